What follows belongs to an exercise in optimizing a design on an open flow for small area, a short achievable clock period and few clock cycles per item; a production flow would make more cautious choices.
Only simulation tests tie the RTL to the original design; equivalence was not proved.
Order is by start time. A run may have started before the one above it ended, and the first run may already hold edits.
Not every run is shown, and edits may drop behaviour that the tests do not exercise.
Power figures rest on the tool's default switching activity, not on a simulated workload.

## flow/run.sh

```bash
#!/bin/bash
# synth_recipe.tcl (not shown) runs the flow's synth.tcl, then flattens the netlist and writes it again
# the make line also repeats each setting of config.mk as NAME=value (left out here)
make -C /OpenROAD-flow-scripts/flow DESIGN_CONFIG=/design/flow/config.mk WORK_HOME=/design/flow/orfs CLKGATE_MAP_FILE= SYNTH_SCRIPT=/design/flow/synth_recipe.tcl finish
```

## flow/config.mk

```make
export PLATFORM = sky130hd
export DESIGN_NAME = idct_block
export DESIGN_NICKNAME = idct_block
export VERILOG_FILES = /design/flow/design.v
export SDC_FILE = /design/flow/constraint.sdc
export NUM_CORES = 4
export LEC_CHECK = 0
export CAP_MARGIN = 20
export CORE_MARGIN = 2
export CORE_UTILIZATION = 35
export PLACE_DENSITY_LB_ADDON = 0.2
export SLEW_MARGIN = 20
```

## flow/constraint.sdc

```tcl
create_clock -name core_clock -period 10.0 [get_ports {CLOCK}]
set_input_delay 2.0000 -clock core_clock [delete_from_list [all_inputs] [get_ports {CLOCK}]]
set_output_delay 2.0000 -clock core_clock [all_outputs]
set_load 0.01 [all_outputs]
```

## flow/design.v

```verilog
`timescale 1ns/10ps
`default_nettype none
module idct_block (
    input  logic        CLOCK,
    input  logic        Resetn,
    input  logic        in_valid,
    input  logic [15:0] in_data,
    output logic        in_ready,
    output logic        out_valid,
    output logic [31:0] out_data,
    input  logic        out_ready
);
    logic [2:0]  ph;           
    logic [5:0]  wn;           
    logic        xv;           
    logic        pv;           
    logic        ldp;          
    logic [2:0]  ldk;          
    logic        sv;           
    logic [2:0]  sk;           
    logic        w_act;        
    logic        w_first;      
    logic        w_xfer;       
    logic [2:0]  w_k;          
    logic        sfull;        
    logic        obv;          
    logic [5:0]  ow;           
    logic        take;
    logic        out_load;
    logic        obe;
    logic        in_take;
    assign in_ready = (ph == wn[2:0]) && !((wn[2:0] == 3'd7) && sv);
    assign in_take  = in_valid && in_ready;
    assign out_load = obv && (ph - 3'd4 == ow[2:0]) && (!out_valid || out_ready);
    assign obe      = !obv || (out_load && (ow == 6'd63));
    always_ff @(posedge CLOCK or negedge Resetn) begin
        if (!Resetn) begin
            ph      <= 3'd7;
            wn      <= '0;
            xv      <= 1'b0;
            pv      <= 1'b0;
            ldp     <= 1'b0;
            ldk     <= '0;
            sv      <= 1'b0;
            sk      <= '0;
            w_act   <= 1'b0;
            w_first <= 1'b0;
            w_xfer  <= 1'b0;
            w_k     <= '0;
            sfull   <= 1'b0;
            obv     <= 1'b0;
            ow      <= '0;
            out_valid <= 1'b0;
        end else begin
            ph <= ph + 3'd1;
            if (in_take) wn <= wn + 6'd1;
            xv  <= in_take;
            pv  <= xv;
            ldp <= pv && (ph == 3'd1);
            if (pv && (ph == 3'd1)) ldk <= wn[5:3] - 3'd1;
            if (ldp) begin
                sv <= 1'b1;
                sk <= ldk;
            end
            if (ph == 3'd3) begin
                w_act   <= 1'b0;
                w_first <= 1'b0;
                w_xfer  <= 1'b0;
                w_k     <= sk;
                if (sv && (sk != 3'd0)) begin
                    w_act <= 1'b1;
                    sv    <= 1'b0;
                    if (sk == 3'd7) sfull <= 1'b1;
                end else if (sv && (!sfull || obe)) begin
                    w_act   <= 1'b1;
                    w_first <= 1'b1;
                    w_xfer  <= sfull;
                    sv      <= 1'b0;
                    sfull   <= 1'b0;
                end else if (sfull && obe) begin
                    w_xfer  <= 1'b1;
                    sfull   <= 1'b0;
                end
            end
            if (ph == 3'd3 && (sfull && obe) && (!sv || sk == 3'd0)) begin
                obv <= 1'b1;
                ow  <= '0;
            end else if (out_load) begin
                ow <= ow + 6'd1;
                if (ow == 6'd63) obv <= 1'b0;
            end
            if (out_load) out_valid <= 1'b1;
            else if (out_ready) out_valid <= 1'b0;
        end
    end
    logic signed [15:0] x_q;
    always_ff @(posedge CLOCK) x_q <= in_data;
    logic signed [25:0] m1_x;
    logic signed [25:0] m1_x3;
    logic signed [25:0] m1_x5;
    logic signed [25:0] m1_x7;
    logic signed [25:0] m1_x9;
    logic signed [25:0] m1_x15;
    logic signed [25:0] m1_x27;
    logic signed [25:0] m1_x25;
    logic signed [25:0] m1_x45;
    logic signed [25:0] m1_x49;
    logic signed [25:0] m1_x71;
    logic signed [25:0] m1_p502;
    logic signed [25:0] m1_p213;
    logic signed [25:0] m1_p473;
    logic signed [25:0] m1_p181;
    assign m1_x   = 26'($signed(x_q));
    assign m1_x3  = m1_x + (m1_x <<< 1);
    assign m1_x5  = m1_x + (m1_x <<< 2);
    assign m1_x7  = (m1_x <<< 3) - m1_x;
    assign m1_x9  = (m1_x <<< 3) + m1_x;
    assign m1_x15 = (m1_x <<< 4) - m1_x;
    assign m1_x27 = m1_x3 + (m1_x3 <<< 3);
    assign m1_x25 = m1_x5 + (m1_x5 <<< 2);
    assign m1_x45 = m1_x5 + (m1_x5 <<< 3);
    assign m1_x49 = (m1_x7 <<< 3) - m1_x7;
    assign m1_x71 = (m1_x9 <<< 3) - m1_x;
    assign m1_p502 = (m1_x <<< 9) - (m1_x5 <<< 1);
    assign m1_p213 = (m1_x27 <<< 3) - m1_x3;
    assign m1_p473 = (m1_x15 <<< 5) - m1_x7;
    assign m1_p181 = (m1_x45 <<< 2) + m1_x;
    logic [6:0][16:0] q1;
    logic [2:0] z1;
    always_ff @(posedge CLOCK) begin
        q1[0] <= 17'((m1_p181 <<< 1) >>> 8);
        q1[1] <= 17'(m1_p502 >>> 8);
        q1[2] <= 17'(m1_p473 >>> 8);
        q1[3] <= 17'((m1_p213 <<< 1) >>> 8);
        q1[4] <= 17'((m1_x71 <<< 2) >>> 8);
        q1[5] <= 17'((m1_x49 <<< 2) >>> 8);
        q1[6] <= 17'((m1_x25 <<< 2) >>> 8);
        z1[0] <= (x_q[7:0] == 8'd0);
        z1[1] <= (x_q[6:0] == 7'd0);
        z1[2] <= (x_q[5:0] == 6'd0);
    end
    logic [2:0] n1;
    assign n1 = ph - 3'd2;
    logic [7:0][19:0] tacc;
    logic [3:0][16:0] s1q;
    logic [3:0] s1z;
    logic [7:0] s1n;
    always_comb begin
        case (n1)
            3'd0: begin s1q[0] = q1[0]; s1z[0] = z1[1]; s1n[0] = 1'b0; s1n[7] = 1'b0; end
            3'd1: begin s1q[0] = q1[1]; s1z[0] = z1[1]; s1n[0] = 1'b0; s1n[7] = 1'b1; end
            3'd2: begin s1q[0] = q1[2]; s1z[0] = z1[0]; s1n[0] = 1'b0; s1n[7] = 1'b0; end
            3'd3: begin s1q[0] = q1[3]; s1z[0] = z1[1]; s1n[0] = 1'b0; s1n[7] = 1'b1; end
            3'd4: begin s1q[0] = q1[0]; s1z[0] = z1[1]; s1n[0] = 1'b0; s1n[7] = 1'b0; end
            3'd5: begin s1q[0] = q1[4]; s1z[0] = z1[2]; s1n[0] = 1'b0; s1n[7] = 1'b1; end
            3'd6: begin s1q[0] = q1[5]; s1z[0] = z1[2]; s1n[0] = 1'b0; s1n[7] = 1'b0; end
            3'd7: begin s1q[0] = q1[6]; s1z[0] = z1[2]; s1n[0] = 1'b0; s1n[7] = 1'b1; end
            default: begin s1q[0] = 'x; s1z[0] = 1'bx; s1n[0] = 1'bx; s1n[7] = 1'bx; end
        endcase
        case (n1)
            3'd0: begin s1q[1] = q1[0]; s1z[1] = z1[1]; s1n[1] = 1'b0; s1n[6] = 1'b0; end
            3'd1: begin s1q[1] = q1[3]; s1z[1] = z1[1]; s1n[1] = 1'b0; s1n[6] = 1'b1; end
            3'd2: begin s1q[1] = q1[5]; s1z[1] = z1[2]; s1n[1] = 1'b0; s1n[6] = 1'b0; end
            3'd3: begin s1q[1] = q1[6]; s1z[1] = z1[2]; s1n[1] = 1'b1; s1n[6] = 1'b0; end
            3'd4: begin s1q[1] = q1[0]; s1z[1] = z1[1]; s1n[1] = 1'b1; s1n[6] = 1'b1; end
            3'd5: begin s1q[1] = q1[1]; s1z[1] = z1[1]; s1n[1] = 1'b1; s1n[6] = 1'b0; end
            3'd6: begin s1q[1] = q1[2]; s1z[1] = z1[0]; s1n[1] = 1'b1; s1n[6] = 1'b1; end
            3'd7: begin s1q[1] = q1[4]; s1z[1] = z1[2]; s1n[1] = 1'b1; s1n[6] = 1'b0; end
            default: begin s1q[1] = 'x; s1z[1] = 1'bx; s1n[1] = 1'bx; s1n[6] = 1'bx; end
        endcase
        case (n1)
            3'd0: begin s1q[2] = q1[0]; s1z[2] = z1[1]; s1n[2] = 1'b0; s1n[5] = 1'b0; end
            3'd1: begin s1q[2] = q1[4]; s1z[2] = z1[2]; s1n[2] = 1'b0; s1n[5] = 1'b1; end
            3'd2: begin s1q[2] = q1[5]; s1z[2] = z1[2]; s1n[2] = 1'b1; s1n[5] = 1'b1; end
            3'd3: begin s1q[2] = q1[1]; s1z[2] = z1[1]; s1n[2] = 1'b1; s1n[5] = 1'b0; end
            3'd4: begin s1q[2] = q1[0]; s1z[2] = z1[1]; s1n[2] = 1'b1; s1n[5] = 1'b1; end
            3'd5: begin s1q[2] = q1[6]; s1z[2] = z1[2]; s1n[2] = 1'b0; s1n[5] = 1'b1; end
            3'd6: begin s1q[2] = q1[2]; s1z[2] = z1[0]; s1n[2] = 1'b0; s1n[5] = 1'b0; end
            3'd7: begin s1q[2] = q1[3]; s1z[2] = z1[1]; s1n[2] = 1'b0; s1n[5] = 1'b1; end
            default: begin s1q[2] = 'x; s1z[2] = 1'bx; s1n[2] = 1'bx; s1n[5] = 1'bx; end
        endcase
        case (n1)
            3'd0: begin s1q[3] = q1[0]; s1z[3] = z1[1]; s1n[3] = 1'b0; s1n[4] = 1'b0; end
            3'd1: begin s1q[3] = q1[6]; s1z[3] = z1[2]; s1n[3] = 1'b0; s1n[4] = 1'b1; end
            3'd2: begin s1q[3] = q1[2]; s1z[3] = z1[0]; s1n[3] = 1'b1; s1n[4] = 1'b1; end
            3'd3: begin s1q[3] = q1[4]; s1z[3] = z1[2]; s1n[3] = 1'b1; s1n[4] = 1'b0; end
            3'd4: begin s1q[3] = q1[0]; s1z[3] = z1[1]; s1n[3] = 1'b0; s1n[4] = 1'b0; end
            3'd5: begin s1q[3] = q1[3]; s1z[3] = z1[1]; s1n[3] = 1'b0; s1n[4] = 1'b1; end
            3'd6: begin s1q[3] = q1[5]; s1z[3] = z1[2]; s1n[3] = 1'b1; s1n[4] = 1'b1; end
            3'd7: begin s1q[3] = q1[1]; s1z[3] = z1[1]; s1n[3] = 1'b1; s1n[4] = 1'b0; end
            default: begin s1q[3] = 'x; s1z[3] = 1'bx; s1n[3] = 1'bx; s1n[4] = 1'bx; end
        endcase
    end
    always_ff @(posedge CLOCK) begin
        if (pv) begin
            tacc[0] <= ((n1 == 3'd0) ? 20'd0 : tacc[0]) + ({{3{s1q[0][16]}}, s1q[0]} ^ {20{s1n[0]}}) + {19'd0, s1n[0] & s1z[0]};
            tacc[1] <= ((n1 == 3'd0) ? 20'd0 : tacc[1]) + ({{3{s1q[1][16]}}, s1q[1]} ^ {20{s1n[1]}}) + {19'd0, s1n[1] & s1z[1]};
            tacc[2] <= ((n1 == 3'd0) ? 20'd0 : tacc[2]) + ({{3{s1q[2][16]}}, s1q[2]} ^ {20{s1n[2]}}) + {19'd0, s1n[2] & s1z[2]};
            tacc[3] <= ((n1 == 3'd0) ? 20'd0 : tacc[3]) + ({{3{s1q[3][16]}}, s1q[3]} ^ {20{s1n[3]}}) + {19'd0, s1n[3] & s1z[3]};
            tacc[4] <= ((n1 == 3'd0) ? 20'd0 : tacc[4]) + ({{3{s1q[3][16]}}, s1q[3]} ^ {20{s1n[4]}}) + {19'd0, s1n[4] & s1z[3]};
            tacc[5] <= ((n1 == 3'd0) ? 20'd0 : tacc[5]) + ({{3{s1q[2][16]}}, s1q[2]} ^ {20{s1n[5]}}) + {19'd0, s1n[5] & s1z[2]};
            tacc[6] <= ((n1 == 3'd0) ? 20'd0 : tacc[6]) + ({{3{s1q[1][16]}}, s1q[1]} ^ {20{s1n[6]}}) + {19'd0, s1n[6] & s1z[1]};
            tacc[7] <= ((n1 == 3'd0) ? 20'd0 : tacc[7]) + ({{3{s1q[0][16]}}, s1q[0]} ^ {20{s1n[7]}}) + {19'd0, s1n[7] & s1z[0]};
        end
    end
    logic [7:0][19:0] stg;
    always_ff @(posedge CLOCK) begin
        for (int j = 0; j < 7; j++) stg[j] <= ldp ? tacc[j] : stg[j+1];
        stg[7] <= ldp ? tacc[7] : stg[0];
    end
    logic signed [29:0] m2_x;
    logic signed [29:0] m2_x3;
    logic signed [29:0] m2_x5;
    logic signed [29:0] m2_x7;
    logic signed [29:0] m2_x9;
    logic signed [29:0] m2_x15;
    logic signed [29:0] m2_x27;
    logic signed [29:0] m2_x25;
    logic signed [29:0] m2_x45;
    logic signed [29:0] m2_x49;
    logic signed [29:0] m2_x71;
    logic signed [29:0] m2_p502;
    logic signed [29:0] m2_p213;
    logic signed [29:0] m2_p473;
    logic signed [29:0] m2_p181;
    assign m2_x   = 30'($signed(stg[0]));
    assign m2_x3  = m2_x + (m2_x <<< 1);
    assign m2_x5  = m2_x + (m2_x <<< 2);
    assign m2_x7  = (m2_x <<< 3) - m2_x;
    assign m2_x9  = (m2_x <<< 3) + m2_x;
    assign m2_x15 = (m2_x <<< 4) - m2_x;
    assign m2_x27 = m2_x3 + (m2_x3 <<< 3);
    assign m2_x25 = m2_x5 + (m2_x5 <<< 2);
    assign m2_x45 = m2_x5 + (m2_x5 <<< 3);
    assign m2_x49 = (m2_x7 <<< 3) - m2_x7;
    assign m2_x71 = (m2_x9 <<< 3) - m2_x;
    assign m2_p502 = (m2_x <<< 9) - (m2_x5 <<< 1);
    assign m2_p213 = (m2_x27 <<< 3) - m2_x3;
    assign m2_p473 = (m2_x15 <<< 5) - m2_x7;
    assign m2_p181 = (m2_x45 <<< 2) + m2_x;
    logic [6:0][20:0] q2;
    logic [2:0] z2;
    always_ff @(posedge CLOCK) begin
        q2[0] <= 21'((m2_p181 <<< 1) >>> 8);
        q2[1] <= 21'(m2_p502 >>> 8);
        q2[2] <= 21'(m2_p473 >>> 8);
        q2[3] <= 21'((m2_p213 <<< 1) >>> 8);
        q2[4] <= 21'((m2_x71 <<< 2) >>> 8);
        q2[5] <= 21'((m2_x49 <<< 2) >>> 8);
        q2[6] <= 21'((m2_x25 <<< 2) >>> 8);
        z2[0] <= (stg[0][7:0] == 8'd0);
        z2[1] <= (stg[0][6:0] == 7'd0);
        z2[2] <= (stg[0][5:0] == 6'd0);
    end
    logic [3:0][20:0] s2q;
    logic [3:0] s2z;
    logic [7:0] s2n;
    always_comb begin
        case (w_k)
            3'd0: begin s2q[0] = q2[0]; s2z[0] = z2[1]; s2n[0] = 1'b0; s2n[7] = 1'b0; end
            3'd1: begin s2q[0] = q2[1]; s2z[0] = z2[1]; s2n[0] = 1'b0; s2n[7] = 1'b1; end
            3'd2: begin s2q[0] = q2[2]; s2z[0] = z2[0]; s2n[0] = 1'b0; s2n[7] = 1'b0; end
            3'd3: begin s2q[0] = q2[3]; s2z[0] = z2[1]; s2n[0] = 1'b0; s2n[7] = 1'b1; end
            3'd4: begin s2q[0] = q2[0]; s2z[0] = z2[1]; s2n[0] = 1'b0; s2n[7] = 1'b0; end
            3'd5: begin s2q[0] = q2[4]; s2z[0] = z2[2]; s2n[0] = 1'b0; s2n[7] = 1'b1; end
            3'd6: begin s2q[0] = q2[5]; s2z[0] = z2[2]; s2n[0] = 1'b0; s2n[7] = 1'b0; end
            3'd7: begin s2q[0] = q2[6]; s2z[0] = z2[2]; s2n[0] = 1'b0; s2n[7] = 1'b1; end
            default: begin s2q[0] = 'x; s2z[0] = 1'bx; s2n[0] = 1'bx; s2n[7] = 1'bx; end
        endcase
        case (w_k)
            3'd0: begin s2q[1] = q2[0]; s2z[1] = z2[1]; s2n[1] = 1'b0; s2n[6] = 1'b0; end
            3'd1: begin s2q[1] = q2[3]; s2z[1] = z2[1]; s2n[1] = 1'b0; s2n[6] = 1'b1; end
            3'd2: begin s2q[1] = q2[5]; s2z[1] = z2[2]; s2n[1] = 1'b0; s2n[6] = 1'b0; end
            3'd3: begin s2q[1] = q2[6]; s2z[1] = z2[2]; s2n[1] = 1'b1; s2n[6] = 1'b0; end
            3'd4: begin s2q[1] = q2[0]; s2z[1] = z2[1]; s2n[1] = 1'b1; s2n[6] = 1'b1; end
            3'd5: begin s2q[1] = q2[1]; s2z[1] = z2[1]; s2n[1] = 1'b1; s2n[6] = 1'b0; end
            3'd6: begin s2q[1] = q2[2]; s2z[1] = z2[0]; s2n[1] = 1'b1; s2n[6] = 1'b1; end
            3'd7: begin s2q[1] = q2[4]; s2z[1] = z2[2]; s2n[1] = 1'b1; s2n[6] = 1'b0; end
            default: begin s2q[1] = 'x; s2z[1] = 1'bx; s2n[1] = 1'bx; s2n[6] = 1'bx; end
        endcase
        case (w_k)
            3'd0: begin s2q[2] = q2[0]; s2z[2] = z2[1]; s2n[2] = 1'b0; s2n[5] = 1'b0; end
            3'd1: begin s2q[2] = q2[4]; s2z[2] = z2[2]; s2n[2] = 1'b0; s2n[5] = 1'b1; end
            3'd2: begin s2q[2] = q2[5]; s2z[2] = z2[2]; s2n[2] = 1'b1; s2n[5] = 1'b1; end
            3'd3: begin s2q[2] = q2[1]; s2z[2] = z2[1]; s2n[2] = 1'b1; s2n[5] = 1'b0; end
            3'd4: begin s2q[2] = q2[0]; s2z[2] = z2[1]; s2n[2] = 1'b1; s2n[5] = 1'b1; end
            3'd5: begin s2q[2] = q2[6]; s2z[2] = z2[2]; s2n[2] = 1'b0; s2n[5] = 1'b1; end
            3'd6: begin s2q[2] = q2[2]; s2z[2] = z2[0]; s2n[2] = 1'b0; s2n[5] = 1'b0; end
            3'd7: begin s2q[2] = q2[3]; s2z[2] = z2[1]; s2n[2] = 1'b0; s2n[5] = 1'b1; end
            default: begin s2q[2] = 'x; s2z[2] = 1'bx; s2n[2] = 1'bx; s2n[5] = 1'bx; end
        endcase
        case (w_k)
            3'd0: begin s2q[3] = q2[0]; s2z[3] = z2[1]; s2n[3] = 1'b0; s2n[4] = 1'b0; end
            3'd1: begin s2q[3] = q2[6]; s2z[3] = z2[2]; s2n[3] = 1'b0; s2n[4] = 1'b1; end
            3'd2: begin s2q[3] = q2[2]; s2z[3] = z2[0]; s2n[3] = 1'b1; s2n[4] = 1'b1; end
            3'd3: begin s2q[3] = q2[4]; s2z[3] = z2[2]; s2n[3] = 1'b1; s2n[4] = 1'b0; end
            3'd4: begin s2q[3] = q2[0]; s2z[3] = z2[1]; s2n[3] = 1'b0; s2n[4] = 1'b0; end
            3'd5: begin s2q[3] = q2[3]; s2z[3] = z2[1]; s2n[3] = 1'b0; s2n[4] = 1'b1; end
            3'd6: begin s2q[3] = q2[5]; s2z[3] = z2[2]; s2n[3] = 1'b1; s2n[4] = 1'b1; end
            3'd7: begin s2q[3] = q2[1]; s2z[3] = z2[1]; s2n[3] = 1'b1; s2n[4] = 1'b0; end
            default: begin s2q[3] = 'x; s2z[3] = 1'bx; s2n[3] = 1'bx; s2n[4] = 1'bx; end
        endcase
    end
    logic [7:0][7:0][22:0] sr;    
    logic [7:0][7:0][22:0] ob;    
    always_ff @(posedge CLOCK) begin
        for (int r = 0; r < 8; r++) begin
            for (int j = 0; j < 7; j++) begin
                sr[r][j] <= sr[r][j+1];
                ob[r][j] <= ob[r][j+1];
            end
            ob[r][7] <= w_xfer ? sr[r][0] : ob[r][0];
        end
        sr[0][7] <= ((w_act && w_first) ? 23'd0 : sr[0][0]) + (w_act ? (({{2{s2q[0][20]}}, s2q[0]} ^ {23{s2n[0]}}) + {22'd0, s2n[0] & s2z[0]}) : 23'd0);
        sr[1][7] <= ((w_act && w_first) ? 23'd0 : sr[1][0]) + (w_act ? (({{2{s2q[1][20]}}, s2q[1]} ^ {23{s2n[1]}}) + {22'd0, s2n[1] & s2z[1]}) : 23'd0);
        sr[2][7] <= ((w_act && w_first) ? 23'd0 : sr[2][0]) + (w_act ? (({{2{s2q[2][20]}}, s2q[2]} ^ {23{s2n[2]}}) + {22'd0, s2n[2] & s2z[2]}) : 23'd0);
        sr[3][7] <= ((w_act && w_first) ? 23'd0 : sr[3][0]) + (w_act ? (({{2{s2q[3][20]}}, s2q[3]} ^ {23{s2n[3]}}) + {22'd0, s2n[3] & s2z[3]}) : 23'd0);
        sr[4][7] <= ((w_act && w_first) ? 23'd0 : sr[4][0]) + (w_act ? (({{2{s2q[3][20]}}, s2q[3]} ^ {23{s2n[4]}}) + {22'd0, s2n[4] & s2z[3]}) : 23'd0);
        sr[5][7] <= ((w_act && w_first) ? 23'd0 : sr[5][0]) + (w_act ? (({{2{s2q[2][20]}}, s2q[2]} ^ {23{s2n[5]}}) + {22'd0, s2n[5] & s2z[2]}) : 23'd0);
        sr[6][7] <= ((w_act && w_first) ? 23'd0 : sr[6][0]) + (w_act ? (({{2{s2q[1][20]}}, s2q[1]} ^ {23{s2n[6]}}) + {22'd0, s2n[6] & s2z[1]}) : 23'd0);
        sr[7][7] <= ((w_act && w_first) ? 23'd0 : sr[7][0]) + (w_act ? (({{2{s2q[0][20]}}, s2q[0]} ^ {23{s2n[7]}}) + {22'd0, s2n[7] & s2z[0]}) : 23'd0);
    end
    logic [22:0] o_q;
    always_ff @(posedge CLOCK) begin
        if (out_load) o_q <= w_xfer ? sr[0][0] : ob[ow[5:3]][0];
    end
    assign out_data = {{9{o_q[22]}}, o_q};
endmodule
`default_nettype wire
```

==> results of run 1 <==
==> routing by layer <==
layer | GRT usage | up-vias
met4 | 0.0804 | 2
li1 | - | 41700
met5 | 0 | -
met1 | 0.251 | 41100
met2 | 0.317 | 1916
met3 | 0.0249 | 584
==> metrics by stage <==
step	worst slack (ns)	total power, W	instance area [um2]	instances
after global routing	1.99	0.0530	152000	17500
after floorplan	3.83	0.0302	133000	11900
after detailed placement	2.49	0.0367	139000	16800
after CTS	2.44	0.0506	152000	17400
after global placement	2.55	0.0365	139000	16800
final	2.19	0.0502	152000	17500
==> layout make-up <==
cell class | instances | area, um2 | share of cell area
diodes | 22 | 55.1 | 0.000363
multi-input cells | 7543 | 55700 | 0.367
flip-flops and latches | 3607 | 74200 | 0.489
clock inverters | 153 | 2000 | 0.0132
repair buffers | 175 | 1500 | 0.00986
well taps | 5016 | 6280 | 0.0414
clock buffers | 497 | 10200 | 0.0675
inverters | 455 | 1710 | 0.0113
==> state kept, by name, summed over array words and instances (netlist names), 3 cells and up <==
signal,count
ow,6
tacc,160
ph,3
o_q,23
sr,1472
q1,118
stg,160
z1,3
z2,3
w_k,3
q2,146
ldk,3
ob,1472
sk,3
x_q,16
wn,6
==> final timing paths <==
path	slack [ns]	start	end
worst max-delay path	2.19	w_k[2]	sr[1470]
worst min-delay path	0.26	ob[707]	ob[684]
worst max register to register	2.19	w_k[2]	sr[1470]
worst min register to register	0.26	ob[707]	ob[684]
max in group asynchronous	8.21	Resetn	ldp
min in group asynchronous	1.18	Resetn	w_k[2]
==> cell families after synthesis <==
| family | Yosys count | synth area share |
|---|---|---|
| flip-flops | 3607 | 0.558 |
| AND/OR/NAND/NOR | 2746 | 0.100 |
| multiplexers | 512 | 0.0487 |
| adder cells (fa/ha/maj) | 891 | 0.0857 |
| XOR/XNOR | 1082 | 0.0715 |
| AO/OA/AOI/OAI | 2312 | 0.112 |
| buffers and inverters | 776 | 0.0241 |
==> power by group through the flow <==
stage	sequential [W]	combinational, W	clock [W]
4_1_cts	0.0167	0.0199	0.0140
6_report	0.0167	0.0199	0.0136
2_1_floorplan	0.0165	0.0137	0
5_1_grt	0.0167	0.0217	0.0146
3_3_place_gp	0.0170	0.0195	0
3_5_place_dp	0.0170	0.0197	0
==> cells in the final DEF (no fill, tap or decap), drive strengths merged, types with 75 or more instances in the layout <==
cell type,Yosys,final
nor3,178,178
and3,75,75
nor2b,103,103
nor2,664,664
mux2i,118,118
buf,112,123
o21a,118,118
edfxtp,183,183
inv,454,474
nand3,162,162
o21ai,542,542
mux4,75,75
a21o,248,248
o21bai,104,104
mux2,319,319
nand2b,132,132
and2,380,380
xnor2,707,707
clkbuf,209,497
xor2,373,373
dfxtp,3390,3390
ha,856,856
a21oi,670,670
a211oi,82,82
nand2,810,810
clkinv,1,89
==> results.sh, run 1 <==
export IMPL_status="finished clean"
export IMPL_min_path_type="flip-flop to flip-flop"
export IMPL_crit_required_ns=10.84
export IMPL_cpMaxStageDelayCell="a221oi_1"
export IMPL_grt_max_degree=114
export IMPL_drtPass1Iterations=6
export IMPL_die_h_um=620
export IMPL_power_density_mw_per_mm2=331
export IMPL_io_pins=54
export IMPL_cts_setup_buffers=0
export IMPL_ys_types=117
export IMPL_seq_power_share=0.332
export IMPL_p_leak_nw=63.9
export IMPL_wl_met1_um=172000
export IMPL_clkTransAtPathRegs_ns=0.06
export IMPL_start_kind="flip-flop"
export IMPL_grt_pass1_vias=83400
export IMPL_cts_tree="done"
export IMPL_path_class="flip-flop to flip-flop"
export IMPL_async_flop_share=0.00943
export IMPL_post_drt_wl_per_cell_um=21.6
export IMPL_cp_max_fo=113
export IMPL_drive_gt1_frac=0.0990
export IMPL_crit_buf_inv=1
export IMPL_r2r_worst_path_cells=19
export IMPL_comb_power_share=0.396
export IMPL_vdd_drop_max_v=0.000456
export IMPL_worstPathCellList="buf_12 > nand2b_1 > o221ai_1 > o21ai_0 > nand2_1 > ha_1 > ha_1 > and2_0 > nand4_1 > or3_1 > a21oi_1 > ha_1 > a21oi_1 > a31oi_2 > a221oi_1 > a21oi_1 > a21o_1 > a21oi_1 > xnor2_1"
export IMPL_vias=85300
export IMPL_finClkSkew_ns=0.109
export IMPL_worst_pin_slew_ns=1.23
export IMPL_yosys_top_cells_count="3390 x dfxtp_1, 856 x ha_1, 808 x nand2_1"
export IMPL_ys_flop_type="dfxtp_1"
export IMPL_syn_num_nets=12800
export IMPL_remaining_drc_errors=0
export IMPL_p_sw_w=0.0187
export IMPL_slew_headroom=0.175
export IMPL_syn_to_final_growth_pct=14.1
export IMPL_max_cap_viol_count=0
export IMPL_synth_area_mm2=0.133
export IMPL_first_iter_violations=5385
export IMPL_dp_hpwl_um=289000
export IMPL_num_rows=226
export IMPL_rsz0062_at_grt="false"
export IMPL_end_kind="flip-flop"
export IMPL_tns_ns=0
export IMPL_htree_levels=5
export IMPL_cts_resized=0
export IMPL_hold_depth=0
export IMPL_critPathMaxStageDelay_ns=0.97
export IMPL_finalCritPeriodShare=0.781
export IMPL_wl_um=378000
export IMPL_period_minus_slack_ns=7.81
export IMPL_netlist_area_leader_share=0.510
export IMPL_grt_overflow_total=0
export IMPL_grt_total_usage=0.192
export IMPL_clock_root_buffer="clkbuf_16"
export IMPL_start_util=0.351
export IMPL_grt_pass1_wl_um=551000
export IMPL_clock_path_buffers=4
export IMPL_ys_warn_count=1
export IMPL_via_per_inst=4.88
export IMPL_synth_edf_count=183
export IMPL_synth_seq_cells=3607
export IMPL_wl_met3_um=14900
export IMPL_insertion_delay_ns=1.00
export IMPL_wl_met2_um=174000
export IMPL_finish_net_count=13000
export IMPL_synthCells=11900
export IMPL_finalHoldViolations=0
export IMPL_port_buffers=53
export IMPL_yosys_top_cells_area="dfxtp_1 51%, ha_1 8.1%, xnor2_1 4.7%"
export IMPL_fin_hold_ws_ns=0.258
export IMPL_clock_sinks=3607
export IMPL_grt_antenna_before_repair=22
export IMPL_fp_coreArea_mm2=0.379
export IMPL_final_util=0.401
export IMPL_crit_arrival_ns=8.65
export IMPL_cellInternalPower_w=0.0315
export IMPL_fillers=36000
export IMPL_synth_avg_cell_area_um2=11.1
export IMPL_crit_top_cell="a21oi_1"
export IMPL_cp_depth=19
export IMPL_hold_buffers=0
export IMPL_die_x_um=620
export IMPL_numCtsBuffers=356
export IMPL_fmax_mhz=128
export IMPL_p_clk_frac=0.272
export IMPL_gp_congestion=0.913
export IMPL_synth_most_common_cell="dfxtp_1"
export IMPL_die_area_mm2=0.385
export IMPL_switching_share=0.373
export IMPL_drv_slew=0
export IMPL_path_delay_family="compound AO/OA/AOI/OAI gates"
export IMPL_ys_seq_area_frac=0.558
export IMPL_top_layer="met5"
export IMPL_antenna_left=0
export IMPL_yosys_area_top_type="dfxtp_1"
export IMPL_finalSetupViolCount=0
Testbench counts, summed over its fixed seeds: cycles 6,760, blocks 96.
==> run 2: changes to the inputs <==
==> flow/design.v (replaced) <==
`timescale 1ns/10ps
`default_nettype none
module idct_block (
    input  logic        CLOCK,
    input  logic        Resetn,
    input  logic        in_valid,
    input  logic [15:0] in_data,
    output logic        in_ready,
    output logic        out_valid,
    output logic [31:0] out_data,
    input  logic        out_ready
);
    logic [2:0]  ph;           
    logic [5:0]  wn;           
    logic        xv;           
    logic        bv;           
    logic        ldp;          
    logic [2:0]  ldk;          
    logic        sv;           
    logic [2:0]  sk;           
    logic        w_xfer;       
    logic        sfull;        
    logic        obv;          
    logic [5:0]  ow;           
    logic        out_load;
    logic        obe;
    logic        in_take;
    logic        d_act, d_first, d_xfer;
    logic [5:0]  wn_nx;
    logic        pv1;          
    assign in_take  = in_valid && in_ready;
    assign wn_nx    = wn + {5'd0, in_take};
    logic        o_first, o_src_s;
    assign o_first  = (ph == 3'd5) && d_xfer;
    assign out_load = (obv || o_first) && (ph - 3'd5 == ow[2:0] || o_first) && (!out_valid || out_ready);
    assign o_src_s  = o_first || (w_xfer && (ph != 3'd5));
    assign obe      = !obv;
    always_comb begin
        d_act = 1'b0; d_first = 1'b0; d_xfer = 1'b0;
        if (sv && (sk != 3'd0)) begin
            d_act = 1'b1;
        end else if (sv && (!sfull || obe)) begin
            d_act = 1'b1; d_first = 1'b1; d_xfer = sfull;
        end else if (sfull && obe) begin
            d_xfer = 1'b1;
        end
    end
    always_ff @(posedge CLOCK or negedge Resetn) begin
        if (!Resetn) begin
            ph       <= 3'd7;
            wn       <= '0;
            in_ready <= 1'b0;
            xv       <= 1'b0;
            bv       <= 1'b0;
            ldp      <= 1'b0;
            ldk      <= '0;
            sv       <= 1'b0;
            sk       <= '0;
            w_xfer   <= 1'b0;
            sfull    <= 1'b0;
            obv      <= 1'b0;
            ow       <= '0;
            out_valid <= 1'b0;
        end else begin
            ph <= ph + 3'd1;
            wn <= wn_nx;
            in_ready <= (ph + 3'd1 == wn_nx[2:0]) && !((wn_nx[2:0] == 3'd7) && sv);
            xv  <= in_take;
            bv  <= xv;
            ldp <= pv1 && (ph == 3'd2);
            if (pv1 && (ph == 3'd2)) ldk <= wn[5:3] - 3'd1;
            if (ldp) begin
                sv <= 1'b1;
                sk <= ldk;
            end
            if (ph == 3'd5) begin
                w_xfer <= d_xfer;
                if (d_act) sv <= 1'b0;
                if (d_act && (sk == 3'd7)) sfull <= 1'b1;
                else if (d_xfer) sfull <= 1'b0;
            end
            if (o_first) begin
                obv <= 1'b1;
                ow  <= {5'd0, out_load};
            end else if (out_load) begin
                ow <= ow + 6'd1;
                if (ow == 6'd63) obv <= 1'b0;
            end
            if (out_load) out_valid <= 1'b1;
            else if (out_ready) out_valid <= 1'b0;
        end
    end
    logic [15:0] x_q;
    always_ff @(posedge CLOCK) x_q <= in_data;
    logic signed [15:0] m1_b1;
    logic signed [17:0] m1_b3;
    logic signed [18:0] m1_b5;
    logic [6:0][16:0] m1_q;
    logic [2:0] m1_zb, m1_z;
    always_ff @(posedge CLOCK) begin
        m1_b1 <= $signed(x_q);
        m1_b3 <= 18'($signed(x_q)) + (18'($signed(x_q)) <<< 1);
        m1_b5 <= 19'($signed(x_q)) + (19'($signed(x_q)) <<< 2);
        m1_zb <= {(x_q[5:0] == 6'd0), (x_q[6:0] == 7'd0), (x_q[7:0] == 8'd0)};
        m1_z <= m1_zb;
        m1_q[0] <= 17'(((26'(m1_b5) <<< 6) + (26'(m1_b5) <<< 3) + (26'(m1_b1) <<< 1)) >>> 8);   
        m1_q[1] <= 17'(((26'(m1_b1) <<< 9) - (26'(m1_b5) <<< 1)) >>> 8);   
        m1_q[2] <= 17'(((26'(m1_b1) <<< 9) - (26'(m1_b5) <<< 3) + 26'(m1_b1)) >>> 8);   
        m1_q[3] <= 17'(((26'(m1_b1) <<< 9) - (26'(m1_b5) <<< 4) - (26'(m1_b3) <<< 1)) >>> 8);   
        m1_q[4] <= 17'(((26'(m1_b1) <<< 8) + (26'(m1_b1) <<< 5) - (26'(m1_b1) <<< 2)) >>> 8);   
        m1_q[5] <= 17'(((26'(m1_b3) <<< 6) + (26'(m1_b1) <<< 2)) >>> 8);   
        m1_q[6] <= 17'(((26'(m1_b5) <<< 4) + (26'(m1_b5) <<< 2)) >>> 8);   
    end
    logic        clr1;             
    logic [3:0][6:0] sel1;         
    logic [7:0]  neg1;             
    logic [2:0]  n1n;
    assign n1n = ph - 3'd2;
    always_ff @(posedge CLOCK or negedge Resetn) begin
        if (!Resetn) begin
            pv1 <= 1'b0; clr1 <= 1'b0; sel1 <= '0; neg1 <= '0;
        end else begin
            pv1  <= bv;
            clr1 <= bv && (n1n == 3'd0);
            sel1 <= '0; neg1 <= '0;
            if (bv) begin
                case (n1n)
                    3'd0: begin sel1[0] <= 7'd1; sel1[1] <= 7'd1; sel1[2] <= 7'd1; sel1[3] <= 7'd1; neg1 <= 8'b00000000; end
                    3'd1: begin sel1[0] <= 7'd2; sel1[1] <= 7'd8; sel1[2] <= 7'd16; sel1[3] <= 7'd64; neg1 <= 8'b11110000; end
                    3'd2: begin sel1[0] <= 7'd4; sel1[1] <= 7'd32; sel1[2] <= 7'd32; sel1[3] <= 7'd4; neg1 <= 8'b00111100; end
                    3'd3: begin sel1[0] <= 7'd8; sel1[1] <= 7'd64; sel1[2] <= 7'd2; sel1[3] <= 7'd16; neg1 <= 8'b10001110; end
                    3'd4: begin sel1[0] <= 7'd1; sel1[1] <= 7'd1; sel1[2] <= 7'd1; sel1[3] <= 7'd1; neg1 <= 8'b01100110; end
                    3'd5: begin sel1[0] <= 7'd16; sel1[1] <= 7'd2; sel1[2] <= 7'd64; sel1[3] <= 7'd8; neg1 <= 8'b10110010; end
                    3'd6: begin sel1[0] <= 7'd32; sel1[1] <= 7'd4; sel1[2] <= 7'd4; sel1[3] <= 7'd32; neg1 <= 8'b01011010; end
                    3'd7: begin sel1[0] <= 7'd64; sel1[1] <= 7'd16; sel1[2] <= 7'd8; sel1[3] <= 7'd2; neg1 <= 8'b10101010; end
                    default: ;
                endcase
            end
        end
    end
    logic [3:0][16:0] t1q;
    logic [3:0]       t1z;
    always_comb begin
        for (int i = 0; i < 4; i++) begin
            t1q[i] = '0; t1z[i] = 1'b0;
            for (int j = 0; j < 7; j++) t1q[i] = t1q[i] | (m1_q[j] & {17{sel1[i][j]}});
            t1z[i] = (m1_z[0] & (sel1[i][2])) | (m1_z[1] & (sel1[i][0] | sel1[i][1] | sel1[i][3])) | (m1_z[2] & (sel1[i][4] | sel1[i][5] | sel1[i][6]));
        end
    end
    logic [7:0][19:0] tacc;
    always_ff @(posedge CLOCK) begin
        tacc[0] <= (clr1 ? 20'd0 : tacc[0]) + ({{3{t1q[0][16]}}, t1q[0]} ^ {20{neg1[0]}}) + {19'd0, neg1[0] & t1z[0]};
        tacc[1] <= (clr1 ? 20'd0 : tacc[1]) + ({{3{t1q[1][16]}}, t1q[1]} ^ {20{neg1[1]}}) + {19'd0, neg1[1] & t1z[1]};
        tacc[2] <= (clr1 ? 20'd0 : tacc[2]) + ({{3{t1q[2][16]}}, t1q[2]} ^ {20{neg1[2]}}) + {19'd0, neg1[2] & t1z[2]};
        tacc[3] <= (clr1 ? 20'd0 : tacc[3]) + ({{3{t1q[3][16]}}, t1q[3]} ^ {20{neg1[3]}}) + {19'd0, neg1[3] & t1z[3]};
        tacc[4] <= (clr1 ? 20'd0 : tacc[4]) + ({{3{t1q[3][16]}}, t1q[3]} ^ {20{neg1[4]}}) + {19'd0, neg1[4] & t1z[3]};
        tacc[5] <= (clr1 ? 20'd0 : tacc[5]) + ({{3{t1q[2][16]}}, t1q[2]} ^ {20{neg1[5]}}) + {19'd0, neg1[5] & t1z[2]};
        tacc[6] <= (clr1 ? 20'd0 : tacc[6]) + ({{3{t1q[1][16]}}, t1q[1]} ^ {20{neg1[6]}}) + {19'd0, neg1[6] & t1z[1]};
        tacc[7] <= (clr1 ? 20'd0 : tacc[7]) + ({{3{t1q[0][16]}}, t1q[0]} ^ {20{neg1[7]}}) + {19'd0, neg1[7] & t1z[0]};
    end
    logic [7:0][19:0] stg;
    always_ff @(posedge CLOCK) begin
        for (int j = 0; j < 7; j++) stg[j] <= ldp ? tacc[j] : stg[j+1];
        stg[7] <= ldp ? tacc[7] : stg[0];
    end
    logic signed [19:0] m2_b1;
    logic signed [21:0] m2_b3;
    logic signed [22:0] m2_b5;
    logic [6:0][20:0] m2_q;
    logic [2:0] m2_zb, m2_z;
    always_ff @(posedge CLOCK) begin
        m2_b1 <= $signed(stg[0]);
        m2_b3 <= 22'($signed(stg[0])) + (22'($signed(stg[0])) <<< 1);
        m2_b5 <= 23'($signed(stg[0])) + (23'($signed(stg[0])) <<< 2);
        m2_zb <= {(stg[0][5:0] == 6'd0), (stg[0][6:0] == 7'd0), (stg[0][7:0] == 8'd0)};
        m2_z <= m2_zb;
        m2_q[0] <= 21'(((30'(m2_b5) <<< 6) + (30'(m2_b5) <<< 3) + (30'(m2_b1) <<< 1)) >>> 8);   
        m2_q[1] <= 21'(((30'(m2_b1) <<< 9) - (30'(m2_b5) <<< 1)) >>> 8);   
        m2_q[2] <= 21'(((30'(m2_b1) <<< 9) - (30'(m2_b5) <<< 3) + 30'(m2_b1)) >>> 8);   
        m2_q[3] <= 21'(((30'(m2_b1) <<< 9) - (30'(m2_b5) <<< 4) - (30'(m2_b3) <<< 1)) >>> 8);   
        m2_q[4] <= 21'(((30'(m2_b1) <<< 8) + (30'(m2_b1) <<< 5) - (30'(m2_b1) <<< 2)) >>> 8);   
        m2_q[5] <= 21'(((30'(m2_b3) <<< 6) + (30'(m2_b1) <<< 2)) >>> 8);   
        m2_q[6] <= 21'(((30'(m2_b5) <<< 4) + (30'(m2_b5) <<< 2)) >>> 8);   
    end
    logic        clr2;             
    logic [3:0][6:0] sel2;         
    logic [7:0]  neg2;
    always_ff @(posedge CLOCK or negedge Resetn) begin
        if (!Resetn) begin
            clr2 <= 1'b0; sel2 <= '0; neg2 <= '0;
        end else if (ph == 3'd5) begin
            clr2 <= d_first;
            sel2 <= '0; neg2 <= '0;
            if (d_act) begin
                case (sk)
                    3'd0: begin sel2[0] <= 7'd1; sel2[1] <= 7'd1; sel2[2] <= 7'd1; sel2[3] <= 7'd1; neg2 <= 8'b00000000; end
                    3'd1: begin sel2[0] <= 7'd2; sel2[1] <= 7'd8; sel2[2] <= 7'd16; sel2[3] <= 7'd64; neg2 <= 8'b11110000; end
                    3'd2: begin sel2[0] <= 7'd4; sel2[1] <= 7'd32; sel2[2] <= 7'd32; sel2[3] <= 7'd4; neg2 <= 8'b00111100; end
                    3'd3: begin sel2[0] <= 7'd8; sel2[1] <= 7'd64; sel2[2] <= 7'd2; sel2[3] <= 7'd16; neg2 <= 8'b10001110; end
                    3'd4: begin sel2[0] <= 7'd1; sel2[1] <= 7'd1; sel2[2] <= 7'd1; sel2[3] <= 7'd1; neg2 <= 8'b01100110; end
                    3'd5: begin sel2[0] <= 7'd16; sel2[1] <= 7'd2; sel2[2] <= 7'd64; sel2[3] <= 7'd8; neg2 <= 8'b10110010; end
                    3'd6: begin sel2[0] <= 7'd32; sel2[1] <= 7'd4; sel2[2] <= 7'd4; sel2[3] <= 7'd32; neg2 <= 8'b01011010; end
                    3'd7: begin sel2[0] <= 7'd64; sel2[1] <= 7'd16; sel2[2] <= 7'd8; sel2[3] <= 7'd2; neg2 <= 8'b10101010; end
                    default: ;
                endcase
            end
        end
    end
    logic [3:0][20:0] t2q;
    logic [3:0]       t2z;
    always_comb begin
        for (int i = 0; i < 4; i++) begin
            t2q[i] = '0; t2z[i] = 1'b0;
            for (int j = 0; j < 7; j++) t2q[i] = t2q[i] | (m2_q[j] & {21{sel2[i][j]}});
            t2z[i] = (m2_z[0] & (sel2[i][2])) | (m2_z[1] & (sel2[i][0] | sel2[i][1] | sel2[i][3])) | (m2_z[2] & (sel2[i][4] | sel2[i][5] | sel2[i][6]));
        end
    end
    logic [7:0][7:0][22:0] sr;    
    logic [7:0][7:0][22:0] ob;    
    always_ff @(posedge CLOCK) begin
        for (int r = 0; r < 8; r++) begin
            for (int j = 0; j < 7; j++) begin
                sr[r][j] <= sr[r][j+1];
                ob[r][j] <= ob[r][j+1];
            end
            ob[r][7] <= w_xfer ? sr[r][0] : ob[r][0];
        end
        sr[0][7] <= (clr2 ? 23'd0 : sr[0][0]) + ({{2{t2q[0][20]}}, t2q[0]} ^ {23{neg2[0]}}) + {22'd0, neg2[0] & t2z[0]};
        sr[1][7] <= (clr2 ? 23'd0 : sr[1][0]) + ({{2{t2q[1][20]}}, t2q[1]} ^ {23{neg2[1]}}) + {22'd0, neg2[1] & t2z[1]};
        sr[2][7] <= (clr2 ? 23'd0 : sr[2][0]) + ({{2{t2q[2][20]}}, t2q[2]} ^ {23{neg2[2]}}) + {22'd0, neg2[2] & t2z[2]};
        sr[3][7] <= (clr2 ? 23'd0 : sr[3][0]) + ({{2{t2q[3][20]}}, t2q[3]} ^ {23{neg2[3]}}) + {22'd0, neg2[3] & t2z[3]};
        sr[4][7] <= (clr2 ? 23'd0 : sr[4][0]) + ({{2{t2q[3][20]}}, t2q[3]} ^ {23{neg2[4]}}) + {22'd0, neg2[4] & t2z[3]};
        sr[5][7] <= (clr2 ? 23'd0 : sr[5][0]) + ({{2{t2q[2][20]}}, t2q[2]} ^ {23{neg2[5]}}) + {22'd0, neg2[5] & t2z[2]};
        sr[6][7] <= (clr2 ? 23'd0 : sr[6][0]) + ({{2{t2q[1][20]}}, t2q[1]} ^ {23{neg2[6]}}) + {22'd0, neg2[6] & t2z[1]};
        sr[7][7] <= (clr2 ? 23'd0 : sr[7][0]) + ({{2{t2q[0][20]}}, t2q[0]} ^ {23{neg2[7]}}) + {22'd0, neg2[7] & t2z[0]};
    end
    logic [22:0] o_q;
    always_ff @(posedge CLOCK) begin
        if (out_load) o_q <= o_src_s ? sr[0][1] : ob[ow[5:3]][1];
    end
    assign out_data = {{9{o_q[22]}}, o_q};
endmodule
`default_nettype wire
--- a/flow/config.mk
+++ b/flow/config.mk
@@ -8,5 +8,6 @@
 export CAP_MARGIN = 20
 export CORE_MARGIN = 2
-export CORE_UTILIZATION = 35
+export CORE_UTILIZATION = 40
 export PLACE_DENSITY_LB_ADDON = 0.2
+export SETUP_SLACK_MARGIN = 5
 export SLEW_MARGIN = 20
==> run 2 against run 1 <==
  * Still clean on timing, DRC and antenna
  * Area after synthesis fell by 6.4%
  * Global-route usage fell by 0.66 points
  * Wire length fell by 21%
  * Setup slack improved by 3.1 ns
  * Combinational power fell by about 50%
  * Die area fell by 18%
  * Sequential cell count rose by 139
  * Cell count fell by 15%
  * Synthesized cell count fell by 15%
  * Clock skew fell by 0.038 ns
  * Power fell by 17%
  * Largest cell class unchanged
  * Highest routed layer unchanged
==> results.sh, run 2 <==
export IMPL_status="finished clean"
export IMPL_top_regs="ob (1472), sr (1472)"
export IMPL_vdd_drop_max_v=0.000162
export IMPL_dp_hpwl_um=219000
export IMPL_clock_root_buffer="clkbuf_16"
export IMPL_power_density_mw_per_mm2=292
export IMPL_antenna_left=0
export IMPL_ys_types=89
export IMPL_numCtsBuffers=360
export IMPL_htree_levels=5
export IMPL_grt_pass1_vias=72800
export IMPL_synth_seq_cells=3746
export IMPL_p_clk_frac=0.330
export IMPL_grt_total_usage=0.185
export IMPL_die_x_um=562
export IMPL_finish_net_count=11300
export IMPL_placed_cell_area_mm2=0.130
export IMPL_drtPass1Iterations=8
export IMPL_end_kind="flip-flop"
export IMPL_placed_cells=14100
export IMPL_crit_arrival_ns=5.56
export IMPL_synth_most_common_cell="dfxtp_1"
export IMPL_finalCritPeriodShare=0.474
export IMPL_hold_buffers=0
export IMPL_crit_required_ns=10.81
export IMPL_insertion_delay_ns=0.92
export IMPL_postLayoutSetupSlackWorst_ns=5.26
export IMPL_vias=72700
export IMPL_synth_avg_cell_area_um2=12.3
export IMPL_synthCells=10100
export IMPL_fillers=27900
export IMPL_final_cell_area_mm2=0.142
export IMPL_ys_flop_type="dfxtp_1"
export IMPL_yosys_top_cells_count="3662 x dfxtp_1, 738 x ha_1, 462 x xnor2_1"
export IMPL_drv_slew=0
export IMPL_gp_congestion=0.914
export IMPL_period_minus_slack_ns=4.74
export IMPL_seq_power_share=0.429
export IMPL_synth_area_mm2=0.124
export IMPL_p_sw_w=0.0128
export IMPL_max_cap_viol_count=0
export IMPL_clkTransAtPathRegs_ns=0.07
export IMPL_grt_overflow_total=0
export IMPL_netlist_area_leader_share=0.589
export IMPL_p_leak_nw=62.5
export IMPL_rsz0062_at_grt="true"
export IMPL_cellInternalPower_w=0.0286
export IMPL_fp_coreArea_mm2=0.309
export IMPL_clock_sinks=3746
export IMPL_synth_edf_count=23
export IMPL_via_per_inst=4.93
export IMPL_start_kind="flip-flop"
export IMPL_final_cell_mix="3662 x dfxtp_1, 738 x ha_1, 462 x xnor2_1"
export IMPL_tns_ns=0
export IMPL_io_pins=54
export IMPL_syn_to_final_growth_pct=14.1
export IMPL_fin_hold_ws_ns=0.280
export IMPL_grt_antenna_before_repair=33
export IMPL_ys_warn_count=1
export IMPL_yosys_area_top_type="dfxtp_1"
export IMPL_switching_share=0.309
export IMPL_layout_commonest_cell="dfxtp_1"
export IMPL_grt_pass1_wl_um=447000
export IMPL_fmax_mhz=211
export IMPL_pre_cts_slack_ns=4.61
export IMPL_die_h_um=562
export IMPL_die_area_mm2=0.316
export IMPL_cp_max_fo=46
export IMPL_stdcell_count=14800
export IMPL_post_drt_wl_per_cell_um=20.2
export IMPL_finalSetupViolCount=0
export IMPL_start_util=0.402
export IMPL_grt_max_degree=81
export IMPL_min_path_type="flip-flop to flip-flop"
export IMPL_cts_tree="done"
export IMPL_num_rows=204
export IMPL_wl_um=298000
export IMPL_finalHoldViolations=0
export IMPL_slew_headroom=0.290
export IMPL_finClkSkew_ns=0.0714
export IMPL_ys_seq_area_frac=0.607
export IMPL_async_flop_share=0.0163
export IMPL_worst_pin_slew_ns=1.07
export IMPL_path_class="flip-flop to flip-flop"
export IMPL_comb_power_share=0.240
export IMPL_syn_num_nets=11100
export IMPL_port_buffers=53
export IMPL_drive_gt1_frac=0.105
export IMPL_clock_path_buffers=4
export IMPL_yosys_top_cells_area="dfxtp_1 59%, ha_1 7.4%, xnor2_1 3.3%"
export IMPL_remaining_drc_errors=0
export IMPL_first_iter_violations=4902
run 2: path summary, 6_finish.rpt:
check | start | endpoint | slack [ns] | depth (start not counted)
setup / recovery | sel2[21] | sr[735] | 5.26 | 16
hold / removal | ob[428] | ob[405] | 0.28 | 0
setup reg to reg | sel2[21] | sr[735] | 5.26 | 16
hold reg to reg | ob[428] | ob[405] | 0.28 | 0
max in group asynchronous | Resetn | clr2 | 7.82 | 2
min in group asynchronous | Resetn | out_valid | 0.94 | 1
run 2: layout make-up:
cell class	count	area [um2]	share of cell area
diodes	5	12.5	0.0000881
clock buffers	505	10300	0.0725
clock inverters	140	1910	0.0134
inverters	429	1610	0.0113
multi-input cells	5706	46400	0.327
flip-flops and latches	3746	75600	0.532
well taps	4120	5150	0.0363
repair buffers	110	1020	0.00716
run 2: stage by stage:
step | util | total power [W]
floorplan | - | 0.0247
global placement | 0.419 | 0.0277
detailed placement | 0.419 | 0.0279
CTS | 0.459 | 0.0417
global route | 0.459 | 0.0436
finish | 0.459 | 0.0414
run 2: logic make-up after synthesis:
kind of cell / after synthesis / share of synthesized area
muxes: 412 / 0.0412
DFF: 3746 / 0.607
xor gates and xnor gates: 849 / 0.0597
and+or+nand+nor: 1750 / 0.0728
buffers and inverters: 691 / 0.0212
adders and majority gates: 893 / 0.0990
AOI/OAI and AO/OA: 1802 / 0.0993
run 2: per-layer routing:
metal / wire (um) / global-route usage / vias to the layer above
met4: 12600 / 0.0766 / 2
li1: - / - / 35600
met1: 138000 / 0.249 / 35100
met3: 11400 / 0.0220 / 523
met2: 135000 / 0.301 / 1577
met5: 7 / 0 / -
run 2: power by group through the flow:
| stage | logic [W] | clock network, W | registers, W |
|---|---|---|---|
| 2_1_floorplan | 0.00725 | 0 | 0.0175 |
| 3_3_place_gp | 0.00967 | 0 | 0.0181 |
| 3_5_place_dp | 0.00982 | 0 | 0.0181 |
| 4_1_cts | 0.00989 | 0.0140 | 0.0178 |
| 5_1_grt | 0.0110 | 0.0147 | 0.0179 |
| 6_report | 0.00997 | 0.0137 | 0.0178 |
run 2: worst max-delay path, stage by stage, from the launching register on:
cell	delay [ns]
dfrtp_1	0.39
buf_4	0.29
a222oi_1	0.48
nand3_1	0.22
xor2_1	0.22
fa_1	0.24
inv_1	0.07
fa_1	0.47
nor2b_1	0.13
o21ai_0	0.17
a2111oi_2	0.43
nor2_1	0.21
a211oi_2	0.42
o2111ai_2	0.23
a31oi_2	0.24
mux2i_1	0.11
nor4b_1	0.30
run 2: timing repair:
action	in CTS	in global routing
hold endpoints to repair	0	0
resized for setup	7	24
endpoints found under the setup margin	23	35
pin swaps	1	6
setup buffers	2	2
Testbench counts for the RTL of run 2, summed over its fixed seeds: cycles 6,768, blocks 96.
==> run 3: changes to the inputs <==
--- a/flow/design.v
+++ b/flow/design.v
@@ -29,4 +29,10 @@
     logic [5:0]  wn_nx;
     logic        pv1;          
+    logic        w_act, w_first, w_cp;
+    logic [2:0]  w_k;
+    logic        d_cp;
+    logic [7:0]  m0;           
+    logic        done_all;
+    logic        clr0, cpy0;   
     assign in_take  = in_valid && in_ready;
     assign wn_nx    = wn + {5'd0, in_take};
@@ -34,9 +40,12 @@
     assign o_first  = (ph == 3'd5) && d_xfer;
     assign out_load = (obv || o_first) && (ph - 3'd5 == ow[2:0] || o_first) && (!out_valid || out_ready);
-    assign o_src_s  = o_first || (w_xfer && (ph != 3'd5));
+    assign o_src_s  = o_first || (ow[5:3] == 3'd0);
+    assign done_all = &(m0 | {((clr0 || cpy0) && (ph == 3'd5)), 7'd0});
     assign obe      = !obv;
     always_comb begin
-        d_act = 1'b0; d_first = 1'b0; d_xfer = 1'b0;
-        if (sv && (sk != 3'd0)) begin
+        d_act = 1'b0; d_first = 1'b0; d_xfer = 1'b0; d_cp = !done_all;
+        if (!done_all) begin
+            d_act = 1'b0;
+        end else if (sv && (sk != 3'd0)) begin
             d_act = 1'b1;
         end else if (sv && (!sfull || obe)) begin
@@ -58,4 +67,8 @@
             sk       <= '0;
             w_xfer   <= 1'b0;
+            w_act    <= 1'b0;
+            w_first  <= 1'b0;
+            w_cp     <= 1'b0;
+            w_k      <= '0;
             sfull    <= 1'b0;
             obv      <= 1'b0;
@@ -76,4 +89,8 @@
             if (ph == 3'd5) begin
                 w_xfer <= d_xfer;
+                w_act  <= d_act;
+                w_first <= d_first;
+                w_cp   <= d_cp;
+                w_k    <= sk;
                 if (d_act) sv <= 1'b0;
                 if (d_act && (sk == 3'd7)) sfull <= 1'b1;
@@ -150,12 +167,12 @@
     logic [7:0][19:0] tacc;
     always_ff @(posedge CLOCK) begin
-        tacc[0] <= (clr1 ? 20'd0 : tacc[0]) + ({{3{t1q[0][16]}}, t1q[0]} ^ {20{neg1[0]}}) + {19'd0, neg1[0] & t1z[0]};
-        tacc[1] <= (clr1 ? 20'd0 : tacc[1]) + ({{3{t1q[1][16]}}, t1q[1]} ^ {20{neg1[1]}}) + {19'd0, neg1[1] & t1z[1]};
-        tacc[2] <= (clr1 ? 20'd0 : tacc[2]) + ({{3{t1q[2][16]}}, t1q[2]} ^ {20{neg1[2]}}) + {19'd0, neg1[2] & t1z[2]};
-        tacc[3] <= (clr1 ? 20'd0 : tacc[3]) + ({{3{t1q[3][16]}}, t1q[3]} ^ {20{neg1[3]}}) + {19'd0, neg1[3] & t1z[3]};
-        tacc[4] <= (clr1 ? 20'd0 : tacc[4]) + ({{3{t1q[3][16]}}, t1q[3]} ^ {20{neg1[4]}}) + {19'd0, neg1[4] & t1z[3]};
-        tacc[5] <= (clr1 ? 20'd0 : tacc[5]) + ({{3{t1q[2][16]}}, t1q[2]} ^ {20{neg1[5]}}) + {19'd0, neg1[5] & t1z[2]};
-        tacc[6] <= (clr1 ? 20'd0 : tacc[6]) + ({{3{t1q[1][16]}}, t1q[1]} ^ {20{neg1[6]}}) + {19'd0, neg1[6] & t1z[1]};
-        tacc[7] <= (clr1 ? 20'd0 : tacc[7]) + ({{3{t1q[0][16]}}, t1q[0]} ^ {20{neg1[7]}}) + {19'd0, neg1[7] & t1z[0]};
+        tacc[0] <= 20'((({(clr1 ? 20'd0 : tacc[0]), 1'b1}) + {({{3{t1q[0][16]}}, t1q[0]} ^ {20{neg1[0]}}), neg1[0] & t1z[0]}) >> 1);
+        tacc[1] <= 20'((({(clr1 ? 20'd0 : tacc[1]), 1'b1}) + {({{3{t1q[1][16]}}, t1q[1]} ^ {20{neg1[1]}}), neg1[1] & t1z[1]}) >> 1);
+        tacc[2] <= 20'((({(clr1 ? 20'd0 : tacc[2]), 1'b1}) + {({{3{t1q[2][16]}}, t1q[2]} ^ {20{neg1[2]}}), neg1[2] & t1z[2]}) >> 1);
+        tacc[3] <= 20'((({(clr1 ? 20'd0 : tacc[3]), 1'b1}) + {({{3{t1q[3][16]}}, t1q[3]} ^ {20{neg1[3]}}), neg1[3] & t1z[3]}) >> 1);
+        tacc[4] <= 20'((({(clr1 ? 20'd0 : tacc[4]), 1'b1}) + {({{3{t1q[3][16]}}, t1q[3]} ^ {20{neg1[4]}}), neg1[4] & t1z[3]}) >> 1);
+        tacc[5] <= 20'((({(clr1 ? 20'd0 : tacc[5]), 1'b1}) + {({{3{t1q[2][16]}}, t1q[2]} ^ {20{neg1[5]}}), neg1[5] & t1z[2]}) >> 1);
+        tacc[6] <= 20'((({(clr1 ? 20'd0 : tacc[6]), 1'b1}) + {({{3{t1q[1][16]}}, t1q[1]} ^ {20{neg1[6]}}), neg1[6] & t1z[1]}) >> 1);
+        tacc[7] <= 20'((({(clr1 ? 20'd0 : tacc[7]), 1'b1}) + {({{3{t1q[0][16]}}, t1q[0]} ^ {20{neg1[7]}}), neg1[7] & t1z[0]}) >> 1);
     end
     logic [7:0][19:0] stg;
@@ -207,4 +224,51 @@
         end
     end
+    logic [6:0]  sel0;
+    logic        neg0;
+    logic [2:0]  c_nx, c_now;
+    logic        nx_act, nx_first, nx_cp, pend_nx;
+    logic [2:0]  nx_k;
+    logic [5:0]  ow_e;
+    assign c_nx     = ph - 3'd5;
+    assign c_now    = ph - 3'd6;
+    assign nx_act   = (ph == 3'd5) ? d_act   : w_act;
+    assign nx_first = (ph == 3'd5) ? d_first : w_first;
+    assign nx_cp    = (ph == 3'd5) ? d_cp    : w_cp;
+    assign nx_k     = (ph == 3'd5) ? sk      : w_k;
+    assign ow_e     = o_first ? 6'd0 : ow;
+    assign pend_nx  = (obv || o_first) && (ow_e[5:3] == 3'd0) && (ow_e[2:0] <= c_nx) && !out_load;
+    always_ff @(posedge CLOCK or negedge Resetn) begin
+        if (!Resetn) begin
+            sel0 <= '0; neg0 <= 1'b0; clr0 <= 1'b0; cpy0 <= 1'b0; m0 <= 8'hff;
+        end else begin
+            sel0 <= '0; neg0 <= 1'b0; clr0 <= 1'b0; cpy0 <= 1'b0;
+            if (nx_act && nx_first) begin
+                if (!pend_nx) begin sel0 <= 7'd1; clr0 <= 1'b1; end
+            end else if (nx_act) begin
+                case (nx_k)
+                    3'd0: begin sel0 <= 7'd1; neg0 <= 1'b0; end
+                    3'd1: begin sel0 <= 7'd2; neg0 <= 1'b0; end
+                    3'd2: begin sel0 <= 7'd4; neg0 <= 1'b0; end
+                    3'd3: begin sel0 <= 7'd8; neg0 <= 1'b0; end
+                    3'd4: begin sel0 <= 7'd1; neg0 <= 1'b0; end
+                    3'd5: begin sel0 <= 7'd16; neg0 <= 1'b0; end
+                    3'd6: begin sel0 <= 7'd32; neg0 <= 1'b0; end
+                    3'd7: begin sel0 <= 7'd64; neg0 <= 1'b0; end
+                    default: ;
+                endcase
+            end else if (nx_cp && !m0[c_nx] && !pend_nx) begin
+                cpy0 <= 1'b1;
+            end
+            if ((ph == 3'd5) && d_first) m0 <= '0;
+            else if (clr0 || cpy0) m0[c_now] <= 1'b1;
+        end
+    end
+    logic [20:0] t0q;
+    logic        t0z;
+    always_comb begin
+        t0q = '0;
+        for (int j = 0; j < 7; j++) t0q = t0q | (m2_q[j] & {21{sel0[j]}});
+        t0z = (m2_z[0] & (sel0[2])) | (m2_z[1] & (sel0[0] | sel0[1] | sel0[3])) | (m2_z[2] & (sel0[4] | sel0[5] | sel0[6]));
+    end
     logic [3:0][20:0] t2q;
     logic [3:0]       t2z;
@@ -217,25 +281,35 @@
     end
     logic [7:0][7:0][22:0] sr;    
-    logic [7:0][7:0][22:0] ob;    
-    always_ff @(posedge CLOCK) begin
-        for (int r = 0; r < 8; r++) begin
-            for (int j = 0; j < 7; j++) begin
-                sr[r][j] <= sr[r][j+1];
-                ob[r][j] <= ob[r][j+1];
-            end
+    logic [7:1][7:0][22:0] ob;    
+    always_ff @(posedge CLOCK) begin
+        for (int r = 0; r < 8; r++)
+            for (int j = 0; j < 7; j++) sr[r][j] <= sr[r][j+1];
+        for (int r = 1; r < 8; r++) begin
+            for (int j = 0; j < 7; j++) ob[r][j] <= ob[r][j+1];
             ob[r][7] <= w_xfer ? sr[r][0] : ob[r][0];
         end
-        sr[0][7] <= (clr2 ? 23'd0 : sr[0][0]) + ({{2{t2q[0][20]}}, t2q[0]} ^ {23{neg2[0]}}) + {22'd0, neg2[0] & t2z[0]};
-        sr[1][7] <= (clr2 ? 23'd0 : sr[1][0]) + ({{2{t2q[1][20]}}, t2q[1]} ^ {23{neg2[1]}}) + {22'd0, neg2[1] & t2z[1]};
-        sr[2][7] <= (clr2 ? 23'd0 : sr[2][0]) + ({{2{t2q[2][20]}}, t2q[2]} ^ {23{neg2[2]}}) + {22'd0, neg2[2] & t2z[2]};
-        sr[3][7] <= (clr2 ? 23'd0 : sr[3][0]) + ({{2{t2q[3][20]}}, t2q[3]} ^ {23{neg2[3]}}) + {22'd0, neg2[3] & t2z[3]};
-        sr[4][7] <= (clr2 ? 23'd0 : sr[4][0]) + ({{2{t2q[3][20]}}, t2q[3]} ^ {23{neg2[4]}}) + {22'd0, neg2[4] & t2z[3]};
-        sr[5][7] <= (clr2 ? 23'd0 : sr[5][0]) + ({{2{t2q[2][20]}}, t2q[2]} ^ {23{neg2[5]}}) + {22'd0, neg2[5] & t2z[2]};
-        sr[6][7] <= (clr2 ? 23'd0 : sr[6][0]) + ({{2{t2q[1][20]}}, t2q[1]} ^ {23{neg2[6]}}) + {22'd0, neg2[6] & t2z[1]};
-        sr[7][7] <= (clr2 ? 23'd0 : sr[7][0]) + ({{2{t2q[0][20]}}, t2q[0]} ^ {23{neg2[7]}}) + {22'd0, neg2[7] & t2z[0]};
+        sr[0][7] <= 23'((({(cpy0 ? sr[7][0] : (clr0 ? 23'd0 : sr[0][0])), 1'b1}) + {({{2{t0q[20]}}, t0q} ^ {23{neg0}}), neg0 & t0z}) >> 1);
+        sr[1][7] <= 23'((({(clr2 ? 23'd0 : sr[1][0]), 1'b1}) + {({{2{t2q[1][20]}}, t2q[1]} ^ {23{neg2[1]}}), neg2[1] & t2z[1]}) >> 1);
+        sr[2][7] <= 23'((({(clr2 ? 23'd0 : sr[2][0]), 1'b1}) + {({{2{t2q[2][20]}}, t2q[2]} ^ {23{neg2[2]}}), neg2[2] & t2z[2]}) >> 1);
+        sr[3][7] <= 23'((({(clr2 ? 23'd0 : sr[3][0]), 1'b1}) + {({{2{t2q[3][20]}}, t2q[3]} ^ {23{neg2[3]}}), neg2[3] & t2z[3]}) >> 1);
+        sr[4][7] <= 23'((({(clr2 ? 23'd0 : sr[4][0]), 1'b1}) + {({{2{t2q[3][20]}}, t2q[3]} ^ {23{neg2[4]}}), neg2[4] & t2z[3]}) >> 1);
+        sr[5][7] <= 23'((({(clr2 ? 23'd0 : sr[5][0]), 1'b1}) + {({{2{t2q[2][20]}}, t2q[2]} ^ {23{neg2[5]}}), neg2[5] & t2z[2]}) >> 1);
+        sr[6][7] <= 23'((({(clr2 ? 23'd0 : sr[6][0]), 1'b1}) + {({{2{t2q[1][20]}}, t2q[1]} ^ {23{neg2[6]}}), neg2[6] & t2z[1]}) >> 1);
+        sr[7][7] <= 23'((({(clr2 ? 23'd0 : sr[7][0]), 1'b1}) + {({{2{t2q[0][20]}}, t2q[0]} ^ {23{neg2[7]}}), neg2[7] & t2z[0]}) >> 1);
     end
     logic [22:0] o_q;
     always_ff @(posedge CLOCK) begin
-        if (out_load) o_q <= o_src_s ? sr[0][1] : ob[ow[5:3]][1];
+        if (out_load) begin
+            case (o_src_s ? 3'd0 : ow[5:3])
+                3'd1: o_q <= ob[1][1];
+                3'd2: o_q <= ob[2][1];
+                3'd3: o_q <= ob[3][1];
+                3'd4: o_q <= ob[4][1];
+                3'd5: o_q <= ob[5][1];
+                3'd6: o_q <= ob[6][1];
+                3'd7: o_q <= ob[7][1];
+                default: o_q <= sr[0][1];
+            endcase
+        end
     end
     assign out_data = {{9{o_q[22]}}, o_q};
==> run 3 against run 2 <==
  * Critical endpoint is now o_q[11]
  * Maximum frequency is 0.40% lower
  * Hold slack worse by 0.018 ns
  * Area after synthesis is 2.2% lower
  * Wire length is 5.7% higher
  * Critical path type unchanged
  * Via count is 2.1% higher
  * Still clean on timing, DRC and antenna
  * Clock power hardly changed
  * Highest routed layer is now met4
  * Non-clock buffer count is 14 higher
  * Sequential cell count is 161 lower
  * Power is 6.8% lower
  * Global-route usage is 1.4 points higher
  * Register-to-register slack worse by 0.02 ns
==> results.sh, run 3 <==
export IMPL_period_minus_slack_ns=4.76
export IMPL_io_pins=54
export IMPL_rsz0062_at_grt="false"
export IMPL_synth_comb_area_leader="compound AO/OA/AOI/OAI gates"
export IMPL_seq_power_share=0.431
export IMPL_fmax_mhz=210
export IMPL_grt_use_met1=0.262
export IMPL_power_density_mw_per_mm2=277
export IMPL_synth_compound_area_frac=0.115
export IMPL_insertion_delay_ns=0.95
export IMPL_fin_hold_ws_ns=0.262
export IMPL_remaining_drc_errors=0
export IMPL_p_clk_frac=0.360
export IMPL_netlist_area_leader_share=0.572
export IMPL_ys_warn_count=1
export IMPL_post_drt_wl_per_cell_um=21.5
export IMPL_worstPathCellList="ha_1 > nand2_2 > nor3_2 > and2_1 > nor3_2 > buf_4 > a22o_1 > a221oi_1 > nand3_1"
export IMPL_grt_overflow_total=0
export IMPL_first_iter_violations=5483
export IMPL_hold_depth=0
export IMPL_final_cell_mix="3478 x dfxtp_1, 753 x ha_1, 483 x xnor2_1"
export IMPL_finalSetupViolCount=0
export IMPL_crit_buf_inv=1
export IMPL_max_cap_viol_count=0
export IMPL_grt_total_usage=0.199
export IMPL_clkTransAtPathRegs_ns=0.06
export IMPL_layout_commonest_cell="dfxtp_1"
export IMPL_grt_pass1_vias=74100
export IMPL_largest_reg_flops=1472
export IMPL_cpMaxStageDelayCell="a221oi_1"
export IMPL_comb_power_share=0.208
export IMPL_die_area_mm2=0.309
export IMPL_pre_cts_slack_ns=4.96
export IMPL_cellInternalPower_w=0.0271
export IMPL_synthCells=10100
export IMPL_drive_gt1_frac=0.107
export IMPL_numCtsBuffers=354
export IMPL_r2r_worst_path_cells=9
export IMPL_total_power_w=0.0386
export IMPL_top_regs="sr (1472), ob (1288)"
export IMPL_min_to="ob[314]"
export IMPL_synth_most_common_cell="dfxtp_1"
export IMPL_wl_um=314000
export IMPL_finClkSkew_ns=0.102
export IMPL_dp_hpwl_um=231000
export IMPL_synth_seq_cells=3585
export IMPL_crit_arrival_ns=5.36
export IMPL_drv_slew=0
export IMPL_yosys_top_cells_count="3478 x dfxtp_1, 753 x ha_1, 483 x xnor2_1"
export IMPL_async_flop_share=0.0234
export IMPL_htree_levels=5
export IMPL_syn_num_nets=11000
export IMPL_vdd_drop_max_v=0.000168
export IMPL_ys_types=100
export IMPL_gp_congestion=0.931
export IMPL_clock_root_buffer="clkbuf_16"
export IMPL_crit_top_cell="nor3_2"
export IMPL_path_delay_family="simple AND/OR/NAND/NOR gates"
export IMPL_largest_register="sr"
export IMPL_finalCritPeriodShare=0.476
export IMPL_clock_sinks=3585
export IMPL_port_buffers=53
export IMPL_grt_pass1_wl_um=465000
export IMPL_synth_mux_area_frac=0.0300
export IMPL_rrSetupSlack_ns=5.24
export IMPL_r2r_start="ph[0]"
export IMPL_vias=74300
export IMPL_hold_path_startpoint="ob[337]"
export IMPL_die_h_um=556
export IMPL_synthXorXnorAreaFrac=0.0602
export IMPL_gr_usage_met3=0.0236
export IMPL_status="finished clean"
export IMPL_busiest_layer="met2"
export IMPL_multiInputGateArea_mm2=0.0468
export IMPL_fp_coreArea_mm2=0.303
export IMPL_drtPass1Iterations=12
export IMPL_end_kind="flip-flop"
export IMPL_finish_net_count=11300
export IMPL_fillers=27300
export IMPL_use_met2=0.331
export IMPL_worst_pin_slew_ns=1.02
export IMPL_die_x_um=556
export IMPL_grt_antenna_before_repair=15
export IMPL_ys_flop_type="dfxtp_1"
export IMPL_syn_to_final_growth_pct=14.6
export IMPL_ys_seq_area_frac=0.595
export IMPL_slew_headroom=0.323
export IMPL_path_class="flip-flop to flip-flop"
export IMPL_switching_share=0.298
export IMPL_critPathMaxStageDelay_ns=0.69
export IMPL_synth_edf_count=23
export IMPL_postLayoutSetupSlackWorst_ns=5.24
export IMPL_cts_tree="done"
export IMPL_grt_max_degree=127
export IMPL_start_kind="flip-flop"
export IMPL_finalHoldViolations=0
export IMPL_min_path_type="flip-flop to flip-flop"
export IMPL_rr_endpoint="o_q[11]"
export IMPL_p_leak_nw=61.3
export IMPL_start_util=0.402
export IMPL_tns_ns=0
export IMPL_clock_path_buffers=4
export IMPL_num_rows=202
export IMPL_regArea_mm2=0.0725
export IMPL_crit_required_ns=10.60
export IMPL_synth_avg_cell_area_um2=12.0
export IMPL_p_sw_w=0.0115
export IMPL_cp_max_fo=24
export IMPL_antenna_left=0
export IMPL_synth_simple_area_share=0.0783
export IMPL_via_per_inst=5.08
export IMPL_yosys_top_cells_area="dfxtp_1 57%, ha_1 7.7%, xnor2_1 3.5%"
export IMPL_synthAdderAreaFrac=0.100
export IMPL_synth_area_mm2=0.122
export IMPL_yosys_area_top_type="dfxtp_1"
run 3: what timing repair did:
action	CTS	global route
setup buffers	0	1
pin swaps	0	1
gates resized for setup	3	9
setup endpoints to repair	3	16
hold buffers	0	0
run 3: stage by stage:
stage,cells,utilization,area [um2]
2_1_floorplan,10100,-,122000
3_3_place_gp,14000,0.419,127000
3_5_place_dp,14000,0.419,127000
4_1_cts,14600,0.460,139000
5_1_grt,14600,0.461,139000
6_report,14600,0.461,140000
run 3: final cells by class:
| cell class | instances | area share |
|---|---|---|
| Tap cell | 3978 | 0.0357 |
| Clock buffer | 486 | 0.0739 |
| Sequential cell | 3585 | 0.519 |
| Inverter | 410 | 0.0110 |
| Clock inverter | 161 | 0.0162 |
| Timing Repair Buffer | 124 | 0.00798 |
| Antenna cell | 6 | 0.000108 |
| Multi-Input combinational cell | 5865 | 0.336 |
run 3: power by group through the flow:
stage / registers (W) / logic (W) / clock network [W]
after detailed placement: 0.0169 / 0.00796 / 0
after floorplan: 0.0164 / 0.00584 / 0
after global routing: 0.0168 / 0.00888 / 0.0148
after global placement: 0.0169 / 0.00781 / 0
final: 0.0167 / 0.00805 / 0.0139
after CTS: 0.0166 / 0.00802 / 0.0143
run 3: layer usage:
layer  wire length (um)  up-vias
li1                   -    35800
met1             143000    36100
met2             146000     1776
met3              12400      552
met4              13100        0
met5                  0        -
run 3: cells by family (layout without fill, tap and decap cells):
logic type | Yosys count | count (layout)
DFF | 3585 | 3585
AOI/OAI and AO/OA | 1967 | 1967
and+or+nand+nor | 1845 | 1845
adders and majority gates | 893 | 893
xor gates and xnor gates | 837 | 837
buffers and inverters | 683 | 1181
muxes | 323 | 323
other | 0 | 6
run 3: how the worst max path moves through the flow:
stage,startpoint,endpoint,cells after the start
after CTS,ph[0],o_q[11],9
after global routing,ph[0],o_q[11],9
after detailed placement,ph[0],o_q[15],9
after global placement,ph[0],o_q[13],9
after floorplan,m1_b1[15],m1_q[50],14
final,ph[0],o_q[11],9
Testbench counts for the RTL of run 3, summed over its fixed seeds: cycles 6,768, blocks 96.
==> run 4: changes to the inputs <==
==> flow/flow/run.sh (new file) <==
#!/bin/bash
set -euo pipefail
W=$(cd "$(dirname "$0")/.." && pwd)
cd "$W"
MARGIN=6.5
{ cat config.mk; echo "export SETUP_SLACK_MARGIN = $MARGIN"; } > flow_config.mk
sed "s|DESIGN_CONFIG=[^ ]*|DESIGN_CONFIG=$W/flow_config.mk|" standard.sh > flow_standard.sh
bash flow_standard.sh > flow_make.log 2>&1
==> flow/standard.sh (new file) <==
#!/bin/bash
# synth_recipe.tcl (not shown) runs the flow's synth.tcl, then flattens the netlist and writes it again
# the make line also repeats each setting of config.mk as NAME=value (left out here)
make -C /OpenROAD-flow-scripts/flow DESIGN_CONFIG=/design/flow/config.mk WORK_HOME=/design/flow/orfs CLKGATE_MAP_FILE= SYNTH_SCRIPT=/design/flow/synth_recipe.tcl "${@:-finish}"
--- a/flow/config.mk
+++ b/flow/config.mk
@@ -8,6 +8,5 @@
 export CAP_MARGIN = 20
 export CORE_MARGIN = 2
-export CORE_UTILIZATION = 40
+export CORE_UTILIZATION = 55
 export PLACE_DENSITY_LB_ADDON = 0.2
-export SETUP_SLACK_MARGIN = 5
 export SLEW_MARGIN = 20
removed: flow/run.sh
==> run 4 against run 3 <==
  * Clock power decreased by 6%
  * Die area is 27% lower
  * Critical endpoint is now tacc[158]
  * Area after synthesis did not move
  * Clock skew rose by 0.015 ns
  * Still clean on timing, DRC and antenna
  * Wire length is 6.2% higher
  * Global-route usage is 8.8 points higher
  * Sequential power about the same
  * Design area increased by 5.4%
  * Highest routed layer is now met5
==> results.sh, run 4 <==
export IMPL_min_path_type="flip-flop to flip-flop"
export IMPL_cts_tree="done"
export IMPL_yosys_top_cells_count="3478 x dfxtp_1, 753 x ha_1, 483 x xnor2_1"
export IMPL_syn_to_final_growth_pct=20.7
export IMPL_die_x_um=475
export IMPL_fin_hold_ws_ns=0.259
export IMPL_grt_overflow_total=0
export IMPL_r2r_start="sel1[21]"
export IMPL_synth_simple_area_share=0.0783
export IMPL_ys_flop_type="dfxtp_1"
export IMPL_finalHoldViolations=0
export IMPL_synth_most_common_cell="dfxtp_1"
export IMPL_vias=78300
export IMPL_largest_reg_flops=1472
export IMPL_clkTransAtPathRegs_ns=0.07
export IMPL_synthCells=10100
export IMPL_crit_arrival_ns=4.87
export IMPL_finClkSkew_ns=0.117
export IMPL_synth_area_mm2=0.122
export IMPL_crit_buf_inv=2
export IMPL_synth_avg_cell_area_um2=12.0
export IMPL_drv_slew=0
export IMPL_finish_net_count=11800
export IMPL_max_cap_viol_count=0
export IMPL_numCtsBuffers=348
export IMPL_syn_num_nets=11000
export IMPL_finalSetupViolCount=0
export IMPL_grt_pass1_wl_um=483000
export IMPL_tns_ns=0
export IMPL_path_class="flip-flop to flip-flop"
export IMPL_grt_antenna_before_repair=18
export IMPL_fmax_mhz=246
export IMPL_power_density_mw_per_mm2=267
export IMPL_die_h_um=475
export IMPL_io_pins=54
export IMPL_status="finished clean"
export IMPL_gp_congestion=0.928
export IMPL_top_regs="sr (1472), ob (1288)"
export IMPL_post_drt_wl_per_cell_um=23.7
export IMPL_startpoint="sel1[21]"
export IMPL_ys_seq_area_frac=0.595
export IMPL_die_area_mm2=0.225
export IMPL_yosys_top_cells_area="dfxtp_1 57%, ha_1 7.7%, xnor2_1 3.5%"
export IMPL_clock_root_buffer="clkbuf_16"
export IMPL_ys_warn_count=1
export IMPL_layout_commonest_cell="dfxtp_1"
export IMPL_insertion_delay_ns=0.98
export IMPL_synthAdderAreaFrac=0.100
export IMPL_slew_headroom=0.301
export IMPL_clock_sinks=3585
export IMPL_htree_levels=5
export IMPL_via_per_inst=5.55
export IMPL_synth_mux_area_frac=0.0300
export IMPL_clock_path_buffers=4
export IMPL_grt_total_usage=0.287
export IMPL_worst_pin_slew_ns=1.05
export IMPL_period_minus_slack_ns=4.06
export IMPL_placed_cell_area_mm2=0.126
export IMPL_largest_register="sr"
export IMPL_fp_coreArea_mm2=0.220
export IMPL_rr_endpoint="tacc[158]"
export IMPL_dp_hpwl_um=234000
export IMPL_drive_gt1_frac=0.213
export IMPL_antenna_left=0
export IMPL_synth_compound_area_frac=0.115
export IMPL_final_cell_mix="3424 x dfxtp_1, 707 x ha_1, 484 x buf_4"
export IMPL_rsz0062_at_grt="true"
export IMPL_synthXorXnorAreaFrac=0.0602
export IMPL_path_delay_family="compound AO/OA/AOI/OAI gates"
export IMPL_yosys_area_top_type="dfxtp_1"
export IMPL_end_kind="flip-flop"
export IMPL_start_util=0.554
export IMPL_cp_depth=15
export IMPL_r2r_worst_path_cells=15
export IMPL_start_kind="flip-flop"
export IMPL_worstPathCellList="buf_12 > buf_6 > a222oi_1 > nand3_1 > xor2_2 > ha_1 > a21oi_2 > a31oi_2 > a311o_1 > o31ai_4 > o21ai_2 > o41a_1 > a21bo_1 > a21oi_2 > xnor2_1"
export IMPL_wl_um=334000
export IMPL_critPathMaxStageDelay_ns=0.50
export IMPL_drtPass1Iterations=10
export IMPL_cp_max_fo=6
export IMPL_first_iter_violations=6992
export IMPL_cpMaxStageDelayCell="a222oi_1"
export IMPL_crit_top_cell="a21oi_2"
export IMPL_vdd_drop_max_v=0.000218
export IMPL_crit_required_ns=10.81
export IMPL_p_leak_nw=65.2
export IMPL_total_power_w=0.0392
export IMPL_netlist_area_leader_share=0.572
export IMPL_hold_buffers=0
export IMPL_async_flop_share=0.0234
export IMPL_rrSetupSlack_ns=5.94
export IMPL_synth_comb_area_leader="compound AO/OA/AOI/OAI gates"
export IMPL_ys_types=100
export IMPL_num_rows=172
export IMPL_grt_pass1_vias=77600
export IMPL_grt_max_degree=79
export IMPL_remaining_drc_errors=0
export IMPL_cp_endpoint="tacc[158]"
export IMPL_final_cell_area_mm2=0.147
export IMPL_synth_edf_count=23
export IMPL_synth_seq_cells=3585
export IMPL_finalCritPeriodShare=0.406
export IMPL_port_buffers=53
run 4: cell counts after synthesis:
Identical to the previous run, type by type.
run 4: worst min path at each step:
stage | depth (start not counted) | endpoint | slack, ns | startpoint
after floorplan | 0 | m1_z[0] | 0.31 | m1_zb[0]
after global placement | 0 | ob[872] | 0.31 | ob[895]
after detailed placement | 0 | ob[411] | 0.31 | ob[434]
after CTS | 0 | sr[507] | 0.26 | sr[530]
after global routing | 0 | sr[507] | 0.26 | sr[530]
final | 0 | sr[507] | 0.26 | sr[530]
run 4: cell families after synthesis:
family | after synthesis
flops | 3585
compound gates | 1967
simple gates | 1845
fa+ha+maj | 893
xor+xnor | 837
buf+inv | 683
mux | 323
run 4: power by group:
part           total (W)  switching [W]  internal (W)
clock network     0.0130        0.00537       0.00768
logic            0.00941        0.00534       0.00407
registers         0.0167        0.00122        0.0155
run 4: layer usage:
| layer | part of all wire | track usage | vias up |
|---|---|---|---|
| li1 | - | - | 36900 |
| met1 | 0.41 | 0.354 | 38100 |
| met2 | 0.48 | 0.484 | 2457 |
| met3 | 0.048 | 0.0402 | 775 |
| met4 | 0.061 | 0.161 | 2 |
| met5 | 0.000039 | 0 | - |
run 4: metrics by stage:
step / instances / util / setup slack, ns
4_1_cts: 13900 / 0.648 / 6.13
5_1_grt: 14100 / 0.668 / 5.89
3_3_place_gp: 12900 / 0.571 / 4.66
3_5_place_dp: 12900 / 0.571 / 5.05
6_report: 14100 / 0.668 / 5.94
2_1_floorplan: 10100 / - / 6.29
run 4: area by class of cell:
cell class                 instances  area, um2
fill                           15900      73000
sequential                      3585      72600
multi-input combinational       5865      51500
clock buffer                     489      10000
timing repair buffer             664       6040
tap                             2958       3700
inverter                         410       1620
clock inverter                   130       1460
antenna                            4       10.0
run 4: repair_timing:
item                                    CTS  global route
gates resized for setup                 785           525
pin swaps                               268           429
gates cloned                              8             7
setup buffers                           293           233
endpoints found under the setup margin  414           245
==> run 5: changes to the inputs <==
--- a/flow/design.v
+++ b/flow/design.v
@@ -165,19 +165,49 @@
         end
     end
-    logic [7:0][19:0] tacc;
+    logic [7:0][9:0] tlo, thi, thi_nx;
+    logic [7:0]      tcy;
+    logic [3:0][6:0] t1hd;            
+    logic [7:0]      neg1d;
+    logic            clr1d;
+    always_comb begin
+        thi_nx[0] = 10'((({(clr1d ? 10'd0 : thi[0]), 1'b1}) + {({{3{t1hd[0][6]}}, t1hd[0]} ^ {10{neg1d[0]}}), tcy[0]}) >> 1);
+        thi_nx[1] = 10'((({(clr1d ? 10'd0 : thi[1]), 1'b1}) + {({{3{t1hd[1][6]}}, t1hd[1]} ^ {10{neg1d[1]}}), tcy[1]}) >> 1);
+        thi_nx[2] = 10'((({(clr1d ? 10'd0 : thi[2]), 1'b1}) + {({{3{t1hd[2][6]}}, t1hd[2]} ^ {10{neg1d[2]}}), tcy[2]}) >> 1);
+        thi_nx[3] = 10'((({(clr1d ? 10'd0 : thi[3]), 1'b1}) + {({{3{t1hd[3][6]}}, t1hd[3]} ^ {10{neg1d[3]}}), tcy[3]}) >> 1);
+        thi_nx[4] = 10'((({(clr1d ? 10'd0 : thi[4]), 1'b1}) + {({{3{t1hd[3][6]}}, t1hd[3]} ^ {10{neg1d[4]}}), tcy[4]}) >> 1);
+        thi_nx[5] = 10'((({(clr1d ? 10'd0 : thi[5]), 1'b1}) + {({{3{t1hd[2][6]}}, t1hd[2]} ^ {10{neg1d[5]}}), tcy[5]}) >> 1);
+        thi_nx[6] = 10'((({(clr1d ? 10'd0 : thi[6]), 1'b1}) + {({{3{t1hd[1][6]}}, t1hd[1]} ^ {10{neg1d[6]}}), tcy[6]}) >> 1);
+        thi_nx[7] = 10'((({(clr1d ? 10'd0 : thi[7]), 1'b1}) + {({{3{t1hd[0][6]}}, t1hd[0]} ^ {10{neg1d[7]}}), tcy[7]}) >> 1);
+    end
+    always_ff @(posedge CLOCK or negedge Resetn) begin
+        if (!Resetn) begin
+            neg1d <= '0; clr1d <= 1'b0;
+        end else begin
+            neg1d <= neg1; clr1d <= clr1;
+        end
+    end
     always_ff @(posedge CLOCK) begin
-        tacc[0] <= 20'((({(clr1 ? 20'd0 : tacc[0]), 1'b1}) + {({{3{t1q[0][16]}}, t1q[0]} ^ {20{neg1[0]}}), neg1[0] & t1z[0]}) >> 1);
-        tacc[1] <= 20'((({(clr1 ? 20'd0 : tacc[1]), 1'b1}) + {({{3{t1q[1][16]}}, t1q[1]} ^ {20{neg1[1]}}), neg1[1] & t1z[1]}) >> 1);
-        tacc[2] <= 20'((({(clr1 ? 20'd0 : tacc[2]), 1'b1}) + {({{3{t1q[2][16]}}, t1q[2]} ^ {20{neg1[2]}}), neg1[2] & t1z[2]}) >> 1);
-        tacc[3] <= 20'((({(clr1 ? 20'd0 : tacc[3]), 1'b1}) + {({{3{t1q[3][16]}}, t1q[3]} ^ {20{neg1[3]}}), neg1[3] & t1z[3]}) >> 1);
-        tacc[4] <= 20'((({(clr1 ? 20'd0 : tacc[4]), 1'b1}) + {({{3{t1q[3][16]}}, t1q[3]} ^ {20{neg1[4]}}), neg1[4] & t1z[3]}) >> 1);
-        tacc[5] <= 20'((({(clr1 ? 20'd0 : tacc[5]), 1'b1}) + {({{3{t1q[2][16]}}, t1q[2]} ^ {20{neg1[5]}}), neg1[5] & t1z[2]}) >> 1);
-        tacc[6] <= 20'((({(clr1 ? 20'd0 : tacc[6]), 1'b1}) + {({{3{t1q[1][16]}}, t1q[1]} ^ {20{neg1[6]}}), neg1[6] & t1z[1]}) >> 1);
-        tacc[7] <= 20'((({(clr1 ? 20'd0 : tacc[7]), 1'b1}) + {({{3{t1q[0][16]}}, t1q[0]} ^ {20{neg1[7]}}), neg1[7] & t1z[0]}) >> 1);
+        for (int i = 0; i < 4; i++) t1hd[i] <= t1q[i][16:10];
+        {tcy[0], tlo[0]} <= 11'((({1'b0, (clr1 ? 10'd0 : tlo[0]), 1'b1}) + {1'b0, (t1q[0][9:0] ^ {10{neg1[0]}}), neg1[0] & t1z[0]}) >> 1);
+        thi[0] <= thi_nx[0];
+        {tcy[1], tlo[1]} <= 11'((({1'b0, (clr1 ? 10'd0 : tlo[1]), 1'b1}) + {1'b0, (t1q[1][9:0] ^ {10{neg1[1]}}), neg1[1] & t1z[1]}) >> 1);
+        thi[1] <= thi_nx[1];
+        {tcy[2], tlo[2]} <= 11'((({1'b0, (clr1 ? 10'd0 : tlo[2]), 1'b1}) + {1'b0, (t1q[2][9:0] ^ {10{neg1[2]}}), neg1[2] & t1z[2]}) >> 1);
+        thi[2] <= thi_nx[2];
+        {tcy[3], tlo[3]} <= 11'((({1'b0, (clr1 ? 10'd0 : tlo[3]), 1'b1}) + {1'b0, (t1q[3][9:0] ^ {10{neg1[3]}}), neg1[3] & t1z[3]}) >> 1);
+        thi[3] <= thi_nx[3];
+        {tcy[4], tlo[4]} <= 11'((({1'b0, (clr1 ? 10'd0 : tlo[4]), 1'b1}) + {1'b0, (t1q[3][9:0] ^ {10{neg1[4]}}), neg1[4] & t1z[3]}) >> 1);
+        thi[4] <= thi_nx[4];
+        {tcy[5], tlo[5]} <= 11'((({1'b0, (clr1 ? 10'd0 : tlo[5]), 1'b1}) + {1'b0, (t1q[2][9:0] ^ {10{neg1[5]}}), neg1[5] & t1z[2]}) >> 1);
+        thi[5] <= thi_nx[5];
+        {tcy[6], tlo[6]} <= 11'((({1'b0, (clr1 ? 10'd0 : tlo[6]), 1'b1}) + {1'b0, (t1q[1][9:0] ^ {10{neg1[6]}}), neg1[6] & t1z[1]}) >> 1);
+        thi[6] <= thi_nx[6];
+        {tcy[7], tlo[7]} <= 11'((({1'b0, (clr1 ? 10'd0 : tlo[7]), 1'b1}) + {1'b0, (t1q[0][9:0] ^ {10{neg1[7]}}), neg1[7] & t1z[0]}) >> 1);
+        thi[7] <= thi_nx[7];
     end
     logic [7:0][19:0] stg;
     always_ff @(posedge CLOCK) begin
-        for (int j = 0; j < 7; j++) stg[j] <= ldp ? tacc[j] : stg[j+1];
-        stg[7] <= ldp ? tacc[7] : stg[0];
+        for (int j = 0; j < 7; j++) stg[j] <= ldp ? {thi_nx[j], tlo[j]} : stg[j+1];
+        stg[7] <= ldp ? {thi_nx[7], tlo[7]} : stg[0];
     end
     logic signed [19:0] m2_b1;
@@ -282,19 +312,49 @@
     logic [7:0][7:0][22:0] sr;    
     logic [7:1][7:0][22:0] ob;    
+    logic [7:0][12:0] rlo;
+    logic [7:0][10:0] rhi;
+    logic [7:0]       rcy;
+    logic [3:0][8:0]  t2hd;           
+    logic [8:0]       t0hd;
+    logic [7:0]       neg2d;
+    logic             clr2d, neg0d, clr0d, cpy0d;
+    always_ff @(posedge CLOCK or negedge Resetn) begin
+        if (!Resetn) begin
+            neg2d <= '0; clr2d <= 1'b0; neg0d <= 1'b0; clr0d <= 1'b0; cpy0d <= 1'b0;
+        end else begin
+            neg2d <= neg2; clr2d <= clr2; neg0d <= neg0; clr0d <= clr0; cpy0d <= cpy0;
+        end
+    end
+    always_comb begin
+        rlo[0] = 13'((({1'b0, (cpy0 ? sr[7][0][11:0] : (clr0 ? 12'd0 : sr[0][0][11:0])), 1'b1}) + {1'b0, (t0q[11:0] ^ {12{neg0}}), neg0 & t0z}) >> 1);
+        rhi[0] = 11'((({(cpy0d ? sr[7][7][22:12] : (clr0d ? 11'd0 : sr[0][7][22:12])), 1'b1}) + {({{2{t0hd[8]}}, t0hd} ^ {11{neg0d}}), rcy[0]}) >> 1);
+        rlo[1] = 13'((({1'b0, (clr2 ? 12'd0 : sr[1][0][11:0]), 1'b1}) + {1'b0, (t2q[1][11:0] ^ {12{neg2[1]}}), neg2[1] & t2z[1]}) >> 1);
+        rhi[1] = 11'((({(clr2d ? 11'd0 : sr[1][7][22:12]), 1'b1}) + {({{2{t2hd[1][8]}}, t2hd[1]} ^ {11{neg2d[1]}}), rcy[1]}) >> 1);
+        rlo[2] = 13'((({1'b0, (clr2 ? 12'd0 : sr[2][0][11:0]), 1'b1}) + {1'b0, (t2q[2][11:0] ^ {12{neg2[2]}}), neg2[2] & t2z[2]}) >> 1);
+        rhi[2] = 11'((({(clr2d ? 11'd0 : sr[2][7][22:12]), 1'b1}) + {({{2{t2hd[2][8]}}, t2hd[2]} ^ {11{neg2d[2]}}), rcy[2]}) >> 1);
+        rlo[3] = 13'((({1'b0, (clr2 ? 12'd0 : sr[3][0][11:0]), 1'b1}) + {1'b0, (t2q[3][11:0] ^ {12{neg2[3]}}), neg2[3] & t2z[3]}) >> 1);
+        rhi[3] = 11'((({(clr2d ? 11'd0 : sr[3][7][22:12]), 1'b1}) + {({{2{t2hd[3][8]}}, t2hd[3]} ^ {11{neg2d[3]}}), rcy[3]}) >> 1);
+        rlo[4] = 13'((({1'b0, (clr2 ? 12'd0 : sr[4][0][11:0]), 1'b1}) + {1'b0, (t2q[3][11:0] ^ {12{neg2[4]}}), neg2[4] & t2z[3]}) >> 1);
+        rhi[4] = 11'((({(clr2d ? 11'd0 : sr[4][7][22:12]), 1'b1}) + {({{2{t2hd[3][8]}}, t2hd[3]} ^ {11{neg2d[4]}}), rcy[4]}) >> 1);
+        rlo[5] = 13'((({1'b0, (clr2 ? 12'd0 : sr[5][0][11:0]), 1'b1}) + {1'b0, (t2q[2][11:0] ^ {12{neg2[5]}}), neg2[5] & t2z[2]}) >> 1);
+        rhi[5] = 11'((({(clr2d ? 11'd0 : sr[5][7][22:12]), 1'b1}) + {({{2{t2hd[2][8]}}, t2hd[2]} ^ {11{neg2d[5]}}), rcy[5]}) >> 1);
+        rlo[6] = 13'((({1'b0, (clr2 ? 12'd0 : sr[6][0][11:0]), 1'b1}) + {1'b0, (t2q[1][11:0] ^ {12{neg2[6]}}), neg2[6] & t2z[1]}) >> 1);
+        rhi[6] = 11'((({(clr2d ? 11'd0 : sr[6][7][22:12]), 1'b1}) + {({{2{t2hd[1][8]}}, t2hd[1]} ^ {11{neg2d[6]}}), rcy[6]}) >> 1);
+        rlo[7] = 13'((({1'b0, (clr2 ? 12'd0 : sr[7][0][11:0]), 1'b1}) + {1'b0, (t2q[0][11:0] ^ {12{neg2[7]}}), neg2[7] & t2z[0]}) >> 1);
+        rhi[7] = 11'((({(clr2d ? 11'd0 : sr[7][7][22:12]), 1'b1}) + {({{2{t2hd[0][8]}}, t2hd[0]} ^ {11{neg2d[7]}}), rcy[7]}) >> 1);
+    end
     always_ff @(posedge CLOCK) begin
-        for (int r = 0; r < 8; r++)
-            for (int j = 0; j < 7; j++) sr[r][j] <= sr[r][j+1];
+        for (int i = 0; i < 4; i++) t2hd[i] <= t2q[i][20:12];
+        t0hd <= t0q[20:12];
+        for (int r = 0; r < 8; r++) begin
+            for (int j = 0; j < 6; j++) sr[r][j] <= sr[r][j+1];
+            sr[r][6] <= {rhi[r], sr[r][7][11:0]};
+            sr[r][7] <= {sr[r][0][22:12], rlo[r][11:0]};
+            rcy[r]   <= rlo[r][12];
+        end
         for (int r = 1; r < 8; r++) begin
             for (int j = 0; j < 7; j++) ob[r][j] <= ob[r][j+1];
             ob[r][7] <= w_xfer ? sr[r][0] : ob[r][0];
         end
-        sr[0][7] <= 23'((({(cpy0 ? sr[7][0] : (clr0 ? 23'd0 : sr[0][0])), 1'b1}) + {({{2{t0q[20]}}, t0q} ^ {23{neg0}}), neg0 & t0z}) >> 1);
-        sr[1][7] <= 23'((({(clr2 ? 23'd0 : sr[1][0]), 1'b1}) + {({{2{t2q[1][20]}}, t2q[1]} ^ {23{neg2[1]}}), neg2[1] & t2z[1]}) >> 1);
-        sr[2][7] <= 23'((({(clr2 ? 23'd0 : sr[2][0]), 1'b1}) + {({{2{t2q[2][20]}}, t2q[2]} ^ {23{neg2[2]}}), neg2[2] & t2z[2]}) >> 1);
-        sr[3][7] <= 23'((({(clr2 ? 23'd0 : sr[3][0]), 1'b1}) + {({{2{t2q[3][20]}}, t2q[3]} ^ {23{neg2[3]}}), neg2[3] & t2z[3]}) >> 1);
-        sr[4][7] <= 23'((({(clr2 ? 23'd0 : sr[4][0]), 1'b1}) + {({{2{t2q[3][20]}}, t2q[3]} ^ {23{neg2[4]}}), neg2[4] & t2z[3]}) >> 1);
-        sr[5][7] <= 23'((({(clr2 ? 23'd0 : sr[5][0]), 1'b1}) + {({{2{t2q[2][20]}}, t2q[2]} ^ {23{neg2[5]}}), neg2[5] & t2z[2]}) >> 1);
-        sr[6][7] <= 23'((({(clr2 ? 23'd0 : sr[6][0]), 1'b1}) + {({{2{t2q[1][20]}}, t2q[1]} ^ {23{neg2[6]}}), neg2[6] & t2z[1]}) >> 1);
-        sr[7][7] <= 23'((({(clr2 ? 23'd0 : sr[7][0]), 1'b1}) + {({{2{t2q[0][20]}}, t2q[0]} ^ {23{neg2[7]}}), neg2[7] & t2z[0]}) >> 1);
     end
     logic [22:0] o_q;
==> flow/flow/run.sh (replaced) <==
#!/bin/bash
set -euo pipefail
W=$(cd "$(dirname "$0")/.." && pwd)
cd "$W"
MARGIN=6.4
{ cat config.mk; echo "export SETUP_SLACK_MARGIN = $MARGIN"; } > flow_config.mk
sed "s|DESIGN_CONFIG=[^ ]*|DESIGN_CONFIG=$W/flow_config.mk|" standard.sh > flow_standard.sh
bash flow_standard.sh > flow_make.log 2>&1
--- a/flow/config.mk
+++ b/flow/config.mk
@@ -9,4 +9,6 @@
 export CORE_MARGIN = 2
 export CORE_UTILIZATION = 55
+export CTS_CLUSTER_DIAMETER = 100
+export CTS_CLUSTER_SIZE = 24
 export PLACE_DENSITY_LB_ADDON = 0.2
 export SLEW_MARGIN = 20
==> run 5 against run 4 <==
  * Largest power group unchanged
  * Critical path depth is 4 lower
  * Wire length is 13% lower
  * Cell count is 7.1% lower
  * Die area is 0.19% higher
  * Clock skew is 0.046 ns lower
  * Sequential cell count is 107 higher
  * Register-to-register slack better by 0.39 ns
  * Maximum frequency is 11% higher
  * Area after synthesis is 0.20% higher
  * Synthesized cell count is 2.0% lower
==> results.sh, run 5 <==
export IMPL_num_rows=172
export IMPL_fmax_mhz=272
export IMPL_finClkSkew_ns=0.0714
export IMPL_synth_avg_cell_area_um2=12.3
export IMPL_htree_levels=4
export IMPL_insertion_delay_ns=0.90
export IMPL_cp_max_fo=11
export IMPL_drv_slew=0
export IMPL_rsz0062_at_grt="true"
export IMPL_slew_headroom=0.240
export IMPL_path_delay_family="compound AO/OA/AOI/OAI gates"
export IMPL_drive_gt1_frac=0.106
export IMPL_cts_tree="done"
export IMPL_worstPathCellList="buf_4 > clkbuf_16 > a222oi_1 > nand3_2 > xor2_1 > ha_1 > nor2b_1 > o21a_1 > o31a_1 > o41ai_2 > xnor2_1"
export IMPL_dp_hpwl_um=213000
export IMPL_path_class="flip-flop to flip-flop"
export IMPL_ys_warn_count=1
export IMPL_clock_path_buffers=3
export IMPL_async_flop_share=0.0276
export IMPL_io_pins=54
export IMPL_max_cap_viol_count=0
export IMPL_yosys_area_top_type="dfxtp_1"
export IMPL_clock_sinks=3692
export IMPL_min_path_type="flip-flop to flip-flop"
export IMPL_grt_total_usage=0.254
export IMPL_yosys_top_cells_count="3567 x dfxtp_1, 750 x ha_1, 450 x xnor2_1"
export IMPL_status="finished clean"
export IMPL_die_area_mm2=0.226
export IMPL_clock_root_buffer="clkbuf_16"
export IMPL_start_kind="flip-flop"
export IMPL_critPathMaxStageDelay_ns=0.62
export IMPL_end_kind="flip-flop"
export IMPL_synth_seq_cells=3692
export IMPL_layout_commonest_cell="dfxtp_1"
export IMPL_gp_congestion=0.928
export IMPL_start_util=0.554
export IMPL_die_h_um=475
export IMPL_fp_coreArea_mm2=0.220
export IMPL_rr_endpoint="sr[908]"
export IMPL_largest_reg_flops=1472
export IMPL_grt_overflow_total=0
export IMPL_wl_um=292000
export IMPL_grt_antenna_before_repair=12
export IMPL_worst_pin_slew_ns=1.14
export IMPL_hold_depth=0
export IMPL_fin_hold_ws_ns=0.307
export IMPL_die_x_um=475
export IMPL_ys_flop_type="dfxtp_1"
export IMPL_crit_required_ns=10.80
export IMPL_synth_edf_count=23
export IMPL_cpMaxStageDelayCell="a222oi_1"
export IMPL_syn_num_nets=10900
export IMPL_p_leak_nw=58.5
export IMPL_min_to="sr[1371]"
export IMPL_synthCells=9932
export IMPL_numCtsBuffers=177
export IMPL_top_regs="sr (1472), ob (1288), stg (160)"
export IMPL_finish_net_count=11000
export IMPL_synth_area_mm2=0.122
export IMPL_postLayoutSetupSlackWorst_ns=6.33
export IMPL_antenna_left=0
export IMPL_grt_pass1_vias=69900
export IMPL_vias=71200
export IMPL_placed_cell_area_mm2=0.126
export IMPL_synth_most_common_cell="dfxtp_1"
export IMPL_via_per_inst=5.43
export IMPL_grt_max_degree=131
export IMPL_power_density_mw_per_mm2=265
export IMPL_ys_seq_area_frac=0.612
export IMPL_r2r_start="sel2[26]"
export IMPL_crit_buf_inv=2
export IMPL_final_cell_mix="3513 x dfxtp_1, 744 x ha_1, 449 x xnor2_1"
export IMPL_grt_pass1_wl_um=434000
export IMPL_first_iter_violations=5307
export IMPL_tns_ns=0
export IMPL_syn_to_final_growth_pct=9.39
export IMPL_finalHoldViolations=0
export IMPL_hold_path_startpoint="sr[1394]"
export IMPL_final_cell_area_mm2=0.133
export IMPL_ys_types=101
export IMPL_remaining_drc_errors=0
export IMPL_post_drt_wl_per_cell_um=22.3
export IMPL_yosys_top_cells_area="dfxtp_1 59%, ha_1 7.7%, xnor2_1 3.2%"
export IMPL_pre_cts_slack_ns=4.92
export IMPL_netlist_area_leader_share=0.585
export IMPL_clkTransAtPathRegs_ns=0.10
export IMPL_drtPass1Iterations=10
export IMPL_period_minus_slack_ns=3.67
export IMPL_rrSetupSlack_ns=6.33
export IMPL_port_buffers=53
export IMPL_finalCritPeriodShare=0.367
export IMPL_finalSetupViolCount=0
export IMPL_vdd_drop_max_v=0.000177
export IMPL_crit_arrival_ns=4.47
export IMPL_largest_register="sr"
export IMPL_r2r_worst_path_cells=11
==> run 5: changes by cell type after synthesis, moves of 26 or more <==
cell | previous run | this run
dfxtp_1 | 3478 | 3567
o21bai_1 | 61 | 136
xnor2_1 | 483 | 450
nand2_1 | 280 | 210
a21o_1 | 184 | 146
nor2_1 | 372 | 401
a21oi_1 | 408 | 382
inv_1 | 406 | 436
xor2_1 | 354 | 388
o21ai_0 | 234 | 169
nor2b_1 | 391 | 364
nand2b_1 | 93 | 51
==> run 5: cell families (layout without fill, tap and decap cells) <==
| family | Yosys count | in the layout | synth area share |
|---|---|---|---|
| buffers and inverters | 715 | 919 | 0.0224 |
| other | 0 | 5 | 0 |
| AO/OA/AOI/OAI | 1826 | 1826 | 0.105 |
| XOR/XNOR | 838 | 838 | 0.0602 |
| adder cells (fa/ha/maj) | 906 | 906 | 0.103 |
| AND/OR/NAND/NOR | 1654 | 1655 | 0.0696 |
| flip-flops | 3692 | 3692 | 0.612 |
| multiplexers | 301 | 301 | 0.0279 |
==> run 5: power breakdown <==
group | internal (W) | switching, W | total, W | leakage, nW
clock | 0.00336 | 0.00455 | 0.00791 | 2.46
combinational | 0.00428 | 0.00588 | 0.0102 | 25.6
sequential | 0.0161 | 0.00128 | 0.0174 | 30.5
==> run 5: final cells by class <==
cell class	instances	area (um2)
Fill cell	17400	86700
Multi-Input combinational cell	5526	45900
Antenna cell	5	12.5
Timing Repair Buffer	230	2140
Tap cell	2958	3700
Clock inverter	28	464
Inverter	438	1700
Clock buffer	223	4640
Sequential cell	3692	74900
==> run 5: per-stage QoR <==
step,cells,utilization,total power [W]
3_3_place_gp,12700,0.570,0.0270
4_1_cts,13000,0.599,0.0353
3_5_place_dp,12700,0.571,0.0272
2_1_floorplan,9932,-,0.0240
5_1_grt,13100,0.606,0.0373
6_report,13100,0.606,0.0354
==> run 5: how the worst max path moves through the flow <==
stage               cells after the start            to  startpoint  slack (ns)
floorplan                              14     m2_q[103]    m2_b5[0]        6.43
global placement                       11       o_q[22]       ph[0]        4.99
detailed placement                     11       o_q[22]       ph[0]        4.92
CTS                                     2  out_data[30]     o_q[22]        6.20
global route                           15       tlo[39]    sel1[21]        6.20
finish                                 11       sr[908]    sel2[26]        6.33
==> run 5: layer usage <==
layer	GRT usage	vias to the layer above	routed length (um)
met3	0.0366	379	14300
met2	0.409	1622	132000
met1	0.357	34700	136000
met5	0	-	0
met4	0.0731	0	8570
li1	-	34500	-
==> run 5: timing repair <==
item / 4_1_cts / 5_1_grt
pin swaps: 24 / 86
hold buffers: 0 / 0
setup buffers: 48 / 81
gates cloned: 1 / 6
resized for setup: 321 / 199
setup endpoints to repair: 289 / 134
Testbench counts for the RTL of run 5, summed over its fixed seeds: cycles 6,768, blocks 96.
==> run 6: changes to the inputs <==
--- a/flow/design.v
+++ b/flow/design.v
@@ -14,5 +14,4 @@
     logic [5:0]  wn;           
     logic        xv;           
-    logic        bv;           
     logic        ldp;          
     logic [2:0]  ldk;          
@@ -38,8 +37,8 @@
     assign wn_nx    = wn + {5'd0, in_take};
     logic        o_first, o_src_s;
-    assign o_first  = (ph == 3'd5) && d_xfer;
-    assign out_load = (obv || o_first) && (ph - 3'd5 == ow[2:0] || o_first) && (!out_valid || out_ready);
+    assign o_first  = (ph == 3'd4) && d_xfer;
+    assign out_load = (obv || o_first) && (ph - 3'd4 == ow[2:0] || o_first) && (!out_valid || out_ready);
     assign o_src_s  = o_first || (ow[5:3] == 3'd0);
-    assign done_all = &(m0 | {((clr0 || cpy0) && (ph == 3'd5)), 7'd0});
+    assign done_all = &(m0 | {((clr0 || cpy0) && (ph == 3'd4)), 7'd0});
     assign obe      = !obv;
     always_comb begin
@@ -61,5 +60,4 @@
             in_ready <= 1'b0;
             xv       <= 1'b0;
-            bv       <= 1'b0;
             ldp      <= 1'b0;
             ldk      <= '0;
@@ -80,12 +78,11 @@
             in_ready <= (ph + 3'd1 == wn_nx[2:0]) && !((wn_nx[2:0] == 3'd7) && sv);
             xv  <= in_take;
-            bv  <= xv;
-            ldp <= pv1 && (ph == 3'd2);
-            if (pv1 && (ph == 3'd2)) ldk <= wn[5:3] - 3'd1;
+            ldp <= pv1 && (ph == 3'd1);
+            if (pv1 && (ph == 3'd1)) ldk <= wn[5:3] - 3'd1;
             if (ldp) begin
                 sv <= 1'b1;
                 sk <= ldk;
             end
-            if (ph == 3'd5) begin
+            if (ph == 3'd4) begin
                 w_xfer <= d_xfer;
                 w_act  <= d_act;
@@ -108,6 +105,4 @@
         end
     end
-    logic [15:0] x_q;
-    always_ff @(posedge CLOCK) x_q <= in_data;
     logic signed [15:0] m1_b1;
     logic signed [17:0] m1_b3;
@@ -116,8 +111,8 @@
     logic [2:0] m1_zb, m1_z;
     always_ff @(posedge CLOCK) begin
-        m1_b1 <= $signed(x_q);
-        m1_b3 <= 18'($signed(x_q)) + (18'($signed(x_q)) <<< 1);
-        m1_b5 <= 19'($signed(x_q)) + (19'($signed(x_q)) <<< 2);
-        m1_zb <= {(x_q[5:0] == 6'd0), (x_q[6:0] == 7'd0), (x_q[7:0] == 8'd0)};
+        m1_b1 <= $signed(in_data);
+        m1_b3 <= 18'($signed(in_data)) + (18'($signed(in_data)) <<< 1);
+        m1_b5 <= 19'($signed(in_data)) + (19'($signed(in_data)) <<< 2);
+        m1_zb <= {(in_data[5:0] == 6'd0), (in_data[6:0] == 7'd0), (in_data[7:0] == 8'd0)};
         m1_z <= m1_zb;
         m1_q[0] <= 17'(((26'(m1_b5) <<< 6) + (26'(m1_b5) <<< 3) + (26'(m1_b1) <<< 1)) >>> 8);   
@@ -133,13 +128,13 @@
     logic [7:0]  neg1;             
     logic [2:0]  n1n;
-    assign n1n = ph - 3'd2;
+    assign n1n = ph - 3'd1;
     always_ff @(posedge CLOCK or negedge Resetn) begin
         if (!Resetn) begin
             pv1 <= 1'b0; clr1 <= 1'b0; sel1 <= '0; neg1 <= '0;
         end else begin
-            pv1  <= bv;
-            clr1 <= bv && (n1n == 3'd0);
+            pv1  <= xv;
+            clr1 <= xv && (n1n == 3'd0);
             sel1 <= '0; neg1 <= '0;
-            if (bv) begin
+            if (xv) begin
                 case (n1n)
                     3'd0: begin sel1[0] <= 7'd1; sel1[1] <= 7'd1; sel1[2] <= 7'd1; sel1[3] <= 7'd1; neg1 <= 8'b00000000; end
@@ -236,5 +231,5 @@
         if (!Resetn) begin
             clr2 <= 1'b0; sel2 <= '0; neg2 <= '0;
-        end else if (ph == 3'd5) begin
+        end else if (ph == 3'd4) begin
             clr2 <= d_first;
             sel2 <= '0; neg2 <= '0;
@@ -260,10 +255,10 @@
     logic [2:0]  nx_k;
     logic [5:0]  ow_e;
-    assign c_nx     = ph - 3'd5;
-    assign c_now    = ph - 3'd6;
-    assign nx_act   = (ph == 3'd5) ? d_act   : w_act;
-    assign nx_first = (ph == 3'd5) ? d_first : w_first;
-    assign nx_cp    = (ph == 3'd5) ? d_cp    : w_cp;
-    assign nx_k     = (ph == 3'd5) ? sk      : w_k;
+    assign c_nx     = ph - 3'd4;
+    assign c_now    = ph - 3'd5;
+    assign nx_act   = (ph == 3'd4) ? d_act   : w_act;
+    assign nx_first = (ph == 3'd4) ? d_first : w_first;
+    assign nx_cp    = (ph == 3'd4) ? d_cp    : w_cp;
+    assign nx_k     = (ph == 3'd4) ? sk      : w_k;
     assign ow_e     = o_first ? 6'd0 : ow;
     assign pend_nx  = (obv || o_first) && (ow_e[5:3] == 3'd0) && (ow_e[2:0] <= c_nx) && !out_load;
@@ -290,5 +285,5 @@
                 cpy0 <= 1'b1;
             end
-            if ((ph == 3'd5) && d_first) m0 <= '0;
+            if ((ph == 3'd4) && d_first) m0 <= '0;
             else if (clr0 || cpy0) m0[c_now] <= 1'b1;
         end
--- a/flow/config.mk
+++ b/flow/config.mk
@@ -8,7 +8,7 @@
 export CAP_MARGIN = 20
 export CORE_MARGIN = 2
-export CORE_UTILIZATION = 55
+export CORE_UTILIZATION = 62
 export CTS_CLUSTER_DIAMETER = 100
 export CTS_CLUSTER_SIZE = 24
-export PLACE_DENSITY_LB_ADDON = 0.2
+export PLACE_DENSITY_LB_ADDON = 0.15
 export SLEW_MARGIN = 20
==> run 6 against run 5 <==
  * Maximum frequency decreased by 0.25%
  * Largest cell class unchanged
  * Critical path type is now flip-flop to output pin
  * Utilization increased by 7.4 points
  * Still clean on timing, DRC and antenna
  * Non-clock buffer count increased by 19
  * Clock-buffer cell count decreased by 14
  * Synthesized cell count decreased by 1.4%
  * Critical path depth decreased by 8
  * Wire length decreased by 6.2%
==> results.sh, run 6 <==
export IMPL_gr_usage_met3=0.0361
export IMPL_crit_required_ns=8.00
export IMPL_total_power_w=0.0335
export IMPL_grt_total_usage=0.270
export IMPL_layout_commonest_cell="dfxtp_1"
export IMPL_fmax_mhz=272
export IMPL_synth_most_common_cell="dfxtp_1"
export IMPL_hold_buffers=0
export IMPL_syn_to_final_growth_pct=9.18
export IMPL_crit_buf_inv=3
export IMPL_drv_slew=0
export IMPL_top_regs="sr (1472), ob (1288), stg (160)"
export IMPL_via_per_inst=5.61
export IMPL_tns_ns=0
export IMPL_finalSetupViolCount=0
export IMPL_clock_path_buffers=3
export IMPL_slew_headroom=0.188
export IMPL_max_cap_viol_count=0
export IMPL_yosys_area_top_type="dfxtp_1"
export IMPL_use_met2=0.448
export IMPL_startpoint="o_q[22]"
export IMPL_wl_um=274000
export IMPL_synth_edf_count=23
export IMPL_crit_top_cell="buf_6"
export IMPL_die_h_um=446
export IMPL_critPathMaxStageDelay_ns=0.39
export IMPL_synth_seq_cells=3675
export IMPL_htree_levels=4
export IMPL_cts_tree="done"
export IMPL_numCtsBuffers=176
export IMPL_power_density_mw_per_mm2=254
export IMPL_path_delay_family="buffers and inverters"
export IMPL_fillers=13900
export IMPL_finish_net_count=10900
export IMPL_finalCritPeriodShare=0.368
export IMPL_largest_register="sr"
export IMPL_grt_use_met1=0.366
export IMPL_antenna_left=0
export IMPL_cpMaxStageDelayCell="edfxtp_1"
export IMPL_yosys_top_cells_area="dfxtp_1 59%, ha_1 7.8%, xnor2_1 3.9%"
export IMPL_drtPass1Iterations=15
export IMPL_start_util=0.623
export IMPL_drive_gt1_frac=0.118
export IMPL_placed_cell_area_mm2=0.124
export IMPL_ys_seq_area_frac=0.614
export IMPL_synthCells=9788
export IMPL_fp_coreArea_mm2=0.194
export IMPL_pre_cts_slack_ns=4.77
export IMPL_num_rows=162
export IMPL_crit_arrival_ns=1.68
export IMPL_syn_num_nets=10700
export IMPL_grt_antenna_before_repair=15
export IMPL_period_minus_slack_ns=3.68
export IMPL_rsz0062_at_grt="true"
export IMPL_vias=70500
export IMPL_path_class="flip-flop to output pin"
export IMPL_first_iter_violations=5745
export IMPL_start_kind="flip-flop"
export IMPL_finalHoldViolations=0
export IMPL_synth_area_mm2=0.121
export IMPL_finClkSkew_ns=0.0483
export IMPL_busiest_layer="met2"
export IMPL_grt_pass1_wl_um=411000
export IMPL_grt_max_degree=89
export IMPL_die_area_mm2=0.199
export IMPL_ys_flop_type="dfxtp_1"
export IMPL_r2r_start="sel1[21]"
export IMPL_p_leak_nw=57.8
export IMPL_async_flop_share=0.0275
export IMPL_worstPathCellList="buf_6 > buf_12 > buf_6"
export IMPL_cp_max_fo=5
export IMPL_min_path_type="flip-flop to flip-flop"
export IMPL_io_pins=54
export IMPL_vdd_drop_max_v=0.000204
export IMPL_clock_sinks=3675
export IMPL_remaining_drc_errors=0
export IMPL_grt_pass1_vias=69900
export IMPL_final_cell_area_mm2=0.132
export IMPL_synth_avg_cell_area_um2=12.4
export IMPL_dp_hpwl_um=196000
export IMPL_worst_pin_slew_ns=1.22
export IMPL_clkTransAtPathRegs_ns=0.09
export IMPL_largest_reg_flops=1472
export IMPL_end_kind="output pin"
export IMPL_ys_warn_count=1
export IMPL_status="finished clean"
export IMPL_final_cell_mix="3501 x dfxtp_1, 742 x ha_1, 535 x xnor2_1"
export IMPL_ys_types=99
export IMPL_yosys_top_cells_count="3551 x dfxtp_1, 754 x ha_1, 538 x xnor2_1"
export IMPL_netlist_area_leader_share=0.587
export IMPL_clock_root_buffer="clkbuf_16"
export IMPL_die_x_um=446
export IMPL_post_drt_wl_per_cell_um=21.8
export IMPL_gp_congestion=0.940
export IMPL_postLayoutSetupSlackWorst_ns=6.32
export IMPL_hold_path_startpoint="ob[996]"
export IMPL_insertion_delay_ns=0.87
export IMPL_grt_overflow_total=0
export IMPL_port_buffers=53
-- run 6: changes by cell type after synthesis, sizes merged, moves of 16 or more --
cell    previous run  this run
a211oi            47        16
a21oi            386       420
dfxtp           3567      3551
mux2             292       314
nand2            210       244
nand2b            51        80
nand3            263       223
nor2             401       330
nor2b            364       392
o21ai            194       211
or3               30        14
xnor2            450       538
xor2             388       310
-- run 6: what timing repair did --
item | CTS | global route
gates resized for setup | 424 | 238
setup endpoints to repair | 289 | 161
setup buffers | 67 | 81
cloned | 1 | 4
pin swaps | 47 | 105
endpoints found under the hold margin | 0 | 0
-- run 6: cell families (layout without fill, tap and decap cells) --
family,after synthesis,in the layout,synth area share
flip-flops,3675,3675,0.614
AO/OA/AOI/OAI,1781,1781,0.103
AND/OR/NAND/NOR,1555,1556,0.0658
adder cells (fa/ha/maj),910,910,0.104
XOR/XNOR,848,848,0.0614
buffers and inverters,698,918,0.0221
multiplexers,321,321,0.0300
other,0,4,0
-- run 6: worst reg2reg max path, cell delays in order, from the launching register on --
cell,delay [ns]
dfrtp_2,0.44
buf_12,0.15
a222oi_1,0.43
buf_4,0.18
nand3_1,0.08
buf_6,0.15
xor2_2,0.16
fa_2,0.39
a21o_1,0.23
a21oi_2,0.19
o21bai_2,0.09
a21oi_2,0.19
nor2b_1,0.10
o21a_1,0.20
o21ai_1,0.12
nand2b_1,0.14
a21oi_2,0.17
xnor2_1,0.13
-- run 6: per-stage QoR --
stage | hold WS [ns] | cells | utilization
floorplan | 0.310 | 9788 | -
global placement | 0.309 | 12200 | 0.639
detailed placement | 0.312 | 12200 | 0.639
CTS | 0.308 | 12500 | 0.672
global route | 0.320 | 12600 | 0.680
finish | 0.310 | 12600 | 0.680
-- run 6: layout make-up --
type	count	area, um2	share of cell area
diodes	4	10.0	0.0000758
clock buffers	209	4580	0.0347
clock inverters	23	400	0.00303
inverters	437	1720	0.0130
multi-input cells	5416	45500	0.344
flip-flops and latches	3675	74500	0.564
well taps	2542	3180	0.0241
repair buffers	249	2220	0.0168
-- run 6: path summary, 6_finish.rpt --
kind / end / slack, ns / cells after the start
worst max register to register: tlo[29] / 6.40 / 17
min in group asynchronous: neg1d[4] / 1.10 / 1
max in group asynchronous: ldp / 7.31 / 2
worst max-delay path: out_data[26] / 6.32 / 3
worst min-delay path: ob[973] / 0.31 / 0
worst min register to register: ob[973] / 0.31 / 0
-- run 6: power by group --
part / leakage (nW) / internal, W / switching (W)
Clock: 2.41 / 0.00331 / 0.00446
Sequential: 30.3 / 0.0159 / 0.00111
Combinational: 25.0 / 0.00371 / 0.00504
Total: 57.8 / 0.0229 / 0.0106
-- run 6: per-layer routing --
layer	part of all wire	wire length, um
met1	0.45	123000
met2	0.47	128000
met3	0.048	13100
met4	0.034	9360
met5	0.00018	48
Testbench counts for the RTL of run 6, summed over its fixed seeds: cycles 6,760, blocks 96.
==> run 7: changes to the inputs <==
--- a/flow/design.v
+++ b/flow/design.v
@@ -35,11 +35,13 @@
     logic        clr0, cpy0;   
     assign in_take  = in_valid && in_ready;
+    assign set_sready = (ph == 3'd4) && d_act && (sk == 3'd7);
     assign wn_nx    = wn + {5'd0, in_take};
-    logic        o_first, o_src_s;
-    assign o_first  = (ph == 3'd4) && d_xfer;
-    assign out_load = (obv || o_first) && (ph - 3'd4 == ow[2:0] || o_first) && (!out_valid || out_ready);
-    assign o_src_s  = o_first || (ow[5:3] == 3'd0);
+    logic        o_src_s, sready, obusy, o_start, o_last, set_sready;
+    assign out_load = obv && (ph + 3'd1 == ow[2:0]) && (!out_valid || out_ready);
+    assign o_last   = out_load && (ow == 6'd63);
+    assign o_start  = sready && (!obv || o_last);
+    assign o_src_s  = (ow[5:3] == 3'd0);
     assign done_all = &(m0 | {((clr0 || cpy0) && (ph == 3'd4)), 7'd0});
-    assign obe      = !obv;
+    assign obe      = !obusy;    
     always_comb begin
         d_act = 1'b0; d_first = 1'b0; d_xfer = 1'b0; d_cp = !done_all;
@@ -70,4 +72,6 @@
             w_k      <= '0;
             sfull    <= 1'b0;
+            sready   <= 1'b0;
+            obusy    <= 1'b0;
             obv      <= 1'b0;
             ow       <= '0;
@@ -94,10 +98,16 @@
                 else if (d_xfer) sfull <= 1'b0;
             end
-            if (o_first) begin
-                obv <= 1'b1;
-                ow  <= {5'd0, out_load};
-            end else if (out_load) begin
-                ow <= ow + 6'd1;
-                if (ow == 6'd63) obv <= 1'b0;
+            if ((ph == 3'd4) && d_xfer) obusy <= 1'b1;
+            else if (o_last) obusy <= 1'b0;
+            if (o_start) begin
+                obv    <= 1'b1;
+                ow     <= '0;
+                sready <= 1'b0;
+            end else begin
+                if (set_sready) sready <= 1'b1;
+                if (out_load) begin
+                    ow <= ow + 6'd1;
+                    if (ow == 6'd63) obv <= 1'b0;
+                end
             end
             if (out_load) out_valid <= 1'b1;
@@ -254,5 +264,6 @@
     logic        nx_act, nx_first, nx_cp, pend_nx;
     logic [2:0]  nx_k;
-    logic [5:0]  ow_e;
+    logic [5:0]  ow_nx;
+    logic        obv_nx, sready_nx;
     assign c_nx     = ph - 3'd4;
     assign c_now    = ph - 3'd5;
@@ -261,6 +272,8 @@
     assign nx_cp    = (ph == 3'd4) ? d_cp    : w_cp;
     assign nx_k     = (ph == 3'd4) ? sk      : w_k;
-    assign ow_e     = o_first ? 6'd0 : ow;
-    assign pend_nx  = (obv || o_first) && (ow_e[5:3] == 3'd0) && (ow_e[2:0] <= c_nx) && !out_load;
+    assign ow_nx    = o_start ? 6'd0 : (ow + {5'd0, out_load});
+    assign obv_nx   = o_start || (obv && !o_last);
+    assign sready_nx = !o_start && (sready || set_sready);
+    assign pend_nx  = sready_nx || (obv_nx && (ow_nx[5:3] == 3'd0) && (ow_nx[2:0] <= c_nx));
     always_ff @(posedge CLOCK or negedge Resetn) begin
         if (!Resetn) begin
@@ -357,12 +370,12 @@
         if (out_load) begin
             case (o_src_s ? 3'd0 : ow[5:3])
-                3'd1: o_q <= ob[1][1];
-                3'd2: o_q <= ob[2][1];
-                3'd3: o_q <= ob[3][1];
-                3'd4: o_q <= ob[4][1];
-                3'd5: o_q <= ob[5][1];
-                3'd6: o_q <= ob[6][1];
-                3'd7: o_q <= ob[7][1];
-                default: o_q <= sr[0][1];
+                3'd1: o_q <= ob[1][6];
+                3'd2: o_q <= ob[2][6];
+                3'd3: o_q <= ob[3][6];
+                3'd4: o_q <= ob[4][6];
+                3'd5: o_q <= ob[5][6];
+                3'd6: o_q <= ob[6][6];
+                3'd7: o_q <= ob[7][6];
+                default: o_q <= sr[0][6];
             endcase
         end
==> run 7 against run 6 <==
  * Wire length increased by 2.6%
  * Design area increased by 1.3%
  * Register-to-register slack got worse by 0.09 ns
  * Largest cell class unchanged
==> results.sh, run 7 <==
export IMPL_syn_num_nets=10900
export IMPL_final_cell_mix="3505 x dfxtp_1, 742 x ha_1, 443 x xnor2_1"
export IMPL_crit_arrival_ns=1.76
export IMPL_worst_pin_slew_ns=1.08
export IMPL_gp_congestion=0.922
export IMPL_finalCritPeriodShare=0.376
export IMPL_clock_root_buffer="clkbuf_16"
export IMPL_num_rows=162
export IMPL_grt_antenna_before_repair=15
export IMPL_top_regs="sr (1472), ob (1288), stg (160)"
export IMPL_min_path_type="flip-flop to flip-flop"
export IMPL_worstPathCellList="clkbuf_16 > buf_6"
export IMPL_hold_buffers=0
export IMPL_path_delay_family="flip-flops"
export IMPL_crit_required_ns=8.00
export IMPL_finish_net_count=11100
export IMPL_largest_reg_flops=1472
export IMPL_crit_buf_inv=2
export IMPL_p_leak_nw=59.4
export IMPL_dp_hpwl_um=202000
export IMPL_power_density_mw_per_mm2=252
export IMPL_numCtsBuffers=173
export IMPL_insertion_delay_ns=0.88
export IMPL_drive_gt1_frac=0.121
export IMPL_first_iter_violations=5820
export IMPL_wl_um=281000
export IMPL_post_drt_wl_per_cell_um=21.8
export IMPL_grt_total_usage=0.273
export IMPL_vias=71800
export IMPL_remaining_drc_errors=0
export IMPL_antenna_left=0
export IMPL_grt_max_degree=113
export IMPL_postLayoutSetupSlackWorst_ns=6.24
export IMPL_cts_tree="done"
export IMPL_fmax_mhz=266
export IMPL_synth_area_mm2=0.122
export IMPL_async_flop_share=0.0280
export IMPL_status="finished clean"
export IMPL_synthCells=9975
export IMPL_critPathMaxStageDelay_ns=0.55
export IMPL_total_power_w=0.0338
export IMPL_rsz0062_at_grt="true"
export IMPL_vdd_drop_max_v=0.000244
export IMPL_synth_most_common_cell="dfxtp_1"
export IMPL_end_kind="output pin"
export IMPL_die_x_um=448
export IMPL_slew_headroom=0.282
export IMPL_synth_edf_count=23
export IMPL_die_area_mm2=0.201
export IMPL_cp_max_fo=5
export IMPL_grt_pass1_vias=70800
export IMPL_ys_warn_count=1
export IMPL_synth_seq_cells=3677
export IMPL_pre_cts_slack_ns=3.96
export IMPL_synth_avg_cell_area_um2=12.3
export IMPL_start_util=0.626
export IMPL_path_class="flip-flop to output pin"
export IMPL_period_minus_slack_ns=3.76
export IMPL_fp_coreArea_mm2=0.195
export IMPL_yosys_top_cells_area="dfxtp_1 58%, ha_1 7.8%, xnor2_1 3.2%"
export IMPL_htree_levels=4
export IMPL_tns_ns=0
export IMPL_yosys_area_top_type="dfxtp_1"
export IMPL_port_buffers=53
export IMPL_grt_overflow_total=0
export IMPL_max_cap_viol_count=0
export IMPL_drtPass1Iterations=10
export IMPL_clock_sinks=3677
export IMPL_ys_types=94
export IMPL_grt_pass1_wl_um=418000
export IMPL_cpMaxStageDelayCell="edfxtp_1"
export IMPL_yosys_top_cells_count="3551 x dfxtp_1, 759 x ha_1, 454 x inv_1"
export IMPL_clkTransAtPathRegs_ns=0.09
export IMPL_via_per_inst=5.59
export IMPL_rrSetupSlack_ns=6.31
export IMPL_start_kind="flip-flop"
export IMPL_finalHoldViolations=0
export IMPL_netlist_area_leader_share=0.581
export IMPL_clock_path_buffers=3
export IMPL_drv_slew=0
export IMPL_die_h_um=448
export IMPL_finClkSkew_ns=0.0577
export IMPL_io_pins=54
export IMPL_ys_flop_type="dfxtp_1"
export IMPL_layout_commonest_cell="dfxtp_1"
export IMPL_syn_to_final_growth_pct=9.48
export IMPL_largest_register="sr"
export IMPL_ys_seq_area_frac=0.608
export IMPL_finalSetupViolCount=0
run 7: final timing paths:
path | start | depth (start not counted) | endpoint
max in group asynchronous | Resetn | 2 | sel0[6]
worst max register to register | ph[0] | 19 | sel0[0]
min in group asynchronous | Resetn | 1 | neg1d[4]
worst min register to register | sr[129] | 0 | sr[106]
worst min-delay path | sr[129] | 0 | sr[106]
worst max-delay path | o_q[22] | 2 | out_data[26]
run 7: layout make-up:
class,instances,area (um2)
Sequential cell,3677,74600
Fill cell,14000,61600
Multi-Input combinational cell,5565,46700
Clock buffer,208,4510
Tap cell,2624,3280
Timing Repair Buffer,292,2690
Inverter,454,1770
Clock inverter,20,318
Antenna cell,4,10.0
run 7: timing repair:
action | 4_1_cts | 5_1_grt
endpoints found under the setup margin | 235 | 124
pin swaps | 50 | 125
setup buffers | 69 | 121
gates cloned | 2 | 4
gates resized for setup | 330 | 264
run 7: routing by layer:
metal | GRT usage | routed length (um)
met1 | 0.375 | 127000
met2 | 0.449 | 131000
met3 | 0.0304 | 12200
met4 | 0.0997 | 10500
met5 | 0 | 0
run 7: where the power goes:
part / internal (W) / total [W] / switching, W
combinational: 0.00383 / 0.00908 / 0.00525
clock: 0.00325 / 0.00767 / 0.00443
sequential: 0.0159 / 0.0170 / 0.00109
run 7: kinds of logic (layout without fill, tap and decap cells):
kind of cell,Yosys count,in the layout,share of synthesized area
xor+xnor,849,849,0.0608
simple gates,1676,1676,0.0694
mux,358,358,0.0345
flops,3677,3677,0.608
compound gates,1767,1767,0.101
other cells,0,4,0
buf+inv,733,974,0.0229
fa+ha+maj,915,915,0.103
run 7: per-stage QoR:
stage	util	std cells	cell area, um2	hold slack (ns)
2_1_floorplan	-	9975	122000	0.310
4_1_cts	0.674	12700	132000	0.316
5_1_grt	0.685	12800	134000	0.321
6_report	0.685	12800	134000	0.312
3_3_place_gp	0.642	12400	125000	0.309
3_5_place_dp	0.642	12400	125000	0.312
Testbench counts for the RTL of run 7, summed over its fixed seeds: cycles 6,720, blocks 96.
==> run 8: changes to the inputs <==
--- a/flow/design.v
+++ b/flow/design.v
@@ -115,9 +115,20 @@
         end
     end
+    logic a473_1, a362_1, b196_1;    
+    always_ff @(posedge CLOCK or negedge Resetn) begin
+        if (!Resetn) begin a473_1 <= 1'b0; a362_1 <= 1'b0; b196_1 <= 1'b0; end
+        else begin
+            a473_1 <= (ph == 3'd2) || (ph == 3'd6);
+            a362_1 <= (ph == 3'd0) || (ph == 3'd4);
+            b196_1 <= (ph == 3'd2) || (ph == 3'd6);
+        end
+    end
     logic signed [15:0] m1_b1;
     logic signed [17:0] m1_b3;
     logic signed [18:0] m1_b5;
-    logic [6:0][16:0] m1_q;
-    logic [2:0] m1_zb, m1_z;
+    logic [3:0][16:0] m1_q;
+    logic [2:0] m1_zb;
+    logic [3:0] m1_zs;
+    logic signed [25:0] m1_x1, m1_x3, m1_x5, m1_pa, m1_pb, m1_pc, m1_pd;
     always_ff @(posedge CLOCK) begin
         m1_b1 <= $signed(in_data);
@@ -125,15 +136,26 @@
         m1_b5 <= 19'($signed(in_data)) + (19'($signed(in_data)) <<< 2);
         m1_zb <= {(in_data[5:0] == 6'd0), (in_data[6:0] == 7'd0), (in_data[7:0] == 8'd0)};
-        m1_z <= m1_zb;
-        m1_q[0] <= 17'(((26'(m1_b5) <<< 6) + (26'(m1_b5) <<< 3) + (26'(m1_b1) <<< 1)) >>> 8);   
-        m1_q[1] <= 17'(((26'(m1_b1) <<< 9) - (26'(m1_b5) <<< 1)) >>> 8);   
-        m1_q[2] <= 17'(((26'(m1_b1) <<< 9) - (26'(m1_b5) <<< 3) + 26'(m1_b1)) >>> 8);   
-        m1_q[3] <= 17'(((26'(m1_b1) <<< 9) - (26'(m1_b5) <<< 4) - (26'(m1_b3) <<< 1)) >>> 8);   
-        m1_q[4] <= 17'(((26'(m1_b1) <<< 8) + (26'(m1_b1) <<< 5) - (26'(m1_b1) <<< 2)) >>> 8);   
-        m1_q[5] <= 17'(((26'(m1_b3) <<< 6) + (26'(m1_b1) <<< 2)) >>> 8);   
-        m1_q[6] <= 17'(((26'(m1_b5) <<< 4) + (26'(m1_b5) <<< 2)) >>> 8);   
+    end
+    assign m1_x1 = 26'(m1_b1);
+    assign m1_x3 = 26'(m1_b3);
+    assign m1_x5 = 26'(m1_b5);
+    assign m1_pa = (a362_1 ? (m1_x5 <<< 6) : (m1_x1 <<< 9))
+                  + (a362_1 ? (m1_x5 <<< 3) : ~(a473_1 ? (m1_x5 <<< 3) : (m1_x5 <<< 1)))
+                  + (a473_1 ? m1_x1 : (a362_1 ? (m1_x1 <<< 1) : 26'sd0))
+                  + 26'({25'd0, !a362_1});
+    assign m1_pb = (b196_1 ? (m1_x3 <<< 6) : (m1_x3 <<< 7))
+                  + (b196_1 ? (m1_x1 <<< 2) : (m1_x5 <<< 3))
+                  + (b196_1 ? 26'sd0 : (m1_x1 <<< 1));
+    assign m1_pc = (m1_x1 <<< 8) + (m1_x1 <<< 5) - (m1_x1 <<< 2);   
+    assign m1_pd = (m1_x5 <<< 4) + (m1_x5 <<< 2);                    
+    always_ff @(posedge CLOCK) begin
+        m1_q[0] <= 17'(m1_pa >>> 8);
+        m1_q[1] <= 17'(m1_pb >>> 8);
+        m1_q[2] <= 17'(m1_pc >>> 8);
+        m1_q[3] <= 17'(m1_pd >>> 8);
+        m1_zs <= {m1_zb[2], m1_zb[2], (b196_1 ? m1_zb[2] : m1_zb[1]), (a473_1 ? m1_zb[0] : m1_zb[1])};
     end
     logic        clr1;             
-    logic [3:0][6:0] sel1;         
+    logic [3:0][3:0] sel1;         
     logic [7:0]  neg1;             
     logic [2:0]  n1n;
@@ -148,12 +170,12 @@
             if (xv) begin
                 case (n1n)
-                    3'd0: begin sel1[0] <= 7'd1; sel1[1] <= 7'd1; sel1[2] <= 7'd1; sel1[3] <= 7'd1; neg1 <= 8'b00000000; end
-                    3'd1: begin sel1[0] <= 7'd2; sel1[1] <= 7'd8; sel1[2] <= 7'd16; sel1[3] <= 7'd64; neg1 <= 8'b11110000; end
-                    3'd2: begin sel1[0] <= 7'd4; sel1[1] <= 7'd32; sel1[2] <= 7'd32; sel1[3] <= 7'd4; neg1 <= 8'b00111100; end
-                    3'd3: begin sel1[0] <= 7'd8; sel1[1] <= 7'd64; sel1[2] <= 7'd2; sel1[3] <= 7'd16; neg1 <= 8'b10001110; end
-                    3'd4: begin sel1[0] <= 7'd1; sel1[1] <= 7'd1; sel1[2] <= 7'd1; sel1[3] <= 7'd1; neg1 <= 8'b01100110; end
-                    3'd5: begin sel1[0] <= 7'd16; sel1[1] <= 7'd2; sel1[2] <= 7'd64; sel1[3] <= 7'd8; neg1 <= 8'b10110010; end
-                    3'd6: begin sel1[0] <= 7'd32; sel1[1] <= 7'd4; sel1[2] <= 7'd4; sel1[3] <= 7'd32; neg1 <= 8'b01011010; end
-                    3'd7: begin sel1[0] <= 7'd64; sel1[1] <= 7'd16; sel1[2] <= 7'd8; sel1[3] <= 7'd2; neg1 <= 8'b10101010; end
+                    3'd0: begin sel1[0] <= 4'd1; sel1[1] <= 4'd1; sel1[2] <= 4'd1; sel1[3] <= 4'd1; neg1 <= 8'b00000000; end
+                    3'd1: begin sel1[0] <= 4'd1; sel1[1] <= 4'd2; sel1[2] <= 4'd4; sel1[3] <= 4'd8; neg1 <= 8'b11110000; end
+                    3'd2: begin sel1[0] <= 4'd1; sel1[1] <= 4'd2; sel1[2] <= 4'd2; sel1[3] <= 4'd1; neg1 <= 8'b00111100; end
+                    3'd3: begin sel1[0] <= 4'd2; sel1[1] <= 4'd8; sel1[2] <= 4'd1; sel1[3] <= 4'd4; neg1 <= 8'b10001110; end
+                    3'd4: begin sel1[0] <= 4'd1; sel1[1] <= 4'd1; sel1[2] <= 4'd1; sel1[3] <= 4'd1; neg1 <= 8'b01100110; end
+                    3'd5: begin sel1[0] <= 4'd4; sel1[1] <= 4'd1; sel1[2] <= 4'd8; sel1[3] <= 4'd2; neg1 <= 8'b10110010; end
+                    3'd6: begin sel1[0] <= 4'd2; sel1[1] <= 4'd1; sel1[2] <= 4'd1; sel1[3] <= 4'd2; neg1 <= 8'b01011010; end
+                    3'd7: begin sel1[0] <= 4'd8; sel1[1] <= 4'd4; sel1[2] <= 4'd2; sel1[3] <= 4'd1; neg1 <= 8'b10101010; end
                     default: ;
                 endcase
@@ -166,6 +188,6 @@
         for (int i = 0; i < 4; i++) begin
             t1q[i] = '0; t1z[i] = 1'b0;
-            for (int j = 0; j < 7; j++) t1q[i] = t1q[i] | (m1_q[j] & {17{sel1[i][j]}});
-            t1z[i] = (m1_z[0] & (sel1[i][2])) | (m1_z[1] & (sel1[i][0] | sel1[i][1] | sel1[i][3])) | (m1_z[2] & (sel1[i][4] | sel1[i][5] | sel1[i][6]));
+            for (int j = 0; j < 4; j++) t1q[i] = t1q[i] | (m1_q[j] & {17{sel1[i][j]}});
+            t1z[i] = |(sel1[i] & m1_zs);
         end
     end
@@ -216,9 +238,20 @@
         stg[7] <= ldp ? {thi_nx[7], tlo[7]} : stg[0];
     end
+    logic a473_2, a362_2, b196_2;    
+    always_ff @(posedge CLOCK or negedge Resetn) begin
+        if (!Resetn) begin a473_2 <= 1'b0; a362_2 <= 1'b0; b196_2 <= 1'b0; end
+        else if (ph == 3'd3) begin
+            a473_2 <= (sk == 3'd2) || (sk == 3'd6);
+            a362_2 <= (sk == 3'd0) || (sk == 3'd4);
+            b196_2 <= (sk == 3'd2) || (sk == 3'd6);
+        end
+    end
     logic signed [19:0] m2_b1;
     logic signed [21:0] m2_b3;
     logic signed [22:0] m2_b5;
-    logic [6:0][20:0] m2_q;
-    logic [2:0] m2_zb, m2_z;
+    logic [3:0][20:0] m2_q;
+    logic [2:0] m2_zb;
+    logic [3:0] m2_zs;
+    logic signed [29:0] m2_x1, m2_x3, m2_x5, m2_pa, m2_pb, m2_pc, m2_pd;
     always_ff @(posedge CLOCK) begin
         m2_b1 <= $signed(stg[0]);
@@ -226,15 +259,26 @@
         m2_b5 <= 23'($signed(stg[0])) + (23'($signed(stg[0])) <<< 2);
         m2_zb <= {(stg[0][5:0] == 6'd0), (stg[0][6:0] == 7'd0), (stg[0][7:0] == 8'd0)};
-        m2_z <= m2_zb;
-        m2_q[0] <= 21'(((30'(m2_b5) <<< 6) + (30'(m2_b5) <<< 3) + (30'(m2_b1) <<< 1)) >>> 8);   
-        m2_q[1] <= 21'(((30'(m2_b1) <<< 9) - (30'(m2_b5) <<< 1)) >>> 8);   
-        m2_q[2] <= 21'(((30'(m2_b1) <<< 9) - (30'(m2_b5) <<< 3) + 30'(m2_b1)) >>> 8);   
-        m2_q[3] <= 21'(((30'(m2_b1) <<< 9) - (30'(m2_b5) <<< 4) - (30'(m2_b3) <<< 1)) >>> 8);   
-        m2_q[4] <= 21'(((30'(m2_b1) <<< 8) + (30'(m2_b1) <<< 5) - (30'(m2_b1) <<< 2)) >>> 8);   
-        m2_q[5] <= 21'(((30'(m2_b3) <<< 6) + (30'(m2_b1) <<< 2)) >>> 8);   
-        m2_q[6] <= 21'(((30'(m2_b5) <<< 4) + (30'(m2_b5) <<< 2)) >>> 8);   
+    end
+    assign m2_x1 = 30'(m2_b1);
+    assign m2_x3 = 30'(m2_b3);
+    assign m2_x5 = 30'(m2_b5);
+    assign m2_pa = (a362_2 ? (m2_x5 <<< 6) : (m2_x1 <<< 9))
+                  + (a362_2 ? (m2_x5 <<< 3) : ~(a473_2 ? (m2_x5 <<< 3) : (m2_x5 <<< 1)))
+                  + (a473_2 ? m2_x1 : (a362_2 ? (m2_x1 <<< 1) : 30'sd0))
+                  + 30'({29'd0, !a362_2});
+    assign m2_pb = (b196_2 ? (m2_x3 <<< 6) : (m2_x3 <<< 7))
+                  + (b196_2 ? (m2_x1 <<< 2) : (m2_x5 <<< 3))
+                  + (b196_2 ? 30'sd0 : (m2_x1 <<< 1));
+    assign m2_pc = (m2_x1 <<< 8) + (m2_x1 <<< 5) - (m2_x1 <<< 2);   
+    assign m2_pd = (m2_x5 <<< 4) + (m2_x5 <<< 2);                    
+    always_ff @(posedge CLOCK) begin
+        m2_q[0] <= 21'(m2_pa >>> 8);
+        m2_q[1] <= 21'(m2_pb >>> 8);
+        m2_q[2] <= 21'(m2_pc >>> 8);
+        m2_q[3] <= 21'(m2_pd >>> 8);
+        m2_zs <= {m2_zb[2], m2_zb[2], (b196_2 ? m2_zb[2] : m2_zb[1]), (a473_2 ? m2_zb[0] : m2_zb[1])};
     end
     logic        clr2;             
-    logic [3:0][6:0] sel2;         
+    logic [3:0][3:0] sel2;         
     logic [7:0]  neg2;
     always_ff @(posedge CLOCK or negedge Resetn) begin
@@ -246,12 +290,12 @@
             if (d_act) begin
                 case (sk)
-                    3'd0: begin sel2[0] <= 7'd1; sel2[1] <= 7'd1; sel2[2] <= 7'd1; sel2[3] <= 7'd1; neg2 <= 8'b00000000; end
-                    3'd1: begin sel2[0] <= 7'd2; sel2[1] <= 7'd8; sel2[2] <= 7'd16; sel2[3] <= 7'd64; neg2 <= 8'b11110000; end
-                    3'd2: begin sel2[0] <= 7'd4; sel2[1] <= 7'd32; sel2[2] <= 7'd32; sel2[3] <= 7'd4; neg2 <= 8'b00111100; end
-                    3'd3: begin sel2[0] <= 7'd8; sel2[1] <= 7'd64; sel2[2] <= 7'd2; sel2[3] <= 7'd16; neg2 <= 8'b10001110; end
-                    3'd4: begin sel2[0] <= 7'd1; sel2[1] <= 7'd1; sel2[2] <= 7'd1; sel2[3] <= 7'd1; neg2 <= 8'b01100110; end
-                    3'd5: begin sel2[0] <= 7'd16; sel2[1] <= 7'd2; sel2[2] <= 7'd64; sel2[3] <= 7'd8; neg2 <= 8'b10110010; end
-                    3'd6: begin sel2[0] <= 7'd32; sel2[1] <= 7'd4; sel2[2] <= 7'd4; sel2[3] <= 7'd32; neg2 <= 8'b01011010; end
-                    3'd7: begin sel2[0] <= 7'd64; sel2[1] <= 7'd16; sel2[2] <= 7'd8; sel2[3] <= 7'd2; neg2 <= 8'b10101010; end
+                    3'd0: begin sel2[0] <= 4'd1; sel2[1] <= 4'd1; sel2[2] <= 4'd1; sel2[3] <= 4'd1; neg2 <= 8'b00000000; end
+                    3'd1: begin sel2[0] <= 4'd1; sel2[1] <= 4'd2; sel2[2] <= 4'd4; sel2[3] <= 4'd8; neg2 <= 8'b11110000; end
+                    3'd2: begin sel2[0] <= 4'd1; sel2[1] <= 4'd2; sel2[2] <= 4'd2; sel2[3] <= 4'd1; neg2 <= 8'b00111100; end
+                    3'd3: begin sel2[0] <= 4'd2; sel2[1] <= 4'd8; sel2[2] <= 4'd1; sel2[3] <= 4'd4; neg2 <= 8'b10001110; end
+                    3'd4: begin sel2[0] <= 4'd1; sel2[1] <= 4'd1; sel2[2] <= 4'd1; sel2[3] <= 4'd1; neg2 <= 8'b01100110; end
+                    3'd5: begin sel2[0] <= 4'd4; sel2[1] <= 4'd1; sel2[2] <= 4'd8; sel2[3] <= 4'd2; neg2 <= 8'b10110010; end
+                    3'd6: begin sel2[0] <= 4'd2; sel2[1] <= 4'd1; sel2[2] <= 4'd1; sel2[3] <= 4'd2; neg2 <= 8'b01011010; end
+                    3'd7: begin sel2[0] <= 4'd8; sel2[1] <= 4'd4; sel2[2] <= 4'd2; sel2[3] <= 4'd1; neg2 <= 8'b10101010; end
                     default: ;
                 endcase
@@ -259,5 +303,5 @@
         end
     end
-    logic [6:0]  sel0;
+    logic [3:0]  sel0;
     logic        neg0;
     logic [2:0]  c_nx, c_now;
@@ -282,15 +326,15 @@
             sel0 <= '0; neg0 <= 1'b0; clr0 <= 1'b0; cpy0 <= 1'b0;
             if (nx_act && nx_first) begin
-                if (!pend_nx) begin sel0 <= 7'd1; clr0 <= 1'b1; end
+                if (!pend_nx) begin sel0 <= 4'd1; clr0 <= 1'b1; end
             end else if (nx_act) begin
                 case (nx_k)
-                    3'd0: begin sel0 <= 7'd1; neg0 <= 1'b0; end
-                    3'd1: begin sel0 <= 7'd2; neg0 <= 1'b0; end
-                    3'd2: begin sel0 <= 7'd4; neg0 <= 1'b0; end
-                    3'd3: begin sel0 <= 7'd8; neg0 <= 1'b0; end
-                    3'd4: begin sel0 <= 7'd1; neg0 <= 1'b0; end
-                    3'd5: begin sel0 <= 7'd16; neg0 <= 1'b0; end
-                    3'd6: begin sel0 <= 7'd32; neg0 <= 1'b0; end
-                    3'd7: begin sel0 <= 7'd64; neg0 <= 1'b0; end
+                    3'd0: begin sel0 <= 4'd1; neg0 <= 1'b0; end
+                    3'd1: begin sel0 <= 4'd1; neg0 <= 1'b0; end
+                    3'd2: begin sel0 <= 4'd1; neg0 <= 1'b0; end
+                    3'd3: begin sel0 <= 4'd2; neg0 <= 1'b0; end
+                    3'd4: begin sel0 <= 4'd1; neg0 <= 1'b0; end
+                    3'd5: begin sel0 <= 4'd4; neg0 <= 1'b0; end
+                    3'd6: begin sel0 <= 4'd2; neg0 <= 1'b0; end
+                    3'd7: begin sel0 <= 4'd8; neg0 <= 1'b0; end
                     default: ;
                 endcase
@@ -306,6 +350,6 @@
     always_comb begin
         t0q = '0;
-        for (int j = 0; j < 7; j++) t0q = t0q | (m2_q[j] & {21{sel0[j]}});
-        t0z = (m2_z[0] & (sel0[2])) | (m2_z[1] & (sel0[0] | sel0[1] | sel0[3])) | (m2_z[2] & (sel0[4] | sel0[5] | sel0[6]));
+        for (int j = 0; j < 4; j++) t0q = t0q | (m2_q[j] & {21{sel0[j]}});
+        t0z = |(sel0 & m2_zs);
     end
     logic [3:0][20:0] t2q;
@@ -314,6 +358,6 @@
         for (int i = 0; i < 4; i++) begin
             t2q[i] = '0; t2z[i] = 1'b0;
-            for (int j = 0; j < 7; j++) t2q[i] = t2q[i] | (m2_q[j] & {21{sel2[i][j]}});
-            t2z[i] = (m2_z[0] & (sel2[i][2])) | (m2_z[1] & (sel2[i][0] | sel2[i][1] | sel2[i][3])) | (m2_z[2] & (sel2[i][4] | sel2[i][5] | sel2[i][6]));
+            for (int j = 0; j < 4; j++) t2q[i] = t2q[i] | (m2_q[j] & {21{sel2[i][j]}});
+            t2z[i] = |(sel2[i] & m2_zs);
         end
     end
==> run 8 against run 7 <==
  * Power decreased by 9.5%
  * Hold slack lost 0.0021 ns
  * Design area fell by 5.3%
  * Wire length down 5.3%
  * Via count is 7.6% lower
  * Critical endpoint is now m2_q[15]
==> results.sh, run 8 <==
export IMPL_status="finished clean"
export IMPL_grt_antenna_before_repair=12
export IMPL_htree_levels=4
export IMPL_top_regs="sr (1472), ob (1288), stg (160)"
export IMPL_cpMaxStageDelayCell="dfrtp_4"
export IMPL_final_cell_area_mm2=0.127
export IMPL_rr_endpoint="m2_q[15]"
export IMPL_cp_depth=16
export IMPL_synth_area_mm2=0.116
export IMPL_netlist_area_leader_share=0.595
export IMPL_postLayoutSetupSlackWorst_ns=6.29
export IMPL_grt_total_usage=0.275
export IMPL_hold_buffers=0
export IMPL_start_kind="flip-flop"
export IMPL_finish_net_count=10300
export IMPL_finalHoldViolations=0
export IMPL_die_area_mm2=0.190
export IMPL_gp_congestion=0.952
export IMPL_finClkSkew_ns=0.0410
export IMPL_drive_gt1_frac=0.118
export IMPL_fmax_mhz=269
export IMPL_wl_um=266000
export IMPL_path_delay_family="simple AND/OR/NAND/NOR gates"
export IMPL_io_pins=54
export IMPL_crit_required_ns=10.81
export IMPL_p_leak_nw=55.2
export IMPL_syn_to_final_growth_pct=9.60
export IMPL_port_buffers=53
export IMPL_end_kind="flip-flop"
export IMPL_dp_hpwl_um=188000
export IMPL_antenna_left=0
export IMPL_path_class="flip-flop to flip-flop"
export IMPL_insertion_delay_ns=0.88
export IMPL_cts_tree="done"
export IMPL_clock_sinks=3576
export IMPL_vdd_drop_max_v=0.000216
export IMPL_tns_ns=0
export IMPL_worstPathCellList="buf_8 > clkbuf_16 > buf_4 > mux2i_1 > a21boi_1 > fa_1 > inv_1 > ha_2 > or3_1 > nor3_2 > or3_4 > a21oi_4 > o21a_1 > o21a_1 > or4_1 > nand3_1"
export IMPL_r2r_worst_path_cells=16
export IMPL_clkTransAtPathRegs_ns=0.10
export IMPL_ys_flop_type="dfxtp_1"
export IMPL_r2r_start="a473_2"
export IMPL_crit_top_cell="o21a_1"
export IMPL_via_per_inst=5.49
export IMPL_syn_num_nets=10200
export IMPL_placed_cell_area_mm2=0.119
export IMPL_hold_depth=0
export IMPL_yosys_top_cells_count="3439 x dfxtp_1, 637 x ha_1, 534 x nand2_1"
export IMPL_first_iter_violations=4884
export IMPL_max_cap_viol_count=0
export IMPL_total_power_w=0.0306
export IMPL_crit_arrival_ns=4.52
export IMPL_power_density_mw_per_mm2=241
export IMPL_grt_pass1_vias=66100
export IMPL_clock_root_buffer="clkbuf_16"
export IMPL_num_rows=158
export IMPL_fp_coreArea_mm2=0.185
export IMPL_hold_path_startpoint="sr[901]"
export IMPL_synth_seq_cells=3576
export IMPL_grt_pass1_wl_um=399000
export IMPL_post_drt_wl_per_cell_um=22.0
export IMPL_pre_cts_slack_ns=4.29
export IMPL_crit_buf_inv=4
export IMPL_ys_seq_area_frac=0.626
export IMPL_grt_max_degree=88
export IMPL_worst_pin_slew_ns=1.08
export IMPL_min_to="sr[878]"
export IMPL_layout_commonest_cell="dfxtp_1"
export IMPL_finalSetupViolCount=0
export IMPL_cp_max_fo=7
export IMPL_stdcell_count=12100
export IMPL_finalCritPeriodShare=0.371
export IMPL_yosys_area_top_type="dfxtp_1"
export IMPL_placed_cells=11700
export IMPL_synth_most_common_cell="dfxtp_1"
export IMPL_synth_edf_count=23
export IMPL_start_util=0.624
export IMPL_async_flop_share=0.0319
export IMPL_critPathMaxStageDelay_ns=0.53
export IMPL_period_minus_slack_ns=3.71
export IMPL_numCtsBuffers=169
export IMPL_drv_slew=0
export IMPL_die_x_um=436
export IMPL_drtPass1Iterations=6
export IMPL_min_path_type="flip-flop to flip-flop"
export IMPL_largest_reg_flops=1472
export IMPL_synthCells=9411
export IMPL_synth_avg_cell_area_um2=12.3
export IMPL_grt_overflow_total=0
export IMPL_ys_types=82
export IMPL_rsz0062_at_grt="true"
export IMPL_remaining_drc_errors=0
export IMPL_die_h_um=436
export IMPL_final_cell_mix="3424 x dfxtp_1, 603 x ha_1, 524 x nand2_1"
export IMPL_fillers=13300
export IMPL_rrSetupSlack_ns=6.29
export IMPL_yosys_top_cells_area="dfxtp_1 60%, ha_1 6.9%, xnor2_1 4.0%"
export IMPL_clock_path_buffers=3
export IMPL_largest_register="sr"
export IMPL_vias=66300
export IMPL_ys_warn_count=1
export IMPL_slew_headroom=0.281
run 8: cell count changes after synthesis, sizes merged, moves of 42 or more:
cell,previous run,this run
inv,454,364
nand3,284,83
xor2,401,238
a222oi,97,0
xnor2,448,523
nand2,242,534
a21oi,451,378
a31oi,53,11
ha,759,637
dfxtp,3551,3439
run 8: timing repair:
action / CTS / global route
setup buffers: 66 / 60
pin swaps: 39 / 89
endpoints found under the setup margin: 233 / 119
gates cloned: 9 / 4
gates resized for setup: 366 / 230
run 8: logic make-up (layout without fill, tap and decap cells):
kind of cell             after synthesis  after routing  share of synthesized area
flip-flops                          3576           3576                      0.626
AND/OR/NAND/NOR                     1690           1690                     0.0707
AO/OA/AOI/OAI                       1559           1559                     0.0908
adder cells (fa/ha/maj)              775            775                     0.0928
XOR/XNOR                             761            761                     0.0576
buffers and inverters                650            837                     0.0215
multiplexers                         400            400                     0.0410
other                                  0              6                          0
run 8: metrics by stage:
step                      hold slack [ns]  utilization
after floorplan                     0.310            -
after global placement              0.309        0.641
after detailed placement            0.312        0.641
after CTS                           0.311        0.676
after global routing                0.320        0.684
final                               0.310        0.684
run 8: area by class of cell:
type	instances	area, um2	area share
Tap cell	2480	3100	0.0245
Antenna cell	6	15.0	0.000118
Clock inverter	20	374	0.00295
Inverter	372	1490	0.0117
Multi-Input combinational cell	5185	42400	0.334
Sequential cell	3576	72500	0.572
Timing Repair Buffer	243	2540	0.0201
Clock buffer	202	4380	0.0346
run 8: worst register-to-register path, cell delays in order (launching register included):
cell	delay, ns
dfrtp_4	0.53
buf_8	0.16
clkbuf_16	0.17
buf_4	0.14
mux2i_1	0.13
a21boi_1	0.10
fa_1	0.50
inv_1	0.04
ha_2	0.17
or3_1	0.32
nor3_2	0.24
or3_4	0.20
a21oi_4	0.07
o21a_1	0.20
o21a_1	0.21
or4_1	0.40
nand3_1	0.09
run 8: worst max path at each step:
stage	start	endpoint	slack, ns
floorplan	out_ready	sel0[0]	5.47
global placement	a473_1	m1_q[33]	4.40
detailed placement	a473_1	m1_q[33]	4.29
CTS	a473_2	m2_q[20]	6.18
global route	a473_2	m2_q[40]	6.14
finish	a473_2	m2_q[15]	6.29
run 8: metal layers:
metal | global-route usage | routed length, um | vias up
li1 | - | - | 31900
met1 | 0.379 | 120000 | 32200
met2 | 0.441 | 121000 | 1788
met3 | 0.0397 | 13700 | 439
met4 | 0.103 | 10400 | 10
met5 | 0 | 92 | -
run 8: power by group:
group | total (W) | internal [W] | leakage [nW] | switching [W]
Sequential | 0.0161 | 0.0152 | 29.5 | 0.000900
Clock | 0.00753 | 0.00317 | 2.30 | 0.00436
Combinational | 0.00689 | 0.00304 | 23.4 | 0.00385
Testbench counts for the RTL of run 8, summed over its fixed seeds: cycles 6,720, blocks 96.
==> run 9: changes to the inputs <==
==> flow/flow/run.sh (replaced) <==
#!/bin/bash
set -euo pipefail
W=$(cd "$(dirname "$0")/.." && pwd)
cd "$W"
MARGIN=6.4
{
  cat config.mk
  echo "export SETUP_SLACK_MARGIN = $MARGIN"
  echo "export BUFFER_PORTS_ARGS = -buffer_cell sky130_fd_sc_hd__buf_4"
} > flow_config.mk
sed "s|DESIGN_CONFIG=[^ ]*|DESIGN_CONFIG=$W/flow_config.mk|" standard.sh > flow_standard.sh
bash flow_standard.sh > flow_make.log 2>&1
==> run 9 against run 8 <==
  * Largest power group unchanged
  * Still clean on timing, DRC and antenna
  * Critical endpoint is now m2_q[39]
  * Power rose by 0.61%
  * Utilization barely moved
  * Wire length is 0.98% lower
  * Critical path depth stayed put
  * Highest routed layer unchanged
==> results.sh, run 9 <==
export IMPL_status="finished clean"
export IMPL_via_per_inst=5.49
export IMPL_yosys_area_top_type="dfxtp_1"
export IMPL_grt_pass1_wl_um=394000
export IMPL_syn_num_nets=10200
export IMPL_power_density_mw_per_mm2=242
export IMPL_synth_seq_cells=3576
export IMPL_worstPathCellList="buf_6 > buf_16 > buf_16 > mux2_4 > fa_1 > ha_4 > o21ai_4 > a221oi_2 > o21a_1 > o32ai_4 > o31ai_4 > o41ai_2 > buf_4 > buf_6 > buf_6 > xnor2_2"
export IMPL_antenna_left=0
export IMPL_final_cell_mix="3426 x dfxtp_1, 599 x ha_1, 516 x nand2_1, 516 x xnor2_1, 381 x nor2_1"
export IMPL_clkTransAtPathRegs_ns=0.10
export IMPL_remaining_drc_errors=0
export IMPL_die_h_um=436
export IMPL_start_util=0.624
export IMPL_port_buffers=53
export IMPL_grt_overflow_total=0
export IMPL_min_to="sr[17]"
export IMPL_finish_net_count=10300
export IMPL_largest_reg_flops=1472
export IMPL_rrSetupSlack_ns=6.30
export IMPL_path_delay_family="compound AO/OA/AOI/OAI gates"
export IMPL_tns_ns=0
export IMPL_fmax_mhz=271
export IMPL_hold_depth=0
export IMPL_ys_types=82
export IMPL_finalHoldViolations=0
export IMPL_fillers=13300
export IMPL_cp_max_fo=5
export IMPL_ys_seq_area_frac=0.626
export IMPL_path_class="flip-flop to flip-flop"
export IMPL_post_drt_wl_per_cell_um=21.8
export IMPL_final_util=0.684
export IMPL_period_minus_slack_ns=3.70
export IMPL_grt_max_degree=85
export IMPL_rr_endpoint="m2_q[39]"
export IMPL_cpMaxStageDelayCell="fa_1"
export IMPL_synth_avg_cell_area_um2=12.3
export IMPL_fp_coreArea_mm2=0.185
export IMPL_ys_warn_count=1
export IMPL_numCtsBuffers=169
export IMPL_cts_tree="done"
export IMPL_crit_buf_inv=6
export IMPL_insertion_delay_ns=0.88
export IMPL_finalSetupViolCount=0
export IMPL_layout_commonest_cell="dfxtp_1"
export IMPL_largest_register="sr"
export IMPL_crit_top_cell="buf_6"
export IMPL_grt_antenna_before_repair=18
export IMPL_grt_pass1_vias=66400
export IMPL_multiInputGateArea_mm2=0.0424
export IMPL_drv_slew=0
export IMPL_finalCritPeriodShare=0.370
export IMPL_grt_total_usage=0.271
export IMPL_synth_most_common_cell="dfxtp_1"
export IMPL_min_path_type="flip-flop to flip-flop"
export IMPL_critPathMaxStageDelay_ns=0.51
export IMPL_vias=66300
export IMPL_num_rows=158
export IMPL_finClkSkew_ns=0.0536
export IMPL_die_area_mm2=0.190
export IMPL_gp_congestion=0.963
export IMPL_max_cap_viol_count=0
export IMPL_synth_area_mm2=0.116
export IMPL_die_x_um=436
export IMPL_wl_um=263000
export IMPL_netlist_area_leader_share=0.595
export IMPL_start_kind="flip-flop"
export IMPL_vdd_drop_max_v=0.000215
export IMPL_p_leak_nw=55.2
export IMPL_synth_edf_count=23
export IMPL_crit_required_ns=10.77
export IMPL_ys_flop_type="dfxtp_1"
export IMPL_slew_headroom=0.271
export IMPL_async_flop_share=0.0319
export IMPL_syn_to_final_growth_pct=9.56
export IMPL_clock_path_buffers=3
export IMPL_drive_gt1_frac=0.120
export IMPL_hold_path_startpoint="sr[40]"
export IMPL_rsz0062_at_grt="true"
export IMPL_clock_sinks=3576
export IMPL_htree_levels=4
export IMPL_yosys_top_cells_area="dfxtp_1 60%, ha_1 6.9%, xnor2_1 4.0%"
export IMPL_worst_pin_slew_ns=1.09
export IMPL_crit_arrival_ns=4.46
export IMPL_drtPass1Iterations=7
export IMPL_io_pins=54
export IMPL_r2r_worst_path_cells=16
export IMPL_clock_root_buffer="clkbuf_16"
export IMPL_first_iter_violations=4980
export IMPL_end_kind="flip-flop"
export IMPL_r2r_start="a473_2"
export IMPL_yosys_top_cells_count="3439 x dfxtp_1, 637 x ha_1, 534 x nand2_1"
export IMPL_regArea_mm2=0.0725
export IMPL_synthCells=9411
export IMPL_dp_hpwl_um=185000
export IMPL_top_regs="sr (1472), ob (1288), stg (160)"
==> run 9: cell types whose count changed in the layout (fill, tap and decap cells not counted), moves of 7 or more <==
| cell | change |
|---|---|
| a21oi_2 | -10 |
| nand2_1 | -8 |
| buf_4 | +24 |
| clkdlybuf4s50_1 | -11 |
| a21oi_1 | +10 |
| nand2_2 | +7 |
| buf_2 | -12 |
| o21ai_2 | +12 |
| clkdlybuf4s15_1 | -8 |
| o21ai_1 | -11 |
==> run 9: cell families (layout without fill, tap and decap cells) <==
| kind of cell | after synthesis | after routing | share of synthesized area |
|---|---|---|---|
| adder cells (fa/ha/maj) | 775 | 775 | 0.0928 |
| flip-flops | 3576 | 3576 | 0.626 |
| XOR/XNOR | 761 | 761 | 0.0576 |
| AO/OA/AOI/OAI | 1559 | 1559 | 0.0908 |
| other | 0 | 4 | 0 |
| multiplexers | 400 | 400 | 0.0410 |
| AND/OR/NAND/NOR | 1690 | 1690 | 0.0707 |
| buffers and inverters | 650 | 821 | 0.0215 |
==> run 9: final cells by class <==
cell class,instances,share of cell area
flip-flops and latches,3576,0.572
multi-input cells,5185,0.335
clock buffers,199,0.0345
well taps,2480,0.0245
repair buffers,227,0.0193
inverters,372,0.0118
clock inverters,23,0.00320
diodes,4,0.0000790
==> run 9: worst reg2reg max path: cells and delay by family (launching register included) <==
kind            cells  cell delay [ns]
flops               1             0.45
mux                 1             0.31
buf+inv             6             0.78
compound gates      6             1.13
fa+ha+maj           2             0.83
xor+xnor            1             0.12
==> run 9: routing by layer <==
| layer | track usage | share of wire |
|---|---|---|
| met4 | 0.0995 | 0.040 |
| met3 | 0.0374 | 0.051 |
| met5 | 0 | 0.000080 |
| met2 | 0.437 | 0.46 |
| met1 | 0.373 | 0.45 |
==> run 9: worst max-delay path by stage <==
stage | from | end | slack, ns | depth (start not counted)
after detailed placement | a473_1 | m1_q[30] | 4.77 | 13
final | a473_2 | m2_q[39] | 6.30 | 16
after floorplan | out_ready | sel0[0] | 5.47 | 15
after global routing | a473_2 | m2_q[39] | 6.19 | 16
after CTS | o_q[17] | out_data[17] | 6.36 | 1
after global placement | a473_1 | m1_q[30] | 4.76 | 13
==> run 9: power breakdown <==
part	internal, W	switching, W	total (W)
clock	0.00321	0.00435	0.00756
combinational	0.00309	0.00400	0.00709
sequential	0.0152	0.000855	0.0161
==> run 9: what timing repair did <==
action,CTS,global route
endpoints found under the setup margin,206,104
setup buffers,61,43
pin swaps,61,99
hold buffers,0,0
resized for setup,260,221
gates cloned,11,6
==> run 9: through the flow <==
stage / cell area (um2) / power (W) / hold slack (ns) / setup WS [ns] / instances
2_1_floorplan: 116000 / 0.0206 / 0.310 / 5.47 / 9411
3_3_place_gp: 119000 / 0.0224 / 0.309 / 4.76 / 11700
3_5_place_dp: 119000 / 0.0227 / 0.312 / 4.77 / 11700
4_1_cts: 125000 / 0.0304 / 0.289 / 6.36 / 12000
5_1_grt: 127000 / 0.0321 / 0.300 / 6.19 / 12100
6_report: 127000 / 0.0307 / 0.292 / 6.30 / 12100
==> run 10: changes to the inputs <==
--- a/flow/flow/run.sh
+++ b/flow/flow/run.sh
@@ -3,5 +3,5 @@
 W=$(cd "$(dirname "$0")/.." && pwd)
 cd "$W"
-MARGIN=6.4
+MARGIN=6.6
 {
   cat config.mk
==> run 10 against run 9 <==
  * Clock skew down 0.0090 ns
  * First-iteration DRC count up 5.5%
  * Via count rose by 1.2%
  * Register-to-register slack got worse by 0.11 ns
  * Clock power shrank 1%
  * Maximum frequency down 2.8%
  * Sequential cell count is the same
  * Clock-buffer cell count up 6
  * Largest cell class unchanged
==> results.sh, run 10 <==
export IMPL_io_pins=54
export IMPL_grt_max_degree=111
export IMPL_die_area_mm2=0.190
export IMPL_drive_gt1_frac=0.145
export IMPL_via_per_inst=5.52
export IMPL_final_cell_mix="3416 x dfxtp_1, 586 x ha_1, 509 x nand2_1"
export IMPL_fmax_mhz=263
export IMPL_switching_share=0.298
export IMPL_post_drt_wl_per_cell_um=21.9
export IMPL_synth_edf_count=23
export IMPL_slew_headroom=0.295
export IMPL_comb_power_share=0.241
export IMPL_antenna_left=0
export IMPL_period_minus_slack_ns=3.80
export IMPL_total_power_w=0.0311
export IMPL_seq_power_share=0.519
export IMPL_largest_register="sr"
export IMPL_htree_levels=4
export IMPL_grt_total_usage=0.273
export IMPL_yosys_top_cells_area="dfxtp_1 60%, ha_1 6.9%, xnor2_1 4.0%"
export IMPL_ys_types=82
export IMPL_synthXorXnorAreaFrac=0.0576
export IMPL_cp_max_fo=6
export IMPL_clock_sinks=3576
export IMPL_die_h_um=436
export IMPL_crit_arrival_ns=4.60
export IMPL_port_buffers=53
export IMPL_final_util=0.693
export IMPL_synthCells=9411
export IMPL_max_cap_viol_count=0
export IMPL_r2r_start="a473_2"
export IMPL_stdcell_count=12100
export IMPL_syn_to_final_growth_pct=11.0
export IMPL_finClkSkew_ns=0.0447
export IMPL_finalHoldViolations=0
export IMPL_clkTransAtPathRegs_ns=0.10
export IMPL_synth_avg_cell_area_um2=12.3
export IMPL_cellInternalPower_w=0.0218
export IMPL_drv_slew=0
export IMPL_ys_warn_count=1
export IMPL_min_path_type="flip-flop to flip-flop"
export IMPL_dp_hpwl_um=185000
export IMPL_path_class="flip-flop to flip-flop"
export IMPL_cts_tree="done"
export IMPL_gp_congestion=0.953
export IMPL_status="finished clean"
export IMPL_p_leak_nw=55.8
export IMPL_clock_root_buffer="clkbuf_16"
export IMPL_synth_most_common_cell="dfxtp_1"
export IMPL_rsz0062_at_grt="true"
export IMPL_p_sw_w=0.00925
export IMPL_critPathMaxStageDelay_ns=0.52
export IMPL_numCtsBuffers=168
export IMPL_ys_flop_type="dfxtp_1"
export IMPL_first_iter_violations=5254
export IMPL_end_kind="flip-flop"
export IMPL_worst_pin_slew_ns=1.06
export IMPL_grt_antenna_before_repair=9
export IMPL_layout_commonest_cell="dfxtp_1"
export IMPL_synth_mux_area_frac=0.0410
export IMPL_yosys_top_cells_count="3439 x dfxtp_1, 637 x ha_1, 534 x nand2_1"
export IMPL_hold_buffers=0
export IMPL_hold_path_startpoint="ob[299]"
export IMPL_yosys_area_top_type="dfxtp_1"
export IMPL_grt_pass1_wl_um=398000
export IMPL_finalCritPeriodShare=0.380
export IMPL_grt_overflow_total=0
export IMPL_p_clk_frac=0.241
export IMPL_ys_seq_area_frac=0.626
export IMPL_start_kind="flip-flop"
export IMPL_synth_simple_area_share=0.0707
export IMPL_largest_reg_flops=1472
export IMPL_clock_path_buffers=3
export IMPL_synthAdderAreaFrac=0.0928
export IMPL_startpoint="a473_2"
export IMPL_grt_pass1_vias=67100
export IMPL_worstPathCellList="buf_12 > buf_16 > nor2_4 > buf_4 > nand2_1 > nand2_1 > fa_1 > ha_2 > a21oi_2 > o22ai_1 > or2_4 > a21oi_4 > a21oi_4 > buf_4 > o21a_1 > o21a_1 > or4_1 > nand3_1"
export IMPL_finalSetupViolCount=0
export IMPL_die_x_um=436
export IMPL_placed_cells=11700
export IMPL_syn_num_nets=10200
export IMPL_num_rows=158
export IMPL_synth_compound_area_frac=0.0908
export IMPL_power_density_mw_per_mm2=242
export IMPL_top_regs="sr (1472), ob (1288), stg (160)"
export IMPL_start_util=0.624
export IMPL_async_flop_share=0.0319
export IMPL_wl_um=266000
export IMPL_vias=67000
export IMPL_fp_coreArea_mm2=0.185
export IMPL_synth_comb_area_leader="adder cells"
export IMPL_tns_ns=0
export IMPL_crit_required_ns=10.79
export IMPL_drtPass1Iterations=6
export IMPL_vdd_drop_max_v=0.000227
export IMPL_cpMaxStageDelayCell="dfrtp_4"
export IMPL_insertion_delay_ns=0.87
export IMPL_netlist_area_leader_share=0.595
export IMPL_finish_net_count=10400
export IMPL_synth_area_mm2=0.116
export IMPL_synth_seq_cells=3576
export IMPL_remaining_drc_errors=0
run 10: cell counts after synthesis:
Identical to the previous run, type by type.
run 10: kinds of logic (layout without fill, tap and decap cells):
kind of cell,Yosys count,in the layout
xor gates and xnor gates,761,761
buffers and inverters,650,900
DFF,3576,3576
adders and majority gates,775,775
other,0,5
AOI/OAI and AO/OA,1559,1559
muxes,400,400
and+or+nand+nor,1690,1691
run 10: power groups by stage:
stage	combinational [W]	sequential, W	clock [W]
after floorplan	0.00471	0.0160	0
after global placement	0.00604	0.0164	0
after detailed placement	0.00624	0.0164	0
after CTS	0.00686	0.0161	0.00762
after global routing	0.00815	0.0162	0.00811
final	0.00748	0.0161	0.00747
run 10: stage by stage:
stage / worst slack, ns / area, um2 / hold WS [ns]
2_1_floorplan: 5.47 / 116000 / 0.310
3_3_place_gp: 4.83 / 119000 / 0.309
3_5_place_dp: 4.88 / 119000 / 0.312
4_1_cts: 6.31 / 126000 / 0.295
5_1_grt: 6.10 / 128000 / 0.304
6_report: 6.20 / 128000 / 0.299
run 10: timing repair:
action | 4_1_cts | 5_1_grt
setup endpoints to repair | 311 | 170
setup buffers | 110 | 87
pin swaps | 102 | 121
gates cloned | 12 | 3
gates resized for setup | 437 | 290
run 10: final timing paths:
kind / to / slack (ns) / depth (start not counted)
setup / recovery: m2_q[15] / 6.20 / 18
hold / removal: ob[276] / 0.30 / 0
setup reg to reg: m2_q[15] / 6.20 / 18
hold reg to reg: ob[276] / 0.30 / 0
max in group asynchronous: neg2d[2] / 7.24 / 3
min in group asynchronous: sel1[1] / 1.06 / 1
run 10: worst max-delay path, delay by kind of cell (launching register included):
family          cells  cell delay [ns]
simple gates        6             1.10
compound gates      6             0.89
fa+ha+maj           2             0.64
buf+inv             4             0.60
flops               1             0.52
run 10: layout make-up:
class                   count  area, um2
flip-flops and latches   3576      72600
repair buffers            309       3290
well taps                2480       3100
inverters                 372       1510
diodes                      5       12.5
multi-input cells        5186      43200
fillers                 13100      57000
clock inverters            14        265
clock buffers             205       4420
run 10: layer usage:
| metal | vias to the layer above | track usage | routed length, um |
|---|---|---|---|
| met5 | - | 0 | 7 |
| met4 | 2 | 0.116 | 12500 |
| met3 | 543 | 0.0408 | 14100 |
| met2 | 1862 | 0.438 | 121000 |
| met1 | 32600 | 0.372 | 118000 |
| li1 | 32100 | - | - |
==> run 11: changes to the inputs <==
--- a/flow/flow/run.sh
+++ b/flow/flow/run.sh
@@ -3,5 +3,5 @@
 W=$(cd "$(dirname "$0")/.." && pwd)
 cd "$W"
-MARGIN=6.6
+MARGIN=6.4
 {
   cat config.mk
--- a/flow/config.mk
+++ b/flow/config.mk
@@ -8,7 +8,7 @@
 export CAP_MARGIN = 20
 export CORE_MARGIN = 2
-export CORE_UTILIZATION = 62
+export CORE_UTILIZATION = 70
 export CTS_CLUSTER_DIAMETER = 100
 export CTS_CLUSTER_SIZE = 24
-export PLACE_DENSITY_LB_ADDON = 0.15
+export PLACE_DENSITY_LB_ADDON = 0.1
 export SLEW_MARGIN = 20
==> run 11 against run 10 <==
  * Via count increased by 3.9%
  * Sequential power about the same
  * Register-to-register slack got worse by 0.05 ns
  * Utilization increased by 7.6 points
  * Clock power increased by 2%
  * Hold slack improved by 0.0053 ns
  * Clock-buffer cell count decreased by 3
  * Sequential share of layout area increased by 0.82 points
  * Design area decreased by 1.5%
  * Critical path type unchanged
  * Largest power group unchanged
  * Highest routed layer unchanged
==> results.sh, run 11 <==
export IMPL_grt_total_usage=0.344
export IMPL_vias=69600
export IMPL_tns_ns=0
export IMPL_final_cell_area_mm2=0.127
export IMPL_startpoint="sel2[12]"
export IMPL_start_kind="flip-flop"
export IMPL_largest_register="sr"
export IMPL_final_cell_mix="3425 x dfxtp_1, 598 x ha_1, 518 x nand2_1"
export IMPL_die_area_mm2=0.169
export IMPL_cts_tree="done"
export IMPL_worst_pin_slew_ns=1.41
export IMPL_ys_flop_type="dfxtp_1"
export IMPL_post_drt_wl_per_cell_um=25.6
export IMPL_async_flop_share=0.0319
export IMPL_min_path_type="flip-flop to flip-flop"
export IMPL_placed_cell_area_mm2=0.118
export IMPL_top_regs="sr (1472), ob (1288), stg (160)"
export IMPL_fin_hold_ws_ns=0.304
export IMPL_yosys_top_cells_area="dfxtp_1 60%, ha_1 6.9%, xnor2_1 4.0%"
export IMPL_drive_gt1_frac=0.124
export IMPL_dp_hpwl_um=193000
export IMPL_insertion_delay_ns=0.92
export IMPL_postLayoutSetupSlackWorst_ns=6.15
export IMPL_syn_num_nets=10200
export IMPL_die_h_um=411
export IMPL_io_pins=54
export IMPL_die_x_um=411
export IMPL_crit_required_ns=10.77
export IMPL_gp_congestion=0.985
export IMPL_pre_cts_slack_ns=4.79
export IMPL_wl_met1_um=123000
export IMPL_clock_root_buffer="clkbuf_16"
export IMPL_synth_seq_cells=3576
export IMPL_rsz0062_at_grt="true"
export IMPL_start_util=0.703
export IMPL_clock_path_buffers=3
export IMPL_syn_to_final_growth_pct=9.35
export IMPL_yosys_area_top_type="dfxtp_1"
export IMPL_final_util=0.769
export IMPL_power_density_mw_per_mm2=244
export IMPL_end_kind="flip-flop"
export IMPL_synth_most_common_cell="dfxtp_1"
export IMPL_vdd_drop_max_v=0.000311
export IMPL_netlist_area_leader_share=0.595
export IMPL_clkTransAtPathRegs_ns=0.10
export IMPL_synth_avg_cell_area_um2=12.3
export IMPL_top_layer="met5"
export IMPL_wl_met3_um=20500
export IMPL_ys_types=82
export IMPL_yosys_top_cells_count="3439 x dfxtp_1, 637 x ha_1, 534 x nand2_1"
export IMPL_first_iter_violations=6477
export IMPL_synth_area_mm2=0.116
export IMPL_max_cap_viol_count=0
export IMPL_finClkSkew_ns=0.0823
export IMPL_layout_commonest_cell="dfxtp_1"
export IMPL_largest_reg_flops=1472
export IMPL_grt_max_degree=130
export IMPL_slew_headroom=0.0538
export IMPL_fp_coreArea_mm2=0.165
export IMPL_period_minus_slack_ns=3.85
export IMPL_wl_um=302000
export IMPL_ys_seq_area_frac=0.626
export IMPL_numCtsBuffers=167
export IMPL_finalCritPeriodShare=0.385
export IMPL_fmax_mhz=260
export IMPL_remaining_drc_errors=0
export IMPL_synthCells=9411
export IMPL_clock_sinks=3576
export IMPL_antenna_left=0
export IMPL_finish_net_count=10300
export IMPL_port_buffers=53
export IMPL_finalSetupViolCount=0
export IMPL_p_leak_nw=55.3
export IMPL_crit_arrival_ns=4.62
export IMPL_cp_max_fo=6
export IMPL_htree_levels=4
export IMPL_grt_pass1_vias=70400
export IMPL_status="finished clean"
export IMPL_num_rows=149
export IMPL_drtPass1Iterations=9
export IMPL_r2r_start="sel2[12]"
export IMPL_hold_path_startpoint="sr[619]"
export IMPL_via_per_inst=5.91
export IMPL_path_class="flip-flop to flip-flop"
export IMPL_grt_pass1_wl_um=436000
export IMPL_wl_met2_um=142000
export IMPL_synth_edf_count=23
export IMPL_drv_slew=0
export IMPL_ys_warn_count=1
export IMPL_grt_overflow_total=0
export IMPL_finalHoldViolations=0
export IMPL_grt_antenna_before_repair=25
[run 11: cell counts after synthesis]
No cell type changed its count.
[run 11: per-layer routing]
metal	GRT usage	up-vias
met4	0.161	12
met5	0	-
li1	-	31900
met2	0.560	2700
met1	0.449	34200
met3	0.0613	824
[run 11: cell type report]
type / instances / area [um2]
Antenna cell: 3 / 7.51
Clock buffer: 202 / 4330
Clock inverter: 16 / 297
Sequential cell: 3576 / 72500
Inverter: 372 / 1500
Tap cell: 2189 / 2740
Timing Repair inverter: 1 / 8.76
Multi-Input combinational cell: 5185 / 42600
Timing Repair Buffer: 247 / 2480
Fill cell: 9629 / 38100
[run 11: critical path, cell delays in order (launching register included)]
cell and delay (ns):
dfrtp_4 0.55, a22oi_1 0.26, nand2_2 0.13, xnor2_2 0.19, fa_2 0.44, a21o_1 0.23, a21oi_2 0.21, o21bai_2 0.11
a21oi_2 0.21, nor2b_1 0.11, o21a_1 0.25, o31a_1 0.31, o41ai_2 0.38, buf_4 0.23, xnor2_1 0.16
[run 11: metrics by stage]
| step | std cells | power [W] |
|---|---|---|
| 2_1_floorplan | 9411 | 0.0206 |
| 3_3_place_gp | 11400 | 0.0224 |
| 3_5_place_dp | 11400 | 0.0226 |
| 4_1_cts | 11700 | 0.0303 |
| 5_1_grt | 11800 | 0.0321 |
| 6_report | 11800 | 0.0308 |
[run 11: cells by family after synthesis]
family | after synthesis | share of synthesized area
flip-flops | 3576 | 0.626
AND/OR/NAND/NOR | 1690 | 0.0707
AO/OA/AOI/OAI | 1559 | 0.0908
adder cells (fa/ha/maj) | 775 | 0.0928
XOR/XNOR | 761 | 0.0576
buffers and inverters | 650 | 0.0215
multiplexers | 400 | 0.0410
[run 11: where the power goes]
| group | switching [W] | total (W) | internal, W |
|---|---|---|---|
| Combinational | 0.00402 | 0.00708 | 0.00305 |
| Clock | 0.00451 | 0.00763 | 0.00312 |
| Sequential | 0.000907 | 0.0161 | 0.0152 |
| Total | 0.00944 | 0.0308 | 0.0214 |
[run 11: final timing paths]
| kind | end | slack, ns | cells past startpoint |
|---|---|---|---|
| max in group asynchronous | neg2d[1] | 7.32 | 2 |
| setup reg to reg | sr[908] | 6.15 | 14 |
| hold reg to reg | sr[596] | 0.30 | 0 |
| setup / recovery | sr[908] | 6.15 | 14 |
| hold / removal | sr[596] | 0.30 | 0 |
| min in group asynchronous | a473_1 | 1.16 | 1 |
[run 11: timing repair]
action	4_1_cts	5_1_grt
setup buffers	76	64
gates cloned	10	1
setup endpoints to repair	202	117
pin swaps	58	84
hold buffers	0	0
gates resized for setup	274	226

## separate check: timing with driven ports
In the flow no input, the clock included, has a driving cell. The finished layouts below were timed again as built, in two steps. Step 1 sets driving cells, clkbuf_16 on the clock port and buf_2 on the other inputs (assumed; they add their load-dependent delay and slew). Step 2 also shifts input and output timing later by t, the mid clock arrival at the registers, as if the neighbouring blocks saw the same clock. Three values: ideal ports, drivers, drivers and shift; two values: the first two.
run	t (ns)	setup WS [ns]	worst setup path at the end	cell pins on the clock port's net
run 1	1.048	2.186 / 2.186 / 2.186	register to register	1
run 2	0.978	5.255 / 5.255 / 5.255	register to register	1
run 3	0.989	5.236 / 5.236 / 5.236	register to register	1
run 4	1.013	5.941 / 5.941 / 5.941	register to register	1
run 5	0.948	6.327 / 6.244 / 6.016	input to register	1
run 6	0.932	6.317 / 6.231 / 5.584	input to register	1
run 7	0.940	6.240 / 6.150 / 5.424	input to register	1
run 8	0.956	6.289 / 6.215 / 5.451	input to register	1
run 9	0.948	6.304 / 6.304 / 5.690	input to register	1
run 10	0.933	6.198 / 6.198 / 5.725	input to register	1
run 11	0.952	6.150 / 6.150 / 5.624	input to register	1
After both steps setup and hold are still met in every run listed. The setup slack of run 8, which loses most, moves by -0.074 ns with the drivers and by -0.838 ns with both steps.
